Source: an optimization exercise on an open RTL-to-GDS flow (aim: small area and a short achievable clock period). Production flows keep margins and buffers that such runs may drop.
Where RTL was checked, it was by simulation tests only, not by an equivalence proof against the original.
Runs are listed by start time; runs that overlapped did not see each other's results, and the first one shown may already differ from the original design.
Some runs may be left out. An edit can pass the tests and still lose a function that they never use.
Function not checked in runs 3, 4, 10, 17, 18 and 21: the RTL went through the layout flow alone.
The clock cells of runs 2 to 21 come from the design's own scripts or RTL, not from TritonCTS.
No driver is modelled on the clock port, so clock power and skew are understated where the tree is cut down; a real chip needs a root buffer or a tree.
No activity file was given, so power comes from the tool's default toggle rates.

==> flow/config.mk <==
export PLATFORM = sky130hd
export DESIGN_NAME = cpu_top
export DESIGN_NICKNAME = cpu_top
export VERILOG_FILES = /design/flow/design.v
export SDC_FILE = /design/flow/constraint.sdc
export NUM_CORES = 8
export LEC_CHECK = 0
export CAP_MARGIN = 20
export CORE_MARGIN = 2
export CORE_UTILIZATION = 40
export SLEW_MARGIN = 20
==> flow/constraint.sdc <==
create_clock -name core_clock -period 10.0 [get_ports {clk}]
set_input_delay 2.0000 -clock core_clock [delete_from_list [all_inputs] [get_ports {clk}]]
set_output_delay 2.0000 -clock core_clock [all_outputs]
set_load 0.01 [all_outputs]
==> flow/design.v <==
package cpu_pkg;
    typedef enum logic [6:0] {
        OPC_OP     = 7'b0110011,
        OPC_OP_IMM = 7'b0010011,
        OPC_LUI    = 7'b0110111
    } opcode_e;
    typedef enum logic [3:0] {
        ALU_ADD    = 4'd0,
        ALU_SUB    = 4'd1,
        ALU_AND    = 4'd2,
        ALU_OR     = 4'd3,
        ALU_XOR    = 4'd4,
        ALU_SLL    = 4'd5,
        ALU_SRL    = 4'd6,
        ALU_SRA    = 4'd7,
        ALU_SLT    = 4'd8,
        ALU_SLTU   = 4'd9,
        ALU_PASS_B = 4'd10
    } alu_op_e;
endpackage
`timescale 1ns/1ps
module instr_decode (
    input  logic                       clk,
    input  logic                       rstn,
    input  logic                       instr_valid,
    input  logic [31:0]                instr,
    output logic                       dec_valid,
    output logic [32-1:0]       dec_pc,
    output logic [5-1:0] dec_rs1,
    output logic [5-1:0] dec_rs2,
    output logic [5-1:0] dec_rd,
    output logic [32-1:0]       dec_imm,
    output logic                       dec_use_imm,
    output cpu_pkg::alu_op_e           dec_alu_op,
    output logic                       dec_we
);
    localparam logic [32-1:0] RESET_PC = 0;
    localparam logic [32-1:0] PC_STEP  = 4;
    logic [6:0]                   opcode;
    logic [2:0]                   funct3;
    logic                         funct7_b5;
    logic [5-1:0]   rd_field;
    cpu_pkg::alu_op_e             alu_op_nxt;
    logic [32-1:0]         imm_nxt;
    logic                         use_imm_nxt;
    logic                         supported;
    logic [32-1:0]         pc_cnt;
    function automatic cpu_pkg::alu_op_e map_funct3(input logic [2:0] f3,
                                                    input logic       alt,
                                                    input logic       is_reg);
        cpu_pkg::alu_op_e op;
        case (f3)
            3'b000:  op = (alt && is_reg) ? cpu_pkg::ALU_SUB : cpu_pkg::ALU_ADD;
            3'b001:  op = cpu_pkg::ALU_SLL;
            3'b010:  op = cpu_pkg::ALU_SLT;
            3'b011:  op = cpu_pkg::ALU_SLTU;
            3'b100:  op = cpu_pkg::ALU_XOR;
            3'b101:  op = alt ? cpu_pkg::ALU_SRA : cpu_pkg::ALU_SRL;
            3'b110:  op = cpu_pkg::ALU_OR;
            default: op = cpu_pkg::ALU_AND;
        endcase
        map_funct3 = op;
    endfunction
    assign opcode    = instr[6:0];
    assign funct3    = instr[14:12];
    assign funct7_b5 = instr[30];
    assign rd_field  = instr[11:7];
    always_comb begin
        alu_op_nxt  = cpu_pkg::ALU_PASS_B;
        imm_nxt     = '0;
        use_imm_nxt = 1'b1;
        supported   = 1'b0;
        case (opcode)
            cpu_pkg::OPC_OP: begin
                supported   = 1'b1;
                use_imm_nxt = 1'b0;
                alu_op_nxt  = map_funct3(funct3, funct7_b5, 1'b1);
            end
            cpu_pkg::OPC_OP_IMM: begin
                supported  = 1'b1;
                alu_op_nxt = map_funct3(funct3, funct7_b5, 1'b0);
                if (funct3 == 3'b001 || funct3 == 3'b101) begin
                    imm_nxt = {{(32-5){1'b0}}, instr[24:20]};
                end else begin
                    imm_nxt = {{(32-12){instr[31]}}, instr[31:20]};
                end
            end
            cpu_pkg::OPC_LUI: begin
                supported = 1'b1;
                imm_nxt   = {instr[31:12], 12'b0};
            end
            default: begin
                supported = 1'b0;
            end
        endcase
    end
    always_ff @(posedge clk or negedge rstn) begin
        if (!rstn) begin
            pc_cnt <= RESET_PC;
        end else if (instr_valid) begin
            pc_cnt <= pc_cnt + PC_STEP;
        end
    end
    always_ff @(posedge clk or negedge rstn) begin
        if (!rstn) begin
            dec_valid <= 1'b0;
            dec_we    <= 1'b0;
        end else begin
            dec_valid <= instr_valid;
            dec_we    <= instr_valid && supported && (rd_field != '0);
        end
    end
    always_ff @(posedge clk) begin
        if (instr_valid) begin
            dec_pc      <= pc_cnt;
            dec_rs1     <= instr[19:15];
            dec_rs2     <= instr[24:20];
            dec_rd      <= rd_field;
            dec_imm     <= imm_nxt;
            dec_use_imm <= use_imm_nxt;
            dec_alu_op  <= alu_op_nxt;
        end
    end
endmodule
`timescale 1ns/1ps
module reg_file (
    input  logic                       clk,
    input  logic                       rstn,
    input  logic [5-1:0] rd_addr_a,
    input  logic [5-1:0] rd_addr_b,
    output logic [32-1:0]       rd_data_a,
    output logic [32-1:0]       rd_data_b,
    input  logic                       wr_en,
    input  logic [5-1:0] wr_addr,
    input  logic [32-1:0]       wr_data
);
    logic [32-1:0] regs [32];
    always_ff @(posedge clk or negedge rstn) begin
        if (!rstn) begin
            for (int i = 0; i < 32; i++) begin
                regs[i] <= '0;
            end
        end else if (wr_en) begin
            regs[wr_addr] <= wr_data;
        end
    end
    assign rd_data_a = regs[rd_addr_a];
    assign rd_data_b = regs[rd_addr_b];
endmodule
`timescale 1ns/1ps
module alu_exec (
    input  logic [32-1:0] rs1_data,
    input  logic [32-1:0] rs2_data,
    input  logic [32-1:0] imm,
    input  logic                 use_imm,
    input  cpu_pkg::alu_op_e     alu_op,
    output logic [32-1:0] alu_result
);
    logic [32-1:0] op_b;
    logic [4:0]           shamt;
    logic                 lt_s;
    logic                 lt_u;
    assign op_b  = use_imm ? imm : rs2_data;
    assign shamt = op_b[4:0];
    assign lt_s = $signed(rs1_data) < $signed(op_b);
    assign lt_u = rs1_data < op_b;
    always_comb begin
        case (alu_op)
            cpu_pkg::ALU_ADD:    alu_result = rs1_data + op_b;
            cpu_pkg::ALU_SUB:    alu_result = rs1_data - op_b;
            cpu_pkg::ALU_AND:    alu_result = rs1_data & op_b;
            cpu_pkg::ALU_OR:     alu_result = rs1_data | op_b;
            cpu_pkg::ALU_XOR:    alu_result = rs1_data ^ op_b;
            cpu_pkg::ALU_SLL:    alu_result = rs1_data << shamt;
            cpu_pkg::ALU_SRL:    alu_result = rs1_data >> shamt;
            cpu_pkg::ALU_SRA:    alu_result = $unsigned($signed(rs1_data) >>> shamt);
            cpu_pkg::ALU_SLT:    alu_result = {{(32-1){1'b0}}, lt_s};
            cpu_pkg::ALU_SLTU:   alu_result = {{(32-1){1'b0}}, lt_u};
            cpu_pkg::ALU_PASS_B: alu_result = op_b;
            default:             alu_result = op_b;
        endcase
    end
endmodule
`timescale 1ns/1ps
module retire_stage (
    input  logic                         clk,
    input  logic                         rstn,
    input  logic                         dec_valid,
    input  logic                         dec_we,
    input  logic [5-1:0]   dec_rd,
    input  logic [32-1:0]         dec_pc,
    input  logic [32-1:0]         alu_result,
    output logic                         wr_en,
    output logic [5-1:0]   wr_addr,
    output logic [32-1:0]         wr_data,
    output logic                         retire_valid,
    output logic                         retire_we,
    output logic [32-1:0]         retire_pc,
    output logic [5-1:0]   retire_rd,
    output logic [32-1:0]         retire_data,
    output logic [16-1:0] retire_count
);
    assign wr_en   = dec_valid && dec_we;
    assign wr_addr = dec_rd;
    assign wr_data = alu_result;
    always_ff @(posedge clk or negedge rstn) begin
        if (!rstn) begin
            retire_valid <= 1'b0;
            retire_we    <= 1'b0;
            retire_count <= '0;
        end else begin
            retire_valid <= dec_valid;
            retire_we    <= wr_en;
            if (dec_valid) begin
                retire_count <= retire_count + 1'b1;
            end
        end
    end
    always_ff @(posedge clk) begin
        if (dec_valid) begin
            retire_pc   <= dec_pc;
            retire_rd   <= dec_rd;
            retire_data <= alu_result;
        end
    end
endmodule
`timescale 1ns/1ps
module cpu_top (
    input  logic                         clk,
    input  logic                         rstn,
    input  logic                         instr_valid,
    input  logic [31:0]                  instr,
    output logic                         retire_valid,
    output logic                         retire_we,
    output logic [32-1:0]         retire_pc,
    output logic [5-1:0]   retire_rd,
    output logic [32-1:0]         retire_data,
    output logic [16-1:0] retire_count
);
    logic                       dec_valid;
    logic [32-1:0]       dec_pc;
    logic [5-1:0] dec_rs1;
    logic [5-1:0] dec_rs2;
    logic [5-1:0] dec_rd;
    logic [32-1:0]       dec_imm;
    logic                       dec_use_imm;
    cpu_pkg::alu_op_e           dec_alu_op;
    logic                       dec_we;
    logic [32-1:0]       rs1_data;
    logic [32-1:0]       rs2_data;
    logic [32-1:0]       alu_result;
    logic                       wr_en;
    logic [5-1:0] wr_addr;
    logic [32-1:0]       wr_data;
    instr_decode u_instr_decode (
        .clk         (clk),
        .rstn        (rstn),
        .instr_valid (instr_valid),
        .instr       (instr),
        .dec_valid   (dec_valid),
        .dec_pc      (dec_pc),
        .dec_rs1     (dec_rs1),
        .dec_rs2     (dec_rs2),
        .dec_rd      (dec_rd),
        .dec_imm     (dec_imm),
        .dec_use_imm (dec_use_imm),
        .dec_alu_op  (dec_alu_op),
        .dec_we      (dec_we)
    );
    reg_file u_reg_file (
        .clk       (clk),
        .rstn      (rstn),
        .rd_addr_a (dec_rs1),
        .rd_addr_b (dec_rs2),
        .rd_data_a (rs1_data),
        .rd_data_b (rs2_data),
        .wr_en     (wr_en),
        .wr_addr   (wr_addr),
        .wr_data   (wr_data)
    );
    alu_exec u_alu_exec (
        .rs1_data   (rs1_data),
        .rs2_data   (rs2_data),
        .imm        (dec_imm),
        .use_imm    (dec_use_imm),
        .alu_op     (dec_alu_op),
        .alu_result (alu_result)
    );
    retire_stage u_retire_stage (
        .clk          (clk),
        .rstn         (rstn),
        .dec_valid    (dec_valid),
        .dec_we       (dec_we),
        .dec_rd       (dec_rd),
        .dec_pc       (dec_pc),
        .alu_result   (alu_result),
        .wr_en        (wr_en),
        .wr_addr      (wr_addr),
        .wr_data      (wr_data),
        .retire_valid (retire_valid),
        .retire_we    (retire_we),
        .retire_pc    (retire_pc),
        .retire_rd    (retire_rd),
        .retire_data  (retire_data),
        .retire_count (retire_count)
    );
endmodule
==> flow/run.sh <==
#!/bin/bash
# synth_recipe.tcl (not shown) runs the flow's synth.tcl, then flattens the netlist and writes it again
# the make line also repeats each setting of config.mk as NAME=value (left out here)
make -C /OpenROAD-flow-scripts/flow DESIGN_CONFIG=/design/flow/config.mk WORK_HOME=/design/flow/orfs CLKGATE_MAP_FILE= SYNTH_SCRIPT=/design/flow/synth_recipe.tcl finish
==> results of run 1 <==
## metrics by stage
stage	utilization	power, mW	area (µm²)	cells	setup WS [ps]
2_1_floorplan	-	6.02	68000	7120	3950
3_3_place_gp	0.428	6.89	72400	9107	1120
3_5_place_dp	0.429	6.89	72500	9107	1180
4_1_cts	0.456	12.1	77100	9359	1150
5_1_grt	0.457	12.5	77200	9367	522
6_report	0.457	12.2	77400	9419	671
## path summary, 6_finish.rpt
kind / startpoint / endpoint / slack, ps / depth (start not counted)
worst max-delay path: u_instr_decode.dec_rs2[0] / u_reg_file.regs[20][26] / 670 / 23
worst min-delay path: u_instr_decode.dec_pc[20] / u_retire_stage.retire_pc[20] / 410 / 0
min in group asynchronous: rstn / u_reg_file.regs[10][16] / 1180 / 1
worst max register to register: u_instr_decode.dec_rs2[0] / u_reg_file.regs[20][26] / 670 / 23
max in group asynchronous: rstn / u_reg_file.regs[19][20] / 6530 / 3
worst min register to register: u_instr_decode.dec_pc[20] / u_retire_stage.retire_pc[20] / 410 / 0
## kinds of logic after synthesis
family	share of synthesized area
adder cells (fa/ha/maj)	0.0197
AO/OA/AOI/OAI	0.209
buffers and inverters	0.0467
XOR/XNOR	0.00748
AND/OR/NAND/NOR	0.165
flip-flops	0.461
multiplexers	0.0907
other	0.0000552
## worst register-to-register path: stages (launching register included)
cell       delay (ps)
edfxtp_1          920
nand2b_1          790
nor2_4            300
buf_4             390
nand2_1           130
nand4_1           160
nor4_1            890
nor3_1            120
a21oi_1           670
inv_1             170
ha_1              460
nor2_1            150
a211o_1           160
o2111ai_1         330
a2111oi_0         970
nor3_1            140
nor2_1            290
a311oi_1          210
or2_2             340
a221oi_1          300
a21oi_1           110
a221oi_4          420
buf_4             510
o21ai_0           210
## registers in the layout (all words and copies together) (netlist names)
register / cells
u_instr_decode.dec_we: 1
u_instr_decode.dec_rs2: 5
u_instr_decode.dec_alu_op: 4
u_instr_decode.dec_rd: 5
u_retire_stage.retire_rd: 5
u_retire_stage.retire_count: 16
u_retire_stage.retire_pc: 30
u_instr_decode.dec_rs1: 5
u_instr_decode.pc_cnt: 30
u_retire_stage.retire_valid: 1
u_instr_decode.dec_imm: 32
u_instr_decode.dec_pc: 30
u_instr_decode.dec_valid: 1
u_retire_stage.retire_data: 32
u_retire_stage.retire_we: 1
u_instr_decode.dec_use_imm: 1
u_reg_file.regs: 1024
## per-layer routing
layer  vias to the layer above  GRT usage  share of wire  wire length [µm]
met3                      2415      0.209           0.15             57000
met2                      6710      0.585           0.39            151000
met1                     33800      0.524           0.36            138000
li1                      26400          -              -                 -
met4                        38      0.340           0.10             39800
met5                         -     0.0122         0.0014               543
## cells in the final DEF (no fill, tap or decap), drive strengths merged, types with 41 or more instances in the layout
cell type,instances
dfrtp,1074
nand4,120
nand3,244
clkdlybuf4s50,117
a22o,61
o21ai,721
edfxtp,149
and3,402
diode,56
clkbuf,206
mux2i,87
mux2,467
nor2,270
o211ai,64
a22oi,494
xnor2,41
a221oi,90
ha,104
nand2,918
a211oi,46
a2111oi,125
buf,312
a21oi,194
nor3,66
inv,133
## power breakdown
group	internal, mW	switching, mW
clock	3.06	2.26
sequential	5.15	0.115
combinational	0.386	1.26
## cell type report
cell class | instances | share of cell area
clock buffer | 205 | 0.0523
tap | 2218 | 0.0359
multi-input combinational | 5118 | 0.443
timing repair buffer | 430 | 0.0477
inverter | 122 | 0.00595
sequential | 1223 | 0.405
antenna | 56 | 0.00181
clock inverter | 47 | 0.00797
==> reports/qor.yml, run 1 <==
run_status:
  status: "no timing/DRC/antenna violations"
power:
  peakVddDrop_v: 0.000145
  p_per_area_mw_per_mm2: 158
  p_leak_nw: 34.9
sta:
  hold_viol: 0
  tns_ps: 0
  fin_crit_sh: 0.933
  period_needed_ps: 9330
  tightest_slew_ps: 1370
  worst_clock_skew_ps: 37.9
  drv_slew: 0
  rsz0062_at_grt: "false"
  slew_headroom: 0.0869
  setup_violations: 0
  whs_ps: 415
  fmax_mhz: 107
synthesis:
  yosysMostFrequentCell: "dfrtp_1"
  ys_types: 100
  synthFlopType: "dfrtp_1"
  ys_seq_elements: 1223
  ys_seq_area_frac: 0.461
  yosys_warnings: 5
  synthCells: 7119
  yosysTopAreaCellShare: 0.395
  synth_commonest_cells: "1074 x dfrtp_1, 918 x nand2_1, 680 x o21ai_0"
  synth_area_leader_cell: "dfrtp_1"
  synth-edff-count: 149
  synth_area_leaders: "dfrtp_1 40%, mux2_2 7.7%, edfxtp_1 6.6%"
  avgSynthCellArea_um2: 9.55
  netlist_area_mm2: 0.0680
  postSynth.asyncResetShare: 0.878
die:
  rows: 151
  core_mm2: 0.169
  die_h_um: 416
  die_width_um: 416
  dieArea_mm2: 0.173
  ios: 122
  initial_core_util: 0.402
clock_tree:
  root_buffer: "clkbuf_16"
  cts_sinks: 1223
  cts_tree: "done"
  cts_setup_buffers: 0
  numCtsBuffers: 137
  cts_buffer_depth: 3
  cts_hold_buf: 0
  clk_pin_slew_ps: 60
  clk-insertion-delay-late_ps: 830
  cts_resized: 0
  cts_max_level: 4
global_routing:
  grt_pass1_vias: 64000
  grt_pass1_wl_um: 525000
  grt-ovfl-total: 0
  grtUsageTotal: 0.434
  antenna_found_initial: 61
  grt_max_degree: 165
critical_path:
  critPathMaxStageDelay_ps: 970
  cp_top_family: "compound AO/OA/AOI/OAI gates"
  crit_path_cell_trace: "nand2b_1, nor2_4, buf_4, nand2_1, nand4_1, nor4_1, nor3_1, a21oi_1, inv_1, ha_1, nor2_1, a211o_1, o2111ai_1, a2111oi_0, nor3_1, nor2_1, a311oi_1, or2_2, a221oi_1, a21oi_1, a221oi_4, buf_4, o21ai_0"
  cp_slowest_cell: "a2111oi_0"
  critical_path_buf_inv_count: 3
  startpoint_type: "flip-flop"
  critPathArrivalTime_ps: 9950
  setup.worst_path.class: "flip-flop to flip-flop"
  critPathCaptureType: "flip-flop"
  cp_max_fo: 33
  cp.required_ps: 10620
detailed_routing:
  routed_via_density: 7.37
  vias: 69400
  antenna_left: 0
  drc: 0
  wl_um: 386000
  dr.pass1.iters: 12
  wl_per_cell_um: 41.0
  drt_first_iter_violations: 13700
cells_and_area:
  drive_gt1_frac: 0.167
  n_fill_cell: 16000
  multi_input_area_mm2: 0.0343
  seqCellArea_mm2: 0.0314
  layout.nets: 7173
  area_growth_pct: 13.8
placed_design:
  port_buffers: 119
  gp_congestion: 1.08
  dp_hpwl_um: 247000
min_path:
  hp-class: "flip-flop to flip-flop"
job:
  maxCapViolations: 0
==> run 2, diff against run 1 <==
==> flow/design.v (replaced) <==
package cpu_pkg;
    typedef enum logic [6:0] {
        OPC_OP     = 7'b0110011,
        OPC_OP_IMM = 7'b0010011,
        OPC_LUI    = 7'b0110111
    } opcode_e;
    typedef enum logic [3:0] {
        ALU_ADD    = 4'd0,
        ALU_SUB    = 4'd1,
        ALU_AND    = 4'd2,
        ALU_OR     = 4'd3,
        ALU_XOR    = 4'd4,
        ALU_SLL    = 4'd5,
        ALU_SRL    = 4'd6,
        ALU_SRA    = 4'd7,
        ALU_SLT    = 4'd8,
        ALU_SLTU   = 4'd9,
        ALU_PASS_B = 4'd10
    } alu_op_e;
endpackage
`timescale 1ns/1ps
module instr_decode (
    input  logic [31:0] instr,
    input  logic        fwd_a,
    input  logic        fwd_b,
    input  logic [31:0] rs1,
    input  logic [31:0] rs2,
    input  logic [31:0] rs2_n,
    input  logic [31:0] res,
    input  logic [31:0] res_n,
    output logic [31:0] op_a,
    output logic [31:0] op_bx,
    output logic        sub,
    output logic        s_add,
    output logic        s_x,
    output logic        s_g,
    output logic        s_r,
    output logic        s_l,
    output logic        s_lt,
    output logic        sltu,
    output logic        sra,
    output logic        we
);
    logic [6:0]  opcode;
    logic [2:0]  f3;
    logic        alt;
    logic        is_op;
    logic        is_imm;
    logic        is_lui;
    logic        is_alu;
    logic        rev;
    logic        fa_n, fa_r, sa_n, sa_r;
    logic        fb_p, fb_n, sb_p, sb_n;
    logic [31:0] imm_x;
    assign opcode = instr[6:0];
    assign f3     = instr[14:12];
    assign alt    = instr[30];
    assign is_op  = (opcode == 7'b0110011);
    assign is_imm = (opcode == 7'b0010011);
    assign is_lui = (opcode == 7'b0110111);
    assign is_alu = is_op || is_imm;
    assign we = (is_alu || is_lui) && (instr[11:7] != 5'd0);
    assign s_add = !is_alu || (f3 == 3'd0);
    assign s_l   = is_alu && (f3 == 3'd1);
    assign s_lt  = is_alu && (f3 == 3'd2 || f3 == 3'd3);
    assign s_x   = is_alu && (f3 == 3'd4 || f3 == 3'd6);
    assign s_r   = is_alu && (f3 == 3'd5);
    assign s_g   = is_alu && (f3 == 3'd6 || f3 == 3'd7);
    assign sltu  = (f3 == 3'd3);
    assign sra   = alt && (f3 == 3'd5);
    assign sub   = is_alu && ((f3 == 3'd0 && alt && is_op) || f3 == 3'd2 || f3 == 3'd3);
    assign rev   = (f3 == 3'd1);
    assign fa_n = is_alu && fwd_a && !rev;
    assign fa_r = is_alu && fwd_a && rev;
    assign sa_n = is_alu && !fwd_a && !rev;
    assign sa_r = is_alu && !fwd_a && rev;
    assign fb_p = is_op && fwd_b && !sub;
    assign fb_n = is_op && fwd_b && sub;
    assign sb_p = is_op && !fwd_b && !sub;
    assign sb_n = is_op && !fwd_b && sub;
    always_comb begin
        if (is_imm)      imm_x = {{20{instr[31]}}, instr[31:20]} ^ {32{sub}};
        else if (is_lui) imm_x = {instr[31:12], 12'd0};
        else             imm_x = 32'd0;
    end
    for (genvar i = 0; i < 32; i++) begin : g_op
        op_sel4 u_a (
            .s0 (fa_n), .d0 (res[i]),
            .s1 (fa_r), .d1 (res[31-i]),
            .s2 (sa_n), .d2 (rs1[i]),
            .s3 (sa_r), .d3 (rs1[31-i]),
            .y  (op_a[i])
        );
        op_sel5 u_b (
            .s0 (fb_p), .d0 (res[i]),
            .s1 (fb_n), .d1 (res_n[i]),
            .s2 (sb_p), .d2 (rs2[i]),
            .s3 (sb_n), .d3 (rs2_n[i]),
            .e  (imm_x[i]),
            .y  (op_bx[i])
        );
    end
endmodule
module op_sel4 (
    input  logic s0, d0, s1, d1, s2, d2, s3, d3,
    output logic y
);
    assign y = (s0 && d0) || (s1 && d1) || (s2 && d2) || (s3 && d3);
endmodule
module op_sel5 (
    input  logic s0, d0, s1, d1, s2, d2, s3, d3, e,
    output logic y
);
    assign y = (s0 && d0) || (s1 && d1) || (s2 && d2) || (s3 && d3) || e;
endmodule
`timescale 1ns/1ps
module reg_file (
    input  logic [31:1][31:0] regs,
    input  logic [31:0]       wr_data,
    input  logic [31:0]       sel,
    output logic [31:0]       rd_data,
    output logic [31:0]       rd_data_n
);
    for (genvar b = 0; b < 32; b++) begin : g_bit
        logic [31:0] col;
        assign col[0] = wr_data[b];
        for (genvar i = 1; i < 32; i++) begin : g_reg
            assign col[i] = regs[i][b];
        end
        rf_and_or u_ao (.d(col), .h(sel), .q(rd_data[b]), .qn(rd_data_n[b]));
    end
endmodule
module rf_wdec (
    input  logic        we,
    input  logic [4:0]  rd,
    output logic [31:1] wen
);
    always_comb begin
        for (int i = 1; i < 32; i++) wen[i] = we && (rd == i);
    end
endmodule
module rf_pre (
    input  logic [4:0] rs,
    input  logic       e_we,
    input  logic [4:0] e_rd,
    input  logic       d_we,
    input  logic [4:0] d_rd,
    output logic       fwd,
    output logic       thru,
    output logic [3:0] lo,
    output logic [7:0] hi
);
    assign fwd  = d_we && (d_rd == rs);
    assign thru = e_we && (e_rd == rs);
    always_comb begin
        for (int i = 0; i < 4; i++) lo[i] = (rs[1:0] == i);
        for (int i = 0; i < 8; i++) hi[i] = !thru && (rs[4:2] == i);
    end
endmodule
module rf_sel (
    input  logic [31:1] vld,
    input  logic        thru,
    input  logic [3:0]  lo,
    input  logic [7:0]  hi,
    output logic [31:0] sel
);
    always_comb begin
        sel[0] = thru;
        for (int i = 1; i < 32; i++) sel[i] = vld[i] && lo[i % 4] && hi[i / 4];
    end
endmodule
module rf_and_or (
    input  logic [31:0] d,
    input  logic [31:0] h,
    output logic        q,
    output logic        qn
);
    logic [10:0] g;
    logic [2:0]  n;
    for (genvar k = 0; k < 10; k++) begin : g_aoi
        rf_aoi3 u_aoi (.d(d[3*k +: 3]), .h(h[3*k +: 3]), .y(g[k]));
    end
    rf_aoi2 u_aoi_last (.d(d[31:30]), .h(h[31:30]), .y(g[10]));
    rf_nand4 u_n0 (.a(g[3:0]), .y(n[0]));
    rf_nand4 u_n1 (.a(g[7:4]), .y(n[1]));
    rf_nand3 u_n2 (.a(g[10:8]), .y(n[2]));
    rf_or3   u_or (.a(n), .y(q));
    rf_nor3  u_nor (.a(n), .y(qn));
endmodule
module rf_aoi3 (
    input  logic [2:0] d,
    input  logic [2:0] h,
    output logic       y
);
    assign y = !((d[0] && h[0]) || (d[1] && h[1]) || (d[2] && h[2]));
endmodule
module rf_aoi2 (
    input  logic [1:0] d,
    input  logic [1:0] h,
    output logic       y
);
    assign y = !((d[0] && h[0]) || (d[1] && h[1]));
endmodule
module rf_nand4 (
    input  logic [3:0] a,
    output logic       y
);
    assign y = !(&a);
endmodule
module rf_nand3 (
    input  logic [2:0] a,
    output logic       y
);
    assign y = !(&a);
endmodule
module rf_or3 (
    input  logic [2:0] a,
    output logic       y
);
    assign y = |a;
endmodule
module rf_nor3 (
    input  logic [2:0] a,
    output logic       y
);
    assign y = !(|a);
endmodule
`timescale 1ns/1ps
module alu_exec (
    input  logic [31:0] a,
    input  logic [31:0] bx,
    input  logic        sub,
    input  logic        s_add,
    input  logic        s_x,
    input  logic        s_g,
    input  logic        s_r,
    input  logic        s_l,
    input  logic        s_lt,
    input  logic        sltu,
    input  logic        sra,
    output logic [31:0] result,
    output logic [31:0] result_n
);
    logic [31:0] p;
    logic [31:0] g;
    logic [31:0] c;
    logic        cout;
    logic [31:0] sum;
    logic [31:0] shr;
    logic        lt;
    logic [31:0] mask;
    add_pg   u_pg   (.a(a), .b(bx), .p(p), .g(g));
    add_tree u_tree (.p(p), .g(g), .cin(sub), .c(c), .cout(cout));
    add_sum  u_sum  (.p(p), .c(c), .s(sum));
    alu_lt u_lt (.cout(cout), .p31(p[31]), .sltu(sltu), .lt(lt));
    alu_shift u_sh (.a(a), .sh(bx[4:0]), .q(shr));
    alu_mask  u_mk (.sh(bx[4:0]), .m(mask));
    for (genvar i = 0; i < 32; i++) begin : g_res
        logic o;
        alu_res_early u_e (
            .s_x (s_x),
            .p   (p[i]),
            .s_g (s_g),
            .g   (g[i]),
            .s_r (s_r),
            .r   (shr[i]),
            .s_l (s_l),
            .l   (shr[31-i]),
            .s_m (s_r && sra && a[31]),
            .m   (mask[i]),
            .o   (o)
        );
        if (i == 0) begin : g_lt
            alu_res_late2 u_l (.s_add(s_add), .sum(sum[i]), .s_lt(s_lt), .lt(lt), .o(o),
                               .y(result[i]), .yn(result_n[i]));
        end else begin : g_sum
            alu_res_late u_l (.s_add(s_add), .sum(sum[i]), .o(o), .y(result[i]), .yn(result_n[i]));
        end
    end
endmodule
module add_pg (
    input  logic [31:0] a,
    input  logic [31:0] b,
    output logic [31:0] p,
    output logic [31:0] g
);
    assign p = a ^ b;
    assign g = a & b;
endmodule
module add_sum (
    input  logic [31:0] p,
    input  logic [31:0] c,
    output logic [31:0] s
);
    assign s = p ^ c;
endmodule
module add_tree (
    input  logic [31:0] p,
    input  logic [31:0] g,
    input  logic        cin,
    output logic [31:0] c,
    output logic        cout
);
    logic [31:0] gg [0:5];
    logic [31:0] pp [0:5];
    always_comb begin
        gg[0]    = g;
        pp[0]    = p;
        gg[0][0] = g[0] || (p[0] && cin);
        for (int l = 0; l < 5; l++) begin
            for (int i = 0; i < 32; i++) begin
                if ((i >> l) & 1) begin
                    gg[l+1][i] = gg[l][i] || (pp[l][i] && gg[l][((i >> l) << l) - 1]);
                    pp[l+1][i] = pp[l][i] && pp[l][((i >> l) << l) - 1];
                end else begin
                    gg[l+1][i] = gg[l][i];
                    pp[l+1][i] = pp[l][i];
                end
            end
        end
        c[0] = cin;
        for (int i = 1; i < 32; i++) c[i] = gg[5][i-1];
        cout = gg[5][31];
    end
endmodule
module alu_lt (
    input  logic cout,
    input  logic p31,
    input  logic sltu,
    output logic lt
);
    assign lt = cout ^ (sltu || p31);
endmodule
module alu_shift (
    input  logic [31:0] a,
    input  logic [4:0]  sh,
    output logic [31:0] q
);
    assign q = a >> sh;
endmodule
module alu_mask (
    input  logic [4:0]  sh,
    output logic [31:0] m
);
    assign m = ~(32'hffffffff >> sh);
endmodule
module alu_res_early (
    input  logic s_x,
    input  logic p,
    input  logic s_g,
    input  logic g,
    input  logic s_r,
    input  logic r,
    input  logic s_l,
    input  logic l,
    input  logic s_m,
    input  logic m,
    output logic o
);
    assign o = (s_x && p) || (s_g && g) || (s_r && r) || (s_l && l) || (s_m && m);
endmodule
module alu_res_late (
    input  logic s_add,
    input  logic sum,
    input  logic o,
    output logic y,
    output logic yn
);
    assign y  = (s_add && sum) || o;
    assign yn = !y;
endmodule
module alu_res_late2 (
    input  logic s_add,
    input  logic sum,
    input  logic s_lt,
    input  logic lt,
    input  logic o,
    output logic y,
    output logic yn
);
    assign y  = (s_add && sum) || (s_lt && lt) || o;
    assign yn = !y;
endmodule
`timescale 1ns/1ps
module retire_stage (
    input  logic        retire_valid,
    input  logic        e_valid,
    input  logic [15:0] count,
    input  logic [15:0] pc_lo,
    input  logic [13:0] pc_hi,
    output logic [15:0] count_nxt,
    output logic [13:0] pc_hi_nxt
);
    assign count_nxt = count + {15'd0, e_valid};
    assign pc_hi_nxt = pc_hi + {13'd0, retire_valid && (&pc_lo)};
endmodule
`timescale 1ns/1ps
module cpu_top (
    input  logic                         clk,
    input  logic                         rstn,
    input  logic                         instr_valid,
    input  logic [31:0]                  instr,
    output logic                         retire_valid,
    output logic                         retire_we,
    output logic [32-1:0]         retire_pc,
    output logic [5-1:0]   retire_rd,
    output logic [32-1:0]         retire_data,
    output logic [16-1:0] retire_count
);
    logic        f_valid;
    logic [31:0] f_instr;
    always_ff @(posedge clk or negedge rstn) begin
        if (!rstn) f_valid <= 1'b0;
        else       f_valid <= instr_valid;
    end
    logic        e_we;
    logic [4:0]  e_rd;
    logic        we_nxt;
    logic        pa_fwd, pa_thru, pb_fwd, pb_thru;
    logic [3:0]  pa_lo, pb_lo;
    logic [7:0]  pa_hi, pb_hi;
    logic        f_fwd_a, f_thru_a, f_fwd_b, f_thru_b;
    logic [3:0]  f_lo_a, f_lo_b;
    logic [7:0]  f_hi_a, f_hi_b;
    rf_pre u_pre_a (
        .rs   (instr[19:15]),
        .e_we (e_we),
        .e_rd (e_rd),
        .d_we (f_valid && we_nxt),
        .d_rd (f_instr[11:7]),
        .fwd  (pa_fwd),
        .thru (pa_thru),
        .lo   (pa_lo),
        .hi   (pa_hi)
    );
    rf_pre u_pre_b (
        .rs   (instr[24:20]),
        .e_we (e_we),
        .e_rd (e_rd),
        .d_we (f_valid && we_nxt),
        .d_rd (f_instr[11:7]),
        .fwd  (pb_fwd),
        .thru (pb_thru),
        .lo   (pb_lo),
        .hi   (pb_hi)
    );
    always_ff @(posedge clk) begin
        f_instr  <= instr;
        f_fwd_a  <= pa_fwd;
        f_thru_a <= pa_thru;
        f_lo_a   <= pa_lo;
        f_hi_a   <= pa_hi;
        f_fwd_b  <= pb_fwd;
        f_thru_b <= pb_thru;
        f_lo_b   <= pb_lo;
        f_hi_b   <= pb_hi;
    end
    logic [31:1][31:0] regs;
    logic [31:1] vld;
    logic [31:0] rs1_data;
    logic [31:0] rs2_data;
    logic [31:0] rs2_data_n;
    logic [31:1] wen;
    rf_wdec u_wdec (.we(retire_we), .rd(retire_rd), .wen(wen));
    always_ff @(posedge clk or negedge rstn) begin
        if (!rstn) begin
            vld <= '0;
        end else begin
            vld <= vld | wen;
        end
    end
    always_ff @(posedge clk) begin
        for (int i = 1; i < 32; i++) begin
            if (wen[i]) begin
                regs[i] <= retire_data;
            end
        end
    end
    logic [31:0] sel_a;
    logic [31:0] sel_b;
    rf_sel u_sel_a (.vld(vld), .thru(f_thru_a), .lo(f_lo_a), .hi(f_hi_a), .sel(sel_a));
    rf_sel u_sel_b (.vld(vld), .thru(f_thru_b), .lo(f_lo_b), .hi(f_hi_b), .sel(sel_b));
    logic [31:0] rs1_data_n;
    reg_file u_rf_a (.regs(regs), .wr_data(retire_data), .sel(sel_a), .rd_data(rs1_data), .rd_data_n(rs1_data_n));
    reg_file u_rf_b (.regs(regs), .wr_data(retire_data), .sel(sel_b), .rd_data(rs2_data), .rd_data_n(rs2_data_n));
    logic        e_valid;
    logic [31:0] alu_result;
    logic [31:0] alu_result_n;
    logic [31:0] op_a_nxt;
    logic [31:0] op_bx_nxt;
    logic        sub_nxt, s_add_nxt, s_x_nxt, s_g_nxt, s_r_nxt, s_l_nxt, s_lt_nxt;
    logic        sltu_nxt, sra_nxt;
    instr_decode u_dec (
        .instr (f_instr),
        .fwd_a (f_fwd_a),
        .fwd_b (f_fwd_b),
        .rs1   (rs1_data),
        .rs2   (rs2_data),
        .rs2_n (rs2_data_n),
        .res   (alu_result),
        .res_n (alu_result_n),
        .op_a  (op_a_nxt),
        .op_bx (op_bx_nxt),
        .sub   (sub_nxt),
        .s_add (s_add_nxt),
        .s_x   (s_x_nxt),
        .s_g   (s_g_nxt),
        .s_r   (s_r_nxt),
        .s_l   (s_l_nxt),
        .s_lt  (s_lt_nxt),
        .sltu  (sltu_nxt),
        .sra   (sra_nxt),
        .we    (we_nxt)
    );
    logic [31:0] e_a;
    logic [31:0] e_bx;
    logic        e_sub, e_s_add, e_s_x, e_s_g, e_s_r, e_s_l, e_s_lt, e_sltu, e_sra;
    always_ff @(posedge clk or negedge rstn) begin
        if (!rstn) begin
            e_valid <= 1'b0;
            e_we    <= 1'b0;
        end else begin
            e_valid <= f_valid;
            e_we    <= f_valid && we_nxt;
        end
    end
    always_ff @(posedge clk) begin
        e_a     <= op_a_nxt;
        e_bx    <= op_bx_nxt;
        e_sub   <= sub_nxt;
        e_s_add <= s_add_nxt;
        e_s_x   <= s_x_nxt;
        e_s_g   <= s_g_nxt;
        e_s_r   <= s_r_nxt;
        e_s_l   <= s_l_nxt;
        e_s_lt  <= s_lt_nxt;
        e_sltu  <= sltu_nxt;
        e_sra   <= sra_nxt;
        e_rd    <= f_instr[11:7];
    end
    alu_exec u_alu (
        .a        (e_a),
        .bx       (e_bx),
        .sub      (e_sub),
        .s_add    (e_s_add),
        .s_x      (e_s_x),
        .s_g      (e_s_g),
        .s_r      (e_s_r),
        .s_l      (e_s_l),
        .s_lt     (e_s_lt),
        .sltu     (e_sltu),
        .sra      (e_sra),
        .result   (alu_result),
        .result_n (alu_result_n)
    );
    logic [15:0] pc_lo;
    logic [13:0] pc_hi;
    logic [15:0] count_nxt;
    logic [13:0] pc_hi_nxt;
    retire_stage u_ret (
        .retire_valid (retire_valid),
        .e_valid      (e_valid),
        .count        (retire_count),
        .pc_lo        (pc_lo),
        .pc_hi        (pc_hi),
        .count_nxt    (count_nxt),
        .pc_hi_nxt    (pc_hi_nxt)
    );
    always_ff @(posedge clk or negedge rstn) begin
        if (!rstn) begin
            retire_valid <= 1'b0;
            retire_we    <= 1'b0;
            retire_count <= '0;
            pc_hi        <= '0;
        end else begin
            retire_valid <= e_valid;
            retire_we    <= e_valid && e_we;
            retire_count <= count_nxt;
            pc_hi        <= pc_hi_nxt;
        end
    end
    always_ff @(posedge clk) begin
        pc_lo       <= retire_count;
        retire_rd   <= e_rd;
        retire_data <= alu_result;
    end
    assign retire_pc = {pc_hi, pc_lo, 2'b00};
endmodule
==> flow/flow/run.sh (new file) <==
#!/bin/bash
# the standard layout, but for the clock tree, and with timing repair aimed
# below the design's period (repair_timing works until each path has
# SETUP_SLACK_MARGIN ns of slack).
#   1. standard.sh up to placement
#   2. flow/cts.tcl in place of ORFS's cts step: a two-level clock tree of
#      clkbuf_16 (the clock port drives 4 roots, each root 16 leaves, each
#      leaf a compact cluster of about 20 flip-flops), then ORFS's timing
#      repair and legalisation as in its cts step
#   3. standard.sh on to the end
# each step's output goes to its own log here; ORFS's own logs are in orfs/logs.
set -euo pipefail
M=6.8
bash standard.sh SETUP_SLACK_MARGIN=$M place > log_1_place.log 2>&1
bash standard.sh SETUP_SLACK_MARGIN=$M vars > log_2_vars.log 2>&1
P=${FLOW_PLATFORM:-sky130hd}
(
  set +u
  source orfs/objects/$P/cpu_top/base/vars.sh
  export SCRIPTS_DIR=$FLOW_HOME/scripts
  export FLOW_CLOCK_PORT=clk
  export FLOW_CTS_LEAF_DEPTH=6
  export FLOW_CTS_ROOT_DEPTH=2
  export FLOW_CTS_LEAF_CELL=sky130_fd_sc_hd__clkbuf_16
  export FLOW_CTS_ROOT_CELL=sky130_fd_sc_hd__clkbuf_16
  openroad -no_splash -exit -metrics "$LOG_DIR/4_1_cts.json" flow/cts.tcl > "$LOG_DIR/4_1_cts.log" 2>&1
) > log_3_cts.log 2>&1
cp orfs/logs/$P/cpu_top/base/4_1_cts.log log_3_cts.log
cp orfs/results/$P/cpu_top/base/4_1_cts.odb orfs/results/$P/cpu_top/base/4_cts.odb
bash standard.sh SETUP_SLACK_MARGIN=$M finish > log_4_finish.log 2>&1
==> flow/flow/cts.tcl (new file) <==
# clock tree stage of the layout: ORFS's cts.tcl with the clock tree built
# here instead of by clock_tree_synthesis: the clock port drives a few root
# buffers, each root drives leaf buffers, each leaf a compact cluster of
# flip-flops (recursive bisection of the flip-flop locations), so every
# flip-flop is two buffers from the port.
utl::set_metrics_stage "cts__{}"
source $::env(SCRIPTS_DIR)/load.tcl
erase_non_stage_variables cts
load_design 3_place.odb 3_place.sdc

proc bisect { pts depth } {
  if { $depth == 0 } {
    return [list $pts]
  }
  set xs [lmap p $pts { lindex $p 0 }]
  set ys [lmap p $pts { lindex $p 1 }]
  set w [expr { [tcl::mathfunc::max {*}$xs] - [tcl::mathfunc::min {*}$xs] }]
  set h [expr { [tcl::mathfunc::max {*}$ys] - [tcl::mathfunc::min {*}$ys] }]
  set idx [expr { $w >= $h ? 0 : 1 }]
  set s [lsort -integer -index $idx $pts]
  set n [llength $s]
  set m [expr { $n / 2 }]
  return [concat [bisect [lrange $s 0 [expr { $m - 1 }]] [expr { $depth - 1 }]] \
    [bisect [lrange $s $m end] [expr { $depth - 1 }]]]
}

proc centroid { pts } {
  set sx 0
  set sy 0
  foreach p $pts {
    set sx [expr { $sx + [lindex $p 0] }]
    set sy [expr { $sy + [lindex $p 1] }]
  }
  set n [llength $pts]
  return [list [expr { $sx / $n }] [expr { $sy / $n }]]
}

proc place_buf { block master name xy } {
  set inst [odb::dbInst_create $block $master $name]
  set w [$master getWidth]
  set h [$master getHeight]
  $inst setLocation [expr { int([lindex $xy 0] - $w / 2) }] [expr { int([lindex $xy 1] - $h / 2) }]
  $inst setPlacementStatus PLACED
  return $inst
}

proc build_clock_tree { leaf_depth root_depth leaf_cell root_cell } {
  set db [ord::get_db]
  set block [ord::get_db_block]
  set leaf_master [$db findMaster $leaf_cell]
  set root_master [$db findMaster $root_cell]
  set clk [[$block findBTerm $::env(FLOW_CLOCK_PORT)] getNet]
  set pts {}
  foreach it [$clk getITerms] {
    set bb [[$it getInst] getBBox]
    lappend pts [list [expr { ([$bb xMin] + [$bb xMax]) / 2 }] \
      [expr { ([$bb yMin] + [$bb yMax]) / 2 }] $it]
  }
  puts "clock tree: [llength $pts] sinks"
  set leaves [bisect $pts $leaf_depth]
  set per_root [expr { 1 << ($leaf_depth - $root_depth) }]
  set nroot [expr { 1 << $root_depth }]
  for { set r 0 } { $r < $nroot } { incr r } {
    set group [lrange $leaves [expr { $r * $per_root }] [expr { ($r + 1) * $per_root - 1 }]]
    set leaf_xy {}
    foreach cl $group {
      lappend leaf_xy [centroid $cl]
    }
    set rnet [odb::dbNet_create $block "clknet_root_$r"]
    $rnet setSigType CLOCK
    set rinst [place_buf $block $root_master "clkbuf_root_$r" [centroid $leaf_xy]]
    [$rinst findITerm A] connect $clk
    [$rinst findITerm X] connect $rnet
    set k 0
    foreach cl $group xy $leaf_xy {
      set name "${r}_$k"
      set lnet [odb::dbNet_create $block "clknet_leaf_$name"]
      $lnet setSigType CLOCK
      set linst [place_buf $block $leaf_master "clkbuf_leaf_$name" $xy]
      [$linst findITerm A] connect $rnet
      [$linst findITerm X] connect $lnet
      foreach p $cl {
        set it [lindex $p 2]
        $it disconnect
        $it connect $lnet
      }
      puts "clock tree: leaf $name [llength $cl] sinks"
      incr k
    }
  }
  $clk setSigType CLOCK
}

build_clock_tree $::env(FLOW_CTS_LEAF_DEPTH) $::env(FLOW_CTS_ROOT_DEPTH) \
  $::env(FLOW_CTS_LEAF_CELL) $::env(FLOW_CTS_ROOT_CELL)
set_propagated_clock [all_clocks]

log_cmd estimate_parasitics -placement
report_clock_latency

set_placement_padding -global \
  -left $::env(CELL_PAD_IN_SITES_DETAIL_PLACEMENT) \
  -right $::env(CELL_PAD_IN_SITES_DETAIL_PLACEMENT)
detailed_placement
log_cmd estimate_parasitics -placement
report_clock_latency

repair_timing_helper
detailed_placement
check_placement -verbose

report_metrics 4 "cts final"

orfs_write_db $::env(RESULTS_DIR)/4_1_cts.odb
orfs_write_sdc $::env(RESULTS_DIR)/4_cts.sdc
==> flow/standard.sh (new file) <==
#!/bin/bash
# synth_recipe.tcl (not shown) runs the flow's synth.tcl, then flattens the netlist and writes it again
# the make line also repeats each setting of config.mk as NAME=value (left out here)
make -C /OpenROAD-flow-scripts/flow DESIGN_CONFIG=/design/flow/config.mk WORK_HOME=/design/flow/orfs CLKGATE_MAP_FILE= SYNTH_SCRIPT=/design/flow/synth_recipe.tcl "${@:-finish}"
--- a/flow/config.mk
+++ b/flow/config.mk
@@ -11 +11,2 @@
 export SLEW_MARGIN = 20
+export SYNTH_HIERARCHICAL = 1
removed: flow/run.sh
==> reports/qor.yml, run 2 <==
clock_tree:
  clk-insertion-delay-late_ps: 550  # -280 ps
  clk_pin_slew_ps: 110  # +50 ps
  cts_hold_buf: 0  # unchanged
global_routing:
  grt_pass1_vias: 38200  # -40%
  grtUsageTotal: 0.308  # -0.126
  grt_max_degree: 67  # -59%
  grt-ovfl-total: 0  # unchanged
  antenna_found_initial: 15  # -75%
  grt_pass1_wl_um: 297000  # -43%
cells_and_area:
  final_cell_mix: "992 x edfxtp_1, 704 x a222oi_1, 210 x buf_4, 154 x dfxtp_1, 142 x nand4_1"
  largest_reg_flops: 992  # -3.1%
  final_common_cell: "edfxtp_1"
  top_register: "regs"
  layoutNonFillerInstCount: 5557  # -41%
  area_growth_pct: 15.7
  stdcell_area_mm2: 0.0609  # -21%
  drive_gt1_frac: 0.175  # +0.00890
  layout.nets: 3870  # -46%
synthesis:
  avgSynthCellArea_um2: 15.5  # +62%
  netlist_area_mm2: 0.0526  # -23%
  synthCells: 3402  # -52%
  yosys_warnings: 14  # +9
critical_path:
  critPathMaxStageDelay_ps: 570  # -400 ps
  crit_path_cell_trace: "and3_1, buf_4, a222oi_1, nand4_1, or3_1, a22oi_1, nand2_1"
  cp_top_family: "simple AND/OR/NAND/NOR gates"
  cp_slowest_cell: "or3_1"
  critPathArrivalTime_ps: 3780  # -6170 ps
  cp.required_ps: 10430  # -190 ps
  critPathCaptureType: "flip-flop"
  cp_max_fo: 32  # -3.0%
  setup.worst_path.class: "flip-flop to flip-flop"
  critical_path_buf_inv_count: 1  # -2
  startpoint_type: "flip-flop"
die:
  ios: 122  # unchanged
  die_h_um: 367  # -12%
  rows: 133  # -12%
  initial_core_util: 0.402  # about the same
  core_mm2: 0.131  # -23%
  dieArea_mm2: 0.135  # -22%
  die_width_um: 367  # -12%
run_status:
  status: "no timing/DRC/antenna violations"
placed_design:
  port_buffers: 119  # unchanged
  dp_cells: 5371  # -41%
  dp_slack_ps: 6210  # +5030 ps
  dp_hpwl_um: 123000  # -50%
  placed_area_mm2: 0.0571  # -21%
  gp_congestion: 0.966  # -10%
detailed_routing:
  antenna_left: 0  # unchanged
  drc: 0  # unchanged
  routed_via_density: 7.43  # +0.86%
  dr.pass1.iters: 14  # +2
  vias: 41300  # -40%
  wl_um: 218000  # -43%
  drt_first_iter_violations: 11100  # -19%
  wl_per_cell_um: 39.3  # -4.1%
job:
  maxCapViolations: 0  # unchanged
power:
  p_leak_nw: 20.1  # -42%
  p_per_area_mw_per_mm2: 142  # -10%
  peakVddDrop_v: 0.000147  # +1.4%
sta:
  drv_slew: 0  # unchanged
  tightest_slew_ps: 1030  # -338 ps
  hold_viol: 0  # unchanged
  period_needed_ps: 3350  # -5980 ps
  fmax_mhz: 299  # +180%
  fin_crit_sh: 0.335  # -0.598
  slew_headroom: 0.312  # +0.225
  worst_clock_skew_ps: 64.7  # +26.8 ps
  fin_ws_ps: 6650  # +5980 ps
  tns_ps: 0  # unchanged
  setup_violations: 0  # unchanged
  rsz0062_at_grt: "true"
min_path:
  hp-class: "flip-flop to flip-flop"
## run 2: final cells by class
type | instances | area, µm²
flip-flops and latches | 1249 | 35400
inverters | 24 | 90.1
fillers | 11400 | 70100
plain buffers | 68 | 1700
multi-input cells | 2077 | 17500
diodes | 6 | 15.0
well taps | 1755 | 2200
repair buffers | 378 | 3970
## run 2: where the power goes
part / switching, mW / internal (mW)
Sequential: 0.0508 / 5.57
Combinational: 0.143 / 0.105
Clock: 1.59 / 1.20
## run 2: final timing paths
kind                                start              end  slack, ps  cells past startpoint
min in group asynchronous            rstn  retire_count[6]       1630                      1
worst min register to register    f_valid          e_valid        380                      0
worst max register to register  f_lo_a[2]           e_a[0]       6650                      7
max in group asynchronous            rstn        retire_we       7690                      1
worst min-delay path              f_valid          e_valid        380                      0
worst max-delay path            f_lo_a[2]           e_a[0]       6650                      7
## run 2: per-layer routing
metal  vias up  track usage  share of wire  wire, µm
li1      16300            -              -         -
met1     20600        0.403           0.34     74900
met2      3733        0.453           0.43     93200
met3       614       0.0768           0.15     32400
met4        14        0.205          0.081     17600
met5         -            0        0.00043        94
## run 2: repair_timing
item / in CTS / in global routing
endpoints found under the hold margin: 0 / 0
resized for setup: 355 / 76
cloned: 24 / 3
setup endpoints to repair: 149 / 71
setup buffers: 67 / 18
pin swaps: 2 / 14
## run 2: worst register-to-register path, stage by stage, from the launching register on
cell and delay, ps:
dfxtp_1 490, and3_1 240, buf_4 310, a222oi_1 530
nand4_1 490, or3_1 580, a22oi_1 520, nand2_1 110
## run 2: stage by stage
| step | util | hold WS, ps | total power [mW] |
|---|---|---|---|
| after global routing | 0.465 | 399 | 8.85 |
| final | 0.465 | 383 | 8.66 |
| after CTS | 0.461 | 392 | 8.66 |
| after floorplan | - | 347 | 5.83 |
| after detailed placement | 0.436 | 366 | 5.97 |
| after global placement | 0.436 | 367 | 5.97 |
==> run 3, diff against run 2 <==
--- a/flow/design.v
+++ b/flow/design.v
@@ -28,4 +28,10 @@
     input  logic [31:0] rs2_n,
-    input  logic [31:0] res,
-    input  logic [31:0] res_n,
+    input  logic        e_s_add,
+    input  logic        e_s_lt,
+    input  logic [31:0] e_sum,
+    input  logic [31:0] e_sum_n,
+    input  logic [31:0] e_o,
+    input  logic [31:0] e_o_n,
+    input  logic        e_lt,
+    input  logic        e_lt_n,
     output logic [31:0] op_a,
@@ -85,31 +91,100 @@
     end
+    logic c_sn, c_sr, c_ln, c_lr;
+    logic c_bsp, c_bsn, c_bon, c_bon0, c_blp, c_bln;
+    assign c_sn   = fa_n && e_s_add;
+    assign c_sr   = fa_r && e_s_add;
+    assign c_ln   = fa_n && e_s_lt;
+    assign c_lr   = fa_r && e_s_lt;
+    assign c_bsp  = fb_p && e_s_add;
+    assign c_bsn  = fb_n && e_s_add;
+    assign c_bon  = fb_n && !e_s_add;
+    assign c_bon0 = fb_n && !e_s_add && !e_s_lt;
+    assign c_blp  = fb_p && e_s_lt;
+    assign c_bln  = fb_n && e_s_lt;
     for (genvar i = 0; i < 32; i++) begin : g_op
-        op_sel4 u_a (
-            .s0 (fa_n), .d0 (res[i]),
-            .s1 (fa_r), .d1 (res[31-i]),
-            .s2 (sa_n), .d2 (rs1[i]),
-            .s3 (sa_r), .d3 (rs1[31-i]),
-            .y  (op_a[i])
-        );
-        op_sel5 u_b (
-            .s0 (fb_p), .d0 (res[i]),
-            .s1 (fb_n), .d1 (res_n[i]),
-            .s2 (sb_p), .d2 (rs2[i]),
-            .s3 (sb_n), .d3 (rs2_n[i]),
-            .e  (imm_x[i]),
-            .y  (op_bx[i])
-        );
+        if (i == 0) begin : g_a0
+            op_sel7 u_a (
+                .s0 (c_sn), .d0 (e_sum[i]),
+                .s1 (fa_n), .d1 (e_o[i]),
+                .s2 (c_sr), .d2 (e_sum[31-i]),
+                .s3 (fa_r), .d3 (e_o[31-i]),
+                .s4 (sa_n), .d4 (rs1[i]),
+                .s5 (sa_r), .d5 (rs1[31-i]),
+                .s6 (c_ln), .d6 (e_lt),
+                .y  (op_a[i])
+            );
+        end else if (i == 31) begin : g_a31
+            op_sel7 u_a (
+                .s0 (c_sn), .d0 (e_sum[i]),
+                .s1 (fa_n), .d1 (e_o[i]),
+                .s2 (c_sr), .d2 (e_sum[31-i]),
+                .s3 (fa_r), .d3 (e_o[31-i]),
+                .s4 (sa_n), .d4 (rs1[i]),
+                .s5 (sa_r), .d5 (rs1[31-i]),
+                .s6 (c_lr), .d6 (e_lt),
+                .y  (op_a[i])
+            );
+        end else begin : g_a
+            op_sel6 u_a (
+                .s0 (c_sn), .d0 (e_sum[i]),
+                .s1 (fa_n), .d1 (e_o[i]),
+                .s2 (c_sr), .d2 (e_sum[31-i]),
+                .s3 (fa_r), .d3 (e_o[31-i]),
+                .s4 (sa_n), .d4 (rs1[i]),
+                .s5 (sa_r), .d5 (rs1[31-i]),
+                .y  (op_a[i])
+            );
+        end
+        if (i == 0) begin : g_b0
+            op_sel8e u_b (
+                .s0 (c_bsp),  .d0 (e_sum[i]),
+                .s1 (c_bsn),  .d1 (e_sum_n[i]),
+                .s2 (fb_p),   .d2 (e_o[i]),
+                .s3 (c_bon0), .d3 (e_o_n[i]),
+                .s4 (sb_p),   .d4 (rs2[i]),
+                .s5 (sb_n),   .d5 (rs2_n[i]),
+                .s6 (c_blp),  .d6 (e_lt),
+                .s7 (c_bln),  .d7 (e_lt_n),
+                .e  (imm_x[i]),
+                .y  (op_bx[i])
+            );
+        end else begin : g_b
+            op_sel6e u_b (
+                .s0 (c_bsp), .d0 (e_sum[i]),
+                .s1 (c_bsn), .d1 (e_sum_n[i]),
+                .s2 (fb_p),  .d2 (e_o[i]),
+                .s3 (c_bon), .d3 (e_o_n[i]),
+                .s4 (sb_p),  .d4 (rs2[i]),
+                .s5 (sb_n),  .d5 (rs2_n[i]),
+                .e  (imm_x[i]),
+                .y  (op_bx[i])
+            );
+        end
     end
 endmodule
-module op_sel4 (
-    input  logic s0, d0, s1, d1, s2, d2, s3, d3,
+module op_sel6 (
+    input  logic s0, d0, s1, d1, s2, d2, s3, d3, s4, d4, s5, d5,
     output logic y
 );
-    assign y = (s0 && d0) || (s1 && d1) || (s2 && d2) || (s3 && d3);
+    assign y = (s0 && d0) || (s1 && d1) || (s2 && d2) || (s3 && d3) || (s4 && d4) || (s5 && d5);
 endmodule
-module op_sel5 (
-    input  logic s0, d0, s1, d1, s2, d2, s3, d3, e,
+module op_sel7 (
+    input  logic s0, d0, s1, d1, s2, d2, s3, d3, s4, d4, s5, d5, s6, d6,
     output logic y
 );
-    assign y = (s0 && d0) || (s1 && d1) || (s2 && d2) || (s3 && d3) || e;
+    assign y = (s0 && d0) || (s1 && d1) || (s2 && d2) || (s3 && d3) || (s4 && d4) || (s5 && d5)
+            || (s6 && d6);
+endmodule
+module op_sel6e (
+    input  logic s0, d0, s1, d1, s2, d2, s3, d3, s4, d4, s5, d5, e,
+    output logic y
+);
+    assign y = (s0 && d0) || (s1 && d1) || (s2 && d2) || (s3 && d3) || (s4 && d4) || (s5 && d5) || e;
+endmodule
+module op_sel8e (
+    input  logic s0, d0, s1, d1, s2, d2, s3, d3, s4, d4, s5, d5, s6, d6, s7, d7, e,
+    output logic y
+);
+    assign y = (s0 && d0) || (s1 && d1) || (s2 && d2) || (s3 && d3) || (s4 && d4) || (s5 && d5)
+            || (s6 && d6) || (s7 && d7) || e;
 endmodule
@@ -178,3 +253,4 @@
     logic [10:0] g;
-    logic [2:0]  n;
+    logic [3:0]  n;
+    logic [1:0]  r;
     for (genvar k = 0; k < 10; k++) begin : g_aoi
@@ -183,7 +259,10 @@
     rf_aoi2 u_aoi_last (.d(d[31:30]), .h(h[31:30]), .y(g[10]));
-    rf_nand4 u_n0 (.a(g[3:0]), .y(n[0]));
-    rf_nand4 u_n1 (.a(g[7:4]), .y(n[1]));
-    rf_nand3 u_n2 (.a(g[10:8]), .y(n[2]));
-    rf_or3   u_or (.a(n), .y(q));
-    rf_nor3  u_nor (.a(n), .y(qn));
+    rf_nand3 u_n0 (.a(g[2:0]), .y(n[0]));
+    rf_nand3 u_n1 (.a(g[5:3]), .y(n[1]));
+    rf_nand3 u_n2 (.a(g[8:6]), .y(n[2]));
+    rf_nand2 u_n3 (.a(g[10:9]), .y(n[3]));
+    rf_nor2  u_r0 (.a(n[1:0]), .y(r[0]));
+    rf_nor2  u_r1 (.a(n[3:2]), .y(r[1]));
+    rf_nand2 u_q  (.a(r), .y(q));
+    rf_and2  u_qn (.a(r), .y(qn));
 endmodule
@@ -203,4 +282,4 @@
 endmodule
-module rf_nand4 (
-    input  logic [3:0] a,
+module rf_nand3 (
+    input  logic [2:0] a,
     output logic       y
@@ -209,19 +288,19 @@
 endmodule
-module rf_nand3 (
-    input  logic [2:0] a,
+module rf_nor2 (
+    input  logic [1:0] a,
     output logic       y
 );
-    assign y = !(&a);
+    assign y = !(|a);
 endmodule
-module rf_or3 (
-    input  logic [2:0] a,
+module rf_nand2 (
+    input  logic [1:0] a,
     output logic       y
 );
-    assign y = |a;
+    assign y = !(&a);
 endmodule
-module rf_nor3 (
-    input  logic [2:0] a,
+module rf_and2 (
+    input  logic [1:0] a,
     output logic       y
 );
-    assign y = !(|a);
+    assign y = &a;
 endmodule
@@ -241,3 +320,8 @@
     output logic [31:0] result,
-    output logic [31:0] result_n
+    output logic [31:0] sum,
+    output logic [31:0] sum_n,
+    output logic [31:0] o,
+    output logic [31:0] o_n,
+    output logic        lt,
+    output logic        lt_n
 );
@@ -245,12 +329,8 @@
     logic [31:0] g;
-    logic [31:0] c;
     logic        cout;
-    logic [31:0] sum;
     logic [31:0] shr;
-    logic        lt;
     logic [31:0] mask;
-    add_pg   u_pg   (.a(a), .b(bx), .p(p), .g(g));
-    add_tree u_tree (.p(p), .g(g), .cin(sub), .c(c), .cout(cout));
-    add_sum  u_sum  (.p(p), .c(c), .s(sum));
-    alu_lt u_lt (.cout(cout), .p31(p[31]), .sltu(sltu), .lt(lt));
+    add_pg   u_pg   (.a(a), .b(bx), .cin(sub), .p(p), .g(g));
+    add_tree u_tree (.p(p), .g(g), .cin(sub), .s(sum), .sn(sum_n), .cout(cout), .cout_n());
+    alu_lt u_lt (.cout(cout), .p31(p[31]), .sltu(sltu), .lt(lt), .lt_n(lt_n));
     alu_shift u_sh (.a(a), .sh(bx[4:0]), .q(shr));
@@ -258,3 +338,2 @@
     for (genvar i = 0; i < 32; i++) begin : g_res
-        logic o;
         alu_res_early u_e (
@@ -270,9 +349,10 @@
             .m   (mask[i]),
-            .o   (o)
+            .o   (o[i]),
+            .on  (o_n[i])
         );
         if (i == 0) begin : g_lt
-            alu_res_late2 u_l (.s_add(s_add), .sum(sum[i]), .s_lt(s_lt), .lt(lt), .o(o),
-                               .y(result[i]), .yn(result_n[i]));
+            alu_res_late2 u_l (.s_add(s_add), .sum(sum[i]), .s_lt(s_lt), .lt(lt), .o(o[i]),
+                               .y(result[i]));
         end else begin : g_sum
-            alu_res_late u_l (.s_add(s_add), .sum(sum[i]), .o(o), .y(result[i]), .yn(result_n[i]));
+            alu_res_late u_l (.s_add(s_add), .sum(sum[i]), .o(o[i]), .y(result[i]));
         end
@@ -283,2 +363,3 @@
     input  logic [31:0] b,
+    input  logic        cin,
     output logic [31:0] p,
@@ -287,39 +368,3 @@
     assign p = a ^ b;
-    assign g = a & b;
-endmodule
-module add_sum (
-    input  logic [31:0] p,
-    input  logic [31:0] c,
-    output logic [31:0] s
-);
-    assign s = p ^ c;
-endmodule
-module add_tree (
-    input  logic [31:0] p,
-    input  logic [31:0] g,
-    input  logic        cin,
-    output logic [31:0] c,
-    output logic        cout
-);
-    logic [31:0] gg [0:5];
-    logic [31:0] pp [0:5];
-    always_comb begin
-        gg[0]    = g;
-        pp[0]    = p;
-        gg[0][0] = g[0] || (p[0] && cin);
-        for (int l = 0; l < 5; l++) begin
-            for (int i = 0; i < 32; i++) begin
-                if ((i >> l) & 1) begin
-                    gg[l+1][i] = gg[l][i] || (pp[l][i] && gg[l][((i >> l) << l) - 1]);
-                    pp[l+1][i] = pp[l][i] && pp[l][((i >> l) << l) - 1];
-                end else begin
-                    gg[l+1][i] = gg[l][i];
-                    pp[l+1][i] = pp[l][i];
-                end
-            end
-        end
-        c[0] = cin;
-        for (int i = 1; i < 32; i++) c[i] = gg[5][i-1];
-        cout = gg[5][31];
-    end
+    assign g = {a[31:1] & b[31:1], (a[0] & b[0]) | ((a[0] ^ b[0]) & cin)};
 endmodule
@@ -329,5 +374,7 @@
     input  logic sltu,
-    output logic lt
+    output logic lt,
+    output logic lt_n
 );
-    assign lt = cout ^ (sltu || p31);
+    assign lt   = cout ^ (sltu || p31);
+    assign lt_n = !lt;
 endmodule
@@ -357,5 +404,7 @@
     input  logic m,
-    output logic o
+    output logic o,
+    output logic on
 );
-    assign o = (s_x && p) || (s_g && g) || (s_r && r) || (s_l && l) || (s_m && m);
+    assign o  = (s_x && p) || (s_g && g) || (s_r && r) || (s_l && l) || (s_m && m);
+    assign on = !o;
 endmodule
@@ -365,7 +414,5 @@
     input  logic o,
-    output logic y,
-    output logic yn
+    output logic y
 );
-    assign y  = (s_add && sum) || o;
-    assign yn = !y;
+    assign y = (s_add && sum) || o;
 endmodule
@@ -377,7 +424,406 @@
     input  logic o,
-    output logic y,
-    output logic yn
+    output logic y
 );
-    assign y  = (s_add && sum) || (s_lt && lt) || o;
-    assign yn = !y;
+    assign y = (s_add && sum) || (s_lt && lt) || o;
+endmodule
+module add_tree (
+    input  logic [31:0] p,
+    input  logic [31:0] g,
+    input  logic        cin,
+    output logic [31:0] s,
+    output logic [31:0] sn,
+    output logic        cout,
+    output logic        cout_n
+);
+    logic g0_1;
+    logic g0_3;
+    logic p0_3;
+    logic g0_5;
+    logic p0_5;
+    logic g0_7;
+    logic p0_7;
+    logic g0_9;
+    logic p0_9;
+    logic g0_11;
+    logic p0_11;
+    logic g0_13;
+    logic p0_13;
+    logic g0_15;
+    logic p0_15;
+    logic g0_17;
+    logic p0_17;
+    logic g0_19;
+    logic p0_19;
+    logic g0_21;
+    logic p0_21;
+    logic g0_23;
+    logic p0_23;
+    logic g0_25;
+    logic p0_25;
+    logic g0_27;
+    logic p0_27;
+    logic g0_29;
+    logic p0_29;
+    logic g0_31;
+    logic p0_31;
+    logic n_31;
+    logic g1_2;
+    logic g1_3;
+    logic n_34;
+    logic g1_6;
+    logic n_36;
+    logic p1_6;
+    logic g1_7;
+    logic p1_7;
+    logic n_40;
+    logic g1_10;
+    logic n_42;
+    logic p1_10;
+    logic g1_11;
+    logic p1_11;
+    logic n_46;
+    logic g1_14;
+    logic n_48;
+    logic p1_14;
+    logic g1_15;
+    logic p1_15;
+    logic n_52;
+    logic g1_18;
+    logic n_54;
+    logic p1_18;
+    logic g1_19;
+    logic p1_19;
+    logic n_58;
+    logic g1_22;
+    logic n_60;
+    logic p1_22;
+    logic g1_23;
+    logic p1_23;
+    logic n_64;
+    logic g1_26;
+    logic n_66;
+    logic p1_26;
+    logic g1_27;
+    logic p1_27;
+    logic n_70;
+    logic g1_30;
+    logic n_72;
+    logic p1_30;
+    logic g1_31;
+    logic p1_31;
+    logic g2_4;
+    logic n_77;
+    logic g2_5;
+    logic g2_6;
+    logic g2_7;
+    logic g2_12;
+    logic p2_12;
+    logic n_83;
+    logic g2_13;
+    logic n_85;
+    logic p2_13;
+    logic g2_14;
+    logic p2_14;
+    logic g2_15;
+    logic p2_15;
+    logic g2_20;
+    logic p2_20;
+    logic n_93;
+    logic g2_21;
+    logic n_95;
+    logic p2_21;
+    logic g2_22;
+    logic p2_22;
+    logic g2_23;
+    logic p2_23;
+    logic g2_28;
+    logic p2_28;
+    logic n_103;
+    logic g2_29;
+    logic n_105;
+    logic p2_29;
+    logic g2_30;
+    logic p2_30;
+    logic g2_31;
+    logic p2_31;
+    logic n_111;
+    logic g3_8;
+    logic g3_9;
+    logic g3_10;
+    logic g3_11;
+    logic g3_12;
+    logic g3_13;
+    logic g3_14;
+    logic g3_15;
+    logic n_120;
+    logic g3_24;
+    logic n_122;
+    logic p3_24;
+    logic g3_25;
+    logic p3_25;
+    logic g3_26;
+    logic p3_26;
+    logic g3_27;
+    logic p3_27;
+    logic g3_28;
+    logic p3_28;
+    logic g3_29;
+    logic p3_29;
+    logic g3_30;
+    logic p3_30;
+    logic g3_31;
+    logic p3_31;
+    logic g4_16;
+    logic n_139;
+    logic g4_17;
+    logic g4_18;
+    logic g4_19;
+    logic g4_20;
+    logic g4_21;
+    logic g4_22;
+    logic g4_23;
+    logic g4_24;
+    logic g4_25;
+    logic g4_26;
+    logic g4_27;
+    logic g4_28;
+    logic g4_29;
+    logic g4_30;
+    logic g4_31;
+    tree_aoi21 u0 (.a1(p[1]), .a2(g[0]), .b1(g[1]), .y(g0_1));
+    tree_aoi21 u1 (.a1(p[3]), .a2(g[2]), .b1(g[3]), .y(g0_3));
+    tree_nand2 u2 (.a(p[3]), .b(p[2]), .y(p0_3));
+    tree_aoi21 u3 (.a1(p[5]), .a2(g[4]), .b1(g[5]), .y(g0_5));
+    tree_nand2 u4 (.a(p[5]), .b(p[4]), .y(p0_5));
+    tree_aoi21 u5 (.a1(p[7]), .a2(g[6]), .b1(g[7]), .y(g0_7));
+    tree_nand2 u6 (.a(p[7]), .b(p[6]), .y(p0_7));
+    tree_aoi21 u7 (.a1(p[9]), .a2(g[8]), .b1(g[9]), .y(g0_9));
+    tree_nand2 u8 (.a(p[9]), .b(p[8]), .y(p0_9));
+    tree_aoi21 u9 (.a1(p[11]), .a2(g[10]), .b1(g[11]), .y(g0_11));
+    tree_nand2 u10 (.a(p[11]), .b(p[10]), .y(p0_11));
+    tree_aoi21 u11 (.a1(p[13]), .a2(g[12]), .b1(g[13]), .y(g0_13));
+    tree_nand2 u12 (.a(p[13]), .b(p[12]), .y(p0_13));
+    tree_aoi21 u13 (.a1(p[15]), .a2(g[14]), .b1(g[15]), .y(g0_15));
+    tree_nand2 u14 (.a(p[15]), .b(p[14]), .y(p0_15));
+    tree_aoi21 u15 (.a1(p[17]), .a2(g[16]), .b1(g[17]), .y(g0_17));
+    tree_nand2 u16 (.a(p[17]), .b(p[16]), .y(p0_17));
+    tree_aoi21 u17 (.a1(p[19]), .a2(g[18]), .b1(g[19]), .y(g0_19));
+    tree_nand2 u18 (.a(p[19]), .b(p[18]), .y(p0_19));
+    tree_aoi21 u19 (.a1(p[21]), .a2(g[20]), .b1(g[21]), .y(g0_21));
+    tree_nand2 u20 (.a(p[21]), .b(p[20]), .y(p0_21));
+    tree_aoi21 u21 (.a1(p[23]), .a2(g[22]), .b1(g[23]), .y(g0_23));
+    tree_nand2 u22 (.a(p[23]), .b(p[22]), .y(p0_23));
+    tree_aoi21 u23 (.a1(p[25]), .a2(g[24]), .b1(g[25]), .y(g0_25));
+    tree_nand2 u24 (.a(p[25]), .b(p[24]), .y(p0_25));
+    tree_aoi21 u25 (.a1(p[27]), .a2(g[26]), .b1(g[27]), .y(g0_27));
+    tree_nand2 u26 (.a(p[27]), .b(p[26]), .y(p0_27));
+    tree_aoi21 u27 (.a1(p[29]), .a2(g[28]), .b1(g[29]), .y(g0_29));
+    tree_nand2 u28 (.a(p[29]), .b(p[28]), .y(p0_29));
+    tree_aoi21 u29 (.a1(p[31]), .a2(g[30]), .b1(g[31]), .y(g0_31));
+    tree_nand2 u30 (.a(p[31]), .b(p[30]), .y(p0_31));
+    tree_inv u31 (.a(g0_1), .y(n_31));
+    tree_aoi21 u32 (.a1(p[2]), .a2(n_31), .b1(g[2]), .y(g1_2));
+    tree_oai21 u33 (.a1(p0_3), .a2(g0_1), .b1(g0_3), .y(g1_3));
+    tree_inv u34 (.a(g0_5), .y(n_34));
+    tree_aoi21 u35 (.a1(p[6]), .a2(n_34), .b1(g[6]), .y(g1_6));
+    tree_inv u36 (.a(p0_5), .y(n_36));
+    tree_nand2 u37 (.a(p[6]), .b(n_36), .y(p1_6));
+    tree_oai21 u38 (.a1(p0_7), .a2(g0_5), .b1(g0_7), .y(g1_7));
+    tree_nor2 u39 (.a(p0_7), .b(p0_5), .y(p1_7));
+    tree_inv u40 (.a(g0_9), .y(n_40));
+    tree_aoi21 u41 (.a1(p[10]), .a2(n_40), .b1(g[10]), .y(g1_10));
+    tree_inv u42 (.a(p0_9), .y(n_42));
+    tree_nand2 u43 (.a(p[10]), .b(n_42), .y(p1_10));
+    tree_oai21 u44 (.a1(p0_11), .a2(g0_9), .b1(g0_11), .y(g1_11));
+    tree_nor2 u45 (.a(p0_11), .b(p0_9), .y(p1_11));
+    tree_inv u46 (.a(g0_13), .y(n_46));
+    tree_aoi21 u47 (.a1(p[14]), .a2(n_46), .b1(g[14]), .y(g1_14));
+    tree_inv u48 (.a(p0_13), .y(n_48));
+    tree_nand2 u49 (.a(p[14]), .b(n_48), .y(p1_14));
+    tree_oai21 u50 (.a1(p0_15), .a2(g0_13), .b1(g0_15), .y(g1_15));
+    tree_nor2 u51 (.a(p0_15), .b(p0_13), .y(p1_15));
+    tree_inv u52 (.a(g0_17), .y(n_52));
+    tree_aoi21 u53 (.a1(p[18]), .a2(n_52), .b1(g[18]), .y(g1_18));
+    tree_inv u54 (.a(p0_17), .y(n_54));
+    tree_nand2 u55 (.a(p[18]), .b(n_54), .y(p1_18));
+    tree_oai21 u56 (.a1(p0_19), .a2(g0_17), .b1(g0_19), .y(g1_19));
+    tree_nor2 u57 (.a(p0_19), .b(p0_17), .y(p1_19));
+    tree_inv u58 (.a(g0_21), .y(n_58));
+    tree_aoi21 u59 (.a1(p[22]), .a2(n_58), .b1(g[22]), .y(g1_22));
+    tree_inv u60 (.a(p0_21), .y(n_60));
+    tree_nand2 u61 (.a(p[22]), .b(n_60), .y(p1_22));
+    tree_oai21 u62 (.a1(p0_23), .a2(g0_21), .b1(g0_23), .y(g1_23));
+    tree_nor2 u63 (.a(p0_23), .b(p0_21), .y(p1_23));
+    tree_inv u64 (.a(g0_25), .y(n_64));
+    tree_aoi21 u65 (.a1(p[26]), .a2(n_64), .b1(g[26]), .y(g1_26));
+    tree_inv u66 (.a(p0_25), .y(n_66));
+    tree_nand2 u67 (.a(p[26]), .b(n_66), .y(p1_26));
+    tree_oai21 u68 (.a1(p0_27), .a2(g0_25), .b1(g0_27), .y(g1_27));
+    tree_nor2 u69 (.a(p0_27), .b(p0_25), .y(p1_27));
+    tree_inv u70 (.a(g0_29), .y(n_70));
+    tree_aoi21 u71 (.a1(p[30]), .a2(n_70), .b1(g[30]), .y(g1_30));
+    tree_inv u72 (.a(p0_29), .y(n_72));
+    tree_nand2 u73 (.a(p[30]), .b(n_72), .y(p1_30));
+    tree_oai21 u74 (.a1(p0_31), .a2(g0_29), .b1(g0_31), .y(g1_31));
+    tree_nor2 u75 (.a(p0_31), .b(p0_29), .y(p1_31));
+    tree_aoi21 u76 (.a1(p[4]), .a2(g1_3), .b1(g[4]), .y(g2_4));
+    tree_inv u77 (.a(g1_3), .y(n_77));
+    tree_oai21 u78 (.a1(p0_5), .a2(n_77), .b1(g0_5), .y(g2_5));
+    tree_oai21 u79 (.a1(p1_6), .a2(n_77), .b1(g1_6), .y(g2_6));
+    tree_aoi21 u80 (.a1(p1_7), .a2(g1_3), .b1(g1_7), .y(g2_7));
+    tree_aoi21 u81 (.a1(p[12]), .a2(g1_11), .b1(g[12]), .y(g2_12));
+    tree_nand2 u82 (.a(p[12]), .b(p1_11), .y(p2_12));
+    tree_inv u83 (.a(g1_11), .y(n_83));
+    tree_oai21 u84 (.a1(p0_13), .a2(n_83), .b1(g0_13), .y(g2_13));
+    tree_inv u85 (.a(p1_11), .y(n_85));
+    tree_nor2 u86 (.a(p0_13), .b(n_85), .y(p2_13));
+    tree_oai21 u87 (.a1(p1_14), .a2(n_83), .b1(g1_14), .y(g2_14));
+    tree_nor2 u88 (.a(p1_14), .b(n_85), .y(p2_14));
+    tree_aoi21 u89 (.a1(p1_15), .a2(g1_11), .b1(g1_15), .y(g2_15));
+    tree_nand2 u90 (.a(p1_15), .b(p1_11), .y(p2_15));
+    tree_aoi21 u91 (.a1(p[20]), .a2(g1_19), .b1(g[20]), .y(g2_20));
+    tree_nand2 u92 (.a(p[20]), .b(p1_19), .y(p2_20));
+    tree_inv u93 (.a(g1_19), .y(n_93));
+    tree_oai21 u94 (.a1(p0_21), .a2(n_93), .b1(g0_21), .y(g2_21));
+    tree_inv u95 (.a(p1_19), .y(n_95));
+    tree_nor2 u96 (.a(p0_21), .b(n_95), .y(p2_21));
+    tree_oai21 u97 (.a1(p1_22), .a2(n_93), .b1(g1_22), .y(g2_22));
+    tree_nor2 u98 (.a(p1_22), .b(n_95), .y(p2_22));
+    tree_aoi21 u99 (.a1(p1_23), .a2(g1_19), .b1(g1_23), .y(g2_23));
+    tree_nand2 u100 (.a(p1_23), .b(p1_19), .y(p2_23));
+    tree_aoi21 u101 (.a1(p[28]), .a2(g1_27), .b1(g[28]), .y(g2_28));
+    tree_nand2 u102 (.a(p[28]), .b(p1_27), .y(p2_28));
+    tree_inv u103 (.a(g1_27), .y(n_103));
+    tree_oai21 u104 (.a1(p0_29), .a2(n_103), .b1(g0_29), .y(g2_29));
+    tree_inv u105 (.a(p1_27), .y(n_105));
+    tree_nor2 u106 (.a(p0_29), .b(n_105), .y(p2_29));
+    tree_oai21 u107 (.a1(p1_30), .a2(n_103), .b1(g1_30), .y(g2_30));
+    tree_nor2 u108 (.a(p1_30), .b(n_105), .y(p2_30));
+    tree_aoi21 u109 (.a1(p1_31), .a2(g1_27), .b1(g1_31), .y(g2_31));
+    tree_nand2 u110 (.a(p1_31), .b(p1_27), .y(p2_31));
+    tree_inv u111 (.a(g2_7), .y(n_111));
+    tree_aoi21 u112 (.a1(p[8]), .a2(n_111), .b1(g[8]), .y(g3_8));
+    tree_oai21 u113 (.a1(p0_9), .a2(g2_7), .b1(g0_9), .y(g3_9));
+    tree_oai21 u114 (.a1(p1_10), .a2(g2_7), .b1(g1_10), .y(g3_10));
+    tree_aoi21 u115 (.a1(p1_11), .a2(n_111), .b1(g1_11), .y(g3_11));
+    tree_oai21 u116 (.a1(p2_12), .a2(g2_7), .b1(g2_12), .y(g3_12));
+    tree_aoi21 u117 (.a1(p2_13), .a2(n_111), .b1(g2_13), .y(g3_13));
+    tree_aoi21 u118 (.a1(p2_14), .a2(n_111), .b1(g2_14), .y(g3_14));
+    tree_oai21 u119 (.a1(p2_15), .a2(g2_7), .b1(g2_15), .y(g3_15));
+    tree_inv u120 (.a(g2_23), .y(n_120));
+    tree_aoi21 u121 (.a1(p[24]), .a2(n_120), .b1(g[24]), .y(g3_24));
+    tree_inv u122 (.a(p2_23), .y(n_122));
+    tree_nand2 u123 (.a(p[24]), .b(n_122), .y(p3_24));
+    tree_oai21 u124 (.a1(p0_25), .a2(g2_23), .b1(g0_25), .y(g3_25));
+    tree_nor2 u125 (.a(p0_25), .b(p2_23), .y(p3_25));
+    tree_oai21 u126 (.a1(p1_26), .a2(g2_23), .b1(g1_26), .y(g3_26));
+    tree_nor2 u127 (.a(p1_26), .b(p2_23), .y(p3_26));
+    tree_aoi21 u128 (.a1(p1_27), .a2(n_120), .b1(g1_27), .y(g3_27));
+    tree_nand2 u129 (.a(p1_27), .b(n_122), .y(p3_27));
+    tree_oai21 u130 (.a1(p2_28), .a2(g2_23), .b1(g2_28), .y(g3_28));
+    tree_nor2 u131 (.a(p2_28), .b(p2_23), .y(p3_28));
+    tree_aoi21 u132 (.a1(p2_29), .a2(n_120), .b1(g2_29), .y(g3_29));
+    tree_nand2 u133 (.a(p2_29), .b(n_122), .y(p3_29));
+    tree_aoi21 u134 (.a1(p2_30), .a2(n_120), .b1(g2_30), .y(g3_30));
+    tree_nand2 u135 (.a(p2_30), .b(n_122), .y(p3_30));
+    tree_oai21 u136 (.a1(p2_31), .a2(g2_23), .b1(g2_31), .y(g3_31));
+    tree_nor2 u137 (.a(p2_31), .b(p2_23), .y(p3_31));
+    tree_aoi21 u138 (.a1(p[16]), .a2(g3_15), .b1(g[16]), .y(g4_16));
+    tree_inv u139 (.a(g3_15), .y(n_139));
+    tree_oai21 u140 (.a1(p0_17), .a2(n_139), .b1(g0_17), .y(g4_17));
+    tree_oai21 u141 (.a1(p1_18), .a2(n_139), .b1(g1_18), .y(g4_18));
+    tree_aoi21 u142 (.a1(p1_19), .a2(g3_15), .b1(g1_19), .y(g4_19));
+    tree_oai21 u143 (.a1(p2_20), .a2(n_139), .b1(g2_20), .y(g4_20));
+    tree_aoi21 u144 (.a1(p2_21), .a2(g3_15), .b1(g2_21), .y(g4_21));
+    tree_aoi21 u145 (.a1(p2_22), .a2(g3_15), .b1(g2_22), .y(g4_22));
+    tree_oai21 u146 (.a1(p2_23), .a2(n_139), .b1(g2_23), .y(g4_23));
+    tree_oai21 u147 (.a1(p3_24), .a2(n_139), .b1(g3_24), .y(g4_24));
+    tree_aoi21 u148 (.a1(p3_25), .a2(g3_15), .b1(g3_25), .y(g4_25));
+    tree_aoi21 u149 (.a1(p3_26), .a2(g3_15), .b1(g3_26), .y(g4_26));
+    tree_oai21 u150 (.a1(p3_27), .a2(n_139), .b1(g3_27), .y(g4_27));
+    tree_aoi21 u151 (.a1(p3_28), .a2(g3_15), .b1(g3_28), .y(g4_28));
+    tree_oai21 u152 (.a1(p3_29), .a2(n_139), .b1(g3_29), .y(g4_29));
+    tree_oai21 u153 (.a1(p3_30), .a2(n_139), .b1(g3_30), .y(g4_30));
+    tree_aoi21 u154 (.a1(p3_31), .a2(g3_15), .b1(g3_31), .y(g4_31));
+    assign s[0]  = p[0] ^ cin;
+    assign sn[0] = !(p[0] ^ cin);
+    assign s[1]  = p[1] ^ g[0];
+    assign sn[1] = !(p[1] ^ g[0]);
+    assign s[2]  = !(p[2] ^ g0_1);
+    assign sn[2] = p[2] ^ g0_1;
+    assign s[3]  = !(p[3] ^ g1_2);
+    assign sn[3] = p[3] ^ g1_2;
+    assign s[4]  = p[4] ^ g1_3;
+    assign sn[4] = !(p[4] ^ g1_3);
+    assign s[5]  = !(p[5] ^ g2_4);
+    assign sn[5] = p[5] ^ g2_4;
+    assign s[6]  = p[6] ^ g2_5;
+    assign sn[6] = !(p[6] ^ g2_5);
+    assign s[7]  = p[7] ^ g2_6;
+    assign sn[7] = !(p[7] ^ g2_6);
+    assign s[8]  = !(p[8] ^ g2_7);
+    assign sn[8] = p[8] ^ g2_7;
+    assign s[9]  = !(p[9] ^ g3_8);
+    assign sn[9] = p[9] ^ g3_8;
+    assign s[10]  = p[10] ^ g3_9;
+    assign sn[10] = !(p[10] ^ g3_9);
+    assign s[11]  = p[11] ^ g3_10;
+    assign sn[11] = !(p[11] ^ g3_10);
+    assign s[12]  = !(p[12] ^ g3_11);
+    assign sn[12] = p[12] ^ g3_11;
+    assign s[13]  = p[13] ^ g3_12;
+    assign sn[13] = !(p[13] ^ g3_12);
+    assign s[14]  = !(p[14] ^ g3_13);
+    assign sn[14] = p[14] ^ g3_13;
+    assign s[15]  = !(p[15] ^ g3_14);
+    assign sn[15] = p[15] ^ g3_14;
+    assign s[16]  = p[16] ^ g3_15;
+    assign sn[16] = !(p[16] ^ g3_15);
+    assign s[17]  = !(p[17] ^ g4_16);
+    assign sn[17] = p[17] ^ g4_16;
+    assign s[18]  = p[18] ^ g4_17;
+    assign sn[18] = !(p[18] ^ g4_17);
+    assign s[19]  = p[19] ^ g4_18;
+    assign sn[19] = !(p[19] ^ g4_18);
+    assign s[20]  = !(p[20] ^ g4_19);
+    assign sn[20] = p[20] ^ g4_19;
+    assign s[21]  = p[21] ^ g4_20;
+    assign sn[21] = !(p[21] ^ g4_20);
+    assign s[22]  = !(p[22] ^ g4_21);
+    assign sn[22] = p[22] ^ g4_21;
+    assign s[23]  = !(p[23] ^ g4_22);
+    assign sn[23] = p[23] ^ g4_22;
+    assign s[24]  = p[24] ^ g4_23;
+    assign sn[24] = !(p[24] ^ g4_23);
+    assign s[25]  = p[25] ^ g4_24;
+    assign sn[25] = !(p[25] ^ g4_24);
+    assign s[26]  = !(p[26] ^ g4_25);
+    assign sn[26] = p[26] ^ g4_25;
+    assign s[27]  = !(p[27] ^ g4_26);
+    assign sn[27] = p[27] ^ g4_26;
+    assign s[28]  = p[28] ^ g4_27;
+    assign sn[28] = !(p[28] ^ g4_27);
+    assign s[29]  = !(p[29] ^ g4_28);
+    assign sn[29] = p[29] ^ g4_28;
+    assign s[30]  = p[30] ^ g4_29;
+    assign sn[30] = !(p[30] ^ g4_29);
+    assign s[31]  = p[31] ^ g4_30;
+    assign sn[31] = !(p[31] ^ g4_30);
+    assign cout   = !g4_31;
+    assign cout_n = g4_31;
+endmodule
+module tree_aoi21 (input logic a1, input logic a2, input logic b1, output logic y);
+    assign y = !((a1 && a2) || b1);
+endmodule
+module tree_oai21 (input logic a1, input logic a2, input logic b1, output logic y);
+    assign y = !((a1 || a2) && b1);
+endmodule
+module tree_nand2 (input logic a, input logic b, output logic y);
+    assign y = !(a && b);
+endmodule
+module tree_nor2 (input logic a, input logic b, output logic y);
+    assign y = !(a || b);
+endmodule
+module tree_inv (input logic a, output logic y);
+    assign y = !a;
 endmodule
@@ -487,3 +933,8 @@
     logic [31:0] alu_result;
-    logic [31:0] alu_result_n;
+    logic [31:0] alu_sum;
+    logic [31:0] alu_sum_n;
+    logic [31:0] alu_o;
+    logic [31:0] alu_o_n;
+    logic        alu_lt;
+    logic        alu_lt_n;
     logic [31:0] op_a_nxt;
@@ -492,2 +943,3 @@
     logic        sltu_nxt, sra_nxt;
+    logic        e_s_add, e_s_lt;
     instr_decode u_dec (
@@ -499,4 +951,10 @@
         .rs2_n (rs2_data_n),
-        .res   (alu_result),
-        .res_n (alu_result_n),
+        .e_s_add (e_s_add),
+        .e_s_lt  (e_s_lt),
+        .e_sum   (alu_sum),
+        .e_sum_n (alu_sum_n),
+        .e_o     (alu_o),
+        .e_o_n   (alu_o_n),
+        .e_lt    (alu_lt),
+        .e_lt_n  (alu_lt_n),
         .op_a  (op_a_nxt),
@@ -516,3 +974,3 @@
     logic [31:0] e_bx;
-    logic        e_sub, e_s_add, e_s_x, e_s_g, e_s_r, e_s_l, e_s_lt, e_sltu, e_sra;
+    logic        e_sub, e_s_x, e_s_g, e_s_r, e_s_l, e_sltu, e_sra;
     always_ff @(posedge clk or negedge rstn) begin
@@ -553,3 +1011,8 @@
         .result   (alu_result),
-        .result_n (alu_result_n)
+        .sum      (alu_sum),
+        .sum_n    (alu_sum_n),
+        .o        (alu_o),
+        .o_n      (alu_o_n),
+        .lt       (alu_lt),
+        .lt_n     (alu_lt_n)
     );
--- a/flow/flow/run.sh
+++ b/flow/flow/run.sh
@@ -4,3 +4,3 @@
 # SETUP_SLACK_MARGIN ns of slack).
-#   1. standard.sh up to placement
+#   1. standard.sh up to placement, with buf_2 as the port buffer cell
 #   2. flow/cts.tcl in place of ORFS's cts step: a two-level clock tree of
@@ -13,3 +13,3 @@
 M=6.8
-bash standard.sh SETUP_SLACK_MARGIN=$M place > log_1_place.log 2>&1
+bash standard.sh SETUP_SLACK_MARGIN=$M "BUFFER_PORTS_ARGS=-buffer_cell sky130_fd_sc_hd__buf_2" place > log_1_place.log 2>&1
 bash standard.sh SETUP_SLACK_MARGIN=$M vars > log_2_vars.log 2>&1
==> reports/qor.yml, run 3 <==
detailed_routing:
  wl_per_cell_um: 38.3  # -2.4%
  drt_first_iter_violations: 10300  # -7.3%
  dr.pass1.iters: 15  # +1
  drc: 0  # unchanged
  routed_via_density: 7.21  # -3.0%
  antenna_left: 0  # unchanged
  wl_um: 228000  # +4.6%
  vias: 42900  # +4.0%
cells_and_area:
  drive_gt1_frac: 0.182  # +0.00700
  final_common_cell: "edfxtp_1"
  area_growth_pct: 14.6
  n_fill_cell: 11900  # +3.6%
  top_register: "regs"
  final_cell_mix: "992 x edfxtp_1, 706 x a222oi_1, 282 x nand3_1, 223 x nand2_1, 201 x buf_4"
  layout.nets: 4233  # +9.4%
  layoutNonFillerInstCount: 5955  # +7.2%
  largest_reg_flops: 992  # unchanged
critical_path:
  startpoint_type: "flip-flop"
  cp_top_family: "simple AND/OR/NAND/NOR gates"
  cp_max_fo: 32  # unchanged
  r2r_slack_ps: 6720  # +60 ps
  critPathArrivalTime_ps: 3700  # -80 ps
  cp_slowest_cell: "nor2_1"
  critical_path_buf_inv_count: 1  # unchanged
  reg2regPathDepth: 8  # +1
  path_depth: 8  # +1
  crit_path_cell_trace: "and3_1, buf_4, a222oi_1, nand3_1, nor2_1, nand2_1, a22oi_1, nand3_1"
  reg2reg_from: "f_lo_b[3]"
  timing.rr.end: "e_bx[27]"
  critPathCaptureType: "flip-flop"
  critPathMaxStageDelay_ps: 830  # +260 ps
  cp.required_ps: 10410  # -20 ps
  cpMostUsedCell: "nand3_1"
  setup.worst_path.class: "flip-flop to flip-flop"
sta:
  drv_slew: 0  # unchanged
  tns_ps: 0  # unchanged
  fin_crit_sh: 0.328  # -0.00629
  rsz0062_at_grt: "true"
  slew_headroom: 0.236  # -0.0764
  setup_violations: 0  # unchanged
  worst_clock_skew_ps: 57.3  # -7.39 ps
  period_needed_ps: 3280  # -62.9 ps
  tightest_slew_ps: 1140  # +112 ps
  hold_viol: 0  # unchanged
  fmax_mhz: 304  # +1.9%
global_routing:
  grt_pass1_wl_um: 310000  # +4.3%
  grt-ovfl-total: 0  # unchanged
  antenna_found_initial: 25  # +10
  grt_max_degree: 67  # unchanged
  grtUsageTotal: 0.317  # +0.00941
  grt_pass1_vias: 39800  # +4.1%
clock_tree:
  clk_pin_slew_ps: 100  # about the same
  clk-insertion-delay-late_ps: 530  # -20 ps
  cts_hold_buf: 0  # unchanged
min_path:
  holdPathStages: 0  # unchanged
  whs_endpoint: "e_valid"
  min_from: "f_valid"
  hp-class: "flip-flop to flip-flop"
die:
  core_mm2: 0.135  # +3.1%
  die_h_um: 372  # +1.4%
  initial_core_util: 0.401  # -0.000692
  rows: 135  # +1.5%
  die_width_um: 372  # +1.4%
  dieArea_mm2: 0.138  # +2.8%
  ios: 122  # unchanged
placed_design:
  port_buffers: 119  # unchanged
  gp_congestion: 0.981  # +1.6%
  dp_hpwl_um: 132000  # +6.9%
  dp_cells: 5770  # +7.4%
power:
  power_frac_clock: 0.323  # about the same
  power_frac_seq: 0.653  # +0.003
  p_leak_nw: 20.7  # +3.0%
  p_int_mw: 6.84  # -0.44%
  switching_share: 0.207  # +0.000794
  p_per_area_mw_per_mm2: 139  # -2.2%
  switchingPower_mw: 1.78  # about the same
  pwr-share-comb: 0.025  # -0.004
  peakVddDrop_v: 0.000151  # +3.3%
synthesis:
  avgSynthCellArea_um2: 14.3  # -7.3%
  synthCells: 3774  # +11%
  yosys_warnings: 11  # -3
  netlist_area_mm2: 0.0541  # +2.9%
run_status:
  status: "no timing/DRC/antenna violations"
job:
  maxCapViolations: 0  # unchanged
## run 3: cell count changes in the layout (fill, tap and decap cells not counted), sizes merged, moves of 23 or more
cell,change
and2,+62
xnor2,+33
clkdlybuf4s50,-28
or3,-64
nand2,+89
nor2,+141
nand3,+191
dlygate4sd2,-32
nor3,-32
nand4,-119
o21ai,+43
buf,+89
clkdlybuf4s15,-23
a22oi,+61
## run 3: metrics by stage
stage	setup slack, ps	hold WS (ps)	instance area (µm²)	utilization	power (mW)
2_1_floorplan	6820	347	54200	-	5.83
3_3_place_gp	5970	353	58100	0.430	5.94
3_5_place_dp	5880	359	58100	0.431	5.94
4_1_cts	6790	349	61800	0.458	8.62
5_1_grt	6770	379	62000	0.459	8.82
6_report	6720	353	62000	0.460	8.63
## run 3: power by group through the flow
| stage | Sequential, mW | Clock, mW | Combinational, mW |
|---|---|---|---|
| after floorplan | 5.75 | 0 | 0.0825 |
| after global placement | 5.75 | 0 | 0.186 |
| after detailed placement | 5.75 | 0 | 0.188 |
| after CTS | 5.63 | 2.79 | 0.208 |
| after global routing | 5.64 | 2.95 | 0.228 |
| final | 5.63 | 2.78 | 0.214 |
## run 3: layer usage
layer / up-vias / track usage / wire, µm
li1: 17400 / - / -
met1: 21600 / 0.397 / 78900
met2: 3402 / 0.476 / 98600
met3: 568 / 0.106 / 33200
met4: 18 / 0.194 / 17400
met5: - / 0 / 124
## run 3: how the worst max path moves through the flow
| stage | startpoint | endpoint |
|---|---|---|
| 6_report | f_lo_b[3] | e_bx[27] |
| 5_1_grt | e_bx[0] | e_bx[1] |
| 4_1_cts | retire_data[4] | retire_data[4] |
| 3_5_place_dp | e_bx[0] | e_bx[24] |
| 3_3_place_gp | e_bx[0] | e_a[31] |
| 2_1_floorplan | e_s_add | e_a[0] |
## run 3: what timing repair did
| item | CTS | global route |
|---|---|---|
| setup endpoints to repair | 123 | 45 |
| gates cloned | 24 | 1 |
| pin swaps | 3 | 7 |
| setup buffers | 70 | 8 |
| gates resized for setup | 177 | 45 |
## run 3: cell type report
class,count,area (µm²),share of cell area
diodes,14,35.0,0.000565
plain buffers,68,1700,0.0274
inverters,40,160,0.00258
multi-input cells,2427,18900,0.304
flip-flops and latches,1249,35400,0.570
well taps,1781,2230,0.0359
repair buffers,376,3650,0.0588
==> run 4, diff against run 3 <==
--- a/flow/flow/run.sh
+++ b/flow/flow/run.sh
@@ -12,3 +12,3 @@
 set -euo pipefail
-M=6.8
+M=7.0
 bash standard.sh SETUP_SLACK_MARGIN=$M "BUFFER_PORTS_ARGS=-buffer_cell sky130_fd_sc_hd__buf_2" place > log_1_place.log 2>&1
==> reports/qor.yml, run 4 <==
sta:
  drv_slew: 0  # unchanged
  fmax_mhz: 310  # +1.7%
  period_needed_ps: 3230  # -53.8 ps
  whs_ps: 387  # +33.9 ps
  tns_ps: 0  # unchanged
  hold_viol: 0  # unchanged
  slew_headroom: 0.260  # +0.0243
  rsz0062_at_grt: "true"
  setup_violations: 0  # unchanged
  tightest_slew_ps: 1100  # -39.2 ps
  fin_crit_sh: 0.323  # -0.00538
  fin_ws_ps: 6770  # +53.8 ps
  worst_clock_skew_ps: 74.2  # +17.0 ps
global_routing:
  grt_pass1_vias: 40200  # +1.1%
  grt-ovfl-total: 0  # unchanged
  grtUsageTotal: 0.322  # +0.00438
  antenna_found_initial: 17  # -32%
  grt_pass1_wl_um: 314000  # +1.2%
  grt_max_degree: 67  # unchanged
die:
  dieArea_mm2: 0.138  # unchanged
  die_h_um: 372  # unchanged
  core_mm2: 0.135  # unchanged
  die_width_um: 372  # unchanged
  initial_core_util: 0.401  # unchanged
  ios: 122  # unchanged
  rows: 135  # unchanged
min_path:
  hp-class: "flip-flop to flip-flop"
cells_and_area:
  layout.nets: 4310  # +1.8%
  area_growth_pct: 17.1
  final_common_cell: "edfxtp_1"
  top_register: "regs"
  drive_gt1_frac: 0.225  # +0.0425
  n_fill_cell: 11700  # -1.5%
  final_cell_mix: "992 x edfxtp_1, 706 x a222oi_1, 280 x nand3_1, 269 x buf_4, 219 x nand2_1"
  largest_reg_flops: 992  # unchanged
  stdcell_area_mm2: 0.0634  # +2.2%
critical_path:
  setup.worst_path.class: "flip-flop to flip-flop"
  critPathCaptureType: "flip-flop"
  cp.required_ps: 10410  # about the same
  cp_slowest_cell: "dfxtp_1"
  crit_path_cell_trace: "and3_1, buf_4, a222oi_1, nand3_1, nor2_2, nand2_1, a22oi_1, nand3_1"
  critPathArrivalTime_ps: 3650  # -50 ps
  cp_max_fo: 25  # -22%
  r2r_slack_ps: 6770  # +50 ps
  critPathMaxStageDelay_ps: 510  # -320 ps
  cpMostUsedCell: "nand3_1"
  startpoint_type: "flip-flop"
synthesis:
  yosys_warnings: 11  # unchanged
  synthCells: 3774  # unchanged
  avgSynthCellArea_um2: 14.3  # unchanged
  netlist_area_mm2: 0.0541  # unchanged
detailed_routing:
  antenna_left: 0  # unchanged
  wl_um: 233000  # +1.9%
  drt_first_iter_violations: 9848  # -4.2%
  wl_per_cell_um: 38.6  # +0.62%
  routed_via_density: 7.22  # +0.13%
  drc: 0  # unchanged
  dr.pass1.iters: 14  # -1
  vias: 43600  # +1.4%
clock_tree:
  clk-insertion-delay-late_ps: 550  # +20 ps
  clk_pin_slew_ps: 90  # about the same
run_status:
  status: "no timing/DRC/antenna violations"
placed_design:
  gp_congestion: 0.966  # -1.5%
  port_buffers: 119  # unchanged
  placed_area_mm2: 0.0582  # about the same
  dp_slack_ps: 5560  # -327 ps
  dp_hpwl_um: 130000  # -1.2%
job:
  maxCapViolations: 0  # unchanged
power:
  p_total_mw: 8.69  # +0.69%
  p_per_area_mw_per_mm2: 137  # -1.5%
  peakVddDrop_v: 0.000153  # +1.2%
  p_leak_nw: 21.2  # +2.2%
run 4: power by group:
group / switching [mW] / total [mW] / internal (mW)
clock network: 1.59 / 2.78 / 1.20
registers: 0.0475 / 5.62 / 5.57
logic: 0.168 / 0.282 / 0.114
total: 1.80 / 8.69 / 6.88
run 4: final cells by class:
| cell class | instances | area [µm²] | area share |
|---|---|---|---|
| antenna | 15 | 37.5 | 0.000592 |
| buffer | 68 | 1700 | 0.0268 |
| inverter | 40 | 164 | 0.00258 |
| multi-input combinational | 2429 | 19400 | 0.306 |
| sequential | 1249 | 35400 | 0.559 |
| tap | 1781 | 2230 | 0.0351 |
| timing repair buffer | 451 | 4440 | 0.0700 |
run 4: what timing repair did:
item / CTS / global route
gates resized for setup: 292 / 139
endpoints found under the setup margin: 172 / 152
hold buffers: 0 / 0
pin swaps: 18 / 59
setup buffers: 114 / 41
cloned: 24 / 2
run 4: metal layers:
layer	vias up	GRT usage	wire length [µm]
met3	651	0.120	35400
met5	-	0	123
li1	17500	-	-
met2	3558	0.469	98300
met1	21800	0.395	78700
met4	20	0.221	20200
run 4: worst max-delay path: cells and delay by family, from the launching register on:
kind,cells,cell delay [ps]
AND/OR/NAND/NOR,5,1600
AO/OA/AOI/OAI,2,630
flip-flops,1,510
buffers and inverters,1,360
run 4: metrics by stage:
step,instances,utilization
floorplan,3775,-
global placement,5769,0.431
detailed placement,5769,0.431
CTS,5975,0.463
global route,6019,0.470
finish,6033,0.470
run 4: final timing paths:
check / startpoint / to / depth (start not counted)
max in group asynchronous: rstn / retire_we / 2
worst max register to register: f_lo_a[2] / e_a[31] / 8
min in group asynchronous: rstn / retire_count[10] / 2
worst min-delay path: f_valid / e_valid / 0
worst max-delay path: f_lo_a[2] / e_a[31] / 8
worst min register to register: f_valid / e_valid / 0
==> run 5, diff against run 4 <==
==> flow/design.v: back to that of run 2 <==
--- a/flow/flow/run.sh
+++ b/flow/flow/run.sh
@@ -12,3 +12,3 @@
 set -euo pipefail
-M=7.0
+M=6.8
 bash standard.sh SETUP_SLACK_MARGIN=$M "BUFFER_PORTS_ARGS=-buffer_cell sky130_fd_sc_hd__buf_2" place > log_1_place.log 2>&1
==> reports/qor.yml, run 5 <==
run_status:
  status: "no timing/DRC/antenna violations"
detailed_routing:
  routed_via_density: 7.45  # +3.2%
  drc: 0  # unchanged
  drt_first_iter_violations: 10900  # +11%
  dr.pass1.iters: 14  # unchanged
  vias: 41100  # -5.5%
  wl_um: 220000  # -5.6%
  antenna_left: 0  # unchanged
  wl_per_cell_um: 39.8  # +3.1%
critical_path:
  critical_path_buf_inv_count: 1  # unchanged
  setup.worst_path.class: "flip-flop to flip-flop"
  cp_top_family: "simple AND/OR/NAND/NOR gates"
  path_depth: 7  # -1
  cp_slowest_cell: "or3_1"
  startpoint: "f_lo_a[2]"
  startpoint_type: "flip-flop"
  crit_path_cell_trace: "and3_1, buf_4, a222oi_1, nand4_1, or3_1, a22oi_1, nand2_1"
  cp.required_ps: 10390  # -20 ps
  r2r_slack_ps: 6700  # -70 ps
  reg2reg_from: "f_lo_a[2]"
  endpoint: "e_a[0]"
  critPathCaptureType: "flip-flop"
  timing.rr.end: "e_a[0]"
  critPathArrivalTime_ps: 3690  # +40 ps
  cp_max_fo: 32  # +28%
  reg2regPathDepth: 7  # -1
  critPathMaxStageDelay_ps: 530  # +20 ps
die:
  initial_core_util: 0.402  # +0.000692
  core_mm2: 0.131  # -3.0%
  die_h_um: 367  # -1.4%
  die_width_um: 367  # -1.4%
  ios: 122  # unchanged
  rows: 133  # -1.5%
  dieArea_mm2: 0.135  # -2.8%
placed_design:
  port_buffers: 119  # unchanged
  dp_slack_ps: 6500  # +948 ps
  placed_area_mm2: 0.0565  # -2.8%
  gp_congestion: 0.939  # -2.8%
  dp_hpwl_um: 124000  # -4.8%
  dp_cells: 5373  # -6.9%
sta:
  slew_headroom: 0.271  # +0.0105
  whs_ps: 401  # +14.5 ps
  drv_slew: 0  # unchanged
  tns_ps: 0  # unchanged
  fin_crit_sh: 0.330  # +0.00664
  period_needed_ps: 3300  # +66.3 ps
  worst_clock_skew_ps: 59.4  # -14.9 ps
  fmax_mhz: 303  # -2.0%
  hold_viol: 0  # unchanged
  rsz0062_at_grt: "true"
  setup_violations: 0  # unchanged
  tightest_slew_ps: 1090  # -10.3 ps
  fin_ws_ps: 6700  # -66.3 ps
global_routing:
  grt-ovfl-total: 0  # unchanged
  antenna_found_initial: 16  # -1
  grt_pass1_wl_um: 299000  # -4.7%
  grt_max_degree: 67  # unchanged
  grt_pass1_vias: 37700  # -6.2%
  grtUsageTotal: 0.310  # -0.0116
synthesis:
  yosys_warnings: 14  # +3
  synthCells: 3402  # -9.9%
  netlist_area_mm2: 0.0526  # -2.8%
  avgSynthCellArea_um2: 15.5  # +7.8%
power:
  power_frac_clock: 0.322  # +0.002
  switching_share: 0.205  # -0.00260
  switchingPower_mw: 1.76  # -2.2%
  p_per_area_mw_per_mm2: 143  # +4.6%
  p_leak_nw: 19.9  # -6.1%
  pwr-share-comb: 0.023  # -0.009
  power_frac_seq: 0.655  # +0.008
  peakVddDrop_v: 0.000137  # -11%
  p_total_mw: 8.60  # -0.95%
  p_int_mw: 6.84  # -0.63%
cells_and_area:
  largest_reg_flops: 992  # unchanged
  final_cell_mix: "992 x edfxtp_1, 704 x a222oi_1, 178 x buf_4, 153 x dfxtp_1, 142 x nand4_1"
  stdcell_area_mm2: 0.0601  # -5.3%
  final_util: 0.459  # -0.0113
  drive_gt1_frac: 0.184  # -0.0414
  layout.nets: 3839  # -11%
  final_common_cell: "edfxtp_1"
  area_growth_pct: 14.1
  layoutNonFillerInstCount: 5524  # -8.4%
  top_register: "regs"
clock_tree:
  clk_pin_slew_ps: 90  # about the same
  cts_hold_buf: 0  # unchanged
  clk-insertion-delay-late_ps: 530  # -20 ps
min_path:
  hp-class: "flip-flop to flip-flop"
job:
  maxCapViolations: 0  # unchanged
[run 5: cell types whose count changed in the layout (fill, tap and decap cells not counted), sizes merged, moves of 62 or more]
cell / before / now
nand2: 224 / 135
nand4: 25 / 144
nand3: 285 / 94
buf: 429 / 321
or3: 4 / 68
and2: 78 / 16
nor2: 238 / 96
[run 5: power groups by stage]
stage / combinational [mW] / sequential (mW) / clock, mW
6_report: 0.194 / 5.64 / 2.77
5_1_grt: 0.206 / 5.64 / 2.95
4_1_cts: 0.192 / 5.64 / 2.78
3_5_place_dp: 0.176 / 5.76 / 0
3_3_place_gp: 0.175 / 5.76 / 0
2_1_floorplan: 0.0734 / 5.75 / 0
[run 5: how the worst min path moves through the flow]
stage	slack (ps)	depth (start not counted)	endpoint	startpoint
6_report	400	0	e_valid	f_valid
5_1_grt	410	0	e_valid	f_valid
4_1_cts	400	0	e_valid	f_valid
3_5_place_dp	380	0	e_valid	f_valid
3_3_place_gp	370	0	e_valid	f_valid
2_1_floorplan	350	0	e_valid	f_valid
[run 5: cell type report]
cell class / count / area (µm²)
Antenna cell: 4 / 10.0
Buffer: 68 / 1700
Fill cell: 11400 / 70900
Inverter: 24 / 90.1
Multi-Input combinational cell: 2076 / 17400
Sequential cell: 1249 / 35400
Tap cell: 1755 / 2200
Timing Repair Buffer: 348 / 3310
[run 5: metal layers]
metal / part of all wire / global-route usage
met5: 0.00053 / 0
met4: 0.084 / 0.205
met3: 0.14 / 0.0783
met2: 0.43 / 0.461
met1: 0.34 / 0.401
[run 5: worst reg2reg max path: cells and delay by family (launching register included)]
kind	cells	cell delay, ps
AO/OA/AOI/OAI	2	1060
buffers and inverters	1	310
flip-flops	1	480
AND/OR/NAND/NOR	4	1360
[run 5: what timing repair did]
item                                    CTS  global route
resized for setup                       142            35
pin swaps                                 0             2
cloned                                   23             3
setup buffers                            50             3
endpoints found under the setup margin   74            41
==> run 6, diff against run 5 <==
--- a/flow/flow/run.sh
+++ b/flow/flow/run.sh
@@ -12,3 +12,3 @@
 set -euo pipefail
-M=6.8
+M=7.2
 bash standard.sh SETUP_SLACK_MARGIN=$M "BUFFER_PORTS_ARGS=-buffer_cell sky130_fd_sc_hd__buf_2" place > log_1_place.log 2>&1
==> reports/qor.yml, run 6 <==
run_status:
  status: "no timing/DRC/antenna violations"
detailed_routing:
  antenna_left: 0  # unchanged
  drt_first_iter_violations: 9960  # -8.8%
  routed_via_density: 7.34  # -1.4%
  wl_um: 223000  # +1.5%
  wl_per_cell_um: 38.9  # -2.2%
  dr.pass1.iters: 15  # +1
  drc: 0  # unchanged
  vias: 42100  # +2.4%
power:
  pwr-share-comb: 0.034  # +0.011
  p_per_area_mw_per_mm2: 136  # -4.8%
  switchingPower_mw: 1.78  # +1.2%
  power_frac_seq: 0.648  # -0.007
  switching_share: 0.205  # +0.000461
  p_leak_nw: 21.3  # +6.8%
  p_int_mw: 6.90  # +0.94%
  power_frac_clock: 0.319  # -0.003
  peakVddDrop_v: 0.000148  # +8.4%
sta:
  period_needed_ps: 3200  # -101 ps
  tightest_slew_ps: 989  # -105 ps
  tns_ps: 0  # unchanged
  fin_crit_sh: 0.320  # -0.0101
  drv_slew: 0  # unchanged
  hold_viol: 0  # unchanged
  setup_violations: 0  # unchanged
  slew_headroom: 0.340  # +0.0699
  rsz0062_at_grt: "true"
  fmax_mhz: 313  # +3.2%
  worst_clock_skew_ps: 58.8  # -0.533 ps
die:
  initial_core_util: 0.402  # unchanged
  rows: 133  # unchanged
  dieArea_mm2: 0.135  # unchanged
  core_mm2: 0.131  # unchanged
  die_h_um: 367  # unchanged
  die_width_um: 367  # unchanged
  ios: 122  # unchanged
global_routing:
  grt_pass1_vias: 38800  # +2.9%
  antenna_found_initial: 13  # -3
  grtUsageTotal: 0.314  # +0.00397
  grt-ovfl-total: 0  # unchanged
  grt_max_degree: 65  # -3.0%
  grt_pass1_wl_um: 303000  # +1.3%
critical_path:
  setup.worst_path.class: "flip-flop to output port"
  cp_max_fo: 2  # -94%
  critPathArrivalTime_ps: 1200  # -2490 ps
  reg2reg_from: "e_bx[0]"
  cp.required_ps: 8000  # -2390 ps
  critPathCaptureType: "output port"
  startpoint: "retire_data[31]"
  startpoint_type: "flip-flop"
placed_design:
  port_buffers: 119  # unchanged
  gp_congestion: 0.961  # +2.4%
  dp_hpwl_um: 124000  # +0.16%
cells_and_area:
  top_register: "regs"
  final_util: 0.487  # +0.0280
  n_fill_cell: 11200  # -1.8%
  largest_reg_flops: 992  # unchanged
  final_cell_mix: "992 x edfxtp_1, 704 x a222oi_1, 328 x buf_4, 142 x nand4_1, 126 x nand2_1"
  drive_gt1_frac: 0.278  # +0.0941
  final_common_cell: "edfxtp_1"
  layout.nets: 4050  # +5.5%
  area_growth_pct: 21.1
synthesis:
  yosys_warnings: 14  # unchanged
  netlist_area_mm2: 0.0526  # unchanged
  avgSynthCellArea_um2: 15.5  # unchanged
  synthCells: 3402  # unchanged
job:
  maxCapViolations: 0  # unchanged
clock_tree:
  clk_pin_slew_ps: 100  # about the same
  clk-insertion-delay-late_ps: 540  # about the same
  cts_hold_buf: 0  # unchanged
min_path:
  hp-class: "flip-flop to flip-flop"
  min_from: "f_valid"
## run 6: cell count changes in the layout (fill, tap and decap cells not counted), moves of 27 or more
| cell | previous run | this run |
|---|---|---|
| dfxtp_1 | 153 | 107 |
| buf_2 | 111 | 51 |
| a21oi_1 | 90 | 60 |
| buf_6 | 7 | 107 |
| a21oi_2 | 2 | 29 |
| buf_4 | 178 | 328 |
## run 6: routing by layer
| metal | GRT usage | vias up | wire length (µm) |
|---|---|---|---|
| li1 | - | 16700 | - |
| met1 | 0.407 | 21100 | 77400 |
| met4 | 0.221 | 8 | 19900 |
| met3 | 0.0801 | 621 | 31400 |
| met2 | 0.460 | 3718 | 94300 |
| met5 | 0 | - | 39 |
## run 6: power groups by stage
stage	registers, mW	logic, mW	clock network, mW
2_1_floorplan	5.75	0.0752	0
6_report	5.63	0.292	2.77
3_3_place_gp	5.76	0.173	0
4_1_cts	5.62	0.273	2.78
3_5_place_dp	5.76	0.174	0
5_1_grt	5.63	0.306	2.95
## run 6: repair_timing
item,4_1_cts,5_1_grt
endpoints found under the setup margin,187,165
cloned,34,0
setup buffers,215,52
pin swaps,105,101
gates resized for setup,456,134
## run 6: per-stage QoR
stage	total power [mW]	hold WS (ps)	area (µm²)	std cells	setup WS [ps]
floorplan	5.83	347	52700	3403	6980
detailed placement	5.94	362	56500	5362	6500
global placement	5.93	353	56500	5362	6500
CTS	8.68	380	62700	5679	6800
global route	8.89	400	63700	5732	6800
finish	8.69	377	63700	5737	6800
## run 6: path summary, 6_finish.rpt
kind                               endpoint  depth (start not counted)  slack (ps)
setup / recovery            retire_data[31]                          2        6800
hold / removal                      e_valid                          0         380
setup reg to reg                    e_a[30]                          9        6880
hold reg to reg                     e_valid                          0         380
max in group asynchronous         retire_we                          2        7530
min in group asynchronous  retire_count[13]                          1        1320
## run 6: worst max-delay path, cell delays in order (launching register included)
cell     delay, ps
dfxtp_4        370
buf_12         150
buf_6          120
## run 6: cell type report
cell class	count	area, µm²	area share
repair buffers	559	5740	0.0901
plain buffers	68	1700	0.0267
inverters	24	96.3	0.00151
flip-flops and latches	1249	35500	0.557
well taps	1755	2200	0.0345
multi-input cells	2076	18500	0.290
diodes	6	15.0	0.000236
==> run 7, diff against run 6 <==
--- a/flow/flow/run.sh
+++ b/flow/flow/run.sh
@@ -12,3 +12,3 @@
 set -euo pipefail
-M=7.2
+M=7.4
 bash standard.sh SETUP_SLACK_MARGIN=$M "BUFFER_PORTS_ARGS=-buffer_cell sky130_fd_sc_hd__buf_2" place > log_1_place.log 2>&1
==> reports/qor.yml, run 7 <==
power:
  switching_share: 0.207  # +0.00152
  p_int_mw: 6.91  # about the same
  pwr-share-comb: 0.034  # about the same
  power_frac_seq: 0.646  # -0.002
  peakVddDrop_v: 0.000147  # -0.54%
  p_leak_nw: 21.1  # -0.81%
  switchingPower_mw: 1.80  # +0.94%
  power_frac_clock: 0.320  # about the same
  p_per_area_mw_per_mm2: 137  # +0.68%
  p_total_mw: 8.71  # +0.20%
critical_path:
  setup.worst_path.class: "flip-flop to output port"
  reg2reg_from: "e_bx[0]"
  startpoint_type: "flip-flop"
  critPathArrivalTime_ps: 1210  # about the same
  critPathCaptureType: "output port"
  cp_max_fo: 2  # unchanged
  reg2regPathDepth: 12  # +3
  cp.required_ps: 8000  # about the same
  timing.rr.end: "e_a[21]"
  r2r_slack_ps: 6930  # +50 ps
clock_tree:
  cts_hold_buf: 0  # unchanged
  clk-insertion-delay-late_ps: 540  # about the same
  clk_pin_slew_ps: 100  # about the same
sta:
  setup_violations: 0  # unchanged
  hold_viol: 0  # unchanged
  fin_crit_sh: 0.321  # +0.000938
  fmax_mhz: 312  # -0.29%
  drv_slew: 0  # unchanged
  tightest_slew_ps: 992  # +2.29 ps
  worst_clock_skew_ps: 57.5  # -1.35 ps
  whs_ps: 383  # +6.45 ps
  tns_ps: 0  # unchanged
  period_needed_ps: 3210  # +9.38 ps
  slew_headroom: 0.339  # -0.00153
  rsz0062_at_grt: "true"
cells_and_area:
  final_common_cell: "edfxtp_1"
  final_util: 0.484  # -0.00233
  layout.nets: 4028  # -0.54%
  area_growth_pct: 20.5
  drive_gt1_frac: 0.277  # -0.000478
  final_cell_mix: "992 x edfxtp_1, 704 x a222oi_1, 314 x buf_4, 142 x nand4_1, 127 x nand2_1"
  stdcell_area_mm2: 0.0634  # -0.48%
  largest_reg_flops: 992  # unchanged
  top_register: "regs"
die:
  initial_core_util: 0.402  # unchanged
  die_width_um: 367  # unchanged
  rows: 133  # unchanged
  ios: 122  # unchanged
  core_mm2: 0.131  # unchanged
  dieArea_mm2: 0.135  # unchanged
  die_h_um: 367  # unchanged
placed_design:
  dp_hpwl_um: 125000  # +0.63%
  placed_area_mm2: 0.0565  # about the same
  gp_congestion: 0.963  # +0.11%
  port_buffers: 119  # unchanged
detailed_routing:
  routed_via_density: 7.32  # -0.26%
  antenna_left: 0  # unchanged
  vias: 41800  # -0.66%
  wl_um: 218000  # -2.1%
  wl_per_cell_um: 38.2  # -1.8%
  drt_first_iter_violations: 10500  # +5.2%
  dr.pass1.iters: 15  # unchanged
  drc: 0  # unchanged
synthesis:
  synthCells: 3402  # unchanged
  avgSynthCellArea_um2: 15.5  # unchanged
  netlist_area_mm2: 0.0526  # unchanged
  yosys_warnings: 14  # unchanged
global_routing:
  grt_pass1_vias: 38600  # -0.47%
  grt_pass1_wl_um: 299000  # -1.2%
  grt-ovfl-total: 0  # unchanged
  grtUsageTotal: 0.307  # -0.00652
  grt_max_degree: 67  # +3.1%
  antenna_found_initial: 11  # -2
min_path:
  holdPathStages: 0  # unchanged
  hp-class: "flip-flop to flip-flop"
  whs_endpoint: "e_valid"
  min_from: "f_valid"
run_status:
  status: "no timing/DRC/antenna violations"
job:
  maxCapViolations: 0  # unchanged
[run 7: worst max-delay path, stage by stage, from the launching register on]
cell and delay, ps:
dfxtp_4 380, buf_12 150, buf_6 120
[run 7: cell type report]
class	count	area (µm²)
antenna	5	12.5
buffer	68	1700
fill	11200	67500
inverter	24	103
multi-input combinational	2076	18600
sequential	1249	35500
tap	1755	2200
timing repair buffer	537	5310
[run 7: power groups by stage]
stage | Combinational [mW] | Clock [mW] | Sequential, mW
CTS | 0.267 | 2.79 | 5.62
global placement | 0.169 | 0 | 5.76
floorplan | 0.0767 | 0 | 5.75
global route | 0.307 | 2.97 | 5.63
detailed placement | 0.170 | 0 | 5.76
finish | 0.293 | 2.79 | 5.63
[run 7: worst max path at each step]
| stage | cells past startpoint | startpoint | slack (ps) | end |
|---|---|---|---|---|
| global placement | 12 | e_bx[0] | 6550 | e_bx[22] |
| global route | 2 | retire_data[30] | 6800 | retire_data[30] |
| detailed placement | 12 | e_bx[0] | 6560 | e_a[23] |
| floorplan | 4 | instr[22] | 6980 | f_hi_b[0] |
| CTS | 2 | retire_data[30] | 6790 | retire_data[30] |
| finish | 2 | retire_data[30] | 6790 | retire_data[30] |
[run 7: repair_timing]
action | in CTS | in global routing
cloned | 21 | 0
endpoints found under the setup margin | 199 | 206
endpoints found under the hold margin | 0 | 0
resized for setup | 420 | 141
setup buffers | 223 | 34
pin swaps | 130 | 109
[run 7: layer usage]
layer	routed length, µm	share of wire	track usage	vias up
met3	31000	0.14	0.0737	558
met1	76200	0.35	0.407	21100
li1	-	-	-	16600
met5	62	0.00028	0	-
met2	93800	0.43	0.457	3602
met4	17200	0.079	0.189	10
[run 7: through the flow]
stage | setup WS [ps] | instances
2_1_floorplan | 6980 | 3403
3_3_place_gp | 6550 | 5362
3_5_place_dp | 6560 | 5363
4_1_cts | 6790 | 5675
5_1_grt | 6800 | 5709
6_report | 6790 | 5714
==> run 8, diff against run 7 <==
--- a/flow/flow/run.sh
+++ b/flow/flow/run.sh
@@ -12,3 +12,3 @@
 set -euo pipefail
-M=7.4
+M=7.0
 bash standard.sh SETUP_SLACK_MARGIN=$M "BUFFER_PORTS_ARGS=-buffer_cell sky130_fd_sc_hd__buf_2" place > log_1_place.log 2>&1
==> reports/qor.yml, run 8 <==
cells_and_area:
  drive_gt1_frac: 0.233  # -0.0443
  final_common_cell: "edfxtp_1"
  final_util: 0.473  # -0.0112
  area_growth_pct: 17.7
  largest_reg_flops: 992  # unchanged
  final_cell_mix: "992 x edfxtp_1, 704 x a222oi_1, 274 x buf_4, 142 x nand4_1, 135 x nand2_1"
  layout.nets: 3947  # -2.0%
  top_register: "regs"
  n_fill_cell: 11300  # +1.1%
global_routing:
  grtUsageTotal: 0.307  # about the same
  grt_max_degree: 65  # -3.0%
  grt_pass1_wl_um: 298000  # -0.44%
  grt_pass1_vias: 38200  # -1.1%
  antenna_found_initial: 17  # +6
  grt-ovfl-total: 0  # unchanged
job:
  maxCapViolations: 0  # unchanged
detailed_routing:
  drc: 0  # unchanged
  drt_first_iter_violations: 10700  # +2.4%
  wl_per_cell_um: 38.8  # +1.5%
  antenna_left: 0  # unchanged
  dr.pass1.iters: 13  # -2
  vias: 41800  # -0.041%
  wl_um: 219000  # +0.15%
  routed_via_density: 7.42  # +1.3%
sta:
  tns_ps: 0  # unchanged
  fmax_mhz: 315  # +0.82%
  rsz0062_at_grt: "true"
  worst_clock_skew_ps: 62.6  # +5.08 ps
  setup_violations: 0  # unchanged
  drv_slew: 0  # unchanged
  hold_viol: 0  # unchanged
  slew_headroom: 0.217  # -0.122
  tightest_slew_ps: 1170  # +183 ps
  fin_crit_sh: 0.318  # -0.00262
  period_needed_ps: 3180  # -26.2 ps
min_path:
  min_from: "f_valid"
  holdPathStages: 0  # unchanged
  hp-class: "flip-flop to flip-flop"
power:
  p_per_area_mw_per_mm2: 140  # +1.8%
  peakVddDrop_v: 0.000155  # +5.3%
  p_leak_nw: 20.6  # -2.5%
critical_path:
  critPathArrivalTime_ps: 1180  # -30 ps
  cp_slowest_cell: "dfxtp_4"
  cp_max_fo: 2  # unchanged
  crit_path_cell_trace: "buf_12, buf_6"
  reg2regPathDepth: 7  # -5
  cp.required_ps: 8000  # about the same
  critical_path_buf_inv_count: 2  # unchanged
  reg2reg_from: "f_lo_b[0]"
  critPathCaptureType: "output port"
  r2r_slack_ps: 6870  # -60 ps
  path_depth: 2  # unchanged
  startpoint_type: "flip-flop"
  setup.worst_path.class: "flip-flop to output port"
  critPathMaxStageDelay_ps: 390  # about the same
  cp_top_family: "flip-flops"
  startpoint: "retire_data[28]"
die:
  core_mm2: 0.131  # unchanged
  dieArea_mm2: 0.135  # unchanged
  initial_core_util: 0.402  # unchanged
  rows: 133  # unchanged
  die_h_um: 367  # unchanged
  die_width_um: 367  # unchanged
  ios: 122  # unchanged
placed_design:
  dp_hpwl_um: 124000  # -1.2%
  port_buffers: 119  # unchanged
  gp_congestion: 0.979  # +1.7%
run_status:
  status: "no timing/DRC/antenna violations"
synthesis:
  yosys_warnings: 14  # unchanged
  synthCells: 3402  # unchanged
  netlist_area_mm2: 0.0526  # unchanged
  avgSynthCellArea_um2: 15.5  # unchanged
clock_tree:
  clk_pin_slew_ps: 90  # about the same
  clk-insertion-delay-late_ps: 550  # about the same
## run 8: routing by layer
metal  vias up  wire, µm  global-route usage
met3       596     31200              0.0688
li1      16500         -                   -
met2      3737     93200               0.454
met4        14     17900               0.195
met5         -        97                   0
met1     21000     76100               0.410
## run 8: per-stage QoR
| step | hold slack (ps) | power [mW] | cell area (µm²) | std cells | setup WS, ps |
|---|---|---|---|---|---|
| after floorplan | 347 | 5.83 | 52700 | 3403 | 6980 |
| after global placement | 361 | 5.93 | 56500 | 5366 | 6570 |
| after detailed placement | 364 | 5.93 | 56500 | 5366 | 6530 |
| after CTS | 384 | 8.65 | 60800 | 5567 | 6820 |
| after global routing | 392 | 8.85 | 61900 | 5629 | 6820 |
| final | 380 | 8.66 | 62000 | 5637 | 6820 |
## run 8: power breakdown
group | internal [mW] | leakage [nW] | switching, mW
Clock | 1.20 | 0.838 | 1.59
Combinational | 0.107 | 10.2 | 0.146
Sequential | 5.57 | 9.49 | 0.0497
Total | 6.87 | 20.6 | 1.79
## run 8: worst paths after layout
| kind | endpoint |
|---|---|
| min | e_valid |
| min in group asynchronous | retire_count[14] |
| max in group asynchronous | retire_we |
| min reg2reg | e_valid |
| max reg2reg | e_bx[9] |
| max | retire_data[28] |
## run 8: worst register-to-register path, delay by kind of cell, from the launching register on
kind                   cells  cell delay [ps]
flip-flops                 1              480
buffers and inverters      1              330
AND/OR/NAND/NOR            4             1400
AO/OA/AOI/OAI              2              820
## run 8: what timing repair did
| action | CTS | global route |
|---|---|---|
| cloned | 26 | 4 |
| setup buffers | 107 | 57 |
| endpoints found under the setup margin | 157 | 135 |
| hold buffers | 0 | 0 |
| gates resized for setup | 273 | 117 |
| pin swaps | 23 | 71 |
## run 8: final cells by class
cell class	count	area (µm²)	area share
Sequential cell	1249	35500	0.572
Multi-Input combinational cell	2076	17900	0.289
Timing Repair Buffer	456	4550	0.0735
Tap cell	1755	2200	0.0354
Buffer	68	1700	0.0275
Inverter	24	92.6	0.00149
Antenna cell	9	22.5	0.000363
==> run 9, diff against run 8 <==
--- a/flow/config.mk
+++ b/flow/config.mk
@@ -9,3 +9,4 @@
 export CORE_MARGIN = 2
-export CORE_UTILIZATION = 40
+export CORE_UTILIZATION = 55
+export PLACE_DENSITY = 0.7
 export SLEW_MARGIN = 20
==> reports/qor.yml, run 9 <==
run_status:
  status: "no timing/DRC/antenna violations"
synthesis:
  yosys_warnings: 14  # unchanged
  synthCells: 3402  # unchanged
  avgSynthCellArea_um2: 15.5  # unchanged
  netlist_area_mm2: 0.0526  # unchanged
placed_design:
  placed_area_mm2: 0.0559  # -0.99%
  dp_hpwl_um: 116000  # -6.5%
  gp_congestion: 1.00  # +2.6%
  port_buffers: 119  # unchanged
  dp_cells: 4882  # -9.0%
die:
  die_h_um: 313  # -15%
  initial_core_util: 0.555  # +0.153
  core_mm2: 0.0949  # -28%
  die_width_um: 313  # -15%
  dieArea_mm2: 0.0982  # -27%
  ios: 122  # unchanged
  rows: 113  # -15%
cells_and_area:
  drive_gt1_frac: 0.232  # -0.00137
  layoutNonFillerInstCount: 5173  # -8.2%
  n_fill_cell: 6701  # -41%
  layout.nets: 3970  # +0.58%
  stdcell_area_mm2: 0.0616  # -0.56%
  top_register: "regs"
  area_growth_pct: 17.1
  final_cell_mix: "992 x edfxtp_1, 704 x a222oi_1, 273 x buf_4, 142 x nand4_1, 134 x nand2_1"
  largest_reg_flops: 992  # unchanged
  final_common_cell: "edfxtp_1"
global_routing:
  grt-ovfl-total: 0  # unchanged
  grt_max_degree: 67  # +3.1%
  grtUsageTotal: 0.411  # +0.104
  grt_pass1_wl_um: 288000  # -3.3%
  antenna_found_initial: 23  # +6
  grt_pass1_vias: 38800  # +1.6%
critical_path:
  startpoint_type: "flip-flop"
  critPathMaxStageDelay_ps: 390  # about the same
  critPathArrivalTime_ps: 1190  # about the same
  cp_top_family: "flip-flops"
  cp.required_ps: 8000  # about the same
  path_depth: 2  # unchanged
  reg2regPathDepth: 7  # unchanged
  critical_path_buf_inv_count: 2  # unchanged
  setup.worst_path.class: "flip-flop to output port"
  critPathCaptureType: "output port"
  crit_path_cell_trace: "buf_12, buf_6"
  cp_slowest_cell: "dfxtp_4"
  cp_max_fo: 6  # +4
detailed_routing:
  antenna_left: 0  # unchanged
  highest_layer: "met5"
  vias: 42300  # +1.3%
  dr_wl_met2_um: 88500  # -5.0%
  routed_via_density: 8.19  # +10%
  drc: 0  # unchanged
  wl_um: 212000  # -2.9%
  wl_met1_um: 66800  # -12%
  wl_per_cell_um: 41.0  # +5.8%
  dr.pass1.iters: 17  # +4
  dr_wl_met3_um: 38000  # +22%
  drt_first_iter_violations: 11800  # +10%
sta:
  fmax_mhz: 313  # -0.34%
  period_needed_ps: 3190  # +10.8 ps
  rsz0062_at_grt: "true"
  drv_slew: 0  # unchanged
  worst_clock_skew_ps: 49.5  # -13.0 ps
  tns_ps: 0  # unchanged
  slew_headroom: 0.291  # +0.0745
  tightest_slew_ps: 1060  # -112 ps
  setup_violations: 0  # unchanged
  fin_crit_sh: 0.319  # +0.00108
  whs_ps: 396  # +16.4 ps
  hold_viol: 0  # unchanged
power:
  peakVddDrop_v: 0.000176  # +14%
  switching_share: 0.204  # -0.00279
  pwr-share-comb: 0.030  # about the same
  switchingPower_mw: 1.76  # -1.6%
  p_total_mw: 8.64  # -0.29%
  p_int_mw: 6.88  # about the same
  power_frac_seq: 0.651  # +0.002
  p_per_area_mw_per_mm2: 140  # +0.27%
  power_frac_clock: 0.319  # -0.003
  p_leak_nw: 20.8  # +1.1%
min_path:
  holdPathStages: 0  # unchanged
  hp-class: "flip-flop to flip-flop"
job:
  maxCapViolations: 0  # unchanged
clock_tree:
  clk-insertion-delay-late_ps: 530  # -20 ps
  clk_pin_slew_ps: 100  # about the same
run 9: changes by cell type in the layout (fill, tap and decap cells not counted), sizes merged:
cell and delta:
buf +17, bufbuf +7, clkbuf -1, diode +3
run 9: worst reg2reg max path, cell delays in order (launching register included):
cell and delay, ps:
dfxtp_1 490, and3_1 250, buf_4 300, a222oi_1 560, nand4_1 460, or3_1 560
a222oi_1 370, nand2_1 80
run 9: power groups by stage:
stage	Sequential (mW)	Combinational (mW)	Clock [mW]
CTS	5.62	0.251	2.73
finish	5.62	0.262	2.75
global route	5.62	0.274	2.90
floorplan	5.75	0.0747	0
detailed placement	5.76	0.174	0
global placement	5.76	0.171	0
run 9: path summary, 6_finish.rpt:
kind	startpoint	slack, ps	to
setup / recovery	retire_data[23]	6810	retire_data[23]
hold / removal	e_rd[0]	400	retire_rd[0]
setup reg to reg	f_lo_b[1]	6820	e_bx[13]
hold reg to reg	e_rd[0]	400	retire_rd[0]
max in group asynchronous	rstn	7640	pc_hi[4]
min in group asynchronous	rstn	1680	f_valid
run 9: layout make-up:
| cell class | instances | area [µm²] | share of cell area |
|---|---|---|---|
| diodes | 12 | 30.0 | 0.000487 |
| repair buffers | 479 | 5030 | 0.0816 |
| flip-flops and latches | 1249 | 35500 | 0.576 |
| well taps | 1265 | 1580 | 0.0257 |
| inverters | 24 | 92.6 | 0.00150 |
| plain buffers | 68 | 1700 | 0.0276 |
| multi-input cells | 2076 | 17700 | 0.287 |
run 9: stage by stage:
step | worst slack [ps] | util
floorplan | 6980 | -
global placement | 6560 | 0.589
detailed placement | 6530 | 0.590
CTS | 6810 | 0.639
global route | 6810 | 0.649
finish | 6810 | 0.649
run 9: timing repair:
item                                    in CTS  in global routing
hold buffers                                 0                  0
gates resized for setup                    250                133
endpoints found under the setup margin     155                130
setup buffers                              126                 49
cloned                                      33                  3
pin swaps                                   17                 65
run 9: per-layer routing:
metal  vias up  GRT usage
met5         -          0
met4        16      0.255
met3       814      0.164
met2      4379      0.596
met1     20600      0.520
li1      16500          -
==> run 10, diff against run 9 <==
--- a/flow/design.v
+++ b/flow/design.v
@@ -28,4 +28,10 @@
     input  logic [31:0] rs2_n,
-    input  logic [31:0] res,
-    input  logic [31:0] res_n,
+    input  logic        e_s_add,
+    input  logic        e_s_lt,
+    input  logic [31:0] e_sum,
+    input  logic [31:0] e_sum_n,
+    input  logic [31:0] e_o,
+    input  logic [31:0] e_o_n,
+    input  logic        e_lt,
+    input  logic        e_lt_n,
     output logic [31:0] op_a,
@@ -85,31 +91,100 @@
     end
+    logic c_sn, c_sr, c_ln, c_lr;
+    logic c_bsp, c_bsn, c_bon, c_bon0, c_blp, c_bln;
+    assign c_sn   = fa_n && e_s_add;
+    assign c_sr   = fa_r && e_s_add;
+    assign c_ln   = fa_n && e_s_lt;
+    assign c_lr   = fa_r && e_s_lt;
+    assign c_bsp  = fb_p && e_s_add;
+    assign c_bsn  = fb_n && e_s_add;
+    assign c_bon  = fb_n && !e_s_add;
+    assign c_bon0 = fb_n && !e_s_add && !e_s_lt;
+    assign c_blp  = fb_p && e_s_lt;
+    assign c_bln  = fb_n && e_s_lt;
     for (genvar i = 0; i < 32; i++) begin : g_op
-        op_sel4 u_a (
-            .s0 (fa_n), .d0 (res[i]),
-            .s1 (fa_r), .d1 (res[31-i]),
-            .s2 (sa_n), .d2 (rs1[i]),
-            .s3 (sa_r), .d3 (rs1[31-i]),
-            .y  (op_a[i])
-        );
-        op_sel5 u_b (
-            .s0 (fb_p), .d0 (res[i]),
-            .s1 (fb_n), .d1 (res_n[i]),
-            .s2 (sb_p), .d2 (rs2[i]),
-            .s3 (sb_n), .d3 (rs2_n[i]),
-            .e  (imm_x[i]),
-            .y  (op_bx[i])
-        );
+        if (i == 0) begin : g_a0
+            op_sel7 u_a (
+                .s0 (c_sn), .d0 (e_sum[i]),
+                .s1 (fa_n), .d1 (e_o[i]),
+                .s2 (c_sr), .d2 (e_sum[31-i]),
+                .s3 (fa_r), .d3 (e_o[31-i]),
+                .s4 (sa_n), .d4 (rs1[i]),
+                .s5 (sa_r), .d5 (rs1[31-i]),
+                .s6 (c_ln), .d6 (e_lt),
+                .y  (op_a[i])
+            );
+        end else if (i == 31) begin : g_a31
+            op_sel7 u_a (
+                .s0 (c_sn), .d0 (e_sum[i]),
+                .s1 (fa_n), .d1 (e_o[i]),
+                .s2 (c_sr), .d2 (e_sum[31-i]),
+                .s3 (fa_r), .d3 (e_o[31-i]),
+                .s4 (sa_n), .d4 (rs1[i]),
+                .s5 (sa_r), .d5 (rs1[31-i]),
+                .s6 (c_lr), .d6 (e_lt),
+                .y  (op_a[i])
+            );
+        end else begin : g_a
+            op_sel6 u_a (
+                .s0 (c_sn), .d0 (e_sum[i]),
+                .s1 (fa_n), .d1 (e_o[i]),
+                .s2 (c_sr), .d2 (e_sum[31-i]),
+                .s3 (fa_r), .d3 (e_o[31-i]),
+                .s4 (sa_n), .d4 (rs1[i]),
+                .s5 (sa_r), .d5 (rs1[31-i]),
+                .y  (op_a[i])
+            );
+        end
+        if (i == 0) begin : g_b0
+            op_sel8e u_b (
+                .s0 (c_bsp),  .d0 (e_sum[i]),
+                .s1 (c_bsn),  .d1 (e_sum_n[i]),
+                .s2 (fb_p),   .d2 (e_o[i]),
+                .s3 (c_bon0), .d3 (e_o_n[i]),
+                .s4 (sb_p),   .d4 (rs2[i]),
+                .s5 (sb_n),   .d5 (rs2_n[i]),
+                .s6 (c_blp),  .d6 (e_lt),
+                .s7 (c_bln),  .d7 (e_lt_n),
+                .e  (imm_x[i]),
+                .y  (op_bx[i])
+            );
+        end else begin : g_b
+            op_sel6e u_b (
+                .s0 (c_bsp), .d0 (e_sum[i]),
+                .s1 (c_bsn), .d1 (e_sum_n[i]),
+                .s2 (fb_p),  .d2 (e_o[i]),
+                .s3 (c_bon), .d3 (e_o_n[i]),
+                .s4 (sb_p),  .d4 (rs2[i]),
+                .s5 (sb_n),  .d5 (rs2_n[i]),
+                .e  (imm_x[i]),
+                .y  (op_bx[i])
+            );
+        end
     end
 endmodule
-module op_sel4 (
-    input  logic s0, d0, s1, d1, s2, d2, s3, d3,
+module op_sel6 (
+    input  logic s0, d0, s1, d1, s2, d2, s3, d3, s4, d4, s5, d5,
+    output logic y
+);
+    assign y = (s0 && d0) || (s1 && d1) || (s2 && d2) || (s3 && d3) || (s4 && d4) || (s5 && d5);
+endmodule
+module op_sel7 (
+    input  logic s0, d0, s1, d1, s2, d2, s3, d3, s4, d4, s5, d5, s6, d6,
+    output logic y
+);
+    assign y = (s0 && d0) || (s1 && d1) || (s2 && d2) || (s3 && d3) || (s4 && d4) || (s5 && d5)
+            || (s6 && d6);
+endmodule
+module op_sel6e (
+    input  logic s0, d0, s1, d1, s2, d2, s3, d3, s4, d4, s5, d5, e,
     output logic y
 );
-    assign y = (s0 && d0) || (s1 && d1) || (s2 && d2) || (s3 && d3);
+    assign y = (s0 && d0) || (s1 && d1) || (s2 && d2) || (s3 && d3) || (s4 && d4) || (s5 && d5) || e;
 endmodule
-module op_sel5 (
-    input  logic s0, d0, s1, d1, s2, d2, s3, d3, e,
+module op_sel8e (
+    input  logic s0, d0, s1, d1, s2, d2, s3, d3, s4, d4, s5, d5, s6, d6, s7, d7, e,
     output logic y
 );
-    assign y = (s0 && d0) || (s1 && d1) || (s2 && d2) || (s3 && d3) || e;
+    assign y = (s0 && d0) || (s1 && d1) || (s2 && d2) || (s3 && d3) || (s4 && d4) || (s5 && d5)
+            || (s6 && d6) || (s7 && d7) || e;
 endmodule
@@ -178,3 +253,4 @@
     logic [10:0] g;
-    logic [2:0]  n;
+    logic [3:0]  n;
+    logic [1:0]  r;
     for (genvar k = 0; k < 10; k++) begin : g_aoi
@@ -183,7 +259,10 @@
     rf_aoi2 u_aoi_last (.d(d[31:30]), .h(h[31:30]), .y(g[10]));
-    rf_nand4 u_n0 (.a(g[3:0]), .y(n[0]));
-    rf_nand4 u_n1 (.a(g[7:4]), .y(n[1]));
-    rf_nand3 u_n2 (.a(g[10:8]), .y(n[2]));
-    rf_or3   u_or (.a(n), .y(q));
-    rf_nor3  u_nor (.a(n), .y(qn));
+    rf_nand3 u_n0 (.a(g[2:0]), .y(n[0]));
+    rf_nand3 u_n1 (.a(g[5:3]), .y(n[1]));
+    rf_nand3 u_n2 (.a(g[8:6]), .y(n[2]));
+    rf_nand2 u_n3 (.a(g[10:9]), .y(n[3]));
+    rf_nor2  u_r0 (.a(n[1:0]), .y(r[0]));
+    rf_nor2  u_r1 (.a(n[3:2]), .y(r[1]));
+    rf_nand2 u_q  (.a(r), .y(q));
+    rf_and2  u_qn (.a(r), .y(qn));
 endmodule
@@ -203,4 +282,4 @@
 endmodule
-module rf_nand4 (
-    input  logic [3:0] a,
+module rf_nand3 (
+    input  logic [2:0] a,
     output logic       y
@@ -209,19 +288,19 @@
 endmodule
-module rf_nand3 (
-    input  logic [2:0] a,
+module rf_nor2 (
+    input  logic [1:0] a,
     output logic       y
 );
-    assign y = !(&a);
+    assign y = !(|a);
 endmodule
-module rf_or3 (
-    input  logic [2:0] a,
+module rf_nand2 (
+    input  logic [1:0] a,
     output logic       y
 );
-    assign y = |a;
+    assign y = !(&a);
 endmodule
-module rf_nor3 (
-    input  logic [2:0] a,
+module rf_and2 (
+    input  logic [1:0] a,
     output logic       y
 );
-    assign y = !(|a);
+    assign y = &a;
 endmodule
@@ -241,3 +320,8 @@
     output logic [31:0] result,
-    output logic [31:0] result_n
+    output logic [31:0] sum,
+    output logic [31:0] sum_n,
+    output logic [31:0] o,
+    output logic [31:0] o_n,
+    output logic        lt,
+    output logic        lt_n
 );
@@ -245,12 +329,8 @@
     logic [31:0] g;
-    logic [31:0] c;
     logic        cout;
-    logic [31:0] sum;
     logic [31:0] shr;
-    logic        lt;
     logic [31:0] mask;
-    add_pg   u_pg   (.a(a), .b(bx), .p(p), .g(g));
-    add_tree u_tree (.p(p), .g(g), .cin(sub), .c(c), .cout(cout));
-    add_sum  u_sum  (.p(p), .c(c), .s(sum));
-    alu_lt u_lt (.cout(cout), .p31(p[31]), .sltu(sltu), .lt(lt));
+    add_pg   u_pg   (.a(a), .b(bx), .cin(sub), .p(p), .g(g));
+    add_tree u_tree (.p(p), .g(g), .cin(sub), .s(sum), .sn(sum_n), .cout(cout), .cout_n());
+    alu_lt u_lt (.cout(cout), .p31(p[31]), .sltu(sltu), .lt(lt), .lt_n(lt_n));
     alu_shift u_sh (.a(a), .sh(bx[4:0]), .q(shr));
@@ -258,3 +338,2 @@
     for (genvar i = 0; i < 32; i++) begin : g_res
-        logic o;
         alu_res_early u_e (
@@ -270,9 +349,10 @@
             .m   (mask[i]),
-            .o   (o)
+            .o   (o[i]),
+            .on  (o_n[i])
         );
         if (i == 0) begin : g_lt
-            alu_res_late2 u_l (.s_add(s_add), .sum(sum[i]), .s_lt(s_lt), .lt(lt), .o(o),
-                               .y(result[i]), .yn(result_n[i]));
+            alu_res_late2 u_l (.s_add(s_add), .sum(sum[i]), .s_lt(s_lt), .lt(lt), .o(o[i]),
+                               .y(result[i]));
         end else begin : g_sum
-            alu_res_late u_l (.s_add(s_add), .sum(sum[i]), .o(o), .y(result[i]), .yn(result_n[i]));
+            alu_res_late u_l (.s_add(s_add), .sum(sum[i]), .o(o[i]), .y(result[i]));
         end
@@ -283,2 +363,3 @@
     input  logic [31:0] b,
+    input  logic        cin,
     output logic [31:0] p,
@@ -287,39 +368,3 @@
     assign p = a ^ b;
-    assign g = a & b;
-endmodule
-module add_sum (
-    input  logic [31:0] p,
-    input  logic [31:0] c,
-    output logic [31:0] s
-);
-    assign s = p ^ c;
-endmodule
-module add_tree (
-    input  logic [31:0] p,
-    input  logic [31:0] g,
-    input  logic        cin,
-    output logic [31:0] c,
-    output logic        cout
-);
-    logic [31:0] gg [0:5];
-    logic [31:0] pp [0:5];
-    always_comb begin
-        gg[0]    = g;
-        pp[0]    = p;
-        gg[0][0] = g[0] || (p[0] && cin);
-        for (int l = 0; l < 5; l++) begin
-            for (int i = 0; i < 32; i++) begin
-                if ((i >> l) & 1) begin
-                    gg[l+1][i] = gg[l][i] || (pp[l][i] && gg[l][((i >> l) << l) - 1]);
-                    pp[l+1][i] = pp[l][i] && pp[l][((i >> l) << l) - 1];
-                end else begin
-                    gg[l+1][i] = gg[l][i];
-                    pp[l+1][i] = pp[l][i];
-                end
-            end
-        end
-        c[0] = cin;
-        for (int i = 1; i < 32; i++) c[i] = gg[5][i-1];
-        cout = gg[5][31];
-    end
+    assign g = {a[31:1] & b[31:1], (a[0] & b[0]) | ((a[0] ^ b[0]) & cin)};
 endmodule
@@ -329,5 +374,7 @@
     input  logic sltu,
-    output logic lt
+    output logic lt,
+    output logic lt_n
 );
-    assign lt = cout ^ (sltu || p31);
+    assign lt   = cout ^ (sltu || p31);
+    assign lt_n = !lt;
 endmodule
@@ -357,5 +404,7 @@
     input  logic m,
-    output logic o
+    output logic o,
+    output logic on
 );
-    assign o = (s_x && p) || (s_g && g) || (s_r && r) || (s_l && l) || (s_m && m);
+    assign o  = (s_x && p) || (s_g && g) || (s_r && r) || (s_l && l) || (s_m && m);
+    assign on = !o;
 endmodule
@@ -365,7 +414,5 @@
     input  logic o,
-    output logic y,
-    output logic yn
+    output logic y
 );
-    assign y  = (s_add && sum) || o;
-    assign yn = !y;
+    assign y = (s_add && sum) || o;
 endmodule
@@ -377,7 +424,406 @@
     input  logic o,
-    output logic y,
-    output logic yn
+    output logic y
 );
-    assign y  = (s_add && sum) || (s_lt && lt) || o;
-    assign yn = !y;
+    assign y = (s_add && sum) || (s_lt && lt) || o;
+endmodule
+module add_tree (
+    input  logic [31:0] p,
+    input  logic [31:0] g,
+    input  logic        cin,
+    output logic [31:0] s,
+    output logic [31:0] sn,
+    output logic        cout,
+    output logic        cout_n
+);
+    logic g0_1;
+    logic g0_3;
+    logic p0_3;
+    logic g0_5;
+    logic p0_5;
+    logic g0_7;
+    logic p0_7;
+    logic g0_9;
+    logic p0_9;
+    logic g0_11;
+    logic p0_11;
+    logic g0_13;
+    logic p0_13;
+    logic g0_15;
+    logic p0_15;
+    logic g0_17;
+    logic p0_17;
+    logic g0_19;
+    logic p0_19;
+    logic g0_21;
+    logic p0_21;
+    logic g0_23;
+    logic p0_23;
+    logic g0_25;
+    logic p0_25;
+    logic g0_27;
+    logic p0_27;
+    logic g0_29;
+    logic p0_29;
+    logic g0_31;
+    logic p0_31;
+    logic n_31;
+    logic g1_2;
+    logic g1_3;
+    logic n_34;
+    logic g1_6;
+    logic n_36;
+    logic p1_6;
+    logic g1_7;
+    logic p1_7;
+    logic n_40;
+    logic g1_10;
+    logic n_42;
+    logic p1_10;
+    logic g1_11;
+    logic p1_11;
+    logic n_46;
+    logic g1_14;
+    logic n_48;
+    logic p1_14;
+    logic g1_15;
+    logic p1_15;
+    logic n_52;
+    logic g1_18;
+    logic n_54;
+    logic p1_18;
+    logic g1_19;
+    logic p1_19;
+    logic n_58;
+    logic g1_22;
+    logic n_60;
+    logic p1_22;
+    logic g1_23;
+    logic p1_23;
+    logic n_64;
+    logic g1_26;
+    logic n_66;
+    logic p1_26;
+    logic g1_27;
+    logic p1_27;
+    logic n_70;
+    logic g1_30;
+    logic n_72;
+    logic p1_30;
+    logic g1_31;
+    logic p1_31;
+    logic g2_4;
+    logic n_77;
+    logic g2_5;
+    logic g2_6;
+    logic g2_7;
+    logic g2_12;
+    logic p2_12;
+    logic n_83;
+    logic g2_13;
+    logic n_85;
+    logic p2_13;
+    logic g2_14;
+    logic p2_14;
+    logic g2_15;
+    logic p2_15;
+    logic g2_20;
+    logic p2_20;
+    logic n_93;
+    logic g2_21;
+    logic n_95;
+    logic p2_21;
+    logic g2_22;
+    logic p2_22;
+    logic g2_23;
+    logic p2_23;
+    logic g2_28;
+    logic p2_28;
+    logic n_103;
+    logic g2_29;
+    logic n_105;
+    logic p2_29;
+    logic g2_30;
+    logic p2_30;
+    logic g2_31;
+    logic p2_31;
+    logic n_111;
+    logic g3_8;
+    logic g3_9;
+    logic g3_10;
+    logic g3_11;
+    logic g3_12;
+    logic g3_13;
+    logic g3_14;
+    logic g3_15;
+    logic n_120;
+    logic g3_24;
+    logic n_122;
+    logic p3_24;
+    logic g3_25;
+    logic p3_25;
+    logic g3_26;
+    logic p3_26;
+    logic g3_27;
+    logic p3_27;
+    logic g3_28;
+    logic p3_28;
+    logic g3_29;
+    logic p3_29;
+    logic g3_30;
+    logic p3_30;
+    logic g3_31;
+    logic p3_31;
+    logic g4_16;
+    logic n_139;
+    logic g4_17;
+    logic g4_18;
+    logic g4_19;
+    logic g4_20;
+    logic g4_21;
+    logic g4_22;
+    logic g4_23;
+    logic g4_24;
+    logic g4_25;
+    logic g4_26;
+    logic g4_27;
+    logic g4_28;
+    logic g4_29;
+    logic g4_30;
+    logic g4_31;
+    tree_aoi21 u0 (.a1(p[1]), .a2(g[0]), .b1(g[1]), .y(g0_1));
+    tree_aoi21 u1 (.a1(p[3]), .a2(g[2]), .b1(g[3]), .y(g0_3));
+    tree_nand2 u2 (.a(p[3]), .b(p[2]), .y(p0_3));
+    tree_aoi21 u3 (.a1(p[5]), .a2(g[4]), .b1(g[5]), .y(g0_5));
+    tree_nand2 u4 (.a(p[5]), .b(p[4]), .y(p0_5));
+    tree_aoi21 u5 (.a1(p[7]), .a2(g[6]), .b1(g[7]), .y(g0_7));
+    tree_nand2 u6 (.a(p[7]), .b(p[6]), .y(p0_7));
+    tree_aoi21 u7 (.a1(p[9]), .a2(g[8]), .b1(g[9]), .y(g0_9));
+    tree_nand2 u8 (.a(p[9]), .b(p[8]), .y(p0_9));
+    tree_aoi21 u9 (.a1(p[11]), .a2(g[10]), .b1(g[11]), .y(g0_11));
+    tree_nand2 u10 (.a(p[11]), .b(p[10]), .y(p0_11));
+    tree_aoi21 u11 (.a1(p[13]), .a2(g[12]), .b1(g[13]), .y(g0_13));
+    tree_nand2 u12 (.a(p[13]), .b(p[12]), .y(p0_13));
+    tree_aoi21 u13 (.a1(p[15]), .a2(g[14]), .b1(g[15]), .y(g0_15));
+    tree_nand2 u14 (.a(p[15]), .b(p[14]), .y(p0_15));
+    tree_aoi21 u15 (.a1(p[17]), .a2(g[16]), .b1(g[17]), .y(g0_17));
+    tree_nand2 u16 (.a(p[17]), .b(p[16]), .y(p0_17));
+    tree_aoi21 u17 (.a1(p[19]), .a2(g[18]), .b1(g[19]), .y(g0_19));
+    tree_nand2 u18 (.a(p[19]), .b(p[18]), .y(p0_19));
+    tree_aoi21 u19 (.a1(p[21]), .a2(g[20]), .b1(g[21]), .y(g0_21));
+    tree_nand2 u20 (.a(p[21]), .b(p[20]), .y(p0_21));
+    tree_aoi21 u21 (.a1(p[23]), .a2(g[22]), .b1(g[23]), .y(g0_23));
+    tree_nand2 u22 (.a(p[23]), .b(p[22]), .y(p0_23));
+    tree_aoi21 u23 (.a1(p[25]), .a2(g[24]), .b1(g[25]), .y(g0_25));
+    tree_nand2 u24 (.a(p[25]), .b(p[24]), .y(p0_25));
+    tree_aoi21 u25 (.a1(p[27]), .a2(g[26]), .b1(g[27]), .y(g0_27));
+    tree_nand2 u26 (.a(p[27]), .b(p[26]), .y(p0_27));
+    tree_aoi21 u27 (.a1(p[29]), .a2(g[28]), .b1(g[29]), .y(g0_29));
+    tree_nand2 u28 (.a(p[29]), .b(p[28]), .y(p0_29));
+    tree_aoi21 u29 (.a1(p[31]), .a2(g[30]), .b1(g[31]), .y(g0_31));
+    tree_nand2 u30 (.a(p[31]), .b(p[30]), .y(p0_31));
+    tree_inv u31 (.a(g0_1), .y(n_31));
+    tree_aoi21 u32 (.a1(p[2]), .a2(n_31), .b1(g[2]), .y(g1_2));
+    tree_oai21 u33 (.a1(p0_3), .a2(g0_1), .b1(g0_3), .y(g1_3));
+    tree_inv u34 (.a(g0_5), .y(n_34));
+    tree_aoi21 u35 (.a1(p[6]), .a2(n_34), .b1(g[6]), .y(g1_6));
+    tree_inv u36 (.a(p0_5), .y(n_36));
+    tree_nand2 u37 (.a(p[6]), .b(n_36), .y(p1_6));
+    tree_oai21 u38 (.a1(p0_7), .a2(g0_5), .b1(g0_7), .y(g1_7));
+    tree_nor2 u39 (.a(p0_7), .b(p0_5), .y(p1_7));
+    tree_inv u40 (.a(g0_9), .y(n_40));
+    tree_aoi21 u41 (.a1(p[10]), .a2(n_40), .b1(g[10]), .y(g1_10));
+    tree_inv u42 (.a(p0_9), .y(n_42));
+    tree_nand2 u43 (.a(p[10]), .b(n_42), .y(p1_10));
+    tree_oai21 u44 (.a1(p0_11), .a2(g0_9), .b1(g0_11), .y(g1_11));
+    tree_nor2 u45 (.a(p0_11), .b(p0_9), .y(p1_11));
+    tree_inv u46 (.a(g0_13), .y(n_46));
+    tree_aoi21 u47 (.a1(p[14]), .a2(n_46), .b1(g[14]), .y(g1_14));
+    tree_inv u48 (.a(p0_13), .y(n_48));
+    tree_nand2 u49 (.a(p[14]), .b(n_48), .y(p1_14));
+    tree_oai21 u50 (.a1(p0_15), .a2(g0_13), .b1(g0_15), .y(g1_15));
+    tree_nor2 u51 (.a(p0_15), .b(p0_13), .y(p1_15));
+    tree_inv u52 (.a(g0_17), .y(n_52));
+    tree_aoi21 u53 (.a1(p[18]), .a2(n_52), .b1(g[18]), .y(g1_18));
+    tree_inv u54 (.a(p0_17), .y(n_54));
+    tree_nand2 u55 (.a(p[18]), .b(n_54), .y(p1_18));
+    tree_oai21 u56 (.a1(p0_19), .a2(g0_17), .b1(g0_19), .y(g1_19));
+    tree_nor2 u57 (.a(p0_19), .b(p0_17), .y(p1_19));
+    tree_inv u58 (.a(g0_21), .y(n_58));
+    tree_aoi21 u59 (.a1(p[22]), .a2(n_58), .b1(g[22]), .y(g1_22));
+    tree_inv u60 (.a(p0_21), .y(n_60));
+    tree_nand2 u61 (.a(p[22]), .b(n_60), .y(p1_22));
+    tree_oai21 u62 (.a1(p0_23), .a2(g0_21), .b1(g0_23), .y(g1_23));
+    tree_nor2 u63 (.a(p0_23), .b(p0_21), .y(p1_23));
+    tree_inv u64 (.a(g0_25), .y(n_64));
+    tree_aoi21 u65 (.a1(p[26]), .a2(n_64), .b1(g[26]), .y(g1_26));
+    tree_inv u66 (.a(p0_25), .y(n_66));
+    tree_nand2 u67 (.a(p[26]), .b(n_66), .y(p1_26));
+    tree_oai21 u68 (.a1(p0_27), .a2(g0_25), .b1(g0_27), .y(g1_27));
+    tree_nor2 u69 (.a(p0_27), .b(p0_25), .y(p1_27));
+    tree_inv u70 (.a(g0_29), .y(n_70));
+    tree_aoi21 u71 (.a1(p[30]), .a2(n_70), .b1(g[30]), .y(g1_30));
+    tree_inv u72 (.a(p0_29), .y(n_72));
+    tree_nand2 u73 (.a(p[30]), .b(n_72), .y(p1_30));
+    tree_oai21 u74 (.a1(p0_31), .a2(g0_29), .b1(g0_31), .y(g1_31));
+    tree_nor2 u75 (.a(p0_31), .b(p0_29), .y(p1_31));
+    tree_aoi21 u76 (.a1(p[4]), .a2(g1_3), .b1(g[4]), .y(g2_4));
+    tree_inv u77 (.a(g1_3), .y(n_77));
+    tree_oai21 u78 (.a1(p0_5), .a2(n_77), .b1(g0_5), .y(g2_5));
+    tree_oai21 u79 (.a1(p1_6), .a2(n_77), .b1(g1_6), .y(g2_6));
+    tree_aoi21 u80 (.a1(p1_7), .a2(g1_3), .b1(g1_7), .y(g2_7));
+    tree_aoi21 u81 (.a1(p[12]), .a2(g1_11), .b1(g[12]), .y(g2_12));
+    tree_nand2 u82 (.a(p[12]), .b(p1_11), .y(p2_12));
+    tree_inv u83 (.a(g1_11), .y(n_83));
+    tree_oai21 u84 (.a1(p0_13), .a2(n_83), .b1(g0_13), .y(g2_13));
+    tree_inv u85 (.a(p1_11), .y(n_85));
+    tree_nor2 u86 (.a(p0_13), .b(n_85), .y(p2_13));
+    tree_oai21 u87 (.a1(p1_14), .a2(n_83), .b1(g1_14), .y(g2_14));
+    tree_nor2 u88 (.a(p1_14), .b(n_85), .y(p2_14));
+    tree_aoi21 u89 (.a1(p1_15), .a2(g1_11), .b1(g1_15), .y(g2_15));
+    tree_nand2 u90 (.a(p1_15), .b(p1_11), .y(p2_15));
+    tree_aoi21 u91 (.a1(p[20]), .a2(g1_19), .b1(g[20]), .y(g2_20));
+    tree_nand2 u92 (.a(p[20]), .b(p1_19), .y(p2_20));
+    tree_inv u93 (.a(g1_19), .y(n_93));
+    tree_oai21 u94 (.a1(p0_21), .a2(n_93), .b1(g0_21), .y(g2_21));
+    tree_inv u95 (.a(p1_19), .y(n_95));
+    tree_nor2 u96 (.a(p0_21), .b(n_95), .y(p2_21));
+    tree_oai21 u97 (.a1(p1_22), .a2(n_93), .b1(g1_22), .y(g2_22));
+    tree_nor2 u98 (.a(p1_22), .b(n_95), .y(p2_22));
+    tree_aoi21 u99 (.a1(p1_23), .a2(g1_19), .b1(g1_23), .y(g2_23));
+    tree_nand2 u100 (.a(p1_23), .b(p1_19), .y(p2_23));
+    tree_aoi21 u101 (.a1(p[28]), .a2(g1_27), .b1(g[28]), .y(g2_28));
+    tree_nand2 u102 (.a(p[28]), .b(p1_27), .y(p2_28));
+    tree_inv u103 (.a(g1_27), .y(n_103));
+    tree_oai21 u104 (.a1(p0_29), .a2(n_103), .b1(g0_29), .y(g2_29));
+    tree_inv u105 (.a(p1_27), .y(n_105));
+    tree_nor2 u106 (.a(p0_29), .b(n_105), .y(p2_29));
+    tree_oai21 u107 (.a1(p1_30), .a2(n_103), .b1(g1_30), .y(g2_30));
+    tree_nor2 u108 (.a(p1_30), .b(n_105), .y(p2_30));
+    tree_aoi21 u109 (.a1(p1_31), .a2(g1_27), .b1(g1_31), .y(g2_31));
+    tree_nand2 u110 (.a(p1_31), .b(p1_27), .y(p2_31));
+    tree_inv u111 (.a(g2_7), .y(n_111));
+    tree_aoi21 u112 (.a1(p[8]), .a2(n_111), .b1(g[8]), .y(g3_8));
+    tree_oai21 u113 (.a1(p0_9), .a2(g2_7), .b1(g0_9), .y(g3_9));
+    tree_oai21 u114 (.a1(p1_10), .a2(g2_7), .b1(g1_10), .y(g3_10));
+    tree_aoi21 u115 (.a1(p1_11), .a2(n_111), .b1(g1_11), .y(g3_11));
+    tree_oai21 u116 (.a1(p2_12), .a2(g2_7), .b1(g2_12), .y(g3_12));
+    tree_aoi21 u117 (.a1(p2_13), .a2(n_111), .b1(g2_13), .y(g3_13));
+    tree_aoi21 u118 (.a1(p2_14), .a2(n_111), .b1(g2_14), .y(g3_14));
+    tree_oai21 u119 (.a1(p2_15), .a2(g2_7), .b1(g2_15), .y(g3_15));
+    tree_inv u120 (.a(g2_23), .y(n_120));
+    tree_aoi21 u121 (.a1(p[24]), .a2(n_120), .b1(g[24]), .y(g3_24));
+    tree_inv u122 (.a(p2_23), .y(n_122));
+    tree_nand2 u123 (.a(p[24]), .b(n_122), .y(p3_24));
+    tree_oai21 u124 (.a1(p0_25), .a2(g2_23), .b1(g0_25), .y(g3_25));
+    tree_nor2 u125 (.a(p0_25), .b(p2_23), .y(p3_25));
+    tree_oai21 u126 (.a1(p1_26), .a2(g2_23), .b1(g1_26), .y(g3_26));
+    tree_nor2 u127 (.a(p1_26), .b(p2_23), .y(p3_26));
+    tree_aoi21 u128 (.a1(p1_27), .a2(n_120), .b1(g1_27), .y(g3_27));
+    tree_nand2 u129 (.a(p1_27), .b(n_122), .y(p3_27));
+    tree_oai21 u130 (.a1(p2_28), .a2(g2_23), .b1(g2_28), .y(g3_28));
+    tree_nor2 u131 (.a(p2_28), .b(p2_23), .y(p3_28));
+    tree_aoi21 u132 (.a1(p2_29), .a2(n_120), .b1(g2_29), .y(g3_29));
+    tree_nand2 u133 (.a(p2_29), .b(n_122), .y(p3_29));
+    tree_aoi21 u134 (.a1(p2_30), .a2(n_120), .b1(g2_30), .y(g3_30));
+    tree_nand2 u135 (.a(p2_30), .b(n_122), .y(p3_30));
+    tree_oai21 u136 (.a1(p2_31), .a2(g2_23), .b1(g2_31), .y(g3_31));
+    tree_nor2 u137 (.a(p2_31), .b(p2_23), .y(p3_31));
+    tree_aoi21 u138 (.a1(p[16]), .a2(g3_15), .b1(g[16]), .y(g4_16));
+    tree_inv u139 (.a(g3_15), .y(n_139));
+    tree_oai21 u140 (.a1(p0_17), .a2(n_139), .b1(g0_17), .y(g4_17));
+    tree_oai21 u141 (.a1(p1_18), .a2(n_139), .b1(g1_18), .y(g4_18));
+    tree_aoi21 u142 (.a1(p1_19), .a2(g3_15), .b1(g1_19), .y(g4_19));
+    tree_oai21 u143 (.a1(p2_20), .a2(n_139), .b1(g2_20), .y(g4_20));
+    tree_aoi21 u144 (.a1(p2_21), .a2(g3_15), .b1(g2_21), .y(g4_21));
+    tree_aoi21 u145 (.a1(p2_22), .a2(g3_15), .b1(g2_22), .y(g4_22));
+    tree_oai21 u146 (.a1(p2_23), .a2(n_139), .b1(g2_23), .y(g4_23));
+    tree_oai21 u147 (.a1(p3_24), .a2(n_139), .b1(g3_24), .y(g4_24));
+    tree_aoi21 u148 (.a1(p3_25), .a2(g3_15), .b1(g3_25), .y(g4_25));
+    tree_aoi21 u149 (.a1(p3_26), .a2(g3_15), .b1(g3_26), .y(g4_26));
+    tree_oai21 u150 (.a1(p3_27), .a2(n_139), .b1(g3_27), .y(g4_27));
+    tree_aoi21 u151 (.a1(p3_28), .a2(g3_15), .b1(g3_28), .y(g4_28));
+    tree_oai21 u152 (.a1(p3_29), .a2(n_139), .b1(g3_29), .y(g4_29));
+    tree_oai21 u153 (.a1(p3_30), .a2(n_139), .b1(g3_30), .y(g4_30));
+    tree_aoi21 u154 (.a1(p3_31), .a2(g3_15), .b1(g3_31), .y(g4_31));
+    assign s[0]  = p[0] ^ cin;
+    assign sn[0] = !(p[0] ^ cin);
+    assign s[1]  = p[1] ^ g[0];
+    assign sn[1] = !(p[1] ^ g[0]);
+    assign s[2]  = !(p[2] ^ g0_1);
+    assign sn[2] = p[2] ^ g0_1;
+    assign s[3]  = !(p[3] ^ g1_2);
+    assign sn[3] = p[3] ^ g1_2;
+    assign s[4]  = p[4] ^ g1_3;
+    assign sn[4] = !(p[4] ^ g1_3);
+    assign s[5]  = !(p[5] ^ g2_4);
+    assign sn[5] = p[5] ^ g2_4;
+    assign s[6]  = p[6] ^ g2_5;
+    assign sn[6] = !(p[6] ^ g2_5);
+    assign s[7]  = p[7] ^ g2_6;
+    assign sn[7] = !(p[7] ^ g2_6);
+    assign s[8]  = !(p[8] ^ g2_7);
+    assign sn[8] = p[8] ^ g2_7;
+    assign s[9]  = !(p[9] ^ g3_8);
+    assign sn[9] = p[9] ^ g3_8;
+    assign s[10]  = p[10] ^ g3_9;
+    assign sn[10] = !(p[10] ^ g3_9);
+    assign s[11]  = p[11] ^ g3_10;
+    assign sn[11] = !(p[11] ^ g3_10);
+    assign s[12]  = !(p[12] ^ g3_11);
+    assign sn[12] = p[12] ^ g3_11;
+    assign s[13]  = p[13] ^ g3_12;
+    assign sn[13] = !(p[13] ^ g3_12);
+    assign s[14]  = !(p[14] ^ g3_13);
+    assign sn[14] = p[14] ^ g3_13;
+    assign s[15]  = !(p[15] ^ g3_14);
+    assign sn[15] = p[15] ^ g3_14;
+    assign s[16]  = p[16] ^ g3_15;
+    assign sn[16] = !(p[16] ^ g3_15);
+    assign s[17]  = !(p[17] ^ g4_16);
+    assign sn[17] = p[17] ^ g4_16;
+    assign s[18]  = p[18] ^ g4_17;
+    assign sn[18] = !(p[18] ^ g4_17);
+    assign s[19]  = p[19] ^ g4_18;
+    assign sn[19] = !(p[19] ^ g4_18);
+    assign s[20]  = !(p[20] ^ g4_19);
+    assign sn[20] = p[20] ^ g4_19;
+    assign s[21]  = p[21] ^ g4_20;
+    assign sn[21] = !(p[21] ^ g4_20);
+    assign s[22]  = !(p[22] ^ g4_21);
+    assign sn[22] = p[22] ^ g4_21;
+    assign s[23]  = !(p[23] ^ g4_22);
+    assign sn[23] = p[23] ^ g4_22;
+    assign s[24]  = p[24] ^ g4_23;
+    assign sn[24] = !(p[24] ^ g4_23);
+    assign s[25]  = p[25] ^ g4_24;
+    assign sn[25] = !(p[25] ^ g4_24);
+    assign s[26]  = !(p[26] ^ g4_25);
+    assign sn[26] = p[26] ^ g4_25;
+    assign s[27]  = !(p[27] ^ g4_26);
+    assign sn[27] = p[27] ^ g4_26;
+    assign s[28]  = p[28] ^ g4_27;
+    assign sn[28] = !(p[28] ^ g4_27);
+    assign s[29]  = !(p[29] ^ g4_28);
+    assign sn[29] = p[29] ^ g4_28;
+    assign s[30]  = p[30] ^ g4_29;
+    assign sn[30] = !(p[30] ^ g4_29);
+    assign s[31]  = p[31] ^ g4_30;
+    assign sn[31] = !(p[31] ^ g4_30);
+    assign cout   = !g4_31;
+    assign cout_n = g4_31;
+endmodule
+module tree_aoi21 (input logic a1, input logic a2, input logic b1, output logic y);
+    assign y = !((a1 && a2) || b1);
+endmodule
+module tree_oai21 (input logic a1, input logic a2, input logic b1, output logic y);
+    assign y = !((a1 || a2) && b1);
+endmodule
+module tree_nand2 (input logic a, input logic b, output logic y);
+    assign y = !(a && b);
+endmodule
+module tree_nor2 (input logic a, input logic b, output logic y);
+    assign y = !(a || b);
+endmodule
+module tree_inv (input logic a, output logic y);
+    assign y = !a;
 endmodule
@@ -457,2 +903,5 @@
     end
+    logic        w_we;
+    logic [4:0]  w_rd;
+    logic [31:0] w_data;
     logic [31:1][31:0] regs;
@@ -463,3 +912,3 @@
     logic [31:1] wen;
-    rf_wdec u_wdec (.we(retire_we), .rd(retire_rd), .wen(wen));
+    rf_wdec u_wdec (.we(w_we), .rd(w_rd), .wen(wen));
     always_ff @(posedge clk or negedge rstn) begin
@@ -474,3 +923,3 @@
             if (wen[i]) begin
-                regs[i] <= retire_data;
+                regs[i] <= w_data;
             end
@@ -483,7 +932,12 @@
     logic [31:0] rs1_data_n;
-    reg_file u_rf_a (.regs(regs), .wr_data(retire_data), .sel(sel_a), .rd_data(rs1_data), .rd_data_n(rs1_data_n));
-    reg_file u_rf_b (.regs(regs), .wr_data(retire_data), .sel(sel_b), .rd_data(rs2_data), .rd_data_n(rs2_data_n));
+    reg_file u_rf_a (.regs(regs), .wr_data(w_data), .sel(sel_a), .rd_data(rs1_data), .rd_data_n(rs1_data_n));
+    reg_file u_rf_b (.regs(regs), .wr_data(w_data), .sel(sel_b), .rd_data(rs2_data), .rd_data_n(rs2_data_n));
     logic        e_valid;
     logic [31:0] alu_result;
-    logic [31:0] alu_result_n;
+    logic [31:0] alu_sum;
+    logic [31:0] alu_sum_n;
+    logic [31:0] alu_o;
+    logic [31:0] alu_o_n;
+    logic        alu_lt;
+    logic        alu_lt_n;
     logic [31:0] op_a_nxt;
@@ -492,2 +946,3 @@
     logic        sltu_nxt, sra_nxt;
+    logic        e_s_add, e_s_lt;
     instr_decode u_dec (
@@ -499,4 +954,10 @@
         .rs2_n (rs2_data_n),
-        .res   (alu_result),
-        .res_n (alu_result_n),
+        .e_s_add (e_s_add),
+        .e_s_lt  (e_s_lt),
+        .e_sum   (alu_sum),
+        .e_sum_n (alu_sum_n),
+        .e_o     (alu_o),
+        .e_o_n   (alu_o_n),
+        .e_lt    (alu_lt),
+        .e_lt_n  (alu_lt_n),
         .op_a  (op_a_nxt),
@@ -516,3 +977,3 @@
     logic [31:0] e_bx;
-    logic        e_sub, e_s_add, e_s_x, e_s_g, e_s_r, e_s_l, e_s_lt, e_sltu, e_sra;
+    logic        e_sub, e_s_x, e_s_g, e_s_r, e_s_l, e_sltu, e_sra;
     always_ff @(posedge clk or negedge rstn) begin
@@ -553,3 +1014,8 @@
         .result   (alu_result),
-        .result_n (alu_result_n)
+        .sum      (alu_sum),
+        .sum_n    (alu_sum_n),
+        .o        (alu_o),
+        .o_n      (alu_o_n),
+        .lt       (alu_lt),
+        .lt_n     (alu_lt_n)
     );
@@ -572,2 +1038,3 @@
             retire_we    <= 1'b0;
+            w_we         <= 1'b0;
             retire_count <= '0;
@@ -577,2 +1044,3 @@
             retire_we    <= e_valid && e_we;
+            w_we         <= e_we;
             retire_count <= count_nxt;
@@ -585,2 +1053,6 @@
         retire_data <= alu_result;
+        if (e_we) begin
+            w_rd   <= e_rd;
+            w_data <= alu_result;
+        end
     end
--- a/flow/config.mk
+++ b/flow/config.mk
@@ -9,4 +9,3 @@
 export CORE_MARGIN = 2
-export CORE_UTILIZATION = 55
-export PLACE_DENSITY = 0.7
+export CORE_UTILIZATION = 40
 export SLEW_MARGIN = 20
==> reports/qor.yml, run 10 <==
die:
  die_h_um: 376  # +20%
  initial_core_util: 0.403  # -0.152
  dieArea_mm2: 0.141  # +44%
  ios: 122  # unchanged
  core_mm2: 0.137  # +45%
  die_width_um: 376  # +20%
  rows: 136  # +20%
power:
  switching_share: 0.202  # -0.00184
  p_int_mw: 7.04  # +2.4%
  p_leak_nw: 24.2  # +17%
  power_frac_seq: 0.657  # +0.006
  peakVddDrop_v: 0.000161  # -8.4%
  pwr-share-comb: 0.025  # -0.005
  switchingPower_mw: 1.78  # +1.2%
  p_per_area_mw_per_mm2: 139  # -0.61%
  power_frac_clock: 0.319  # about the same
global_routing:
  grt_pass1_wl_um: 296000  # +2.8%
  grtUsageTotal: 0.291  # -0.121
  grt_max_degree: 68  # +1.5%
  antenna_found_initial: 13  # -43%
  grt_pass1_vias: 39500  # +1.9%
  grt-ovfl-total: 0  # unchanged
sta:
  rsz0062_at_grt: "true"
  drv_slew: 0  # unchanged
  fin_crit_sh: 0.315  # -0.00420
  setup_violations: 0  # unchanged
  slew_headroom: 0.262  # -0.0287
  period_needed_ps: 3150  # -42.0 ps
  worst_clock_skew_ps: 82.7  # +33.2 ps
  tightest_slew_ps: 1100  # +38.1 ps
  tns_ps: 0  # unchanged
  hold_viol: 0  # unchanged
  whs_ps: 395  # -1.70 ps
  fmax_mhz: 318  # +1.3%
critical_path:
  critPathMaxStageDelay_ps: 710  # +320 ps
  startpoint_type: "flip-flop"
  reg2regPathDepth: 9  # +2
  crit_path_cell_trace: "buf_4, and3_2, buf_4, a222oi_1, nand3_1, nor2_1, nand2_1, a22oi_1, nand3_1"
  critPathCaptureType: "flip-flop"
  cp.required_ps: 10440  # +2440 ps
  cp_slowest_cell: "nor2_1"
  critPathArrivalTime_ps: 3590  # +2400 ps
  setup.worst_path.class: "flip-flop to flip-flop"
  cp_max_fo: 22  # +16
cells_and_area:
  seqCellArea_mm2: 0.0365  # +2.9%
  multi_input_area_mm2: 0.0196  # +11%
  final_common_cell: "edfxtp_1"
  drive_gt1_frac: 0.212  # -0.0196
  layout.nets: 4278  # +7.8%
  largest_reg_flops: 992  # unchanged
  layoutNonFillerInstCount: 6006  # +16%
  top_register: "regs"
  n_fill_cell: 12100  # +81%
  area_growth_pct: 14.5
  final_cell_mix: "1029 x edfxtp_1, 706 x a222oi_1, 279 x nand3_1, 238 x buf_4, 226 x nand2_1"
detailed_routing:
  routed_via_density: 7.10  # -13%
  vias: 42700  # +0.73%
  drt_first_iter_violations: 9782  # -17%
  dr.pass1.iters: 14  # -3
  wl_per_cell_um: 36.2  # -12%
  antenna_left: 0  # unchanged
  drc: 0  # unchanged
  wl_um: 217000  # +2.4%
synthesis:
  synthCells: 3813  # +12%
  netlist_area_mm2: 0.0553  # +5.0%
  avgSynthCellArea_um2: 14.5  # -6.3%
  yosys_warnings: 11  # -3
placed_design:
  gp_congestion: 0.947  # -5.8%
  port_buffers: 119  # unchanged
  dp_cells: 5823  # +19%
  dp_hpwl_um: 129000  # +12%
run_status:
  status: "no timing/DRC/antenna violations"
min_path:
  holdPathStages: 0  # unchanged
  hp-class: "flip-flop to flip-flop"
clock_tree:
  cts_hold_buf: 0  # unchanged
  clk_pin_slew_ps: 110  # about the same
  clk-insertion-delay-late_ps: 560  # +30 ps
job:
  maxCapViolations: 0  # unchanged
[run 10: metrics by stage]
| stage | setup slack [ps] | total power [mW] | area (µm²) | utilization |
|---|---|---|---|---|
| 2_1_floorplan | 6930 | 5.98 | 55400 | - |
| 3_3_place_gp | 5630 | 6.06 | 59300 | 0.432 |
| 3_5_place_dp | 5480 | 6.06 | 59300 | 0.432 |
| 4_1_cts | 6870 | 8.83 | 62100 | 0.452 |
| 5_1_grt | 6810 | 9.04 | 63300 | 0.461 |
| 6_report | 6850 | 8.82 | 63300 | 0.461 |
[run 10: path summary, 6_finish.rpt]
check | slack (ps) | startpoint | to
worst min register to register | 390 | f_valid | e_valid
max in group asynchronous | 7670 | rstn | vld[21]
worst max-delay path | 6850 | f_lo_b[3] | e_bx[13]
worst min-delay path | 390 | f_valid | e_valid
worst max register to register | 6850 | f_lo_b[3] | e_bx[13]
min in group asynchronous | 1590 | rstn | pc_hi[6]
[run 10: metal layers]
layer	up-vias	wire length, µm	track usage
li1	17500	-	-
met1	21400	76800	0.376
met2	3267	94200	0.437
met3	515	32100	0.0944
met4	14	13800	0.148
met5	-	257	0
[run 10: power by group through the flow]
stage	combinational (mW)	sequential [mW]	clock, mW
floorplan	0.0696	5.91	0
global placement	0.147	5.91	0
detailed placement	0.149	5.92	0
CTS	0.211	5.79	2.83
global route	0.232	5.79	3.02
finish	0.219	5.79	2.81
[run 10: what timing repair did]
item                       CTS  global route
gates cloned                 2             3
setup endpoints to repair  198           174
gates resized for setup    162           165
pin swaps                   14            85
setup buffers               54            48
[run 10: layout make-up]
cell class	instances	area share
Antenna cell	8	0.000316
Buffer	68	0.0269
Inverter	39	0.00259
Multi-Input combinational cell	2431	0.310
Sequential cell	1287	0.577
Tap cell	1794	0.0355
Timing Repair Buffer	379	0.0478
[run 10: critical path, delay by kind of cell, from the launching register on]
kind	cells	cell delay, ps
AOI/OAI and AO/OA	2	570
buffers and inverters	2	500
DFF	1	300
and+or+nand+nor	5	1640
==> run 11, diff against run 10 <==
==> flow/design.v: back to that of run 2 <==
--- a/flow/flow/run.sh
+++ b/flow/flow/run.sh
@@ -8,3 +8,3 @@
 #      leaf a compact cluster of about 20 flip-flops), then ORFS's timing
-#      repair and legalisation as in its cts step
+#      repair, area recovery (flow/downsize.tcl) and legalisation
 #   3. standard.sh on to the end
@@ -21,4 +21,4 @@
   export FLOW_CLOCK_PORT=clk
-  export FLOW_CTS_LEAF_DEPTH=6
-  export FLOW_CTS_ROOT_DEPTH=2
+  export FLOW_CTS_LEAVES=64
+  export FLOW_CTS_ROOTS=4
   export FLOW_CTS_LEAF_CELL=sky130_fd_sc_hd__clkbuf_16
--- a/flow/flow/cts.tcl
+++ b/flow/flow/cts.tcl
@@ -3,4 +3,5 @@
 # buffers, each root drives leaf buffers, each leaf a compact cluster of
-# flip-flops (recursive bisection of the flip-flop locations), so every
-# flip-flop is two buffers from the port.
+# flip-flops (recursive splitting of the flip-flop locations), so every
+# flip-flop is two buffers from the port. After ORFS's timing repair, the
+# cells get the smallest drive strengths that keep the timing (downsize.tcl).
 utl::set_metrics_stage "cts__{}"
@@ -10,4 +11,7 @@
 
-proc bisect { pts depth } {
-  if { $depth == 0 } {
+# split pts into n compact clusters of near equal size: cut across the
+# longer side of their bounding box, in proportion to the clusters each
+# side gets.
+proc split_pts { pts n } {
+  if { $n <= 1 } {
     return [list $pts]
@@ -20,6 +24,6 @@
   set s [lsort -integer -index $idx $pts]
-  set n [llength $s]
-  set m [expr { $n / 2 }]
-  return [concat [bisect [lrange $s 0 [expr { $m - 1 }]] [expr { $depth - 1 }]] \
-    [bisect [lrange $s $m end] [expr { $depth - 1 }]]]
+  set n1 [expr { $n / 2 }]
+  set m [expr { ([llength $s] * $n1) / $n }]
+  return [concat [split_pts [lrange $s 0 [expr { $m - 1 }]] $n1] \
+    [split_pts [lrange $s $m end] [expr { $n - $n1 }]]]
 }
@@ -46,3 +50,3 @@
 
-proc build_clock_tree { leaf_depth root_depth leaf_cell root_cell } {
+proc build_clock_tree { nleaf nroot leaf_cell root_cell } {
   set db [ord::get_db]
@@ -59,7 +63,6 @@
   puts "clock tree: [llength $pts] sinks"
-  set leaves [bisect $pts $leaf_depth]
-  set per_root [expr { 1 << ($leaf_depth - $root_depth) }]
-  set nroot [expr { 1 << $root_depth }]
+  set per_root [expr { $nleaf / $nroot }]
+  set groups [split_pts $pts $nroot]
   for { set r 0 } { $r < $nroot } { incr r } {
-    set group [lrange $leaves [expr { $r * $per_root }] [expr { ($r + 1) * $per_root - 1 }]]
+    set group [split_pts [lindex $groups $r] $per_root]
     set leaf_xy {}
@@ -93,3 +96,3 @@
 
-build_clock_tree $::env(FLOW_CTS_LEAF_DEPTH) $::env(FLOW_CTS_ROOT_DEPTH) \
+build_clock_tree $::env(FLOW_CTS_LEAVES) $::env(FLOW_CTS_ROOTS) \
   $::env(FLOW_CTS_LEAF_CELL) $::env(FLOW_CTS_ROOT_CELL)
@@ -108,2 +111,4 @@
 repair_timing_helper
+source [file join [file dirname [info script]] downsize.tcl]
+downsize_cells $::env(SETUP_SLACK_MARGIN) 1.0
 detailed_placement
==> flow/flow/downsize.tcl (new file) <==
# area recovery: give each cell the smallest drive strength of its family
# that keeps the worst setup slack at or above min(target, the worst slack
# before recovery), with no max-slew or max-capacitance violation and the
# cell's output slew under max_slew ns. Clock tree buffers are left alone.
# re-estimate the parasitics of the nets on an instance's pins, which
# replace_cell leaves stale.
proc downsize_update_nets { name } {
  foreach pin [get_pins -of_objects [get_cells $name]] {
    set net [get_nets -quiet -of_objects $pin]
    if { $net ne "" } {
      est::estimate_parasitic_net $net
    }
  }
}

proc downsize_cells { target max_slew } {
  set db [ord::get_db]
  set block [ord::get_db_block]
  set dont_use {}
  if { [info exists ::env(DONT_USE_CELLS)] } {
    set dont_use $::env(DONT_USE_CELLS)
  }
  set fam {}
  foreach lib [$db getLibs] {
    foreach m [$lib getMasters] {
      set n [$m getName]
      if { [regexp {^(sky130_fd_sc_hd__\w+)_(\d+)$} $n -> base d] } {
        if { [lsearch -exact $dont_use $n] < 0 } {
          dict lappend fam $base [list $d $n [$m getWidth]]
        }
      }
    }
  }
  set ws0 [worst_slack -max]
  set floor [expr { min($target, $ws0) }]
  puts "downsize: worst slack [format %.3f $ws0], keeping it at or above [format %.3f $floor]"
  set insts [lsort -command { apply { { a b } {
    expr { [[$b getMaster] getWidth] - [[$a getMaster] getWidth] } } } } [$block getInsts]]
  set count 0
  set saved 0
  foreach inst $insts {
    set m [$inst getMaster]
    if { [$m getType] ne "CORE" } { continue }
    set n [$m getName]
    if { ![regexp {^(sky130_fd_sc_hd__\w+)_(\d+)$} $n -> base d] } { continue }
    if { [string match "*clkbuf*" $base] || [string match "clkbuf_*" [$inst getName]] } { continue }
    if { ![dict exists $fam $base] } { continue }
    set name [$inst getName]
    foreach o [lsort -integer -index 0 [dict get $fam $base]] {
      lassign $o od on ow
      if { $od >= $d } { break }
      if { $ow > [$m getWidth] } { continue }
      replace_cell $name $on
      downsize_update_nets $name
      set ok [expr { [worst_slack -max] >= $floor
                     && [sta::max_slew_violation_count] == 0
                     && [sta::max_capacitance_violation_count] == 0 }]
      if { $ok } {
        foreach pin [get_pins -of_objects [get_cells $name] -filter "direction == output"] {
          foreach p { slew_max_rise slew_max_fall } {
            if { [get_property $pin $p] > $max_slew } { set ok 0 }
          }
        }
      }
      if { $ok } {
        incr count
        set saved [expr { $saved + [$m getWidth] - $ow }]
        break
      }
      replace_cell $name $n
      downsize_update_nets $name
    }
  }
  set dbu [$block getDbUnitsPerMicron]
  puts "downsize: $count cells smaller, [format %.0f [expr { $saved * 2720.0 / $dbu / $dbu }]] um2 saved (by width), worst slack now [format %.3f [worst_slack -max]]"
}
==> reports/qor.yml, run 11 <==
critical_path:
  critPathArrivalTime_ps: 1180  # -2410 ps
  cp_max_fo: 2  # -91%
  cp.required_ps: 8000  # -2440 ps
  startpoint_type: "flip-flop"
  setup.worst_path.class: "flip-flop to output port"
  critPathCaptureType: "output port"
die:
  rows: 133  # -2.2%
  initial_core_util: 0.402  # -0.000746
  ios: 122  # unchanged
  die_h_um: 367  # -2.4%
  dieArea_mm2: 0.135  # -4.8%
  die_width_um: 367  # -2.4%
  core_mm2: 0.131  # -4.6%
detailed_routing:
  drc: 0  # unchanged
  wl_um: 218000  # +0.50%
  wl_per_cell_um: 38.8  # +7.2%
  routed_via_density: 7.42  # +4.5%
  dr.pass1.iters: 15  # +1
  drt_first_iter_violations: 10500  # +7.6%
  vias: 41800  # -2.0%
  antenna_left: 0  # unchanged
global_routing:
  grt_pass1_wl_um: 296000  # about the same
  grt_max_degree: 65  # -4.4%
  grtUsageTotal: 0.306  # +0.0152
  grt_pass1_vias: 38100  # -3.5%
  grt-ovfl-total: 0  # unchanged
  antenna_found_initial: 21  # +8
synthesis:
  synthCells: 3402  # -11%
  yosys_warnings: 14  # +3
  netlist_area_mm2: 0.0526  # -4.8%
  avgSynthCellArea_um2: 15.5  # +6.7%
sta:
  period_needed_ps: 3180  # +30.8 ps
  fmax_mhz: 315  # -0.97%
  tns_ps: 0  # unchanged
  fin_crit_sh: 0.318  # +0.00308
  hold_viol: 0  # unchanged
  slew_headroom: 0.219  # -0.0433
  whs_ps: 383  # -11.8 ps
  rsz0062_at_grt: "true"
  drv_slew: 0  # unchanged
  tightest_slew_ps: 1170  # +69.9 ps
  setup_violations: 0  # unchanged
  worst_clock_skew_ps: 65.8  # -16.9 ps
cells_and_area:
  drive_gt1_frac: 0.154  # -0.0578
  final_cell_mix: "992 x edfxtp_1, 704 x a222oi_1, 153 x a22oi_1, 144 x nand4_1, 135 x nand2_1"
  final_common_cell: "edfxtp_1"
  layout.nets: 3941  # -7.9%
  top_register: "regs"
  area_growth_pct: 13.6
  largest_reg_flops: 992  # unchanged
placed_design:
  dp_hpwl_um: 124000  # -4.5%
  gp_congestion: 0.979  # +3.4%
  port_buffers: 119  # unchanged
min_path:
  hp-class: "flip-flop to flip-flop"
power:
  peakVddDrop_v: 0.000154  # -4.9%
  p_leak_nw: 19.7  # -19%
  p_per_area_mw_per_mm2: 144  # +3.4%
job:
  maxCapViolations: 0  # unchanged
run_status:
  status: "no timing/DRC/antenna violations"
clock_tree:
  clk-insertion-delay-late_ps: 550  # about the same
  clk_pin_slew_ps: 80  # -30 ps
[run 11: layer usage]
metal / vias up / track usage / share of wire
met5: - / 0 / 0.00071
met2: 3822 / 0.451 / 0.43
met1: 20900 / 0.405 / 0.35
li1: 16500 / - / -
met3: 569 / 0.0723 / 0.15
met4: 20 / 0.196 / 0.080
[run 11: worst paths after layout]
| kind | to | start | cells past startpoint | slack (ps) |
|---|---|---|---|---|
| setup / recovery | retire_data[14] | retire_data[14] | 2 | 6820 |
| hold / removal | e_valid | f_valid | 0 | 380 |
| setup reg to reg | e_a[31] | f_lo_a[1] | 7 | 6880 |
| hold reg to reg | e_valid | f_valid | 0 | 380 |
| max in group asynchronous | vld[12] | rstn | 2 | 7330 |
| min in group asynchronous | retire_count[14] | rstn | 1 | 1430 |
[run 11: stage by stage]
| stage | cells | instance area [µm²] | worst slack (ps) | total power [mW] | utilization |
|---|---|---|---|---|---|
| floorplan | 3403 | 52700 | 6980 | 5.83 | - |
| global placement | 5366 | 56500 | 6570 | 5.93 | 0.431 |
| detailed placement | 5366 | 56500 | 6530 | 5.93 | 0.431 |
| CTS | 5567 | 58100 | 6830 | 8.60 | 0.444 |
| global route | 5622 | 59800 | 6830 | 8.80 | 0.457 |
| finish | 5632 | 59800 | 6820 | 8.61 | 0.457 |
[run 11: power breakdown]
part / total [mW] / internal (mW) / switching (mW)
clock network: 2.79 / 1.20 / 1.59
registers: 5.62 / 5.57 / 0.0477
logic: 0.204 / 0.0712 / 0.133
total: 8.61 / 6.84 / 1.77
[run 11: cell type report]
type	instances	area, µm²
buffer	68	1700
tap	1755	2200
multi-input combinational	2076	17000
inverter	24	96.3
sequential	1249	35400
timing repair buffer	450	3360
antenna	10	25.0
fill	11600	71200
[run 11: timing repair]
action,in CTS,in global routing
setup buffers,107,51
cloned,26,4
hold buffers,0,0
setup endpoints to repair,157,288
pin swaps,23,100
gates resized for setup,273,376
[run 11: worst max-delay path: stages (launching register included)]
cell and delay, ps:
dfxtp_2 360, buf_8 170, buf_6 120
==> run 12, diff against run 11 <==
--- a/flow/flow/run.sh
+++ b/flow/flow/run.sh
@@ -12,3 +12,3 @@
 set -euo pipefail
-M=7.0
+M=7.2
 bash standard.sh SETUP_SLACK_MARGIN=$M "BUFFER_PORTS_ARGS=-buffer_cell sky130_fd_sc_hd__buf_2" place > log_1_place.log 2>&1
--- a/flow/flow/downsize.tcl
+++ b/flow/flow/downsize.tcl
@@ -1,5 +1,3 @@
-# area recovery: give each cell the smallest drive strength of its family
-# that keeps the worst setup slack at or above min(target, the worst slack
-# before recovery), with no max-slew or max-capacitance violation and the
-# cell's output slew under max_slew ns. Clock tree buffers are left alone.
+# area recovery after timing repair (downsize_cells below).
+
 # re-estimate the parasitics of the nets on an instance's pins, which
@@ -15,2 +13,8 @@
 
+# give each cell the smallest drive strength of its family that keeps the
+# worst setup slack at or above min(target, the worst slack before recovery),
+# with no max-slew or max-capacitance violation and the cell's output slew
+# under max_slew ns; largest cells first. Clock tree buffers are left alone.
+# Only for placement parasitics: downsize_update_nets estimates a net as
+# estimate_parasitics -placement does.
 proc downsize_cells { target max_slew } {
==> reports/qor.yml, run 12 <==
critical_path:
  setup.worst_path.class: "flip-flop to output port"
  critPathCaptureType: "output port"
  critical_path_buf_inv_count: 2  # unchanged
  startpoint_type: "flip-flop"
  cp.required_ps: 8000  # about the same
  r2r_slack_ps: 6820  # -60 ps
  crit_path_cell_trace: "buf_8, buf_6"
  startpoint: "retire_data[24]"
  cp_slowest_cell: "dfxtp_2"
  critPathArrivalTime_ps: 1200  # +20 ps
  critPathMaxStageDelay_ps: 370  # about the same
  reg2reg_from: "vld[9]"
  cp_top_family: "flip-flops"
  timing.rr.end: "e_a[2]"
  cp_max_fo: 2  # unchanged
  reg2regPathDepth: 7  # unchanged
sta:
  hold_viol: 0  # unchanged
  tightest_slew_ps: 1110  # -65.8 ps
  fin_crit_sh: 0.320  # +0.00258
  worst_clock_skew_ps: 61.6  # -4.24 ps
  fmax_mhz: 312  # -0.80%
  period_needed_ps: 3200  # +25.8 ps
  whs_ps: 378  # -5.18 ps
  drv_slew: 0  # unchanged
  setup_violations: 0  # unchanged
  tns_ps: 0  # unchanged
  slew_headroom: 0.263  # +0.0439
  rsz0062_at_grt: "true"
power:
  pwr-share-comb: 0.027  # +0.003
  power_frac_clock: 0.321  # -0.003
  p_int_mw: 6.87  # +0.36%
  switchingPower_mw: 1.76  # -0.53%
  switching_share: 0.204  # -0.00145
  p_total_mw: 8.63  # +0.18%
  power_frac_seq: 0.652  # about the same
  p_per_area_mw_per_mm2: 141  # -2.0%
  p_leak_nw: 20.1  # +2.0%
  peakVddDrop_v: 0.000150  # -2.3%
min_path:
  holdPathStages: 0  # unchanged
  min_from: "f_valid"
  whs_endpoint: "e_valid"
  hp-class: "flip-flop to flip-flop"
placed_design:
  placed_area_mm2: 0.0565  # about the same
  dp_hpwl_um: 124000  # +0.54%
  port_buffers: 119  # unchanged
  gp_congestion: 0.961  # -1.8%
  dp_cells: 5362  # -0.075%
global_routing:
  antenna_found_initial: 15  # -29%
  grt_pass1_wl_um: 300000  # +1.3%
  grt-ovfl-total: 0  # unchanged
  grtUsageTotal: 0.312  # +0.00583
  grt_max_degree: 65  # unchanged
  grt_pass1_vias: 38400  # +0.69%
synthesis:
  synthCells: 3402  # unchanged
  netlist_area_mm2: 0.0526  # unchanged
  yosys_warnings: 14  # unchanged
  avgSynthCellArea_um2: 15.5  # unchanged
die:
  ios: 122  # unchanged
  rows: 133  # unchanged
  dieArea_mm2: 0.135  # unchanged
  core_mm2: 0.131  # unchanged
  die_width_um: 367  # unchanged
  initial_core_util: 0.402  # unchanged
  die_h_um: 367  # unchanged
cells_and_area:
  drive_gt1_frac: 0.184  # +0.0302
  top_register: "regs"
  final_common_cell: "edfxtp_1"
  n_fill_cell: 11600  # -0.39%
  largest_reg_flops: 992  # unchanged
  layoutNonFillerInstCount: 5742  # +2.0%
  final_cell_mix: "992 x edfxtp_1, 704 x a222oi_1, 201 x buf_1, 144 x nand4_1, 143 x a22oi_1"
  stdcell_area_mm2: 0.0611  # +2.2%
  layout.nets: 4056  # +2.9%
  area_growth_pct: 16.1
job:
  maxCapViolations: 0  # unchanged
clock_tree:
  clk-insertion-delay-late_ps: 540  # about the same
  clk_pin_slew_ps: 90  # about the same
detailed_routing:
  drc: 0  # unchanged
  wl_per_cell_um: 38.8  # about the same
  dr.pass1.iters: 14  # -1
  antenna_left: 0  # unchanged
  drt_first_iter_violations: 10700  # +1.7%
  wl_um: 223000  # +1.9%
  routed_via_density: 7.34  # -1.1%
  vias: 42100  # +0.80%
run_status:
  status: "no timing/DRC/antenna violations"
## run 12: area by class of cell
| class | count | area [µm²] | share of cell area |
|---|---|---|---|
| flip-flops and latches | 1249 | 35400 | 0.579 |
| diodes | 5 | 12.5 | 0.000205 |
| well taps | 1755 | 2200 | 0.0359 |
| plain buffers | 68 | 1700 | 0.0278 |
| inverters | 24 | 103 | 0.00168 |
| repair buffers | 565 | 4150 | 0.0679 |
| multi-input cells | 2076 | 17500 | 0.287 |
## run 12: what timing repair did
action	4_1_cts	5_1_grt
hold buffers	0	0
endpoints found under the hold margin	0	0
gates resized for setup	456	608
gates cloned	34	2
endpoints found under the setup margin	187	220
pin swaps	105	145
setup buffers	215	56
## run 12: per-stage QoR
stage / setup WS, ps / utilization
6_report: 6800 / 0.467
4_1_cts: 6810 / 0.448
3_5_place_dp: 6500 / 0.431
3_3_place_gp: 6500 / 0.431
5_1_grt: 6810 / 0.467
2_1_floorplan: 6980 / -
## run 12: power groups by stage
stage	Clock, mW	Sequential (mW)	Combinational, mW
after floorplan	0	5.75	0.0752
after global placement	0	5.76	0.173
after detailed placement	0	5.76	0.174
after CTS	2.78	5.62	0.192
after global routing	2.95	5.63	0.245
final	2.77	5.63	0.232
## run 12: how the worst max path moves through the flow
stage,end,cells past startpoint
final,retire_data[24],2
after global routing,e_a[30],9
after global placement,e_a[30],9
after detailed placement,e_a[30],9
after floorplan,f_hi_b[0],4
after CTS,e_a[31],7
## run 12: metal layers
metal  track usage  vias up  share of wire
met5             0        -        0.00038
met4         0.220       16          0.091
met3        0.0786      636           0.15
met2         0.454     3632           0.42
li1              -    16700              -
met1         0.406    21200           0.34
==> run 13, diff against run 12 <==
--- a/flow/flow/run.sh
+++ b/flow/flow/run.sh
@@ -12,3 +12,3 @@
 set -euo pipefail
-M=7.2
+M=7.0
 bash standard.sh SETUP_SLACK_MARGIN=$M "BUFFER_PORTS_ARGS=-buffer_cell sky130_fd_sc_hd__buf_2" place > log_1_place.log 2>&1
==> reports/qor.yml, run 13 <==
critical_path:
  cp_max_fo: 2  # unchanged
  critPathMaxStageDelay_ps: 360  # about the same
  reg2reg_from: "f_lo_a[1]"
  setup.worst_path.class: "flip-flop to output port"
  cp_slowest_cell: "dfxtp_2"
  critPathCaptureType: "output port"
  timing.rr.end: "e_a[31]"
  cp.required_ps: 8000  # about the same
  crit_path_cell_trace: "buf_8, buf_6"
  critPathArrivalTime_ps: 1180  # -20 ps
  startpoint_type: "flip-flop"
  reg2regPathDepth: 7  # unchanged
  r2r_slack_ps: 6880  # +60 ps
sta:
  period_needed_ps: 3180  # -25.8 ps
  whs_ps: 383  # +5.18 ps
  fmax_mhz: 315  # +0.81%
  fin_crit_sh: 0.318  # -0.00258
  slew_headroom: 0.219  # -0.0439
  hold_viol: 0  # unchanged
  tns_ps: 0  # unchanged
  worst_clock_skew_ps: 65.8  # +4.24 ps
  setup_violations: 0  # unchanged
  rsz0062_at_grt: "true"
  drv_slew: 0  # unchanged
  tightest_slew_ps: 1170  # +65.8 ps
die:
  initial_core_util: 0.402  # unchanged
  core_mm2: 0.131  # unchanged
  rows: 133  # unchanged
  die_h_um: 367  # unchanged
  die_width_um: 367  # unchanged
  ios: 122  # unchanged
  dieArea_mm2: 0.135  # unchanged
min_path:
  whs_endpoint: "e_valid"
  holdPathStages: 0  # unchanged
  min_from: "f_valid"
  hp-class: "flip-flop to flip-flop"
power:
  switchingPower_mw: 1.77  # +0.53%
  p_total_mw: 8.61  # -0.18%
  power_frac_seq: 0.653  # about the same
  p_int_mw: 6.84  # -0.36%
  switching_share: 0.206  # +0.00145
  p_per_area_mw_per_mm2: 144  # +2.0%
  power_frac_clock: 0.324  # +0.003
  peakVddDrop_v: 0.000154  # +2.4%
  pwr-share-comb: 0.024  # -0.003
  p_leak_nw: 19.7  # -2.0%
detailed_routing:
  dr.pass1.iters: 15  # +1
  drt_first_iter_violations: 10500  # -1.7%
  wl_um: 218000  # -1.9%
  routed_via_density: 7.42  # +1.1%
  wl_per_cell_um: 38.8  # about the same
  antenna_left: 0  # unchanged
  drc: 0  # unchanged
  vias: 41800  # -0.80%
clock_tree:
  clk-insertion-delay-late_ps: 550  # about the same
  clk_pin_slew_ps: 80  # about the same
  cts_hold_buf: 0  # unchanged
global_routing:
  grt-ovfl-total: 0  # unchanged
  grt_pass1_vias: 38100  # -0.68%
  grtUsageTotal: 0.306  # -0.00583
  antenna_found_initial: 21  # +6
  grt_pass1_wl_um: 296000  # -1.3%
  grt_max_degree: 65  # unchanged
synthesis:
  netlist_area_mm2: 0.0526  # unchanged
  avgSynthCellArea_um2: 15.5  # unchanged
  yosys_warnings: 14  # unchanged
  synthCells: 3402  # unchanged
placed_design:
  dp_hpwl_um: 124000  # -0.54%
  gp_congestion: 0.979  # +1.8%
  placed_area_mm2: 0.0565  # about the same
  port_buffers: 119  # unchanged
cells_and_area:
  largest_reg_flops: 992  # unchanged
  n_fill_cell: 11600  # +0.39%
  layout.nets: 3941  # -2.8%
  stdcell_area_mm2: 0.0598  # -2.1%
  drive_gt1_frac: 0.154  # -0.0302
  top_register: "regs"
  final_cell_mix: "992 x edfxtp_1, 704 x a222oi_1, 153 x a22oi_1, 144 x nand4_1, 135 x nand2_1"
  area_growth_pct: 13.6
  final_common_cell: "edfxtp_1"
job:
  maxCapViolations: 0  # unchanged
run_status:
  status: "no timing/DRC/antenna violations"
## run 13: layout make-up
type / count / area, µm² / area share
buffer: 68 / 1700 / 0.0284
sequential: 1249 / 35400 / 0.592
antenna: 10 / 25.0 / 0.000418
multi-input combinational: 2076 / 17000 / 0.285
timing repair buffer: 450 / 3360 / 0.0562
inverter: 24 / 96.3 / 0.00161
tap: 1755 / 2200 / 0.0367
## run 13: critical path: cells and delay by family (launching register included)
| family | cells | cell delay (ps) |
|---|---|---|
| buf+inv | 2 | 290 |
| flops | 1 | 360 |
## run 13: worst max path at each step
stage / from / endpoint / slack (ps)
after CTS: f_lo_a[1] / e_a[0] / 6830
after global routing: retire_data[1] / retire_data[1] / 6830
after detailed placement: e_bx[0] / e_a[0] / 6530
final: retire_data[14] / retire_data[14] / 6820
after floorplan: instr[22] / f_hi_b[0] / 6980
after global placement: e_bx[0] / e_a[30] / 6570
## run 13: through the flow
step	std cells	worst slack, ps	utilization
after floorplan	3403	6980	-
after global placement	5366	6570	0.431
after detailed placement	5366	6530	0.431
after CTS	5567	6830	0.444
after global routing	5622	6830	0.457
final	5632	6820	0.457
## run 13: what timing repair did
item,in CTS,in global routing
setup buffers,107,51
setup endpoints to repair,157,288
cloned,26,4
resized for setup,273,376
pin swaps,23,100
## run 13: power by group through the flow
stage	Clock, mW	Combinational (mW)	Sequential, mW
6_report	2.79	0.204	5.62
5_1_grt	2.96	0.216	5.63
2_1_floorplan	0	0.0747	5.75
3_3_place_gp	0	0.174	5.76
3_5_place_dp	0	0.175	5.76
4_1_cts	2.79	0.187	5.62
## run 13: routing by layer
layer | track usage | routed length (µm)
met1 | 0.405 | 75600
met2 | 0.451 | 93300
met3 | 0.0723 | 31900
met4 | 0.196 | 17500
met5 | 0 | 155
==> run 14, diff against run 13 <==
--- a/flow/flow/run.sh
+++ b/flow/flow/run.sh
@@ -9,3 +9,4 @@
 #      repair, area recovery (flow/downsize.tcl) and legalisation
-#   3. standard.sh on to the end
+#   3. standard.sh on to the end; global routing runs the area recovery
+#      again after its timing repair (flow/grt_pre.tcl)
 # each step's output goes to its own log here; ORFS's own logs are in orfs/logs.
@@ -29,2 +30,2 @@
 cp orfs/results/$P/cpu_top/base/4_1_cts.odb orfs/results/$P/cpu_top/base/4_cts.odb
-bash standard.sh SETUP_SLACK_MARGIN=$M finish > log_4_finish.log 2>&1
+bash standard.sh SETUP_SLACK_MARGIN=$M PRE_GLOBAL_ROUTE_TCL=$PWD/flow/grt_pre.tcl finish > log_4_finish.log 2>&1
--- a/flow/flow/cts.tcl
+++ b/flow/flow/cts.tcl
@@ -112,3 +112,3 @@
 source [file join [file dirname [info script]] downsize.tcl]
-downsize_cells $::env(SETUP_SLACK_MARGIN) 1.0
+downsize_cells $::env(SETUP_SLACK_MARGIN) 1.0 placement
 detailed_placement
--- a/flow/flow/downsize.tcl
+++ b/flow/flow/downsize.tcl
@@ -3,4 +3,9 @@
 # re-estimate the parasitics of the nets on an instance's pins, which
-# replace_cell leaves stale.
-proc downsize_update_nets { name } {
+# replace_cell leaves stale: from the placement per net, or from the global
+# routes for the whole design.
+proc downsize_update_nets { name src } {
+  if { $src eq "global_routing" } {
+    estimate_parasitics -global_routing
+    return
+  }
   foreach pin [get_pins -of_objects [get_cells $name]] {
@@ -17,5 +22,4 @@
 # under max_slew ns; largest cells first. Clock tree buffers are left alone.
-# Only for placement parasitics: downsize_update_nets estimates a net as
-# estimate_parasitics -placement does.
-proc downsize_cells { target max_slew } {
+# src is the parasitics in use: placement or global_routing.
+proc downsize_cells { target max_slew src } {
   set db [ord::get_db]
@@ -57,3 +61,3 @@
       replace_cell $name $on
-      downsize_update_nets $name
+      downsize_update_nets $name $src
       set ok [expr { [worst_slack -max] >= $floor
@@ -74,3 +78,3 @@
       replace_cell $name $n
-      downsize_update_nets $name
+      downsize_update_nets $name $src
     }
==> flow/flow/grt_pre.tcl (new file) <==
# sourced by ORFS's global_route.tcl at its start (PRE_GLOBAL_ROUTE_TCL): its
# power recovery step, which runs after the timing repair, becomes the area
# recovery of downsize.tcl, timed with the global routes' parasitics.
source [file join [file dirname [info script]] downsize.tcl]
proc recover_power_helper { } {
  estimate_parasitics -global_routing
  downsize_cells $::env(SETUP_SLACK_MARGIN) 1.0 global_routing
}
==> reports/qor.yml, run 14 <==
detailed_routing:
  dr.pass1.iters: 15  # unchanged
  routed_via_density: 7.39  # -0.43%
  wl_per_cell_um: 38.7  # about the same
  drt_first_iter_violations: 10800  # +2.4%
  vias: 41600  # -0.42%
  drc: 0  # unchanged
  antenna_left: 0  # unchanged
  wl_um: 218000  # about the same
sta:
  setup_violations: 0  # unchanged
  slew_headroom: 0.232  # +0.0128
  tightest_slew_ps: 1150  # -19.2 ps
  worst_clock_skew_ps: 64.1  # -1.76 ps
  fmax_mhz: 301  # -4.4%
  fin_crit_sh: 0.333  # +0.0148
  hold_viol: 0  # unchanged
  rsz0062_at_grt: "true"
  period_needed_ps: 3330  # +148 ps
  tns_ps: 0  # unchanged
  drv_slew: 0  # unchanged
  fin_ws_ps: 6670  # -148 ps
run_status:
  status: "no timing/DRC/antenna violations"
die:
  ios: 122  # unchanged
  die_h_um: 367  # unchanged
  initial_core_util: 0.402  # unchanged
  rows: 133  # unchanged
  die_width_um: 367  # unchanged
  core_mm2: 0.131  # unchanged
  dieArea_mm2: 0.135  # unchanged
cells_and_area:
  final_util: 0.449  # -0.00762
  final_common_cell: "edfxtp_1"
  final_cell_mix: "992 x edfxtp_1, 704 x a222oi_1, 175 x buf_1, 160 x a22oi_1, 159 x dfxtp_1"
  drive_gt1_frac: 0.117  # -0.0372
  area_growth_pct: 11.7
  top_register: "regs"
  layout.nets: 3941  # unchanged
  largest_reg_flops: 992  # unchanged
power:
  p_total_mw: 8.61  # about the same
  power_frac_clock: 0.324  # about the same
  peakVddDrop_v: 0.000152  # -1.1%
  pwr-share-comb: 0.023  # about the same
  switching_share: 0.205  # -0.000275
  power_frac_seq: 0.653  # about the same
  switchingPower_mw: 1.77  # -0.17%
  p_leak_nw: 19.5  # -1.2%
  p_int_mw: 6.84  # about the same
  p_per_area_mw_per_mm2: 146  # +1.7%
global_routing:
  grt-ovfl-total: 0  # unchanged
  grt_pass1_wl_um: 296000  # unchanged
  antenna_found_initial: 23  # +9.5%
  grtUsageTotal: 0.306  # unchanged
  grt_max_degree: 65  # unchanged
  grt_pass1_vias: 38100  # unchanged
clock_tree:
  clk-insertion-delay-late_ps: 560  # about the same
  clk_pin_slew_ps: 80  # about the same
synthesis:
  netlist_area_mm2: 0.0526  # unchanged
  yosys_warnings: 14  # unchanged
  synthCells: 3402  # unchanged
  avgSynthCellArea_um2: 15.5  # unchanged
critical_path:
  critPathCaptureType: "flip-flop"
  cp_max_fo: 32  # +30
  cp.required_ps: 10400  # +2400 ps
  critPathArrivalTime_ps: 3720  # +2540 ps
  startpoint_type: "flip-flop"
  setup.worst_path.class: "flip-flop to flip-flop"
placed_design:
  dp_hpwl_um: 124000  # unchanged
  port_buffers: 119  # unchanged
  dp_slack_ps: 6530  # unchanged
  gp_congestion: 0.979  # unchanged
min_path:
  hp-class: "flip-flop to flip-flop"
job:
  maxCapViolations: 0  # unchanged
-- run 14: cell types whose count changed in the layout (fill, tap and decap cells not counted), moves of 15 or more --
cell / delta
dfxtp_4: -19
buf_4: -39
ha_1: +16
buf_1: +54
ha_4: -16
buf_2: +15
buf_6: -18
dfxtp_1: +30
-- run 14: path summary, 6_finish.rpt --
path / start / end / slack [ps] / cells after the start
max reg2reg: f_lo_a[1] / e_a[31] / 6670 / 7
min in group asynchronous: rstn / retire_count[14] / 1420 / 1
min: f_valid / e_valid / 380 / 0
min reg2reg: f_valid / e_valid / 380 / 0
max: f_lo_a[1] / e_a[31] / 6670 / 7
max in group asynchronous: rstn / vld[12] / 7340 / 2
-- run 14: metrics by stage --
| step | hold WS [ps] | std cells | cell area (µm²) |
|---|---|---|---|
| after floorplan | 347 | 3403 | 52700 |
| after global placement | 361 | 5366 | 56500 |
| after detailed placement | 364 | 5366 | 56500 |
| after CTS | 385 | 5567 | 58100 |
| after global routing | 394 | 5623 | 58800 |
| final | 383 | 5633 | 58800 |
-- run 14: layer usage --
metal | routed length, µm | up-vias | track usage
met5 | 128 | - | 0
met4 | 18200 | 18 | 0.196
met3 | 31500 | 628 | 0.0723
met2 | 92500 | 3739 | 0.451
met1 | 75800 | 20800 | 0.405
li1 | - | 16500 | -
-- run 14: cell type report --
type	instances	area, µm²
sequential	1249	35300
timing repair buffer	450	2930
buffer	68	1700
fill	11800	72200
tap	1755	2200
inverter	24	91.3
antenna	11	27.5
multi-input combinational	2076	16600
-- run 14: repair_timing --
| item | in CTS | in global routing |
|---|---|---|
| setup buffers | 107 | 51 |
| resized for setup | 273 | 376 |
| hold buffers | 0 | 0 |
| pin swaps | 23 | 100 |
| cloned | 26 | 4 |
| setup endpoints to repair | 157 | 288 |
-- run 14: power groups by stage --
stage	clock [mW]	sequential [mW]	combinational [mW]
6_report	2.79	5.62	0.198
5_1_grt	2.96	5.63	0.210
4_1_cts	2.79	5.62	0.187
3_5_place_dp	0	5.76	0.175
3_3_place_gp	0	5.76	0.174
2_1_floorplan	0	5.75	0.0747
-- run 14: worst max-delay path, stage by stage (launching register included) --
cell and delay (ps):
dfxtp_1 460, and3_1 220, clkbuf_4 420, a222oi_1 380, nand4_1 440, or3_1 570, a22oi_1 580, nand2_1 130
==> run 15, diff against run 14 <==
--- a/flow/flow/run.sh
+++ b/flow/flow/run.sh
@@ -9,7 +9,6 @@
 #      repair, area recovery (flow/downsize.tcl) and legalisation
-#   3. standard.sh on to the end; global routing runs the area recovery
-#      again after its timing repair (flow/grt_pre.tcl)
+#   3. standard.sh on to the end
 # each step's output goes to its own log here; ORFS's own logs are in orfs/logs.
 set -euo pipefail
-M=7.0
+M=6.9
 bash standard.sh SETUP_SLACK_MARGIN=$M "BUFFER_PORTS_ARGS=-buffer_cell sky130_fd_sc_hd__buf_2" place > log_1_place.log 2>&1
@@ -30,2 +29,2 @@
 cp orfs/results/$P/cpu_top/base/4_1_cts.odb orfs/results/$P/cpu_top/base/4_cts.odb
-bash standard.sh SETUP_SLACK_MARGIN=$M PRE_GLOBAL_ROUTE_TCL=$PWD/flow/grt_pre.tcl finish > log_4_finish.log 2>&1
+bash standard.sh SETUP_SLACK_MARGIN=$M finish > log_4_finish.log 2>&1
--- a/flow/flow/cts.tcl
+++ b/flow/flow/cts.tcl
@@ -112,3 +112,3 @@
 source [file join [file dirname [info script]] downsize.tcl]
-downsize_cells $::env(SETUP_SLACK_MARGIN) 1.0 placement
+downsize_cells $::env(SETUP_SLACK_MARGIN) 1.0
 detailed_placement
--- a/flow/flow/downsize.tcl
+++ b/flow/flow/downsize.tcl
@@ -3,9 +3,4 @@
 # re-estimate the parasitics of the nets on an instance's pins, which
-# replace_cell leaves stale: from the placement per net, or from the global
-# routes for the whole design.
-proc downsize_update_nets { name src } {
-  if { $src eq "global_routing" } {
-    estimate_parasitics -global_routing
-    return
-  }
+# replace_cell leaves stale.
+proc downsize_update_nets { name } {
   foreach pin [get_pins -of_objects [get_cells $name]] {
@@ -22,4 +17,5 @@
 # under max_slew ns; largest cells first. Clock tree buffers are left alone.
-# src is the parasitics in use: placement or global_routing.
-proc downsize_cells { target max_slew src } {
+# Only for placement parasitics: downsize_update_nets estimates a net as
+# estimate_parasitics -placement does.
+proc downsize_cells { target max_slew } {
   set db [ord::get_db]
@@ -61,3 +57,3 @@
       replace_cell $name $on
-      downsize_update_nets $name $src
+      downsize_update_nets $name
       set ok [expr { [worst_slack -max] >= $floor
@@ -78,3 +74,3 @@
       replace_cell $name $n
-      downsize_update_nets $name $src
+      downsize_update_nets $name
     }
removed: flow/flow/grt_pre.tcl
==> reports/qor.yml, run 15 <==
critical_path:
  critPathCaptureType: "flip-flop"
  startpoint_type: "flip-flop"
  reg2regPathDepth: 7  # unchanged
  setup.worst_path.class: "flip-flop to flip-flop"
  cp.required_ps: 10420  # +20 ps
  r2r_slack_ps: 6770  # +100 ps
  cp_max_fo: 32  # unchanged
  reg2reg_from: "f_hi_a[3]"
  critPathArrivalTime_ps: 3650  # -70 ps
  timing.rr.end: "e_a[30]"
detailed_routing:
  antenna_left: 0  # unchanged
  routed_via_density: 7.39  # about the same
  dr.pass1.iters: 14  # -1
  drt_first_iter_violations: 11000  # +2.5%
  vias: 41300  # -0.71%
  wl_per_cell_um: 39.5  # +2.0%
  wl_um: 221000  # +1.3%
  drc: 0  # unchanged
global_routing:
  grt_max_degree: 67  # +3.1%
  grt_pass1_vias: 37600  # -1.3%
  grt_pass1_wl_um: 299000  # +0.89%
  grt-ovfl-total: 0  # unchanged
  grtUsageTotal: 0.310  # +0.00447
  antenna_found_initial: 19  # -17%
cells_and_area:
  multi_input_area_mm2: 0.0167  # +0.70%
  area_growth_pct: 12.4
  n_fill_cell: 11600  # -1.3%
  drive_gt1_frac: 0.124  # +0.00726
  final_cell_mix: "992 x edfxtp_1, 704 x a222oi_1, 163 x a22oi_1, 144 x nand4_1, 140 x buf_1"
  largest_reg_flops: 992  # unchanged
  layout.nets: 3900  # -1.0%
  top_register: "regs"
  final_common_cell: "edfxtp_1"
  seqCellArea_mm2: 0.0354  # +0.14%
min_path:
  holdPathStages: 0  # unchanged
  hp-class: "flip-flop to flip-flop"
  min_from: "e_rd[0]"
  whs_endpoint: "retire_rd[0]"
die:
  die_h_um: 367  # unchanged
  rows: 133  # unchanged
  initial_core_util: 0.402  # unchanged
  core_mm2: 0.131  # unchanged
  ios: 122  # unchanged
  dieArea_mm2: 0.135  # unchanged
  die_width_um: 367  # unchanged
synthesis:
  yosys_warnings: 14  # unchanged
  synthCells: 3402  # unchanged
  avgSynthCellArea_um2: 15.5  # unchanged
  netlist_area_mm2: 0.0526  # unchanged
sta:
  drv_slew: 0  # unchanged
  fin_ws_ps: 6770  # +95.1 ps
  hold_viol: 0  # unchanged
  tns_ps: 0  # unchanged
  rsz0062_at_grt: "true"
  tightest_slew_ps: 1140  # -9.58 ps
  slew_headroom: 0.238  # +0.00638
  setup_violations: 0  # unchanged
  fin_crit_sh: 0.323  # -0.00951
  period_needed_ps: 3230  # -95.1 ps
  worst_clock_skew_ps: 49.1  # -15.0 ps
  fmax_mhz: 309  # +2.9%
placed_design:
  dp_slack_ps: 6500  # -21.1 ps
  port_buffers: 119  # unchanged
  gp_congestion: 0.939  # -4.1%
  dp_hpwl_um: 124000  # +0.38%
clock_tree:
  clk-insertion-delay-late_ps: 530  # -30 ps
  clk_pin_slew_ps: 100  # +20 ps
power:
  p_leak_nw: 19.4  # about the same
  p_per_area_mw_per_mm2: 145  # -0.72%
  peakVddDrop_v: 0.000138  # -9.3%
run_status:
  status: "no timing/DRC/antenna violations"
job:
  maxCapViolations: 0  # unchanged
-- run 15: layout make-up --
type / count / area share
Multi-Input combinational cell: 2076 / 0.282
Antenna cell: 10 / 0.000423
Inverter: 24 / 0.00152
Buffer: 68 / 0.0288
Timing Repair Buffer: 409 / 0.0523
Sequential cell: 1249 / 0.598
Tap cell: 1755 / 0.0371
-- run 15: repair_timing --
action / 4_1_cts / 5_1_grt
setup endpoints to repair: 117 / 132
pin swaps: 2 / 33
cloned: 26 / 4
hold buffers: 0 / 0
setup buffers: 71 / 39
gates resized for setup: 201 / 199
-- run 15: where the power goes --
part	total [mW]	switching [mW]	internal, mW
registers	5.63	0.0490	5.58
clock network	2.77	1.58	1.20
logic	0.196	0.132	0.0635
total	8.60	1.76	6.84
-- run 15: worst max-delay path by stage --
stage                    startpoint               to  slack (ps)  cells past startpoint
floorplan                 instr[18]        f_hi_a[0]        6950                      4
global placement            e_bx[0]           e_a[0]        6550                     12
detailed placement          e_bx[0]           e_a[0]        6500                     12
CTS                         e_a[17]         e_bx[29]        6800                     11
global route        retire_data[30]  retire_data[30]        6810                      2
finish                    f_hi_a[3]          e_a[30]        6770                      7
-- run 15: critical path: stages (launching register included) --
cell	delay (ps)
dfxtp_1	420
and3_1	230
clkbuf_4	410
a222oi_1	500
nand4_1	570
or3_1	570
a22oi_1	330
nand2_1	90
-- run 15: metal layers --
metal | GRT usage | wire, µm
met2 | 0.462 | 94200
met5 | 0 | 97
met1 | 0.399 | 75700
met4 | 0.210 | 19100
met3 | 0.0802 | 31900
-- run 15: metrics by stage --
step | hold WS [ps] | utilization | total power [mW] | std cells | cell area [µm²]
3_3_place_gp | 368 | 0.432 | 5.93 | 5373 | 56500
6_report | 399 | 0.452 | 8.60 | 5591 | 59100
3_5_place_dp | 377 | 0.432 | 5.94 | 5373 | 56500
5_1_grt | 404 | 0.451 | 8.79 | 5583 | 59100
2_1_floorplan | 347 | - | 5.83 | 3403 | 52600
4_1_cts | 405 | 0.443 | 8.59 | 5538 | 58100
==> run 16, diff against run 15 <==
--- a/flow/flow/run.sh
+++ b/flow/flow/run.sh
@@ -12,3 +12,3 @@
 set -euo pipefail
-M=6.9
+M=7.1
 bash standard.sh SETUP_SLACK_MARGIN=$M "BUFFER_PORTS_ARGS=-buffer_cell sky130_fd_sc_hd__buf_2" place > log_1_place.log 2>&1
==> reports/qor.yml, run 16 <==
run_status:
  status: "no timing/DRC/antenna violations"
clock_tree:
  clk-insertion-delay-late_ps: 570  # +40 ps
  cts_hold_buf: 0  # unchanged
  clk_pin_slew_ps: 120  # +20 ps
detailed_routing:
  vias: 42100  # +1.8%
  antenna_left: 0  # unchanged
  drt_first_iter_violations: 11000  # -0.30%
  drc: 0  # unchanged
  dr.pass1.iters: 17  # +3
  wl_per_cell_um: 39.2  # -0.81%
  wl_um: 224000  # +1.6%
  routed_via_density: 7.35  # -0.61%
sta:
  tightest_slew_ps: 1130  # -8.03 ps
  slew_headroom: 0.244  # +0.00535
  worst_clock_skew_ps: 85.3  # +36.3 ps
  fmax_mhz: 310  # +0.19%
  hold_viol: 0  # unchanged
  rsz0062_at_grt: "true"
  setup_violations: 0  # unchanged
  fin_crit_sh: 0.323  # -0.000605
  period_needed_ps: 3230  # -6.05 ps
  tns_ps: 0  # unchanged
  drv_slew: 0  # unchanged
  whs_ps: 386  # -13.1 ps
cells_and_area:
  drive_gt1_frac: 0.177  # +0.0533
  stdcell_area_mm2: 0.0608  # +2.7%
  top_register: "regs"
  final_cell_mix: "992 x edfxtp_1, 704 x a222oi_1, 155 x buf_1, 147 x a22oi_1, 144 x nand4_1"
  final_common_cell: "edfxtp_1"
  area_growth_pct: 15.4
  layout.nets: 4029  # +3.3%
  largest_reg_flops: 992  # unchanged
global_routing:
  grtUsageTotal: 0.315  # +0.00444
  grt_pass1_vias: 38500  # +2.4%
  grt-ovfl-total: 0  # unchanged
  grt_max_degree: 65  # -3.0%
  grt_pass1_wl_um: 302000  # +1.1%
  antenna_found_initial: 21  # +2
critical_path:
  reg2regPathDepth: 7  # unchanged
  path_depth: 2  # -5
  reg2reg_from: "f_lo_b[3]"
  timing.rr.end: "e_bx[15]"
  critPathArrivalTime_ps: 1230  # -2420 ps
  critPathCaptureType: "output port"
  r2r_slack_ps: 6820  # +50 ps
  critical_path_buf_inv_count: 2  # +1
  cpMostUsedCell: "buf_6"
  cp_slowest_cell: "dfxtp_4"
  cp.required_ps: 8000  # -2420 ps
  setup.worst_path.class: "flip-flop to output port"
  startpoint: "retire_data[30]"
  crit_path_cell_trace: "buf_6, buf_6"
  cp_top_family: "flip-flops"
  cp_max_fo: 2  # -94%
  endpoint: "retire_data[30]"
  startpoint_type: "flip-flop"
  critPathMaxStageDelay_ps: 370  # -200 ps
min_path:
  hp-class: "flip-flop to flip-flop"
die:
  initial_core_util: 0.402  # unchanged
  die_h_um: 367  # unchanged
  dieArea_mm2: 0.135  # unchanged
  rows: 133  # unchanged
  die_width_um: 367  # unchanged
  core_mm2: 0.131  # unchanged
  ios: 122  # unchanged
synthesis:
  synthCells: 3402  # unchanged
  netlist_area_mm2: 0.0526  # unchanged
  yosys_warnings: 14  # unchanged
  avgSynthCellArea_um2: 15.5  # unchanged
power:
  p_total_mw: 8.66  # +0.76%
  p_leak_nw: 20.2  # +3.6%
  peakVddDrop_v: 0.000134  # -3.1%
  p_per_area_mw_per_mm2: 143  # -1.9%
placed_design:
  placed_area_mm2: 0.0566  # +0.10%
  dp_hpwl_um: 125000  # +0.95%
  port_buffers: 119  # unchanged
  gp_congestion: 0.932  # -0.72%
job:
  maxCapViolations: 0  # unchanged
-- run 16: repair_timing --
action,in CTS,in global routing
pin swaps,56,131
setup buffers,165,67
gates cloned,31,2
endpoints found under the setup margin,178,234
gates resized for setup,370,562
-- run 16: worst reg2reg max path, stage by stage, from the launching register on --
cell and delay, ps:
dfxtp_1 460, and3_1 220, buf_2 440, a222oi_1 550, nand3_1 450, or3_1 560
a222oi_1 340, nand2_1 100
-- run 16: final cells by class --
type                    count  area (µm²)
plain buffers              68        1700
diodes                     16        40.0
inverters                  24        95.1
flip-flops and latches   1249       35400
well taps                1755        2200
multi-input cells        2076       17200
fillers                 11600       70200
repair buffers            538        4130
-- run 16: how the worst min path moves through the flow --
| stage | from | endpoint | slack (ps) | cells past startpoint |
|---|---|---|---|---|
| floorplan | f_valid | e_valid | 350 | 0 |
| detailed placement | f_valid | e_valid | 370 | 0 |
| global placement | f_valid | e_valid | 350 | 0 |
| global route | e_rd[0] | retire_rd[0] | 400 | 0 |
| CTS | f_valid | e_valid | 390 | 0 |
| finish | f_valid | e_valid | 390 | 0 |
-- run 16: metal layers --
metal / share of wire / global-route usage / vias up
met2: 0.43 / 0.473 / 3733
met1: 0.34 / 0.405 / 21100
met3: 0.15 / 0.0818 / 610
li1: - / - / 16600
met4: 0.081 / 0.200 / 10
met5: 0.00028 / 0 / -
-- run 16: power by group --
part	leakage, nW	internal [mW]	switching, mW
clock network	0.838	1.20	1.60
logic	9.81	0.0914	0.140
registers	9.51	5.58	0.0519
-- run 16: through the flow --
step / std cells / setup slack [ps] / util
final: 5726 / 6770 / 0.464
after global routing: 5711 / 6770 / 0.464
after CTS: 5641 / 6770 / 0.447
after detailed placement: 5377 / 6530 / 0.432
after global placement: 5377 / 6560 / 0.432
after floorplan: 3403 / 6980 / -
==> run 17, diff against run 16 <==
--- a/flow/design.v
+++ b/flow/design.v
@@ -178,3 +178,4 @@
     logic [10:0] g;
-    logic [2:0]  n;
+    logic [3:0]  n;
+    logic [1:0]  r;
     for (genvar k = 0; k < 10; k++) begin : g_aoi
@@ -183,7 +184,10 @@
     rf_aoi2 u_aoi_last (.d(d[31:30]), .h(h[31:30]), .y(g[10]));
-    rf_nand4 u_n0 (.a(g[3:0]), .y(n[0]));
-    rf_nand4 u_n1 (.a(g[7:4]), .y(n[1]));
-    rf_nand3 u_n2 (.a(g[10:8]), .y(n[2]));
-    rf_or3   u_or (.a(n), .y(q));
-    rf_nor3  u_nor (.a(n), .y(qn));
+    rf_nand3 u_n0 (.a(g[2:0]), .y(n[0]));
+    rf_nand3 u_n1 (.a(g[5:3]), .y(n[1]));
+    rf_nand3 u_n2 (.a(g[8:6]), .y(n[2]));
+    rf_nand2 u_n3 (.a(g[10:9]), .y(n[3]));
+    rf_nor2  u_r0 (.a(n[1:0]), .y(r[0]));
+    rf_nor2  u_r1 (.a(n[3:2]), .y(r[1]));
+    rf_nand2 u_q  (.a(r), .y(q));
+    rf_and2  u_qn (.a(r), .y(qn));
 endmodule
@@ -203,4 +207,4 @@
 endmodule
-module rf_nand4 (
-    input  logic [3:0] a,
+module rf_nand3 (
+    input  logic [2:0] a,
     output logic       y
@@ -209,19 +213,19 @@
 endmodule
-module rf_nand3 (
-    input  logic [2:0] a,
+module rf_nor2 (
+    input  logic [1:0] a,
     output logic       y
 );
-    assign y = !(&a);
+    assign y = !(|a);
 endmodule
-module rf_or3 (
-    input  logic [2:0] a,
+module rf_nand2 (
+    input  logic [1:0] a,
     output logic       y
 );
-    assign y = |a;
+    assign y = !(&a);
 endmodule
-module rf_nor3 (
-    input  logic [2:0] a,
+module rf_and2 (
+    input  logic [1:0] a,
     output logic       y
 );
-    assign y = !(|a);
+    assign y = &a;
 endmodule
@@ -457,2 +461,5 @@
     end
+    logic        w_we;
+    logic [4:0]  w_rd;
+    logic [31:0] w_data;
     logic [31:1][31:0] regs;
@@ -463,3 +470,3 @@
     logic [31:1] wen;
-    rf_wdec u_wdec (.we(retire_we), .rd(retire_rd), .wen(wen));
+    rf_wdec u_wdec (.we(w_we), .rd(w_rd), .wen(wen));
     always_ff @(posedge clk or negedge rstn) begin
@@ -474,3 +481,3 @@
             if (wen[i]) begin
-                regs[i] <= retire_data;
+                regs[i] <= w_data;
             end
@@ -483,4 +490,4 @@
     logic [31:0] rs1_data_n;
-    reg_file u_rf_a (.regs(regs), .wr_data(retire_data), .sel(sel_a), .rd_data(rs1_data), .rd_data_n(rs1_data_n));
-    reg_file u_rf_b (.regs(regs), .wr_data(retire_data), .sel(sel_b), .rd_data(rs2_data), .rd_data_n(rs2_data_n));
+    reg_file u_rf_a (.regs(regs), .wr_data(w_data), .sel(sel_a), .rd_data(rs1_data), .rd_data_n(rs1_data_n));
+    reg_file u_rf_b (.regs(regs), .wr_data(w_data), .sel(sel_b), .rd_data(rs2_data), .rd_data_n(rs2_data_n));
     logic        e_valid;
@@ -572,2 +579,3 @@
             retire_we    <= 1'b0;
+            w_we         <= 1'b0;
             retire_count <= '0;
@@ -577,2 +585,3 @@
             retire_we    <= e_valid && e_we;
+            w_we         <= e_we;
             retire_count <= count_nxt;
@@ -585,2 +594,6 @@
         retire_data <= alu_result;
+        if (e_we) begin
+            w_rd   <= e_rd;
+            w_data <= alu_result;
+        end
     end
--- a/flow/flow/run.sh
+++ b/flow/flow/run.sh
@@ -12,3 +12,3 @@
 set -euo pipefail
-M=7.1
+M=7.0
 bash standard.sh SETUP_SLACK_MARGIN=$M "BUFFER_PORTS_ARGS=-buffer_cell sky130_fd_sc_hd__buf_2" place > log_1_place.log 2>&1
==> reports/qor.yml, run 17 <==
clock_tree:
  clk_pin_slew_ps: 90  # -30 ps
  clk-insertion-delay-late_ps: 550  # -20 ps
  cts_hold_buf: 0  # unchanged
sta:
  setup_violations: 0  # unchanged
  tightest_slew_ps: 1240  # +106 ps
  tns_ps: 0  # unchanged
  worst_clock_skew_ps: 75.3  # -10.1 ps
  drv_slew: 0  # unchanged
  fin_crit_sh: 0.311  # -0.0113
  fmax_mhz: 321  # +3.6%
  period_needed_ps: 3110  # -113 ps
  hold_viol: 0  # unchanged
  slew_headroom: 0.173  # -0.0708
  rsz0062_at_grt: "true"
die:
  rows: 134  # +0.75%
  die_h_um: 372  # +1.3%
  dieArea_mm2: 0.138  # +2.7%
  ios: 122  # unchanged
  die_width_um: 372  # +1.3%
  initial_core_util: 0.404  # +0.00209
  core_mm2: 0.134  # +2.2%
critical_path:
  path_depth: 1  # -1
  cp_top_family: "flip-flops"
  startpoint_type: "flip-flop"
  endpoint: "retire_data[16]"
  crit_path_cell_trace: "buf_6"
  setup.worst_path.class: "flip-flop to output port"
  cp_slowest_cell: "dfxtp_4"
  reg2reg_from: "f_lo_b[3]"
  r2r_slack_ps: 6910  # +90 ps
  timing.rr.end: "e_bx[20]"
  critPathCaptureType: "output port"
  critical_path_buf_inv_count: 1  # -1
  cp.required_ps: 8000  # about the same
  cp_max_fo: 1  # -1
  critPathMaxStageDelay_ps: 450  # +80 ps
  critPathArrivalTime_ps: 1110  # -120 ps
  reg2regPathDepth: 8  # +1
  startpoint: "retire_data[16]"
detailed_routing:
  wl_per_cell_um: 35.5  # -9.4%
  wl_um: 205000  # -8.5%
  routed_via_density: 7.08  # -3.6%
  drt_first_iter_violations: 9474  # -14%
  drc: 0  # unchanged
  antenna_left: 0  # unchanged
  vias: 40900  # -2.7%
  dr.pass1.iters: 14  # -3
global_routing:
  grt_pass1_wl_um: 281000  # -6.9%
  antenna_found_initial: 15  # -29%
  use_met2: 0.422  # -0.0511
  grt_max_degree: 68  # +4.6%
  grt-ovfl-total: 0  # unchanged
  busiest_layer: "met2"
  grtUsageMet1: 0.375  # -0.0296
  grtUsageTotal: 0.282  # -0.0324
  grt_util_met3: 0.0776  # -0.00417
  grt_pass1_vias: 37500  # -2.6%
power:
  p_int_mw: 7.00  # +1.9%
  power_frac_clock: 0.320  # -0.003
  p_per_area_mw_per_mm2: 144  # +1.2%
  pwr-share-comb: 0.020  # -0.007
  power_frac_seq: 0.660  # +0.010
  switchingPower_mw: 1.77  # -1.6%
  peakVddDrop_v: 0.000157  # +18%
  switching_share: 0.202  # -0.00576
  p_leak_nw: 23.8  # +18%
run_status:
  status: "no timing/DRC/antenna violations"
placed_design:
  port_buffers: 119  # unchanged
  gp_congestion: 0.966  # +3.6%
  dp_hpwl_um: 122000  # -2.4%
synthesis:
  yosys_warnings: 14  # unchanged
  synthCells: 3632  # +6.8%
  netlist_area_mm2: 0.0541  # +2.7%
  avgSynthCellArea_um2: 14.9  # -3.8%
cells_and_area:
  final_common_cell: "edfxtp_1"
  layout.nets: 4074  # +1.1%
  top_register: "regs"
  largest_reg_flops: 992  # unchanged
  final_cell_mix: "1029 x edfxtp_1, 704 x a222oi_1, 261 x nand2_1, 208 x nand3_1, 159 x nor2_1"
  drive_gt1_frac: 0.161  # -0.0167
  final_util: 0.454  # -0.00958
  area_growth_pct: 12.5
job:
  maxCapViolations: 0  # unchanged
min_path:
  hp-class: "flip-flop to flip-flop"
==> run 17: final cells by class <==
cell class	count	area, µm²
multi-input cells	2268	17900
repair buffers	353	2290
inverters	24	98.8
diodes	12	30.0
flip-flops and latches	1287	36500
well taps	1768	2210
plain buffers	68	1700
fillers	12000	73000
==> run 17: metal layers <==
layer,share of wire,vias up
met5,0.0012,-
met4,0.062,10
met3,0.14,441
met2,0.44,3002
met1,0.36,20700
li1,-,16800
==> run 17: power groups by stage <==
stage / registers, mW / clock network [mW] / logic (mW)
3_3_place_gp: 5.92 / 0 / 0.136
4_1_cts: 5.78 / 2.83 / 0.157
6_report: 5.78 / 2.81 / 0.173
5_1_grt: 5.79 / 3.00 / 0.186
3_5_place_dp: 5.92 / 0 / 0.138
2_1_floorplan: 5.91 / 0 / 0.0634
==> run 17: repair_timing <==
item,CTS,global route
resized for setup,149,411
setup buffers,31,52
hold endpoints to repair,0,0
endpoints found under the setup margin,181,198
pin swaps,2,65
cloned,2,2
==> run 17: stage by stage <==
stage | power (mW) | worst slack, ps | cell area [µm²] | hold WS [ps] | std cells
floorplan | 5.98 | 6980 | 54100 | 347 | 3633
global placement | 6.06 | 6590 | 58000 | 384 | 5610
detailed placement | 6.06 | 6470 | 58000 | 390 | 5612
CTS | 8.76 | 6860 | 59000 | 412 | 5713
global route | 8.97 | 6870 | 60800 | 413 | 5768
finish | 8.77 | 6890 | 60800 | 404 | 5780
==> run 17: worst min-delay path by stage <==
stage	start	end	cells past startpoint
2_1_floorplan	f_valid	e_valid	0
3_3_place_gp	f_valid	e_valid	0
3_5_place_dp	f_valid	e_valid	0
4_1_cts	f_valid	e_valid	0
5_1_grt	f_instr[9]	e_rd[2]	0
6_report	f_valid	e_valid	0
==> run 17: worst register-to-register path, delay by kind of cell, from the launching register on <==
family / cells / cell delay, ps
buffers and inverters: 1 / 380
DFF: 1 / 510
and+or+nand+nor: 5 / 1350
AOI/OAI and AO/OA: 2 / 770
==> run 18, diff against run 17 <==
==> flow/design.v: back to that of run 10 <==
==> reports/qor.yml, run 18 <==
detailed_routing:
  wl_per_cell_um: 36.2  # +1.8%
  routed_via_density: 7.12  # +0.51%
  vias: 42700  # +4.3%
  dr.pass1.iters: 15  # +1
  antenna_left: 0  # unchanged
  drt_first_iter_violations: 9845  # +3.9%
  wl_um: 217000  # +5.6%
  drc: 0  # unchanged
synthesis:
  yosys_warnings: 11  # -3
  netlist_area_mm2: 0.0553  # +2.3%
  avgSynthCellArea_um2: 14.5  # -2.6%
  synthCells: 3813  # +5.0%
cells_and_area:
  final_cell_mix: "1029 x edfxtp_1, 706 x a222oi_1, 280 x nand3_1, 224 x nand2_1, 208 x a22oi_1"
  n_fill_cell: 12400  # +3.0%
  largest_reg_flops: 992  # unchanged
  drive_gt1_frac: 0.146  # -0.0148
  top_register: "regs"
  final_util: 0.449  # -0.00538
  area_growth_pct: 11.5
  final_common_cell: "edfxtp_1"
  layoutNonFillerInstCount: 5996  # +3.7%
  layout.nets: 4274  # +4.9%
  stdcell_area_mm2: 0.0616  # +1.4%
power:
  p_per_area_mw_per_mm2: 143  # -1.1%
  p_leak_nw: 23.7  # -0.63%
  p_total_mw: 8.79  # +0.31%
  peakVddDrop_v: 0.000155  # -1.5%
global_routing:
  antenna_found_initial: 13  # -2
  grt-ovfl-total: 0  # unchanged
  grt_max_degree: 68  # unchanged
  grtUsageTotal: 0.290  # +0.00791
  grt_pass1_wl_um: 296000  # +5.2%
  grt_pass1_vias: 39500  # +5.2%
min_path:
  min_from: "f_valid"
  holdPathStages: 0  # unchanged
  hp-class: "flip-flop to flip-flop"
  whs_endpoint: "e_valid"
placed_design:
  port_buffers: 119  # unchanged
  dp_slack_ps: 5480  # -994 ps
  dp_hpwl_um: 129000  # +5.9%
  placed_area_mm2: 0.0593  # +2.3%
  dp_cells: 5823  # +3.8%
  gp_congestion: 0.947  # -2.0%
die:
  die_width_um: 376  # +1.1%
  initial_core_util: 0.403  # -0.00134
  ios: 122  # unchanged
  die_h_um: 376  # +1.1%
  dieArea_mm2: 0.141  # +2.3%
  core_mm2: 0.137  # +2.6%
  rows: 136  # +1.5%
sta:
  fmax_mhz: 315  # -1.9%
  tns_ps: 0  # unchanged
  whs_ps: 389  # -15.4 ps
  worst_clock_skew_ps: 83.3  # +8.08 ps
  tightest_slew_ps: 1290  # +48.0 ps
  slew_headroom: 0.139  # -0.0341
  rsz0062_at_grt: "true"
  period_needed_ps: 3170  # +60.9 ps
  hold_viol: 0  # unchanged
  setup_violations: 0  # unchanged
  fin_crit_sh: 0.317  # +0.00609
  drv_slew: 0  # unchanged
  fin_ws_ps: 6830  # -60.9 ps
clock_tree:
  clk_pin_slew_ps: 110  # +20 ps
  cts_hold_buf: 0  # unchanged
  clk-insertion-delay-late_ps: 560  # about the same
critical_path:
  critPathArrivalTime_ps: 3620  # +2510 ps
  reg2regPathDepth: 8  # unchanged
  critPathCaptureType: "flip-flop"
  reg2reg_from: "f_lo_a[1]"
  r2r_slack_ps: 6830  # -80 ps
  setup.worst_path.class: "flip-flop to flip-flop"
  startpoint_type: "flip-flop"
  cp.required_ps: 10440  # +2440 ps
  cp_max_fo: 23  # +22
  timing.rr.end: "e_a[28]"
job:
  maxCapViolations: 0  # unchanged
run_status:
  status: "no timing/DRC/antenna violations"
[run 18: how the worst max path moves through the flow]
stage | start | to | slack, ps | cells after the start
floorplan | f_instr[3] | e_a[0] | 6930 | 7
global placement | e_bx[0] | e_bx[19] | 5630 | 12
detailed placement | e_bx[0] | e_bx[19] | 5480 | 12
CTS | retire_data[29] | retire_data[29] | 6870 | 1
global route | e_bx[0] | e_bx[19] | 6800 | 15
finish | f_lo_a[1] | e_a[28] | 6830 | 8
[run 18: report_power, final]
part           leakage [nW]  internal, mW  switching (mW)
logic                  8.42        0.0812           0.111
clock network         0.838          1.20            1.61
registers              14.4          5.74          0.0494
total                  23.7          7.02            1.78
[run 18: area by class of cell]
class                   count  area [µm²]  area share
diodes                      2        5.00   0.0000812
multi-input cells        2430       18600       0.301
well taps                1794        2240      0.0364
repair buffers            376        2480      0.0402
inverters                  39         160     0.00260
flip-flops and latches   1287       36500       0.592
plain buffers              68        1700      0.0276
[run 18: critical path: stages (launching register included)]
cell and delay [ps]:
dfxtp_1 500, and3_1 460, clkbuf_4 440, a222oi_1 400, nand3_1 220, nor2_2 380
nand2_1 270, a22oi_1 280, nand3_1 120
[run 18: layer usage]
| layer | track usage | up-vias | share of wire |
|---|---|---|---|
| met3 | 0.0913 | 491 | 0.14 |
| met4 | 0.142 | 18 | 0.061 |
| met5 | 0 | - | 0.00063 |
| li1 | - | 17500 | - |
| met2 | 0.439 | 3275 | 0.44 |
| met1 | 0.377 | 21400 | 0.36 |
[run 18: what timing repair did]
action                     CTS  global route
pin swaps                   14            72
setup buffers               54            43
hold endpoints to repair     0             0
setup endpoints to repair  198           221
gates cloned                 2             4
gates resized for setup    162           415
==> run 19, diff against run 18 <==
==> flow/design.v: back to that of run 2 <==
--- a/flow/flow/run.sh
+++ b/flow/flow/run.sh
@@ -9,3 +9,4 @@
 #      repair, area recovery (flow/downsize.tcl) and legalisation
-#   3. standard.sh on to the end
+#   3. standard.sh on to the end; global routing runs the area recovery
+#      again after its timing repair (flow/grt_pre.tcl)
 # each step's output goes to its own log here; ORFS's own logs are in orfs/logs.
@@ -29,2 +30,2 @@
 cp orfs/results/$P/cpu_top/base/4_1_cts.odb orfs/results/$P/cpu_top/base/4_cts.odb
-bash standard.sh SETUP_SLACK_MARGIN=$M finish > log_4_finish.log 2>&1
+bash standard.sh SETUP_SLACK_MARGIN=$M PRE_GLOBAL_ROUTE_TCL=$PWD/flow/grt_pre.tcl finish > log_4_finish.log 2>&1
--- a/flow/flow/cts.tcl
+++ b/flow/flow/cts.tcl
@@ -112,3 +112,3 @@
 source [file join [file dirname [info script]] downsize.tcl]
-downsize_cells $::env(SETUP_SLACK_MARGIN) 1.0
+downsize_cells $::env(SETUP_SLACK_MARGIN) 1.0 placement
 detailed_placement
--- a/flow/flow/downsize.tcl
+++ b/flow/flow/downsize.tcl
@@ -3,4 +3,9 @@
 # re-estimate the parasitics of the nets on an instance's pins, which
-# replace_cell leaves stale.
-proc downsize_update_nets { name } {
+# replace_cell leaves stale: from the placement per net, or from the global
+# routes for the whole design.
+proc downsize_update_nets { name src } {
+  if { $src eq "global_routing" } {
+    estimate_parasitics -global_routing
+    return
+  }
   foreach pin [get_pins -of_objects [get_cells $name]] {
@@ -16,6 +21,6 @@
 # with no max-slew or max-capacitance violation and the cell's output slew
-# under max_slew ns; largest cells first. Clock tree buffers are left alone.
-# Only for placement parasitics: downsize_update_nets estimates a net as
-# estimate_parasitics -placement does.
-proc downsize_cells { target max_slew } {
+# under max_slew ns, and with the slack of the cell's outputs at least guard
+# above that; largest cells first. Clock tree buffers are left alone. src is
+# the parasitics in use: placement or global_routing.
+proc downsize_cells { target max_slew src { guard 0.0 } } {
   set db [ord::get_db]
@@ -49,3 +54,9 @@
     if { ![regexp {^(sky130_fd_sc_hd__\w+)_(\d+)$} $n -> base d] } { continue }
-    if { [string match "*clkbuf*" $base] || [string match "clkbuf_*" [$inst getName]] } { continue }
+    if { [string match "clkbuf_*" [$inst getName]] } { continue }
+    set on_clock 0
+    foreach it [$inst getITerms] {
+      set net [$it getNet]
+      if { $net ne "NULL" && [$it isOutputSignal] && [$net getSigType] eq "CLOCK" } { set on_clock 1 }
+    }
+    if { $on_clock } { continue }
     if { ![dict exists $fam $base] } { continue }
@@ -57,3 +68,3 @@
       replace_cell $name $on
-      downsize_update_nets $name
+      downsize_update_nets $name $src
       set ok [expr { [worst_slack -max] >= $floor
@@ -66,2 +77,4 @@
           }
+          set s [get_property $pin slack_max]
+          if { [string is double -strict $s] && $s < $floor + $guard } { set ok 0 }
         }
@@ -74,3 +87,3 @@
       replace_cell $name $n
-      downsize_update_nets $name
+      downsize_update_nets $name $src
     }
==> flow/flow/grt_pre.tcl (new file) <==
# sourced by ORFS's global_route.tcl at its start (PRE_GLOBAL_ROUTE_TCL): its
# power recovery step, which runs after the timing repair, becomes the area
# recovery of downsize.tcl, timed with the global routes' parasitics.
source [file join [file dirname [info script]] downsize.tcl]
proc recover_power_helper { } {
  estimate_parasitics -global_routing
  downsize_cells $::env(SETUP_SLACK_MARGIN) 1.0 global_routing 0.1
}
==> reports/qor.yml, run 19 <==
detailed_routing:
  routed_via_density: 7.42  # +4.3%
  wl_um: 219000  # +0.79%
  antenna_left: 0  # unchanged
  dr.pass1.iters: 14  # -1
  drc: 0  # unchanged
  vias: 41800  # -2.0%
  wl_per_cell_um: 38.8  # +7.3%
  drt_first_iter_violations: 10400  # +5.6%
placed_design:
  dp_cells: 5366  # -7.8%
  dp_hpwl_um: 124000  # -4.5%
  placed_area_mm2: 0.0565  # -4.8%
  gp_congestion: 0.979  # +3.4%
  port_buffers: 119  # unchanged
  dp_slack_ps: 6530  # +1050 ps
global_routing:
  antenna_found_initial: 22  # +9
  grt-ovfl-total: 0  # unchanged
  grt_pass1_vias: 38100  # -3.5%
  grtUsageTotal: 0.306  # +0.0156
  grt_pass1_wl_um: 296000  # +0.16%
  grt_max_degree: 65  # -4.4%
synthesis:
  netlist_area_mm2: 0.0526  # -4.8%
  synthCells: 3402  # -11%
  avgSynthCellArea_um2: 15.5  # +6.7%
  yosys_warnings: 14  # +3
sta:
  fmax_mhz: 315  # -0.11%
  drv_slew: 0  # unchanged
  fin_ws_ps: 6820  # -3.33 ps
  fin_crit_sh: 0.318  # +0.000333
  worst_clock_skew_ps: 65.1  # -18.2 ps
  period_needed_ps: 3180  # +3.33 ps
  rsz0062_at_grt: "true"
  tns_ps: 0  # unchanged
  slew_headroom: 0.214  # +0.0751
  tightest_slew_ps: 1180  # -110 ps
  setup_violations: 0  # unchanged
  hold_viol: 0  # unchanged
die:
  core_mm2: 0.131  # -4.6%
  initial_core_util: 0.402  # -0.000746
  die_width_um: 367  # -2.4%
  rows: 133  # -2.2%
  dieArea_mm2: 0.135  # -4.8%
  die_h_um: 367  # -2.4%
  ios: 122  # unchanged
min_path:
  hp-class: "flip-flop to flip-flop"
power:
  power_frac_seq: 0.653  # -0.005
  power_frac_clock: 0.324  # +0.004
  switching_share: 0.206  # +0.00453
  p_int_mw: 6.84  # -2.6%
  pwr-share-comb: 0.023  # about the same
  p_per_area_mw_per_mm2: 146  # +2.1%
  p_leak_nw: 19.3  # -19%
  peakVddDrop_v: 0.000155  # about the same
  switchingPower_mw: 1.78  # +0.16%
critical_path:
  cp.required_ps: 8000  # -2440 ps
  r2r_slack_ps: 6840  # about the same
  cp_top_family: "flip-flops"
  cp_slowest_cell: "dfxtp_2"
  critical_path_buf_inv_count: 2  # +1
  startpoint_type: "flip-flop"
  setup.worst_path.class: "flip-flop to output port"
  cp_max_fo: 2  # -91%
  critPathMaxStageDelay_ps: 360  # -140 ps
  crit_path_cell_trace: "buf_8, buf_6"
  critPathCaptureType: "output port"
  critPathArrivalTime_ps: 1180  # -2440 ps
cells_and_area:
  largest_reg_flops: 992  # unchanged
  n_fill_cell: 11800  # -5.2%
  final_cell_mix: "992 x edfxtp_1, 704 x a222oi_1, 167 x buf_1, 158 x a22oi_1, 144 x nand4_1"
  top_register: "regs"
  layoutNonFillerInstCount: 5631  # -6.1%
  layout.nets: 3941  # -7.8%
  drive_gt1_frac: 0.118  # -0.0275
  final_common_cell: "edfxtp_1"
  stdcell_area_mm2: 0.0591  # -4.1%
  area_growth_pct: 12.3
job:
  maxCapViolations: 0  # unchanged
clock_tree:
  clk-insertion-delay-late_ps: 560  # about the same
  clk_pin_slew_ps: 80  # -30 ps
  cts_hold_buf: 0  # unchanged
run_status:
  status: "no timing/DRC/antenna violations"
run 19: routing by layer:
metal | global-route usage | up-vias | part of all wire
met5 | 0 | - | 0.00071
met4 | 0.196 | 22 | 0.082
met3 | 0.0723 | 618 | 0.14
met2 | 0.451 | 3769 | 0.43
met1 | 0.405 | 20900 | 0.35
li1 | - | 16500 | -
run 19: what timing repair did:
item	4_1_cts	5_1_grt
gates resized for setup	273	376
pin swaps	23	100
endpoints found under the setup margin	157	288
setup buffers	107	51
cloned	26	4
run 19: through the flow:
step | total power [mW] | hold slack, ps | util
final | 8.61 | 384 | 0.452
after global routing | 8.79 | 394 | 0.451
after CTS | 8.60 | 385 | 0.444
after detailed placement | 5.93 | 364 | 0.431
after global placement | 5.93 | 361 | 0.431
after floorplan | 5.83 | 347 | -
run 19: layout make-up:
cell class                 count  area (µm²)  area share
buffer                        68        1700      0.0288
sequential                  1249       35400       0.598
inverter                      24        93.8     0.00159
multi-input combinational   2076       16800       0.284
timing repair buffer         450        2980      0.0503
antenna                        9        22.5    0.000381
tap                         1755        2200      0.0371
run 19: worst paths after layout:
check,from,to,cells after the start
setup / recovery,retire_data[14],retire_data[14],2
hold / removal,f_valid,e_valid,0
setup reg to reg,f_lo_a[0],e_a[17],7
hold reg to reg,f_valid,e_valid,0
max in group asynchronous,rstn,vld[12],2
min in group asynchronous,rstn,retire_count[14],1
run 19: power by group through the flow:
| stage | combinational (mW) | clock, mW | sequential (mW) |
|---|---|---|---|
| 2_1_floorplan | 0.0747 | 0 | 5.75 |
| 3_3_place_gp | 0.174 | 0 | 5.76 |
| 3_5_place_dp | 0.175 | 0 | 5.76 |
| 4_1_cts | 0.187 | 2.79 | 5.62 |
| 5_1_grt | 0.208 | 2.96 | 5.63 |
| 6_report | 0.195 | 2.79 | 5.62 |
==> run 20, diff against run 19 <==
--- a/flow/flow/grt_pre.tcl
+++ b/flow/flow/grt_pre.tcl
@@ -6,3 +6,3 @@
   estimate_parasitics -global_routing
-  downsize_cells $::env(SETUP_SLACK_MARGIN) 1.0 global_routing 0.1
+  downsize_cells $::env(SETUP_SLACK_MARGIN) 1.0 global_routing 0.05
 }
==> reports/qor.yml, run 20 <==
critical_path:
  crit_path_cell_trace: "and3_1, buf_2, a222oi_1, nand4_1, or3_1, a22oi_1, nand2_1"
  startpoint_type: "flip-flop"
  cp_max_fo: 32  # +30
  timing.rr.end: "e_a[2]"
  r2r_slack_ps: 6730  # -110 ps
  startpoint: "f_lo_a[2]"
  cp.required_ps: 10440  # +2440 ps
  setup.worst_path.class: "flip-flop to flip-flop"
  endpoint: "e_a[2]"
  reg2reg_from: "f_lo_a[2]"
  critPathCaptureType: "flip-flop"
  reg2regPathDepth: 7  # unchanged
  critical_path_buf_inv_count: 1  # -1
  cp_top_family: "simple AND/OR/NAND/NOR gates"
  critPathMaxStageDelay_ps: 670  # +310 ps
  cp_slowest_cell: "or3_1"
  path_depth: 7  # +5
  critPathArrivalTime_ps: 3710  # +2530 ps
power:
  p_int_mw: 6.83  # about the same
  pwr-share-comb: 0.023  # about the same
  power_frac_seq: 0.654  # about the same
  peakVddDrop_v: 0.000154  # -0.92%
  p_total_mw: 8.60  # -0.15%
  switchingPower_mw: 1.77  # -0.64%
  p_leak_nw: 19.3  # about the same
  power_frac_clock: 0.324  # about the same
  p_per_area_mw_per_mm2: 146  # +0.36%
  switching_share: 0.205  # -0.00102
sta:
  whs_ps: 382  # -1.17 ps
  fmax_mhz: 306  # -2.9%
  hold_viol: 0  # unchanged
  fin_crit_sh: 0.327  # +0.00946
  drv_slew: 0  # unchanged
  tightest_slew_ps: 1150  # -31.5 ps
  slew_headroom: 0.235  # +0.0210
  setup_violations: 0  # unchanged
  tns_ps: 0  # unchanged
  worst_clock_skew_ps: 59.8  # -5.33 ps
  rsz0062_at_grt: "true"
  period_needed_ps: 3270  # +94.6 ps
min_path:
  min_from: "f_valid"
  holdPathStages: 0  # unchanged
  hp-class: "flip-flop to flip-flop"
synthesis:
  netlist_area_mm2: 0.0526  # unchanged
  yosys_warnings: 14  # unchanged
  synthCells: 3402  # unchanged
  avgSynthCellArea_um2: 15.5  # unchanged
clock_tree:
  clk-insertion-delay-late_ps: 550  # about the same
  cts_hold_buf: 0  # unchanged
  clk_pin_slew_ps: 120  # +40 ps
die:
  initial_core_util: 0.402  # unchanged
  die_width_um: 367  # unchanged
  dieArea_mm2: 0.135  # unchanged
  core_mm2: 0.131  # unchanged
  rows: 133  # unchanged
  die_h_um: 367  # unchanged
  ios: 122  # unchanged
detailed_routing:
  dr.pass1.iters: 14  # unchanged
  dr_wl_met3_um: 30900  # -1.4%
  wl_per_cell_um: 38.7  # -0.31%
  highest_layer: "met5"
  drt_first_iter_violations: 10500  # +0.76%
  antenna_left: 0  # unchanged
  dr_wl_met2_um: 92700  # -0.46%
  routed_via_density: 7.38  # -0.59%
  vias: 41600  # -0.56%
  wl_um: 218000  # -0.28%
  wl_met1_um: 76400  # +0.60%
  drc: 0  # unchanged
placed_design:
  port_buffers: 119  # unchanged
  gp_congestion: 0.979  # unchanged
  dp_hpwl_um: 124000  # unchanged
global_routing:
  grt_pass1_vias: 38100  # unchanged
  grt-ovfl-total: 0  # unchanged
  grt_max_degree: 65  # unchanged
  antenna_found_initial: 23  # +4.5%
  grtUsageTotal: 0.306  # unchanged
  grt_pass1_wl_um: 296000  # unchanged
cells_and_area:
  drive_gt1_frac: 0.111  # -0.00750
  final_common_cell: "edfxtp_1"
  largest_reg_flops: 992  # unchanged
  final_cell_mix: "992 x edfxtp_1, 704 x a222oi_1, 168 x buf_1, 159 x a22oi_1, 145 x dfxtp_1"
  area_growth_pct: 11.8
  layout.nets: 3941  # unchanged
  top_register: "regs"
job:
  maxCapViolations: 0  # unchanged
run_status:
  status: "no timing/DRC/antenna violations"
[run 20: per-stage QoR]
step | utilization | cell area [µm²] | setup WS [ps] | cells
3_5_place_dp | 0.431 | 56500 | 6530 | 5366
5_1_grt | 0.449 | 58800 | 6830 | 5623
2_1_floorplan | - | 52700 | 6980 | 3403
6_report | 0.449 | 58800 | 6730 | 5633
3_3_place_gp | 0.431 | 56500 | 6570 | 5366
4_1_cts | 0.444 | 58100 | 6830 | 5567
[run 20: cell type report]
class                      count  area, µm²
fill                       11800      72100
sequential                  1249      35300
multi-input combinational   2076      16600
timing repair buffer         450       2870
tap                         1755       2200
buffer                        68       1700
inverter                      24       91.3
antenna                       11       27.5
[run 20: worst min path at each step]
| stage | endpoint | slack, ps |
|---|---|---|
| final | e_valid | 380 |
| after global routing | e_valid | 390 |
| after CTS | e_valid | 380 |
| after detailed placement | e_valid | 360 |
| after global placement | e_valid | 360 |
| after floorplan | e_valid | 350 |
[run 20: routing by layer]
layer,vias up,track usage
li1,16500,-
met4,18,0.196
met3,576,0.0723
met1,20800,0.405
met5,-,0
met2,3695,0.451
[run 20: what timing repair did]
item | 4_1_cts | 5_1_grt
setup buffers | 107 | 51
pin swaps | 23 | 100
cloned | 26 | 4
gates resized for setup | 273 | 376
setup endpoints to repair | 157 | 288
[run 20: power groups by stage]
stage,registers [mW],clock network [mW],logic (mW)
CTS,5.62,2.79,0.187
finish,5.62,2.78,0.194
global route,5.63,2.96,0.206
global placement,5.76,0,0.174
floorplan,5.75,0,0.0747
detailed placement,5.76,0,0.175
==> run 21, diff against run 20 <==
==> flow/design.v: back to that of run 17 <==
--- a/flow/flow/grt_pre.tcl
+++ b/flow/flow/grt_pre.tcl
@@ -6,3 +6,3 @@
   estimate_parasitics -global_routing
-  downsize_cells $::env(SETUP_SLACK_MARGIN) 1.0 global_routing 0.05
+  downsize_cells $::env(SETUP_SLACK_MARGIN) 1.0 global_routing 0.1
 }
==> reports/qor.yml, run 21 <==
detailed_routing:
  dr.pass1.iters: 14  # unchanged
  dr_wl_met3_um: 27800  # -10%
  wl_per_cell_um: 35.6  # -8.1%
  routed_via_density: 7.12  # -3.6%
  wl_um: 205000  # -5.8%
  drt_first_iter_violations: 9351  # -11%
  highest_layer: "met5"
  wl_met1_um: 75100  # -1.8%
  dr_wl_met2_um: 89300  # -3.6%
  antenna_left: 0  # unchanged
  vias: 41100  # -1.1%
  drc: 0  # unchanged
critical_path:
  cp_max_fo: 1  # -97%
  critPathMaxStageDelay_ps: 450  # -220 ps
  setup.worst_path.class: "flip-flop to output port"
  path_depth: 1  # -6
  cp_slowest_cell: "dfxtp_4"
  crit_path_cell_trace: "buf_6"
  cp_top_family: "flip-flops"
  cp.required_ps: 8000  # -2440 ps
  startpoint_type: "flip-flop"
  reg2regPathDepth: 8  # +1
  critPathCaptureType: "output port"
  critPathArrivalTime_ps: 1110  # -2600 ps
  critical_path_buf_inv_count: 1  # unchanged
global_routing:
  antenna_found_initial: 15  # -35%
  grt_max_degree: 68  # +4.6%
  grt_pass1_vias: 37500  # -1.6%
  grt-ovfl-total: 0  # unchanged
  grtUsageTotal: 0.282  # -0.0235
  grt_pass1_wl_um: 281000  # -5.1%
synthesis:
  avgSynthCellArea_um2: 14.9  # -3.8%
  yosys_warnings: 14  # unchanged
  synthCells: 3632  # +6.8%
  netlist_area_mm2: 0.0541  # +2.7%
die:
  rows: 134  # +0.75%
  dieArea_mm2: 0.138  # +2.7%
  initial_core_util: 0.404  # +0.00209
  core_mm2: 0.134  # +2.2%
  die_h_um: 372  # +1.3%
  ios: 122  # unchanged
  die_width_um: 372  # +1.3%
sta:
  slew_headroom: 0.225  # -0.00956
  worst_clock_skew_ps: 82.7  # +22.9 ps
  whs_ps: 407  # +24.3 ps
  hold_viol: 0  # unchanged
  tightest_slew_ps: 1160  # +14.3 ps
  fmax_mhz: 322  # +5.3%
  tns_ps: 0  # unchanged
  fin_crit_sh: 0.311  # -0.0164
  drv_slew: 0  # unchanged
  period_needed_ps: 3110  # -164 ps
  rsz0062_at_grt: "true"
  setup_violations: 0  # unchanged
cells_and_area:
  largest_reg_flops: 992  # unchanged
  layout.nets: 4074  # +3.4%
  final_common_cell: "edfxtp_1"
  area_growth_pct: 11.3
  final_cell_mix: "1029 x edfxtp_1, 704 x a222oi_1, 261 x nand2_1, 216 x nand3_1, 161 x nor2_1"
  top_register: "regs"
  drive_gt1_frac: 0.135  # +0.0236
  layoutNonFillerInstCount: 5776  # +2.5%
  final_util: 0.450  # +0.000461
run_status:
  status: "no timing/DRC/antenna violations"
placed_design:
  gp_congestion: 0.966  # -1.3%
  dp_cells: 5612  # +4.6%
  port_buffers: 119  # unchanged
  dp_hpwl_um: 122000  # -1.1%
power:
  p_per_area_mw_per_mm2: 146  # -0.44%
  p_leak_nw: 23.5  # +22%
  peakVddDrop_v: 0.000159  # +3.5%
clock_tree:
  clk-insertion-delay-late_ps: 560  # about the same
  clk_pin_slew_ps: 90  # -30 ps
min_path:
  holdPathStages: 0  # unchanged
  hp-class: "flip-flop to flip-flop"
job:
  maxCapViolations: 0  # unchanged
[run 21: changes by cell type in the layout (fill, tap and decap cells not counted), sizes merged, moves of 3 or more]
cell / delta
edfxtp: +37
diode: -3
nand3: +128
nand4: -128
and2: +32
nor3: -32
nor2: +128
buf: -63
clkbuf: -11
nand2: +128
or3: -64
bufbuf: -23
[run 21: per-layer routing]
layer,GRT usage,vias to the layer above
li1,-,16800
met1,0.375,20800
met2,0.422,3063
met3,0.0776,465
met4,0.145,12
met5,0.0108,-
[run 21: repair_timing]
| action | CTS | global route |
|---|---|---|
| endpoints found under the setup margin | 181 | 198 |
| gates resized for setup | 149 | 411 |
| hold buffers | 0 | 0 |
| pin swaps | 2 | 65 |
| gates cloned | 2 | 2 |
| setup buffers | 31 | 52 |
[run 21: area by class of cell]
cell class	instances	area [µm²]
Antenna cell	8	20.0
Buffer	68	1700
Timing Repair Buffer	353	1990
Inverter	24	98.8
Tap cell	1768	2210
Multi-Input combinational cell	2268	17600
Fill cell	12200	73600
Sequential cell	1287	36500
[run 21: power by group]
group          switching [mW]  leakage, nW  internal (mW)
clock network            1.62        0.838           1.20
registers              0.0448         14.4           5.74
logic                   0.103         8.27         0.0578
total                    1.76         23.5           6.99
[run 21: stage by stage]
step | cell area (µm²) | setup WS (ps) | power [mW]
2_1_floorplan | 54100 | 6980 | 5.98
3_3_place_gp | 58000 | 6590 | 6.06
3_5_place_dp | 58000 | 6470 | 6.06
4_1_cts | 59000 | 6860 | 8.76
5_1_grt | 60100 | 6870 | 8.96
6_report | 60200 | 6890 | 8.76
[run 21: path summary, 6_finish.rpt]
check	start	to	slack, ps
min reg2reg	f_valid	e_valid	410
max	retire_data[16]	retire_data[16]	6890
max reg2reg	f_lo_a[3]	e_a[17]	6910
max in group asynchronous	rstn	vld[19]	7610
min in group asynchronous	rstn	retire_count[10]	1700
min	f_valid	e_valid	410

==> static timing again, ports no longer ideal <==
Ports are ideal in the flow. The routed layouts listed here were re-timed in OpenROAD. Step 1 assumes that a clkbuf_16 drives the clock port and a buf_2 every other input. Step 2, shift: input delay + t, output delay - t, t = (earliest + latest rising clock arrival at the registers) / 2. This alone moves slack from input paths to output paths. Slacks: no drivers / after step 1 / after step 2; pairs: no drivers / after step 1.
run	t, ns	setup slack, ns	hold slack, ns	clock arrival spread, ns	worst register clock-pin slew, ns
run 1	0.913	0.671 / 0.671 / 0.671	0.415 / 0.415 / 0.415	0.038 / 0.038	0.07 / 0.07
run 2	0.680	6.652 / 6.639 / 6.283	0.383 / 0.383 / 0.383	0.064 / 0.065	0.12 / 0.12
run 3	0.667	6.715 / 6.622 / 6.498	0.353 / 0.353 / 0.353	0.057 / 0.058	0.11 / 0.11
run 4	0.682	6.769 / 6.631 / 6.555	0.387 / 0.387 / 0.387	0.077 / 0.077	0.11 / 0.11
run 5	0.664	6.703 / 6.644 / 6.702	0.401 / 0.401 / 0.401	0.060 / 0.059	0.10 / 0.10
run 6	0.678	6.804 / 6.637 / 6.714	0.377 / 0.377 / 0.377	0.060 / 0.061	0.10 / 0.10
run 7	0.693	6.795 / 6.613 / 6.851	0.383 / 0.383 / 0.383	0.059 / 0.059	0.10 / 0.10
run 8	0.706	6.821 / 6.634 / 6.564	0.380 / 0.380 / 0.380	0.063 / 0.063	0.11 / 0.11
run 9	0.679	6.810 / 6.637 / 6.697	0.396 / 0.396 / 0.396	0.050 / 0.049	0.10 / 0.10
run 10	0.688	6.852 / 6.708 / 6.509	0.395 / 0.395 / 0.395	0.083 / 0.084	0.11 / 0.11
run 11	0.705	6.821 / 6.635 / 6.556	0.383 / 0.383 / 0.383	0.067 / 0.067	0.12 / 0.12
run 12	0.683	6.796 / 6.625 / 6.720	0.378 / 0.378 / 0.378	0.063 / 0.063	0.09 / 0.09
run 13	0.705	6.821 / 6.635 / 6.556	0.383 / 0.383 / 0.383	0.067 / 0.067	0.12 / 0.12
run 14	0.705	6.674 / 6.634 / 6.360	0.383 / 0.383 / 0.383	0.068 / 0.067	0.12 / 0.12
run 15	0.669	6.769 / 6.659 / 6.495	0.399 / 0.399 / 0.399	0.049 / 0.048	0.10 / 0.10
run 16	0.718	6.775 / 6.589 / 6.645	0.386 / 0.386 / 0.386	0.089 / 0.090	0.12 / 0.12
run 17	0.676	6.887 / 6.726 / 6.402	0.404 / 0.404 / 0.404	0.076 / 0.076	0.12 / 0.12
run 18	0.681	6.827 / 6.707 / 6.376	0.389 / 0.389 / 0.389	0.084 / 0.084	0.11 / 0.11
run 19	0.706	6.823 / 6.638 / 6.537	0.384 / 0.384 / 0.384	0.070 / 0.070	0.12 / 0.12
run 20	0.707	6.729 / 6.640 / 6.479	0.382 / 0.382 / 0.382	0.064 / 0.065	0.12 / 0.12
run 21	0.675	6.892 / 6.731 / 6.360	0.407 / 0.407 / 0.407	0.083 / 0.083	0.12 / 0.12
After both steps every run listed still meets setup and hold. The setup slack of run 21, which loses most, moves by -0.161 ns with the drivers and by -0.532 ns with both steps.
